What follows belongs to an exercise in optimizing a design on an open flow for a short achievable clock period and few clock cycles; a production flow would make more cautious choices.
At most, simulation tests tie the RTL to the original design; equivalence was not proved.
The runs stand in the order in which they began. Some may have run side by side, so a run need not build on the results above it, and the first need not be the original design.
The series may have gaps, and a smaller design here may also do less where the tests do not look.
For runs 3, 4, 6 and 7, only the layout was checked, not whether the RTL still works.

**flow/design.v**
```verilog
`default_nettype none
package mips_pkg;
    typedef enum logic [5:0] {
        OP_RTYPE = 6'h00,
        OP_BEQ   = 6'h04,
        OP_ADDI  = 6'h08,
        OP_LW    = 6'h23,
        OP_SW    = 6'h2b
    } opcode_e;
    typedef enum logic [5:0] {
        FN_ADD = 6'h20,
        FN_SUB = 6'h22,
        FN_AND = 6'h24,
        FN_OR  = 6'h25,
        FN_SLT = 6'h2a
    } funct_e;
    typedef enum logic [2:0] {
        ALU_ADD = 3'd0,
        ALU_SUB = 3'd1,
        ALU_AND = 3'd2,
        ALU_OR  = 3'd3,
        ALU_SLT = 3'd4
    } alu_op_e;
    typedef enum logic [1:0] {
        FWD_RF  = 2'b00,
        FWD_WB  = 2'b01,
        FWD_MEM = 2'b10
    } fwd_sel_e;
    typedef struct packed {
        opcode_e                      opcode;
        logic [5-1:0]  rs;
        logic [5-1:0]  rt;
        logic [5-1:0]  rd;
        logic [4:0]                   shamt;
        funct_e                       funct;
    } r_fmt_t;
    typedef struct packed {
        opcode_e                      opcode;
        logic [5-1:0]  rs;
        logic [5-1:0]  rt;
        logic [15:0]                  imm;
    } i_fmt_t;
    typedef union packed {
        r_fmt_t r_fmt;
        i_fmt_t i_fmt;
    } instr_u;
    typedef struct packed {
        logic    reg_write;
        logic    mem_to_reg;
        logic    mem_write;
        logic    branch;
        logic    alu_src_imm;
        logic    reg_dst_rd;
        alu_op_e alu_op;
    } ctrl_t;
    typedef struct packed {
        instr_u                 instr;
        logic [$clog2(256)-1:0]  pc_next;
    } if_id_t;
    typedef struct packed {
        ctrl_t                        ctrl;
        logic [32-1:0]        rd1;
        logic [32-1:0]        rd2;
        logic [32-1:0]        imm;
        logic [5-1:0]  rs;
        logic [5-1:0]  rt;
        logic [5-1:0]  dst;
    } id_ex_t;
    typedef struct packed {
        logic                         reg_write;
        logic                         mem_to_reg;
        logic                         mem_write;
        logic [32-1:0]        alu_result;
        logic [32-1:0]        store_data;
        logic [5-1:0]  dst;
    } ex_mem_t;
    typedef struct packed {
        logic                         reg_write;
        logic                         mem_to_reg;
        logic [32-1:0]        alu_result;
        logic [32-1:0]        load_data;
        logic [5-1:0]  dst;
    } mem_wb_t;
    typedef struct packed {
        logic                   wr_en;
        logic                   rd_en;
        logic [32-1:0]  addr;
        logic [32-1:0]  wdata;
    } dmem_req_t;
endpackage
`default_nettype wire
`timescale 1ns/1ns
`default_nettype none
module hazard_unit (
    input  logic                         branch_id
    ,input  logic [5-1:0] rs_id
    ,input  logic [5-1:0] rt_id
    ,input  logic [5-1:0] rs_ex
    ,input  logic [5-1:0] rt_ex
    ,input  logic [5-1:0] dst_ex
    ,input  logic                        mem_to_reg_ex
    ,input  logic                        reg_write_ex
    ,input  logic [5-1:0] dst_mem
    ,input  logic                        mem_to_reg_mem
    ,input  logic                        reg_write_mem
    ,input  logic [5-1:0] dst_wb
    ,input  logic                        reg_write_wb
    ,output logic                        stall
    ,output logic                        forward_rd1
    ,output logic                        forward_rd2
    ,output mips_pkg::fwd_sel_e          forward_src_a
    ,output mips_pkg::fwd_sel_e          forward_src_b
);
    logic ex_hits_id;
    logic mem_hits_id;
    logic load_use_stall;
    logic branch_stall;
    assign ex_hits_id  = (dst_ex != '0) && (dst_ex == rs_id || dst_ex == rt_id);
    assign mem_hits_id = (dst_mem != '0) && (dst_mem == rs_id || dst_mem == rt_id);
    assign load_use_stall = mem_to_reg_ex && ex_hits_id;
    assign branch_stall = branch_id
                          && ((reg_write_ex && ex_hits_id)
                              || (mem_to_reg_mem && mem_hits_id));
    assign stall = load_use_stall || branch_stall;
    assign forward_rd1 = (rs_id != '0) && (rs_id == dst_mem) && reg_write_mem;
    assign forward_rd2 = (rt_id != '0) && (rt_id == dst_mem) && reg_write_mem;
    always_comb begin
        if (rs_ex != '0 && rs_ex == dst_mem && reg_write_mem)
            forward_src_a = mips_pkg::FWD_MEM;
        else if (rs_ex != '0 && rs_ex == dst_wb && reg_write_wb)
            forward_src_a = mips_pkg::FWD_WB;
        else
            forward_src_a = mips_pkg::FWD_RF;
    end
    always_comb begin
        if (rt_ex != '0 && rt_ex == dst_mem && reg_write_mem)
            forward_src_b = mips_pkg::FWD_MEM;
        else if (rt_ex != '0 && rt_ex == dst_wb && reg_write_wb)
            forward_src_b = mips_pkg::FWD_WB;
        else
            forward_src_b = mips_pkg::FWD_RF;
    end
endmodule
`default_nettype wire
`timescale 1ns/1ns
`default_nettype none
module control_decoder (
    input  mips_pkg::instr_u instr,
    output mips_pkg::ctrl_t  ctrl
);
    always_comb begin
        ctrl        = '0;
        ctrl.alu_op = mips_pkg::ALU_ADD;
        case (instr.r_fmt.opcode)
            mips_pkg::OP_RTYPE: begin
                ctrl.reg_write  = 1'b1;
                ctrl.reg_dst_rd = 1'b1;
                case (instr.r_fmt.funct)
                    mips_pkg::FN_ADD: ctrl.alu_op = mips_pkg::ALU_ADD;
                    mips_pkg::FN_SUB: ctrl.alu_op = mips_pkg::ALU_SUB;
                    mips_pkg::FN_AND: ctrl.alu_op = mips_pkg::ALU_AND;
                    mips_pkg::FN_OR:  ctrl.alu_op = mips_pkg::ALU_OR;
                    mips_pkg::FN_SLT: ctrl.alu_op = mips_pkg::ALU_SLT;
                    default: begin
                        ctrl.reg_write  = 1'b0;
                        ctrl.reg_dst_rd = 1'b0;
                    end
                endcase
            end
            mips_pkg::OP_ADDI: begin
                ctrl.reg_write   = 1'b1;
                ctrl.alu_src_imm = 1'b1;
            end
            mips_pkg::OP_LW: begin
                ctrl.reg_write   = 1'b1;
                ctrl.mem_to_reg  = 1'b1;
                ctrl.alu_src_imm = 1'b1;
            end
            mips_pkg::OP_SW: begin
                ctrl.mem_write   = 1'b1;
                ctrl.alu_src_imm = 1'b1;
            end
            mips_pkg::OP_BEQ: begin
                ctrl.branch = 1'b1;
                ctrl.alu_op = mips_pkg::ALU_SUB;
            end
            default: ;
        endcase
    end
endmodule
`default_nettype wire
`timescale 1ns/1ns
`default_nettype none
module register_file (
    input  logic                         clk,
    input  logic                         reset,
    input  logic [5-1:0]  rd_addr1,
    input  logic [5-1:0]  rd_addr2,
    output logic [32-1:0]        rd_data1,
    output logic [32-1:0]        rd_data2,
    input  logic                         wr_en,
    input  logic [5-1:0]  wr_addr,
    input  logic [32-1:0]        wr_data
);
    logic [32-1:0] regs [32];
    logic                  wr_live;
    assign wr_live = wr_en && (wr_addr != '0);
    always_ff @(posedge clk) begin
        if (reset) begin
            for (int i = 0; i < 32; i++)
                regs[i] <= '0;
        end else if (wr_live) begin
            regs[wr_addr] <= wr_data;
        end
    end
    assign rd_data1 = (wr_live && wr_addr == rd_addr1) ? wr_data : regs[rd_addr1];
    assign rd_data2 = (wr_live && wr_addr == rd_addr2) ? wr_data : regs[rd_addr2];
endmodule
`default_nettype wire
`timescale 1ns/1ns
`default_nettype none
module alu (
    input  mips_pkg::alu_op_e      op,
    input  logic [32-1:0]  a,
    input  logic [32-1:0]  b,
    output logic [32-1:0]  result,
    output logic                   zero
);
    logic set_lt;
    assign set_lt = $signed(a) < $signed(b);
    always_comb begin
        case (op)
            mips_pkg::ALU_ADD: result = a + b;
            mips_pkg::ALU_SUB: result = a - b;
            mips_pkg::ALU_AND: result = a & b;
            mips_pkg::ALU_OR:  result = a | b;
            mips_pkg::ALU_SLT: result = {{(32-1){1'b0}}, set_lt};
            default:           result = '0;
        endcase
    end
    assign zero = (result == '0);
endmodule
`default_nettype wire
`timescale 1ns/1ns
`default_nettype none
module mips_core (
    input  logic                   clk,
    input  logic                   reset,
    output logic [$clog2(256)-1:0]  imem_addr,
    input  logic [32-1:0]  imem_data,
    output logic                   dmem_wr_en,
    output logic                   dmem_rd_en,
    output logic [32-1:0]  dmem_addr,
    output logic [32-1:0]  dmem_wdata,
    input  logic [32-1:0]  dmem_rdata,
    output logic                   wb_valid,
    output logic [5-1:0] wb_addr,
    output logic [32-1:0]  wb_data
);
    logic [$clog2(256)-1:0]        pc;
    logic [$clog2(256)-1:0]        pc_plus1;
    logic [$clog2(256)-1:0]        branch_target;
    mips_pkg::if_id_t             if_id;
    mips_pkg::id_ex_t             id_ex;
    mips_pkg::ex_mem_t            ex_mem;
    mips_pkg::mem_wb_t            mem_wb;
    mips_pkg::ctrl_t              ctrl_id;
    logic [32-1:0]        rf_rd1;
    logic [32-1:0]        rf_rd2;
    logic [32-1:0]        imm_id;
    logic [5-1:0]  dst_id;
    logic [32-1:0]        cmp_a;
    logic [32-1:0]        cmp_b;
    logic                         branch_taken;
    logic                         stall;
    logic                         forward_rd1;
    logic                         forward_rd2;
    mips_pkg::fwd_sel_e           forward_src_a;
    mips_pkg::fwd_sel_e           forward_src_b;
    logic [32-1:0]        src_a;
    logic [32-1:0]        src_b;
    logic [32-1:0]        alu_b;
    logic [32-1:0]        alu_result;
    mips_pkg::dmem_req_t          dmem_req;
    assign dmem_wr_en = dmem_req.wr_en;
    assign dmem_rd_en = dmem_req.rd_en;
    assign dmem_addr  = dmem_req.addr;
    assign dmem_wdata = dmem_req.wdata;
    assign pc_plus1  = pc + 1'b1;
    assign imem_addr = pc;
    always_ff @(posedge clk) begin
        if (reset)
            pc <= '0;
        else if (!stall)
            pc <= branch_taken ? branch_target : pc_plus1;
    end
    always_ff @(posedge clk) begin
        if (reset) begin
            if_id.instr <= '0;
        end else if (!stall) begin
            if_id.instr   <= imem_data;
            if_id.pc_next <= pc_plus1;
        end
    end
    control_decoder i_control_decoder (
        .instr (if_id.instr),
        .ctrl  (ctrl_id)
    );
    register_file i_register_file (
        .clk      (clk),
        .reset    (reset),
        .rd_addr1 (if_id.instr.i_fmt.rs),
        .rd_addr2 (if_id.instr.i_fmt.rt),
        .rd_data1 (rf_rd1),
        .rd_data2 (rf_rd2),
        .wr_en    (wb_valid),
        .wr_addr  (wb_addr),
        .wr_data  (wb_data)
    );
    assign imm_id = {{(32-16){if_id.instr.i_fmt.imm[15]}}, if_id.instr.i_fmt.imm};
    assign dst_id = ctrl_id.reg_dst_rd ? if_id.instr.r_fmt.rd : if_id.instr.i_fmt.rt;
    assign branch_target = if_id.pc_next + imm_id[$clog2(256)-1:0];
    assign cmp_a = forward_rd1 ? ex_mem.alu_result : rf_rd1;
    assign cmp_b = forward_rd2 ? ex_mem.alu_result : rf_rd2;
    assign branch_taken = ctrl_id.branch && (cmp_a == cmp_b);
    hazard_unit i_hazard_unit (
        .branch_id      (ctrl_id.branch),
        .rs_id          (if_id.instr.i_fmt.rs),
        .rt_id          (if_id.instr.i_fmt.rt),
        .rs_ex          (id_ex.rs),
        .rt_ex          (id_ex.rt),
        .dst_ex         (id_ex.dst),
        .mem_to_reg_ex  (id_ex.ctrl.mem_to_reg),
        .reg_write_ex   (id_ex.ctrl.reg_write),
        .dst_mem        (ex_mem.dst),
        .mem_to_reg_mem (ex_mem.mem_to_reg),
        .reg_write_mem  (ex_mem.reg_write),
        .dst_wb         (mem_wb.dst),
        .reg_write_wb   (mem_wb.reg_write),
        .stall          (stall),
        .forward_rd1    (forward_rd1),
        .forward_rd2    (forward_rd2),
        .forward_src_a  (forward_src_a),
        .forward_src_b  (forward_src_b)
    );
    always_ff @(posedge clk) begin
        if (reset || stall) begin
            id_ex.ctrl <= '0;
        end else begin
            id_ex.ctrl <= ctrl_id;
            id_ex.rd1  <= rf_rd1;
            id_ex.rd2  <= rf_rd2;
            id_ex.imm  <= imm_id;
            id_ex.rs   <= if_id.instr.i_fmt.rs;
            id_ex.rt   <= if_id.instr.i_fmt.rt;
            id_ex.dst  <= dst_id;
        end
    end
    always_comb begin
        case (forward_src_a)
            mips_pkg::FWD_MEM: src_a = ex_mem.alu_result;
            mips_pkg::FWD_WB:  src_a = wb_data;
            default:           src_a = id_ex.rd1;
        endcase
        case (forward_src_b)
            mips_pkg::FWD_MEM: src_b = ex_mem.alu_result;
            mips_pkg::FWD_WB:  src_b = wb_data;
            default:           src_b = id_ex.rd2;
        endcase
    end
    assign alu_b = id_ex.ctrl.alu_src_imm ? id_ex.imm : src_b;
    alu i_alu (
        .op     (id_ex.ctrl.alu_op),
        .a      (src_a),
        .b      (alu_b),
        .result (alu_result),
        .zero   ()
    );
    always_ff @(posedge clk) begin
        if (reset) begin
            ex_mem.reg_write  <= 1'b0;
            ex_mem.mem_to_reg <= 1'b0;
            ex_mem.mem_write  <= 1'b0;
        end else begin
            ex_mem.reg_write  <= id_ex.ctrl.reg_write;
            ex_mem.mem_to_reg <= id_ex.ctrl.mem_to_reg;
            ex_mem.mem_write  <= id_ex.ctrl.mem_write;
            ex_mem.alu_result <= alu_result;
            ex_mem.store_data <= src_b;
            ex_mem.dst        <= id_ex.dst;
        end
    end
    assign dmem_req.wr_en = ex_mem.mem_write;
    assign dmem_req.rd_en = ex_mem.mem_to_reg;
    assign dmem_req.addr  = ex_mem.alu_result >> 2;
    assign dmem_req.wdata = ex_mem.store_data;
    always_ff @(posedge clk) begin
        if (reset) begin
            mem_wb.reg_write  <= 1'b0;
            mem_wb.mem_to_reg <= 1'b0;
        end else begin
            mem_wb.reg_write  <= ex_mem.reg_write;
            mem_wb.mem_to_reg <= ex_mem.mem_to_reg;
            mem_wb.alu_result <= ex_mem.alu_result;
            mem_wb.load_data  <= dmem_rdata;
            mem_wb.dst        <= ex_mem.dst;
        end
    end
    assign wb_valid = mem_wb.reg_write && (mem_wb.dst != '0);
    assign wb_addr  = mem_wb.dst;
    assign wb_data  = mem_wb.mem_to_reg ? mem_wb.load_data : mem_wb.alu_result;
endmodule
`default_nettype wire
```
**flow/run.sh**
```bash
#!/bin/bash
# synth_recipe.tcl (not shown) runs the flow's synth.tcl, then flattens the netlist and writes it again
# the make line also repeats each setting of config.mk as NAME=value (left out here)
make -C /OpenROAD-flow-scripts/flow DESIGN_CONFIG=/design/flow/config.mk WORK_HOME=/design/flow/orfs CLKGATE_MAP_FILE= SYNTH_SCRIPT=/design/flow/synth_recipe.tcl finish
```
**flow/config.mk**
```make
export PLATFORM = sky130hd
export DESIGN_NAME = mips_core
export DESIGN_NICKNAME = mips_core
export VERILOG_FILES = /design/flow/design.v
export SDC_FILE = /design/flow/constraint.sdc
export NUM_CORES = 4
export LEC_CHECK = 0
export CAP_MARGIN = 20
export CORE_MARGIN = 2
export CORE_UTILIZATION = 40
export SLEW_MARGIN = 20
```
**flow/constraint.sdc**
```tcl
create_clock -name core_clock -period 7.0 [get_ports {clk}]
set_input_delay 1.4000 -clock core_clock [delete_from_list [all_inputs] [get_ports {clk}]]
set_output_delay 1.4000 -clock core_clock [all_outputs]
set_load 0.01 [all_outputs]
```
==> results of run 1 <==
layer usage:
layer | share of wire | up-vias
li1 | - | 20800
met1 | 0.35 | 25700
met2 | 0.46 | 3582
met3 | 0.12 | 827
met4 | 0.064 | 4
met5 | 0.00010 | -
flip-flops by register name, summed over array words and instances (netlist names), named ones only:
name	cells
id_ex	102
pc	8
if_id	40
mem_wb	71
i_register_file.regs	1024
ex_mem	72
final cells by class:
| class | instances | area [um2] | share of cell area |
|---|---|---|---|
| clock inverters | 82 | 749 | 0.00923 |
| clock buffers | 179 | 3920 | 0.0483 |
| well taps | 2355 | 2950 | 0.0363 |
| inverters | 182 | 696 | 0.00856 |
| flip-flops and latches | 1327 | 39300 | 0.483 |
| multi-input cells | 3519 | 30300 | 0.373 |
| diodes | 3 | 7.51 | 0.0000924 |
| repair buffers | 362 | 3350 | 0.0413 |
logic make-up (layout without fill, tap and decap cells):
group	after synthesis	in the layout	share of synthesized area
and+or+nand+nor	1722	1722	0.0985
DFF	1327	1327	0.543
muxes	800	800	0.207
buffers and inverters	756	805	0.0499
AOI/OAI and AO/OA	738	738	0.0682
xor gates and xnor gates	114	114	0.0138
adders and majority gates	111	111	0.0195
other	1	37	0.0000519
path summary, 6_finish.rpt:
path	cells past startpoint	from	slack, ps	to
hold reg to reg	0	if_id[17]$_SDFFE_PP0N_	440	id_ex[24]$_DFFE_PP_
setup reg to reg	22	mem_wb[4]$_DFFE_PN_	630	ex_mem[67]$_DFFE_PN_
setup / recovery	22	mem_wb[4]$_DFFE_PN_	630	ex_mem[67]$_DFFE_PN_
hold / removal	0	if_id[17]$_SDFFE_PP0N_	440	id_ex[24]$_DFFE_PP_
cells in the mapped netlist, types with 77 or more instances:
| cell | count | area share |
|---|---|---|
| a21oi_1 | 134 | 0.0093 |
| buf_2 | 77 | 0.0053 |
| buf_4 | 100 | 0.010 |
| clkbuf_1 | 336 | 0.017 |
| edfxtp_1 | 1265 | 0.53 |
| ha_1 | 108 | 0.019 |
| inv_1 | 181 | 0.0094 |
| mux2i_1 | 218 | 0.030 |
| mux4_2 | 552 | 0.17 |
| nand2_1 | 299 | 0.016 |
| nor2_1 | 1150 | 0.060 |
| o21ai_0 | 205 | 0.014 |
stage by stage:
stage | cells | setup WS, ps
2_1_floorplan | 5602 | 1340
3_3_place_gp | 7745 | 784
3_5_place_dp | 7745 | 684
4_1_cts | 8006 | 698
5_1_grt | 8006 | 31.4
6_report | 8009 | 630
==> out/qor.yml, run 1 <==
worstSetupStartpointType: "register"
maxCapViolations: 0
ys_warn_count: 5
drt_pre_antenna_iters: 8
gp_congestion: 0.924
die_area_um2: 184000
final_area_um2: 81200
grt_use_met2: 0.460
tightest_slew_ps: 1280
grt.busiest_layer: "met2"
nNetsFinal: 5714
wire_per_inst_um: 33.7
post_cts_buffers: 0
critical-path-top-delay-family: "compound AO/OA/AOI/OAI gates"
worstSetupPathType: "reg2reg"
clkSinkCount: 1327
vias: 50900
grt_pass1_wl_mm: 377
crit_buf_inv: 2
finalCritPeriodShare: 0.910
cts_tree: "built"
crit_slowest_cell: "edfxtp_1"
wirelength_mm: 270
fmax_mhz: 157
hold_viol: 0
crit_arrival_ps: 6900
cts_hold_buf: 0
cts_buffer_depth: 3
cts_resized: 0
cts_made_buffers: 145
syn_area_um2: 72200
fillers: 15900
ys_seq_area_frac: 0.543
dpl_cell_area_um2: 76500
setup_violations: 0
start_util: 0.404
finish.utilization: 0.454
rows: 155
clk_pin_slew_worst_paths_ps: 60
synth-edff-count: 1265
overflow: 0
cp_cell_sequence: "xnor2_1, nand4_1, nor4_2, buf_4, buf_4, nand2_1, o21ai_0, o21ai_0, mux2_2, ha_1, nand4_1, nor2_1, nand2_1, o211ai_1, a21oi_1, o31ai_1, a41oi_1, a2111oi_0, a211oi_1, a2111oi_0, xnor2_1, o21ai_0"
htreeDepth: 4
dominantRegCellSynth: "edfxtp_1"
rsz0062_at_grt: "false"
whs_ps: 440
die_w_um: 429
drt-initial-drc-count: 7540
ios: 178
yosys_register_bits: 1327
critPathMaxFanout: 42
outcome: "timing/DRC/antenna clean"
port_buffers: 175
fin_crit_ps: 6370
cp_slowest_stage_delay_ps: 640
layout_commonest_cell: "edfxtp_1"
routed_via_density: 6.36
use_met1: 0.361
core_area_um2: 179000
slew_viol_final: 0
finalSetupTns_ps: 0
grt_pass1_vias: 49700
ys_types: 96
syn_avg_cell_area_um2: 13.0
grt_antenna_before_repair: 8
track_usage: 0.290
area_growth_pct: 12.4
hpwl_mm: 163
max_slew_margin: 0.145
layout-drive-gt1-share: 0.201
postSynthCellCount: 5569
mostFrequentLayoutCells: "1265 x edfxtp_1, 1148 x nor2_1, 552 x mux4_2"
async_flop_share: 0
post-route-drc-count: 0
cp-end-kind: "register"
required_ps: 7530
dieHeight_um: 429
clkLatencyLatePin_ps: 800
crit_top_cell: "o21ai_0"
min_path_type: "reg2reg"
postRouteAntennaNets: 0
grt_max_degree: 68
cts.root.buffer_cell: "clkbuf_16"
clock-skew-final_ps: 27.7
grt_use_met3: 0.0770
Testbench counts, summed over its fixed seeds: cycles 21,792.
Power of run 1 is not shown: the default activity estimate is doubtful for this run.
==> inputs of run 2 (changes only) <==
--- a/flow/config.mk
+++ b/flow/config.mk
@@ -7,2 +7,3 @@
 export LEC_CHECK = 0
+export ABC_CLOCK_PERIOD_IN_PS = 2500
 export CAP_MARGIN = 20
@@ -10,2 +11,4 @@
 export CORE_UTILIZATION = 40
+export SETUP_SLACK_MARGIN = 4
 export SLEW_MARGIN = 20
+export TNS_END_PERCENT = 100
==> out/qor.yml, run 2 <==
slew_viol_final: 0  # unchanged
grt_max_degree: 73  # was 68
clk_pin_slew_worst_paths_ps: 60  # about the same
start_util: 0.404  # unchanged
crit_buf_inv: 4  # was 2
dieHeight_um: 429  # unchanged
worstSetupStartpointType: "register"  # unchanged
yosys_register_bits: 1327  # unchanged
routed_via_density: 6.53  # was 6.36
async_flop_share: 0  # unchanged
core_area_um2: 179000  # unchanged
synth-edff-count: 1265  # unchanged
syn_area_um2: 72200  # unchanged
nNetsFinal: 6312  # was 5714
critPathMaxFanout: 8  # was 42
min_to: "id_ex[23]$_DFFE_PP_"  # was id_ex[24]$_DFFE_PP_
track_usage: 0.327  # was 0.290
ios: 178  # unchanged
clkSinkCount: 1327  # unchanged
layout-drive-gt1-share: 0.342  # was 0.201
outcome: "timing/DRC/antenna clean"  # unchanged
critical-path-top-delay-family: "compound AO/OA/AOI/OAI gates"  # unchanged
gp_congestion: 0.931  # was 0.924
port_buffers: 175  # unchanged
synth_top_area_frac: 0.526  # unchanged
overflow: 0  # unchanged
clock-skew-final_ps: 33.4  # was 27.7 ps
ys_warn_count: 5  # unchanged
crit_slowest_cell: "or4_4"  # was edfxtp_1
whs_ps: 432  # was 440 ps
postSynthCellCount: 5569  # unchanged
cts_tree: "built"  # unchanged
grt_pass1_vias: 53800  # was 49.7k
rows: 155  # unchanged
tightest_slew_ps: 1230  # was 1280 ps
timing.reg2reg.setup_slack_ps: 1820  # was 630 ps
finalCritPeriodShare: 0.739  # was 0.910
worstRegToRegCells: 24  # was 22
die_area_um2: 184000  # unchanged
ys_seq_area_frac: 0.543  # unchanged
vias: 56200  # was 50.9k
yosysTopAreaCell: "edfxtp_1"  # unchanged
dominantRegCellSynth: "edfxtp_1"  # unchanged
min_path_type: "reg2reg"  # unchanged
hold_viol: 0  # unchanged
fmax_mhz: 193  # was 157 MHz
place_ws_ps: 683  # was 684 ps
clkLatencyLatePin_ps: 820  # was 800 ps
grt_antenna_before_repair: 11  # was 8
worstSetupPathType: "reg2reg"  # unchanged
htreeDepth: 4  # unchanged
wirelength_mm: 312  # was 270 mm
synth.most_common_cell: "edfxtp_1"  # unchanged
grt_pass1_wl_mm: 422  # was 377 mm
cp_slowest_stage_delay_ps: 570  # was 640 ps
r2r_end: "ex_mem[67]$_DFFE_PN_"  # unchanged
postRouteAntennaNets: 0  # unchanged
cts_buffer_depth: 3  # unchanged
cp_cell_sequence: "or4_4, nor2_4, nor4_4, buf_6, buf_12, buf_8, nand2_2, o21ai_2, o21ai_2, mux2i_4, fa_2, nor2b_1, o21bai_1, a21oi_2, o31ai_4, a31oi_4, o21ai_4, a31oi_4, o41ai_2, buf_4, o21ai_4, a2111oi_4, xnor2_1, o21ai_1"  # was xnor2_1, nand4_1, nor4_2, buf_4, buf_4, nand2_1, o21ai_0, o21ai_0, mux2_2, ha_1, nand4_1, nor2_1, nand2_1, o211ai_1, a21oi_1, o31ai_1, a41oi_1, a2111oi_0, a211oi_1, a2111oi_0, xnor2_1, o21ai_0
hpwl_mm: 172  # was 163 mm
drt-initial-drc-count: 8163  # was 7540
finalSetupTns_ps: 0  # unchanged
drt_pre_antenna_iters: 6  # was 8
cts_made_buffers: 147  # was 145
layout_commonest_cell: "edfxtp_1"  # unchanged
fin_ws_ps: 1820  # was 630 ps
setup_violations: 0  # unchanged
mostFrequentLayoutCells: "1265 x edfxtp_1, 1140 x nor2_1, 552 x mux4_2"  # was 1265 x edfxtp_1, 1148 x nor2_1, 552 x mux4_2
area_growth_pct: 27.7  # was 12.4%
regToRegStartpoint: "id_ex[9]$_DFFE_PP_"  # was mem_wb[4]$_DFFE_PN_
hold_path_depth: 0  # unchanged
hold_start: "if_id[16]$_SDFFE_PP0N_"  # was if_id[17]$_SDFFE_PP0N_
syn_avg_cell_area_um2: 13.0  # unchanged
synth_area_leaders: "edfxtp_1 53%, mux4_2 17%, nor2_1 6.0%, mux2i_1 3.0%, ha_1 1.9%"  # unchanged
ys_types: 96  # unchanged
layout.cells.non_filler: 8605  # was 8009
wire_per_inst_um: 36.2  # was 33.7 um
cp-end-kind: "register"  # unchanged
fin_crit_ps: 5180  # was 6370 ps
crit_arrival_ps: 5710  # was 6900 ps
max_flop_register: "i_register_file.regs"  # unchanged
largest_reg_flops: 1024  # unchanged
rsz0062_at_grt: "true"  # was false
post-route-drc-count: 0  # unchanged
yosys-top-cells-count: "1265 x edfxtp_1, 1150 x nor2_1, 552 x mux4_2, 336 x clkbuf_1, 299 x nand2_1"  # unchanged
cts.root.buffer_cell: "clkbuf_16"  # unchanged
dp.cells: 7758  # was 7745
required_ps: 7540  # was 7530 ps
top_regs: "i_register_file.regs (1024), id_ex (102), ex_mem (72)"  # unchanged
die_w_um: 429  # unchanged
max_slew_margin: 0.177  # was 0.145
maxCapViolations: 0  # unchanged
## run 2: how the worst max path moves through the flow
stage                              from                   end  slack [ps]  depth (start not counted)
finish               id_ex[9]$_DFFE_PP_  ex_mem[67]$_DFFE_PN_        1820                         24
global route         id_ex[9]$_DFFE_PP_  ex_mem[67]$_DFFE_PN_        1710                         24
CTS                  id_ex[9]$_DFFE_PP_  ex_mem[67]$_DFFE_PN_        1890                         22
detailed placement  mem_wb[2]$_DFFE_PN_  ex_mem[67]$_DFFE_PN_         680                         17
global placement    mem_wb[2]$_DFFE_PN_  ex_mem[67]$_DFFE_PN_         740                         17
floorplan           mem_wb[3]$_DFFE_PN_  ex_mem[67]$_DFFE_PN_        2280                         23
## run 2: layout make-up
| cell class | count | area (um2) |
|---|---|---|
| Fill cell | 14800 | 86700 |
| Inverter | 182 | 826 |
| Clock inverter | 77 | 753 |
| Tap cell | 2355 | 2950 |
| Sequential cell | 1327 | 39300 |
| Clock buffer | 183 | 3960 |
| Antenna cell | 4 | 10.0 |
| Timing Repair Buffer | 949 | 11600 |
| Multi-Input combinational cell | 3528 | 32900 |
## run 2: worst register-to-register path, cell delays in order, from the launching register on
cell and delay (ps):
edfxtp_1 410, or4_4 570, nor2_4 140, nor4_4 60
buf_6 150, buf_12 150, buf_8 140, nand2_2 50
o21ai_2 60, o21ai_2 200, mux2i_4 120, fa_2 420
nor2b_1 140, o21bai_1 220, a21oi_2 140, o31ai_4 260
a31oi_4 160, o21ai_4 210, a31oi_4 130, o41ai_2 260
buf_4 210, o21ai_4 90, a2111oi_4 390, xnor2_1 160
o21ai_1 70
## run 2: layer usage
| layer | routed length [um] | part of all wire | track usage | up-vias |
|---|---|---|---|---|
| li1 | - | - | - | 22000 |
| met1 | 105000 | 0.34 | 0.397 | 28400 |
| met2 | 139000 | 0.44 | 0.503 | 4486 |
| met3 | 41900 | 0.13 | 0.105 | 1198 |
| met4 | 26300 | 0.084 | 0.214 | 12 |
| met5 | 92 | 0.00030 | 0 | - |
## run 2: through the flow
stage	cell area (um2)	utilization
finish	92300	0.515
detailed placement	77000	0.430
global placement	77000	0.430
floorplan	73200	-
global route	92300	0.515
CTS	89800	0.502
## run 2: what timing repair did
action	CTS	global route
hold endpoints to repair	0	0
pin swaps	111	120
resized for setup	1017	264
cloned	67	23
setup endpoints to repair	1799	571
setup buffers	386	107
hold buffers	0	0
## run 2: kinds of logic after synthesis
kind of cell,synth area share
AND/OR/NAND/NOR,0.0985
flip-flops,0.543
multiplexers,0.207
buffers and inverters,0.0499
AO/OA/AOI/OAI,0.0682
XOR/XNOR,0.0138
adder cells (fa/ha/maj),0.0195
other,0.0000519
Power of run 2 is not shown: the default activity estimate is doubtful for this run.
==> inputs of run 3 (changes only) <==
==> flow/design.v (replaced) <==
`default_nettype none
package mips_pkg;
    typedef enum logic [5:0] {
        OP_RTYPE = 6'h00,
        OP_BEQ   = 6'h04,
        OP_ADDI  = 6'h08,
        OP_LW    = 6'h23,
        OP_SW    = 6'h2b
    } opcode_e;
    typedef enum logic [5:0] {
        FN_ADD = 6'h20,
        FN_SUB = 6'h22,
        FN_AND = 6'h24,
        FN_OR  = 6'h25,
        FN_SLT = 6'h2a
    } funct_e;
    typedef enum logic [2:0] {
        ALU_ADD = 3'd0,
        ALU_SUB = 3'd1,
        ALU_AND = 3'd2,
        ALU_OR  = 3'd3,
        ALU_SLT = 3'd4
    } alu_op_e;
    typedef enum logic [1:0] {
        FWD_RF  = 2'b00,
        FWD_WB  = 2'b01,
        FWD_MEM = 2'b10
    } fwd_sel_e;
    typedef struct packed {
        opcode_e                      opcode;
        logic [5-1:0]  rs;
        logic [5-1:0]  rt;
        logic [5-1:0]  rd;
        logic [4:0]                   shamt;
        funct_e                       funct;
    } r_fmt_t;
    typedef struct packed {
        opcode_e                      opcode;
        logic [5-1:0]  rs;
        logic [5-1:0]  rt;
        logic [15:0]                  imm;
    } i_fmt_t;
    typedef union packed {
        r_fmt_t r_fmt;
        i_fmt_t i_fmt;
    } instr_u;
    typedef struct packed {
        logic    reg_write;
        logic    mem_to_reg;
        logic    mem_write;
        logic    branch;
        logic    alu_src_imm;
        logic    reg_dst_rd;
        alu_op_e alu_op;
    } ctrl_t;
    typedef struct packed {
        instr_u                 instr;
        logic [$clog2(256)-1:0]  pc_next;
    } if_id_t;
    typedef struct packed {
        ctrl_t                        ctrl;
        logic [32-1:0]        rd1;
        logic [32-1:0]        rd2;
        logic [32-1:0]        imm;
        logic [5-1:0]  rs;
        logic [5-1:0]  rt;
        logic [5-1:0]  dst;
    } id_ex_t;
    typedef struct packed {
        logic                         reg_write;
        logic                         mem_to_reg;
        logic                         mem_write;
        logic [32-1:0]        alu_result;
        logic [32-1:0]        store_data;
        logic [5-1:0]  dst;
    } ex_mem_t;
    typedef struct packed {
        logic                         reg_write;
        logic                         mem_to_reg;
        logic [32-1:0]        alu_result;
        logic [32-1:0]        load_data;
        logic [5-1:0]  dst;
    } mem_wb_t;
    typedef struct packed {
        logic                   wr_en;
        logic                   rd_en;
        logic [32-1:0]  addr;
        logic [32-1:0]  wdata;
    } dmem_req_t;
endpackage
`default_nettype wire
`timescale 1ns/1ns
`default_nettype none
module hazard_unit (
    input  logic [5-1:0] rs_id
    ,input  logic [5-1:0] rt_id
    ,input  logic                        uses_rs_id
    ,input  logic                        uses_rt_id
    ,input  logic [5-1:0] dst_ex
    ,input  logic                        load_ex
    ,input  logic [5-1:0] dst_mem
    ,output logic                        stall
    ,output logic                        rs_from_mem
    ,output logic                        rs_from_wb
    ,output logic                        rt_from_mem
    ,output logic                        rt_from_wb
);
    logic rs_hits_ex;
    logic rt_hits_ex;
    logic rs_hits_mem;
    logic rt_hits_mem;
    assign rs_hits_ex  = (dst_ex  != '0) && (dst_ex  == rs_id);
    assign rt_hits_ex  = (dst_ex  != '0) && (dst_ex  == rt_id);
    assign rs_hits_mem = (dst_mem != '0) && (dst_mem == rs_id);
    assign rt_hits_mem = (dst_mem != '0) && (dst_mem == rt_id);
    assign stall = load_ex && ((uses_rs_id && rs_hits_ex) || (uses_rt_id && rt_hits_ex));
    assign rs_from_mem = rs_hits_ex;
    assign rs_from_wb  = !rs_hits_ex && rs_hits_mem;
    assign rt_from_mem = rt_hits_ex;
    assign rt_from_wb  = !rt_hits_ex && rt_hits_mem;
endmodule
`default_nettype wire
`timescale 1ns/1ns
`default_nettype none
module control_decoder (
    input  logic [31:0]                  instr,
    output logic                         is_alu,      
    output logic                         is_slt,
    output logic                         is_addi,
    output logic                         is_lw,
    output logic                         is_sw,
    output logic                         is_beq,
    output logic                         op_sub,      
    output logic                         op_and,
    output logic                         op_or,
    output logic                         uses_rs,
    output logic                         uses_rt,
    output logic [5-1:0]  dst          
);
    logic [5:0] opcode;
    logic [5:0] funct;
    logic       rtype;
    assign opcode = instr[31:26];
    assign funct  = instr[5:0];
    assign rtype  = (opcode == 6'h00);
    always_comb begin
        is_alu = 1'b0;
        is_slt = 1'b0;
        op_sub = 1'b0;
        op_and = 1'b0;
        op_or  = 1'b0;
        if (rtype) begin
            case (funct)
                6'h20: is_alu = 1'b1;
                6'h22: begin is_alu = 1'b1; op_sub = 1'b1; end
                6'h24: begin is_alu = 1'b1; op_and = 1'b1; end
                6'h25: begin is_alu = 1'b1; op_or  = 1'b1; end
                6'h2a: begin is_slt = 1'b1; op_sub = 1'b1; end
                default: ;
            endcase
        end
    end
    assign is_addi = (opcode == 6'h08);
    assign is_lw   = (opcode == 6'h23);
    assign is_sw   = (opcode == 6'h2b);
    assign is_beq  = (opcode == 6'h04);
    assign uses_rs = is_alu | is_slt | is_addi | is_lw | is_sw | is_beq;
    assign uses_rt = is_alu | is_slt | is_sw | is_beq;
    assign dst = (is_alu | is_slt) ? instr[15:11]
               : (is_addi | is_lw) ? instr[20:16]
               : '0;
endmodule
`default_nettype wire
`timescale 1ns/1ns
`default_nettype none
module register_file (
    input  logic                         clk,
    input  logic                         reset,
    input  logic [5-1:0]  rd_addr1,
    input  logic [5-1:0]  rd_addr2,
    output logic [32-1:0]        rd_data1,
    output logic [32-1:0]        rd_data2,
    input  logic                         wr_en,       
    input  logic [5-1:0]  wr_addr,
    input  logic [32-1:0]        wr_data
);
    logic [32-1:0] regs [1:32-1];
    always_ff @(posedge clk) begin
        if (reset) begin
            for (int i = 1; i < 32; i++)
                regs[i] <= '0;
        end else if (wr_en) begin
            regs[wr_addr] <= wr_data;
        end
    end
    logic [32-1:0] raw1;
    logic [32-1:0] raw2;
    assign raw1 = (rd_addr1 == '0) ? '0 : regs[rd_addr1];
    assign raw2 = (rd_addr2 == '0) ? '0 : regs[rd_addr2];
    assign rd_data1 = (wr_en && wr_addr == rd_addr1) ? wr_data : raw1;
    assign rd_data2 = (wr_en && wr_addr == rd_addr2) ? wr_data : raw2;
endmodule
`default_nettype wire
`timescale 1ns/1ns
`default_nettype none
module alu (
    input  logic                   op_sum,    
    input  logic                   op_sub,
    input  logic                   op_and,
    input  logic                   op_or,
    input  logic                   op_slt,
    input  logic [32-1:0]  a,
    input  logic [32-1:0]  b,
    output logic [32-1:0]  result,
    output logic [32-1:0]  sum
);
    logic set_lt;
    assign sum = op_sub ? (a - b) : (a + b);
    assign set_lt = (a[32-1] != b[32-1]) ? a[32-1] : sum[32-1];
    assign result = ({32{op_sum}} & sum)
                  | ({32{op_and}} & (a & b))
                  | ({32{op_or}}  & (a | b))
                  | {{(32-1){1'b0}}, op_slt & set_lt};
endmodule
`default_nettype wire
`timescale 1ns/1ns
`default_nettype none
module mips_core (
    input  logic                   clk,
    input  logic                   reset,
    output logic [$clog2(256)-1:0]  imem_addr,
    input  logic [32-1:0]  imem_data,
    output logic                   dmem_wr_en,
    output logic                   dmem_rd_en,
    output logic [32-1:0]  dmem_addr,
    output logic [32-1:0]  dmem_wdata,
    input  logic [32-1:0]  dmem_rdata,
    output logic                   wb_valid,
    output logic [5-1:0] wb_addr,
    output logic [32-1:0]  wb_data
);
    localparam int XLEN = 32;
    localparam int PCW  = $clog2(256);
    localparam int RAW  = 5;
    logic [PCW-1:0]  pc;
    logic [PCW-1:0]  pc_plus1;
    logic [XLEN-1:0] d_instr;
    logic [PCW-1:0]  d_pcn;         
    logic            e_op_sum;
    logic            e_op_sub;
    logic            e_op_and;
    logic            e_op_or;
    logic            e_op_slt;
    logic            e_load;
    logic            e_store;
    logic            e_br;          
    logic [PCW-1:0]  e_target;
    logic [RAW-1:0]  e_dst;
    logic [XLEN-1:0] e_a;           
    logic [XLEN-1:0] e_b;           
    logic [XLEN-1:0] e_t;           
    logic            e_a_mem;
    logic            e_a_wb;
    logic            e_b_mem;
    logic            e_b_wb;
    logic            e_t_mem;
    logic            e_t_wb;
    logic [XLEN-1:0] m_res;
    logic [XLEN-1:0] m_wdata;
    logic [RAW-1:0]  m_dst;
    logic            m_load;
    logic            m_store;
    logic [XLEN-1:0] w_res;
    logic [RAW-1:0]  w_dst;
    logic            w_valid;
    assign imem_addr = pc;
    assign pc_plus1  = pc + 1'b1;
    logic            d_alu, d_slt, d_addi, d_lw, d_sw, d_beq;
    logic            d_sub, d_and, d_or;
    logic            d_uses_rs, d_uses_rt;
    logic [RAW-1:0]  d_dst;
    logic [RAW-1:0]  d_rs;
    logic [RAW-1:0]  d_rt;
    logic [XLEN-1:0] d_imm;
    logic [PCW-1:0]  d_target;
    logic            d_taken;
    logic [XLEN-1:0] rf_rd1;
    logic [XLEN-1:0] rf_rd2;
    logic            stall;
    logic            rs_from_mem, rs_from_wb, rt_from_mem, rt_from_wb;
    logic            mispredict;
    assign d_rs  = d_instr[25:21];
    assign d_rt  = d_instr[20:16];
    assign d_imm = {{(XLEN-16){d_instr[15]}}, d_instr[15:0]};
    control_decoder i_control_decoder (
        .instr   (d_instr),
        .is_alu  (d_alu),
        .is_slt  (d_slt),
        .is_addi (d_addi),
        .is_lw   (d_lw),
        .is_sw   (d_sw),
        .is_beq  (d_beq),
        .op_sub  (d_sub),
        .op_and  (d_and),
        .op_or   (d_or),
        .uses_rs (d_uses_rs),
        .uses_rt (d_uses_rt),
        .dst     (d_dst)
    );
    register_file i_register_file (
        .clk      (clk),
        .reset    (reset),
        .rd_addr1 (d_rs),
        .rd_addr2 (d_rt),
        .rd_data1 (rf_rd1),
        .rd_data2 (rf_rd2),
        .wr_en    (w_valid),
        .wr_addr  (w_dst),
        .wr_data  (w_res)
    );
    hazard_unit i_hazard_unit (
        .rs_id       (d_rs),
        .rt_id       (d_rt),
        .uses_rs_id  (d_uses_rs),
        .uses_rt_id  (d_uses_rt),
        .dst_ex      (e_dst),
        .load_ex     (e_load),
        .dst_mem     (m_dst),
        .stall       (stall),
        .rs_from_mem (rs_from_mem),
        .rs_from_wb  (rs_from_wb),
        .rt_from_mem (rt_from_mem),
        .rt_from_wb  (rt_from_wb)
    );
    assign d_target = d_pcn + d_instr[PCW-1:0];
    assign d_taken  = d_beq && (d_rs == d_rt);
    always_ff @(posedge clk) begin
        if (reset)
            pc <= '0;
        else if (mispredict)
            pc <= e_target;
        else if (!stall)
            pc <= d_taken ? d_target : pc_plus1;
    end
    always_ff @(posedge clk) begin
        if (reset || mispredict) begin
            d_instr <= '0;
        end else if (!stall) begin
            d_instr <= imem_data;
            d_pcn   <= pc_plus1;
        end
    end
    logic d_imm_b;
    assign d_imm_b = d_addi | d_lw | d_sw;
    always_ff @(posedge clk) begin
        if (reset || stall) begin
            e_op_sum <= 1'b0;
            e_op_sub <= 1'b0;
            e_op_and <= 1'b0;
            e_op_or  <= 1'b0;
            e_op_slt <= 1'b0;
            e_load   <= 1'b0;
            e_store  <= 1'b0;
            e_br     <= 1'b0;
            e_dst    <= '0;
        end else begin
            e_op_sum <= (d_alu & ~d_and & ~d_or) | d_imm_b;
            e_op_sub <= d_sub;
            e_op_and <= d_and;
            e_op_or  <= d_or;
            e_op_slt <= d_slt;
            e_load   <= d_lw;
            e_store  <= d_sw;
            e_br     <= d_beq & ~d_taken;
            e_dst    <= d_dst;
        end
    end
    always_ff @(posedge clk) begin
        e_target <= d_target;
        e_a      <= rf_rd1;
        e_b      <= d_imm_b ? d_imm : rf_rd2;
        e_t      <= rf_rd2;
        e_a_mem  <= rs_from_mem;
        e_a_wb   <= rs_from_wb;
        e_b_mem  <= rt_from_mem & ~d_imm_b;
        e_b_wb   <= rt_from_wb  & ~d_imm_b;
        e_t_mem  <= rt_from_mem;
        e_t_wb   <= rt_from_wb;
    end
    logic [XLEN-1:0] x_a;
    logic [XLEN-1:0] x_b;
    logic [XLEN-1:0] x_t;
    logic [XLEN-1:0] alu_result;
    logic [XLEN-1:0] alu_sum;
    assign x_a = e_a_mem ? m_res : e_a_wb ? w_res : e_a;
    assign x_b = e_b_mem ? m_res : e_b_wb ? w_res : e_b;
    assign x_t = e_t_mem ? m_res : e_t_wb ? w_res : e_t;
    alu i_alu (
        .op_sum (e_op_sum),
        .op_sub (e_op_sub),
        .op_and (e_op_and),
        .op_or  (e_op_or),
        .op_slt (e_op_slt),
        .a      (x_a),
        .b      (x_b),
        .result (alu_result),
        .sum    (alu_sum)
    );
    assign mispredict = e_br && (x_a == x_t);
    always_ff @(posedge clk) begin
        if (reset) begin
            m_load  <= 1'b0;
            m_store <= 1'b0;
            m_dst   <= '0;
        end else begin
            m_load  <= e_load;
            m_store <= e_store;
            m_dst   <= e_dst;
        end
    end
    always_ff @(posedge clk) begin
        m_res   <= alu_result;
        m_wdata <= x_t;
    end
    assign dmem_wr_en = m_store;
    assign dmem_rd_en = m_load;
    assign dmem_addr  = m_res >> 2;
    assign dmem_wdata = m_wdata;
    always_ff @(posedge clk) begin
        if (reset) begin
            w_valid <= 1'b0;
            w_dst   <= '0;
        end else begin
            w_valid <= (m_dst != '0);
            w_dst   <= m_dst;
        end
    end
    always_ff @(posedge clk) begin
        w_res <= m_load ? dmem_rdata : m_res;
    end
    assign wb_valid = w_valid;
    assign wb_addr  = w_dst;
    assign wb_data  = w_res;
endmodule
`default_nettype wire
==> out/qor.yml, run 3 <==
wire_per_inst_um: 34.1  # was 36.2 um
synth_top_area_frac: 0.450  # was 0.526
rows: 152  # was 155
core_area_um2: 171000  # was 179000 um2
grt_pass1_wl_mm: 356  # was 422 mm
synth-edff-count: 1032  # was 1265
clkSinkCount: 1314  # was 1327
die_area_um2: 175000  # was 184000 um2
post-route-drc-count: 0  # unchanged
clock-skew-final_ps: 34.8  # was 33.4 ps
whs_ps: 454  # was 432 ps
hpwl_mm: 134  # was 172 mm
dpl_cell_area_um2: 73000  # was 77000 um2
start_util: 0.402  # was 0.404
fmax_mhz: 225  # was 193 MHz
area_growth_pct: 23.9  # was 27.7%
track_usage: 0.292  # was 0.327
worstRegToRegCells: 18  # was 24
slew_viol_final: 0  # unchanged
grt_pass1_vias: 45800  # was 53.8k
clk_pin_slew_worst_paths_ps: 60  # about the same
setup_violations: 0  # unchanged
max_slew_margin: 0.186  # was 0.177
mostFrequentLayoutCells: "1032 x edfxtp_1, 994 x and2_1, 640 x mux4_2"  # was 1265 x edfxtp_1, 1140 x nor2_1, 552 x mux4_2
worstSetupStartpointType: "register"  # unchanged
drt_pre_antenna_iters: 6  # unchanged
worstSetupPathType: "reg2reg"  # unchanged
layout-drive-gt1-share: 0.343  # was 0.342
hold_path_depth: 1  # was 0
largest_reg_flops: 1024  # unchanged
htreeDepth: 4  # unchanged
r2r_end: "m_res[0]$_DFF_P_"  # was ex_mem[67]$_DFFE_PN_
ys_warn_count: 3  # was 5
syn_area_um2: 68800  # was 72200 um2
gp_congestion: 0.883  # was 0.931
layout_commonest_cell: "edfxtp_1"  # unchanged
timing.reg2reg.setup_slack_ps: 2560  # was 1820 ps
synth_area_leaders: "edfxtp_1 45%, mux4_2 21%, and2_1 9.1%, dfxtp_1 8.2%, mux2i_1 2.6%"  # was edfxtp_1 53%, mux4_2 17%, nor2_1 6.0%, mux2i_1 3.0%, ha_1 1.9%
multiInputGateArea_um2: 31900  # was 32900 um2
wirelength_mm: 260  # was 312 mm
overflow: 0  # unchanged
cts_made_buffers: 143  # was 147
final_area_um2: 85300  # was 92300 um2
grt_antenna_before_repair: 22  # was 11
regToRegStartpoint: "e_b_wb$_DFF_P_"  # was id_ex[9]$_DFFE_PP_
max_flop_register: "i_register_file.regs"  # unchanged
grt.busiest_layer: "met2"  # unchanged
nNetsFinal: 5287  # was 6312
yosys_register_bits: 1314  # was 1327
grt_max_degree: 82  # was 73
crit_arrival_ps: 5120  # was 5710 ps
postSynthCellCount: 4863  # was 5569
finalSetupTns_ps: 0  # unchanged
postRouteAntennaNets: 0  # unchanged
regArea_um2: 36900  # was 39300 um2
hold_viol: 0  # unchanged
syn_avg_cell_area_um2: 14.2  # was 13.0 um2
fillers: 14200  # was 14.8k
fin_ws_ps: 2560  # was 1820 ps
cts_tree: "built"  # unchanged
tightest_slew_ps: 1220  # was 1230 ps
maxCapViolations: 0  # unchanged
fin_crit_ps: 4440  # was 5180 ps
min_path_type: "reg2reg"  # unchanged
synth.most_common_cell: "edfxtp_1"  # unchanged
dieHeight_um: 419  # was 429 um
vias: 46300  # was 56.2k
cts_buffer_depth: 3  # unchanged
ys_seq_area_frac: 0.532  # was 0.543
finalCritPeriodShare: 0.634  # was 0.739
grt_use_met2: 0.475  # was 0.503
cp-end-kind: "register"  # unchanged
required_ps: 7690  # was 7540 ps
use_met1: 0.376  # was 0.397
ios: 178  # unchanged
outcome: "timing/DRC/antenna clean"  # unchanged
port_buffers: 175  # unchanged
cts_hold_buf: 0  # unchanged
ys_types: 75  # was 96
dominantRegCellSynth: "edfxtp_1"  # unchanged
die_w_um: 419  # was 429 um
drt-initial-drc-count: 6449  # was 8163
async_flop_share: 0  # unchanged
hold_start: "e_store$_SDFF_PP0_"  # was if_id[16]$_SDFFE_PP0N_
critPathMaxFanout: 6  # was 8
clkLatencyLatePin_ps: 820  # about the same
routed_via_density: 6.09  # was 6.53
rsz0062_at_grt: "true"  # unchanged
yosysTopAreaCell: "edfxtp_1"  # unchanged
yosys-top-cells-count: "1032 x edfxtp_1, 997 x and2_1, 640 x mux4_2, 383 x clkbuf_1, 282 x dfxtp_1"  # was 1265 x edfxtp_1, 1150 x nor2_1, 552 x mux4_2, 336 x clkbuf_1, 299 x nand2_1
place_ws_ps: 1720  # was 683 ps
grt_use_met3: 0.0565  # was 0.105
min_to: "m_store$_SDFF_PP0_"  # was id_ex[23]$_DFFE_PP_
cts.root.buffer_cell: "clkbuf_16"  # unchanged
[run 3: per-stage QoR]
stage                util  cells
floorplan               -   4864
global placement    0.426   6956
detailed placement  0.426   6956
CTS                 0.490   7542
global route        0.498   7603
finish              0.498   7607
[run 3: area by class of cell]
cell class / count / share of cell area
timing repair buffer: 642 / 0.101
antenna: 7 / 0.000205
tap: 2310 / 0.0339
clock buffer: 189 / 0.0461
sequential: 1314 / 0.433
inverter: 55 / 0.00242
clock inverter: 71 / 0.00933
multi-input combinational: 3019 / 0.374
[run 3: repair_timing]
| item | 4_1_cts | 5_1_grt |
|---|---|---|
| resized for setup | 770 | 164 |
| pin swaps | 73 | 54 |
| cloned | 65 | 6 |
| endpoints found under the setup margin | 1730 | 510 |
| setup buffers | 261 | 52 |
[run 3: cells by family after synthesis]
group,after synthesis,share of synthesized area
AOI/OAI and AO/OA,384,0.0329
xor gates and xnor gates,137,0.0174
adders and majority gates,46,0.00858
buffers and inverters,558,0.0328
DFF,1314,0.532
muxes,909,0.251
other,1,0.0000545
and+or+nand+nor,1514,0.125
[run 3: worst max path at each step]
stage | start | end | cells after the start
2_1_floorplan | e_b_wb$_DFF_P_ | m_res[30]$_DFF_P_ | 18
3_3_place_gp | e_b_wb$_DFF_P_ | m_res[0]$_DFF_P_ | 19
3_5_place_dp | e_b_wb$_DFF_P_ | m_res[0]$_DFF_P_ | 19
4_1_cts | e_b_wb$_DFF_P_ | m_res[0]$_DFF_P_ | 20
5_1_grt | e_b_wb$_DFF_P_ | m_res[0]$_DFF_P_ | 18
6_report | e_b_wb$_DFF_P_ | m_res[0]$_DFF_P_ | 18
[run 3: critical path, cell delays in order, from the launching register on]
cell and delay [ps]:
dfxtp_4 390, buf_12 130, mux2_4 310, mux2i_4 200, ha_4 160, nand4_1 160
buf_4 210, nor3_4 140, a31oi_1 130, xnor2_1 290, ha_2 380, a21o_1 230
and3_1 210, o31ai_4 250, a21o_1 270, o21ai_2 110, xnor2_2 160, mux2_4 280
a221o_1 310
[run 3: routing by layer]
layer	part of all wire	vias up
li1	-	18900
met1	0.37	24200
met2	0.47	2675
met3	0.10	566
met4	0.054	2
met5	0.000050	-
Power of run 3 is not shown: the default activity estimate is doubtful for this run.
==> inputs of run 4 (changes only) <==
--- a/flow/design.v
+++ b/flow/design.v
@@ -177,3 +177,3 @@
     input  logic                         clk,
-    input  logic                         reset,
+    input  logic                         clear,
     input  logic [5-1:0]  rd_addr1,
@@ -182,4 +182,3 @@
     output logic [32-1:0]        rd_data2,
-    input  logic                         wr_en,       
-    input  logic [5-1:0]  wr_addr,
+    input  logic [5-1:0]  wr_addr,     
     input  logic [32-1:0]        wr_data
@@ -188,6 +187,6 @@
     always_ff @(posedge clk) begin
-        if (reset) begin
+        if (clear) begin
             for (int i = 1; i < 32; i++)
                 regs[i] <= '0;
-        end else if (wr_en) begin
+        end else if (wr_addr != '0) begin
             regs[wr_addr] <= wr_data;
@@ -199,4 +198,4 @@
     assign raw2 = (rd_addr2 == '0) ? '0 : regs[rd_addr2];
-    assign rd_data1 = (wr_en && wr_addr == rd_addr1) ? wr_data : raw1;
-    assign rd_data2 = (wr_en && wr_addr == rd_addr2) ? wr_data : raw2;
+    assign rd_data1 = (wr_addr != '0 && wr_addr == rd_addr1) ? wr_data : raw1;
+    assign rd_data2 = (wr_addr != '0 && wr_addr == rd_addr2) ? wr_data : raw2;
 endmodule
@@ -205,4 +204,40 @@
 `default_nettype none
+module ks_adder #(
+    parameter int N = 32,
+    parameter bit INVERT_B = 1'b0
+) (
+    input  logic [N-1:0] a,
+    input  logic [N-1:0] b,
+    input  logic         cin,
+    output logic [N-1:0] sum
+);
+    localparam int LEVELS = $clog2(N);
+    logic [N-1:0] bb;
+    logic [N-1:0] g [LEVELS+1];
+    logic [N-1:0] p [LEVELS+1];
+    logic [N-1:0] p0;
+    logic [N-1:0] g0;
+    logic [N-1:0] carry;
+    assign bb = INVERT_B ? ~b : b;
+    assign g0 = a & bb;
+    assign p0 = a ^ bb;
+    assign g[0] = {g0[N-1:1], g0[0] | (p0[0] & cin)};
+    assign p[0] = p0;
+    for (genvar l = 1; l <= LEVELS; l++) begin : g_level
+        localparam int D = 1 << (l - 1);
+        for (genvar i = 0; i < N; i++) begin : g_bit
+            if (i >= D) begin : g_merge
+                assign g[l][i] = g[l-1][i] | (p[l-1][i] & g[l-1][i-D]);
+                assign p[l][i] = p[l-1][i] & p[l-1][i-D];
+            end else begin : g_pass
+                assign g[l][i] = g[l-1][i];
+                assign p[l][i] = p[l-1][i];
+            end
+        end
+    end
+    assign carry = {g[LEVELS][N-2:0], cin};
+    assign sum   = p0 ^ carry;
+endmodule
 module alu (
-    input  logic                   op_sum,    
+    input  logic                   op_add,    
     input  logic                   op_sub,
@@ -216,9 +251,13 @@
 );
-    logic set_lt;
-    assign sum = op_sub ? (a - b) : (a + b);
-    assign set_lt = (a[32-1] != b[32-1]) ? a[32-1] : sum[32-1];
-    assign result = ({32{op_sum}} & sum)
-                  | ({32{op_and}} & (a & b))
-                  | ({32{op_or}}  & (a | b))
-                  | {{(32-1){1'b0}}, op_slt & set_lt};
+    localparam int N = 32;
+    logic [N-1:0] diff;
+    logic         set_lt;
+    ks_adder #(.N(N), .INVERT_B(1'b0)) i_add (.a(a), .b(b), .cin(1'b0), .sum(sum));
+    ks_adder #(.N(N), .INVERT_B(1'b1)) i_sub (.a(a), .b(b), .cin(1'b1), .sum(diff));
+    assign set_lt = (a[N-1] ^ b[N-1]) ? a[N-1] : diff[N-1];
+    assign result = ({N{op_add}} & sum)
+                  | ({N{op_sub}} & diff)
+                  | ({N{op_and}} & (a & b))
+                  | ({N{op_or}}  & (a | b))
+                  | {{(N-1){1'b0}}, op_slt & set_lt};
 endmodule
@@ -244,7 +283,6 @@
     localparam int RAW  = 5;
-    logic [PCW-1:0]  pc;
-    logic [PCW-1:0]  pc_plus1;
-    logic [XLEN-1:0] d_instr;
-    logic [PCW-1:0]  d_pcn;         
-    logic            e_op_sum;
+    logic [PCW-1:0]  pc;            
+    logic [PCW-1:0]  pc_plus1;      
+    logic            reset_q;       
+    logic            e_op_add;
     logic            e_op_sub;
@@ -255,5 +293,6 @@
     logic            e_store;
-    logic            e_br;          
+    logic            e_br;
     logic [PCW-1:0]  e_target;
-    logic [RAW-1:0]  e_dst;
+    logic [PCW-1:0]  e_target_p1;
+    logic [RAW-1:0]  e_dst;         
     logic [XLEN-1:0] e_a;           
@@ -261,18 +300,14 @@
     logic [XLEN-1:0] e_t;           
-    logic            e_a_mem;
-    logic            e_a_wb;
-    logic            e_b_mem;
-    logic            e_b_wb;
-    logic            e_t_mem;
-    logic            e_t_wb;
-    logic [XLEN-1:0] m_res;
+    logic [XLEN-1:0] m_res;         
+    logic [XLEN-3:0] m_addr;        
     logic [XLEN-1:0] m_wdata;
     logic [RAW-1:0]  m_dst;
-    logic            m_load;
+    logic            m_load;        
     logic            m_store;
+    logic            m_load_wb;     
     logic [XLEN-1:0] w_res;
-    logic [RAW-1:0]  w_dst;
-    logic            w_valid;
-    assign imem_addr = pc;
-    assign pc_plus1  = pc + 1'b1;
+    logic [RAW-1:0]  w_dst;         
+    logic [XLEN-1:0] w_res_o;
+    logic [RAW-1:0]  w_dst_o;
+    logic            w_valid_o;
     logic            d_alu, d_slt, d_addi, d_lw, d_sw, d_beq;
@@ -284,4 +319,5 @@
     logic [XLEN-1:0] d_imm;
+    logic            d_imm_b;
     logic [PCW-1:0]  d_target;
-    logic            d_taken;
+    logic [PCW-1:0]  d_target_p1;
     logic [XLEN-1:0] rf_rd1;
@@ -290,8 +326,10 @@
     logic            rs_from_mem, rs_from_wb, rt_from_mem, rt_from_wb;
-    logic            mispredict;
-    assign d_rs  = d_instr[25:21];
-    assign d_rt  = d_instr[20:16];
-    assign d_imm = {{(XLEN-16){d_instr[15]}}, d_instr[15:0]};
+    logic            taken;
+    assign imem_addr = pc;
+    assign d_rs    = imem_data[25:21];
+    assign d_rt    = imem_data[20:16];
+    assign d_imm   = {{(XLEN-16){imem_data[15]}}, imem_data[15:0]};
+    assign d_imm_b = d_addi | d_lw | d_sw;
     control_decoder i_control_decoder (
-        .instr   (d_instr),
+        .instr   (imem_data),
         .is_alu  (d_alu),
@@ -311,3 +349,3 @@
         .clk      (clk),
-        .reset    (reset),
+        .clear    (reset_q),
         .rd_addr1 (d_rs),
@@ -316,3 +354,2 @@
         .rd_data2 (rf_rd2),
-        .wr_en    (w_valid),
         .wr_addr  (w_dst),
@@ -334,25 +371,22 @@
     );
-    assign d_target = d_pcn + d_instr[PCW-1:0];
-    assign d_taken  = d_beq && (d_rs == d_rt);
-    always_ff @(posedge clk) begin
-        if (reset)
-            pc <= '0;
-        else if (mispredict)
-            pc <= e_target;
-        else if (!stall)
-            pc <= d_taken ? d_target : pc_plus1;
-    end
+    assign d_target    = pc_plus1 + imem_data[PCW-1:0];
+    assign d_target_p1 = d_target + 1'b1;
     always_ff @(posedge clk) begin
-        if (reset || mispredict) begin
-            d_instr <= '0;
+        if (reset) begin
+            pc       <= '0;
+            pc_plus1 <= 8'd1;
+        end else if (taken) begin
+            pc       <= e_target;
+            pc_plus1 <= e_target_p1;
         end else if (!stall) begin
-            d_instr <= imem_data;
-            d_pcn   <= pc_plus1;
+            pc       <= pc_plus1;
+            pc_plus1 <= pc_plus1 + 1'b1;
         end
     end
-    logic d_imm_b;
-    assign d_imm_b = d_addi | d_lw | d_sw;
+    always_ff @(posedge clk) begin
+        reset_q <= reset;
+    end
     always_ff @(posedge clk) begin
         if (reset || stall) begin
-            e_op_sum <= 1'b0;
+            e_op_add <= 1'b0;
             e_op_sub <= 1'b0;
@@ -366,4 +400,4 @@
         end else begin
-            e_op_sum <= (d_alu & ~d_and & ~d_or) | d_imm_b;
-            e_op_sub <= d_sub;
+            e_op_add <= (d_alu & ~d_sub & ~d_and & ~d_or) | d_imm_b;
+            e_op_sub <= d_sub & d_alu;
             e_op_and <= d_and;
@@ -373,3 +407,3 @@
             e_store  <= d_sw;
-            e_br     <= d_beq & ~d_taken;
+            e_br     <= d_beq;
             e_dst    <= d_dst;
@@ -377,24 +411,28 @@
     end
-    always_ff @(posedge clk) begin
-        e_target <= d_target;
-        e_a      <= rf_rd1;
-        e_b      <= d_imm_b ? d_imm : rf_rd2;
-        e_t      <= rf_rd2;
-        e_a_mem  <= rs_from_mem;
-        e_a_wb   <= rs_from_wb;
-        e_b_mem  <= rt_from_mem & ~d_imm_b;
-        e_b_wb   <= rt_from_wb  & ~d_imm_b;
-        e_t_mem  <= rt_from_mem;
-        e_t_wb   <= rt_from_wb;
-    end
-    logic [XLEN-1:0] x_a;
-    logic [XLEN-1:0] x_b;
-    logic [XLEN-1:0] x_t;
+    logic            a_alu, a_mem, a_rf;
+    logic            b_alu, b_mem, b_rf, b_imm;
+    logic            t_alu, t_mem, t_rf;
     logic [XLEN-1:0] alu_result;
     logic [XLEN-1:0] alu_sum;
-    assign x_a = e_a_mem ? m_res : e_a_wb ? w_res : e_a;
-    assign x_b = e_b_mem ? m_res : e_b_wb ? w_res : e_b;
-    assign x_t = e_t_mem ? m_res : e_t_wb ? w_res : e_t;
+    logic [XLEN-1:0] m_val;
+    assign a_alu = rs_from_mem;
+    assign a_mem = rs_from_wb;
+    assign a_rf  = !rs_from_mem && !rs_from_wb && !reset_q;
+    assign t_alu = rt_from_mem;
+    assign t_mem = rt_from_wb;
+    assign t_rf  = !rt_from_mem && !rt_from_wb && !reset_q;
+    assign b_imm = d_imm_b;
+    assign b_alu = t_alu && !d_imm_b;
+    assign b_mem = t_mem && !d_imm_b;
+    assign b_rf  = t_rf  && !d_imm_b;
+    always_ff @(posedge clk) begin
+        e_target    <= d_target;
+        e_target_p1 <= d_target_p1;
+        e_a <= ({XLEN{a_alu}} & alu_result) | ({XLEN{a_mem}} & m_val) | ({XLEN{a_rf}} & rf_rd1);
+        e_b <= ({XLEN{b_alu}} & alu_result) | ({XLEN{b_mem}} & m_val) | ({XLEN{b_rf}} & rf_rd2)
+             | ({XLEN{b_imm}} & d_imm);
+        e_t <= ({XLEN{t_alu}} & alu_result) | ({XLEN{t_mem}} & m_val) | ({XLEN{t_rf}} & rf_rd2);
+    end
     alu i_alu (
-        .op_sum (e_op_sum),
+        .op_add (e_op_add),
         .op_sub (e_op_sub),
@@ -403,4 +441,4 @@
         .op_slt (e_op_slt),
-        .a      (x_a),
-        .b      (x_b),
+        .a      (e_a),
+        .b      (e_b),
         .result (alu_result),
@@ -408,3 +446,3 @@
     );
-    assign mispredict = e_br && (x_a == x_t);
+    assign taken = e_br && (e_a == e_t);
     always_ff @(posedge clk) begin
@@ -421,4 +459,6 @@
     always_ff @(posedge clk) begin
-        m_res   <= alu_result;
-        m_wdata <= x_t;
+        m_res     <= alu_result;
+        m_addr    <= alu_sum[XLEN-1:2];
+        m_wdata   <= e_t;
+        m_load_wb <= e_load && (e_dst != '0);
     end
@@ -426,3 +466,3 @@
     assign dmem_rd_en = m_load;
-    assign dmem_addr  = m_res >> 2;
+    assign dmem_addr  = {{2{1'b0}}, m_addr};
     assign dmem_wdata = m_wdata;
@@ -430,15 +470,18 @@
         if (reset) begin
-            w_valid <= 1'b0;
-            w_dst   <= '0;
+            w_valid_o <= 1'b0;
+            w_dst     <= '0;
         end else begin
-            w_valid <= (m_dst != '0);
-            w_dst   <= m_dst;
+            w_valid_o <= (m_dst != '0);
+            w_dst     <= m_dst;
         end
     end
+    assign m_val = m_load_wb ? dmem_rdata : m_res;
     always_ff @(posedge clk) begin
-        w_res <= m_load ? dmem_rdata : m_res;
+        w_res   <= m_val;
+        w_res_o <= m_load ? dmem_rdata : m_res;
+        w_dst_o <= m_dst;
     end
-    assign wb_valid = w_valid;
-    assign wb_addr  = w_dst;
-    assign wb_data  = w_res;
+    assign wb_valid = w_valid_o;
+    assign wb_addr  = w_dst_o;
+    assign wb_data  = w_res_o;
 endmodule
==> out/qor.yml, run 4 <==
outcome: "timing/DRC/antenna clean"  # unchanged
cts_buffer_depth: 3  # unchanged
synth.most_common_cell: "edfxtp_1"  # unchanged
rsz0062_at_grt: "true"  # unchanged
slew_viol_final: 0  # unchanged
crit_top_cell: "a21oi_2"
drt_pre_antenna_iters: 6  # unchanged
clkLatencyLatePin_ps: 830  # was 820 ps
cts_made_buffers: 149  # was 143
area_growth_pct: 24.1  # was 23.9%
max_slew_margin: 0.166  # was 0.186
htreeDepth: 4  # unchanged
nNetsFinal: 5595  # was 5287
grt_antenna_before_repair: 25  # was 22
finalCritPeriodShare: 0.564  # was 0.634
dieHeight_um: 424  # was 419 um
hold_viol: 0  # unchanged
syn_area_um2: 70500  # was 68800 um2
synth_top_area_frac: 0.436  # was 0.450
track_usage: 0.318  # was 0.292
worstSetupPathType: "reg2reg"  # unchanged
synth-edff-count: 1024  # was 1032
clk_pin_slew_worst_paths_ps: 60  # about the same
core_area_um2: 176000  # was 171000 um2
finalSetupTns_ps: 0  # unchanged
regToRegStartpoint: "e_a[9]$_DFF_P_"  # was e_b_wb$_DFF_P_
worstSetupStartpointType: "register"  # unchanged
crit_slowest_cell: "or4_4"  # was dfxtp_4
grt.busiest_layer: "met2"  # unchanged
crit_arrival_ps: 4650  # was 5120 ps
mostFrequentLayoutCells: "1024 x edfxtp_1, 967 x and2_1, 627 x mux4_2"  # was 1032 x edfxtp_1, 994 x and2_1, 640 x mux4_2
overflow: 0  # unchanged
cts_tree: "built"  # unchanged
postSynthCellCount: 5054  # was 4863
cp-end-kind: "register"  # unchanged
grt_pass1_vias: 49200  # was 45.8k
use_met1: 0.387  # was 0.376
hold_start: "e_t[28]$_DFF_P_"  # was e_store$_SDFF_PP0_
tightest_slew_ps: 1250  # was 1220 ps
ys_types: 85  # was 75
async_flop_share: 0  # unchanged
hold_path_depth: 0  # was 1
max_flop_register: "i_register_file.regs"  # unchanged
gp_congestion: 1.05  # was 0.883
grt_use_met3: 0.0797  # was 0.0565
cp_cell_sequence: "inv_2, ha_4, buf_6, or4_4, or3_4, a211oi_4, nor3_4, o221ai_2, a21oi_2, o21bai_1, a21oi_2, fa_2, a22oi_2, o211ai_1, a222oi_1, o21ai_1, nor2_1, a21oi_1"  # was buf_12, mux2_4, mux2i_4, ha_4, nand4_1, buf_4, nor3_4, a31oi_1, xnor2_1, ha_2, a21o_1, and3_1, o31ai_4, a21o_1, o21ai_2, xnor2_2, mux2_4, a221o_1
port_buffers: 175  # unchanged
fin_crit_ps: 3950  # was 4440 ps
grt_max_degree: 53  # was 82
die_w_um: 424  # was 419 um
routed_via_density: 6.36  # was 6.09
wire_per_inst_um: 36.8  # was 34.1 um
wirelength_mm: 290  # was 260 mm
yosys_register_bits: 1343  # was 1314
setup_violations: 0  # unchanged
postRouteAntennaNets: 0  # unchanged
start_util: 0.402  # about the same
clkSinkCount: 1343  # was 1314
dominantRegCellSynth: "edfxtp_1"  # unchanged
fmax_mhz: 253  # was 225 MHz
grt_use_met2: 0.503  # was 0.475
cp_slowest_stage_delay_ps: 470  # was 390 ps
cts_hold_buf: 0  # unchanged
synth_area_leaders: "edfxtp_1 44%, mux4_2 20%, dfxtp_1 9.1%, and2_1 8.6%, clkbuf_1 1.9%"  # was edfxtp_1 45%, mux4_2 21%, and2_1 9.1%, dfxtp_1 8.2%, mux2i_1 2.6%
rows: 154  # was 152
vias: 50200  # was 46.3k
hpwl_mm: 163  # was 134 mm
min_path_type: "reg2reg"  # unchanged
largest_reg_flops: 1024  # unchanged
required_ps: 7700  # was 7690 ps
layout_commonest_cell: "edfxtp_1"  # unchanged
ys_seq_area_frac: 0.527  # was 0.532
post-route-drc-count: 0  # unchanged
critPathMaxFanout: 2  # was 6
yosysTopAreaCell: "edfxtp_1"  # unchanged
ys_warn_count: 9  # was 3
syn_avg_cell_area_um2: 13.9  # was 14.2 um2
worstSetupStartpoint: "e_a[9]$_DFF_P_"  # was e_b_wb$_DFF_P_
cts.root.buffer_cell: "clkbuf_16"  # unchanged
die_area_um2: 180000  # was 175000 um2
grt_pass1_wl_mm: 396  # was 356 mm
maxCapViolations: 0  # unchanged
fillers: 14700  # was 14.2k
drt-initial-drc-count: 7176  # was 6449
layout-drive-gt1-share: 0.341  # was 0.343
worstRegToRegCells: 18  # unchanged
yosys-top-cells-count: "1024 x edfxtp_1, 971 x and2_1, 627 x mux4_2, 350 x clkbuf_1, 319 x dfxtp_1"  # was 1032 x edfxtp_1, 997 x and2_1, 640 x mux4_2, 383 x clkbuf_1, 282 x dfxtp_1
clock-skew-final_ps: 32.6  # was 34.8 ps
ios: 178  # unchanged
## run 4: changes by cell type in the layout (fill, tap and decap cells not counted), sizes merged, moves of 22 or more
cell         delta
nand2          -98
o21ai          -55
and2           -26
nor2           +44
a21oi          +23
ha             +60
nor3           +38
a221oi         +51
inv            +77
conb           +32
mux2i         -135
dlygate4sd2    +29
a221o          +22
dfxtp          +37
## run 4: worst paths after layout
path | to | slack (ps)
max | e_b[0]$_DFF_P_ | 3050
max reg2reg | e_b[0]$_DFF_P_ | 3050
min reg2reg | m_wdata[28]$_DFF_P_ | 380
min | m_wdata[28]$_DFF_P_ | 380
## run 4: worst max-delay path, delay by kind of cell, from the launching register on
family          cells  cell delay (ps)
flops               1              330
fa+ha+maj           2              590
buf+inv             2              150
simple gates        4             1080
compound gates     10             1670
## run 4: cell families (layout without fill, tap and decap cells)
logic type,count (synthesis),in the layout,share of synthesized area
AND/OR/NAND/NOR,1568,1576,0.129
flip-flops,1343,1343,0.527
other,1,47,0.0000532
buffers and inverters,604,1054,0.0348
XOR/XNOR,119,119,0.0148
multiplexers,767,767,0.222
AO/OA/AOI/OAI,544,544,0.0532
adder cells (fa/ha/maj),108,108,0.0196
## run 4: layout make-up
type | instances | area (um2) | share of cell area
flip-flops and latches | 1343 | 37200 | 0.425
multi-input cells | 3148 | 33900 | 0.388
repair buffers | 646 | 8000 | 0.0914
clock buffers | 199 | 4130 | 0.0472
well taps | 2340 | 2930 | 0.0335
clock inverters | 76 | 727 | 0.00831
inverters | 133 | 520 | 0.00595
diodes | 13 | 32.5 | 0.000372
## run 4: what timing repair did
| action | CTS | global route |
|---|---|---|
| setup buffers | 190 | 84 |
| gates cloned | 52 | 8 |
| setup endpoints to repair | 1032 | 461 |
| pin swaps | 104 | 118 |
| resized for setup | 658 | 210 |
## run 4: metal layers
layer | vias to the layer above | share of wire
li1 | 19900 | -
met1 | 25800 | 0.35
met2 | 3506 | 0.46
met3 | 962 | 0.11
met4 | 6 | 0.082
met5 | - | 0.00015
## run 4: through the flow
step / instance area, um2 / instances / hold WS (ps) / util / setup slack, ps
after floorplan: 71900 / 5087 / 349 / - / 3280
after global placement: 75200 / 7275 / 362 / 0.428 / 1360
after detailed placement: 75200 / 7275 / 365 / 0.428 / 1440
after CTS: 85700 / 7792 / 373 / 0.488 / 3110
after global routing: 87400 / 7885 / 379 / 0.498 / 2940
final: 87500 / 7898 / 378 / 0.498 / 3050
Power of run 4 is not shown: the default activity estimate is doubtful for this run.
==> inputs of run 5 (changes only) <==
--- a/flow/design.v
+++ b/flow/design.v
@@ -204,22 +204,26 @@
 `default_nettype none
-module ks_adder #(
-    parameter int N = 32,
-    parameter bit INVERT_B = 1'b0
-) (
-    input  logic [N-1:0] a,
-    input  logic [N-1:0] b,
-    input  logic         cin,
-    output logic [N-1:0] sum
+module alu (
+    input  logic                   op_sum,    
+    input  logic                   op_sub,
+    input  logic                   op_and,
+    input  logic                   op_or,
+    input  logic                   op_slt,
+    input  logic [32-1:0]  a,
+    input  logic [32-1:0]  b,
+    output logic [32-1:0]  result,
+    output logic [32-1:0]  sum
 );
-    localparam int LEVELS = $clog2(N);
+    localparam int N      = 32;
+    localparam int LEVELS = $clog2(32);
     logic [N-1:0] bb;
+    logic [N-1:0] g0;
+    logic [N-1:0] p0;
     logic [N-1:0] g [LEVELS+1];
     logic [N-1:0] p [LEVELS+1];
-    logic [N-1:0] p0;
-    logic [N-1:0] g0;
     logic [N-1:0] carry;
-    assign bb = INVERT_B ? ~b : b;
+    logic         set_lt;
+    assign bb = b ^ {N{op_sub}};
     assign g0 = a & bb;
     assign p0 = a ^ bb;
-    assign g[0] = {g0[N-1:1], g0[0] | (p0[0] & cin)};
+    assign g[0] = {g0[N-1:1], g0[0] | (p0[0] & op_sub)};
     assign p[0] = p0;
@@ -237,24 +241,6 @@
     end
-    assign carry = {g[LEVELS][N-2:0], cin};
+    assign carry = {g[LEVELS][N-2:0], op_sub};
     assign sum   = p0 ^ carry;
-endmodule
-module alu (
-    input  logic                   op_add,    
-    input  logic                   op_sub,
-    input  logic                   op_and,
-    input  logic                   op_or,
-    input  logic                   op_slt,
-    input  logic [32-1:0]  a,
-    input  logic [32-1:0]  b,
-    output logic [32-1:0]  result,
-    output logic [32-1:0]  sum
-);
-    localparam int N = 32;
-    logic [N-1:0] diff;
-    logic         set_lt;
-    ks_adder #(.N(N), .INVERT_B(1'b0)) i_add (.a(a), .b(b), .cin(1'b0), .sum(sum));
-    ks_adder #(.N(N), .INVERT_B(1'b1)) i_sub (.a(a), .b(b), .cin(1'b1), .sum(diff));
-    assign set_lt = (a[N-1] ^ b[N-1]) ? a[N-1] : diff[N-1];
-    assign result = ({N{op_add}} & sum)
-                  | ({N{op_sub}} & diff)
+    assign set_lt = (a[N-1] ^ b[N-1]) ? a[N-1] : sum[N-1];
+    assign result = ({N{op_sum}} & sum)
                   | ({N{op_and}} & (a & b))
@@ -286,3 +272,3 @@
     logic            reset_q;       
-    logic            e_op_add;
+    logic            e_op_sum;
     logic            e_op_sub;
@@ -300,2 +286,5 @@
     logic [XLEN-1:0] e_t;           
+    logic            e_a_mem, e_a_wb, e_a_rf;
+    logic            e_b_mem, e_b_wb, e_b_rf;
+    logic            e_t_mem, e_t_wb, e_t_rf;
     logic [XLEN-1:0] m_res;         
@@ -390,3 +379,3 @@
         if (reset || stall) begin
-            e_op_add <= 1'b0;
+            e_op_sum <= 1'b0;
             e_op_sub <= 1'b0;
@@ -400,4 +389,4 @@
         end else begin
-            e_op_add <= (d_alu & ~d_sub & ~d_and & ~d_or) | d_imm_b;
-            e_op_sub <= d_sub & d_alu;
+            e_op_sum <= (d_alu & ~d_and & ~d_or) | d_imm_b;
+            e_op_sub <= d_sub;
             e_op_and <= d_and;
@@ -411,18 +400,2 @@
     end
-    logic            a_alu, a_mem, a_rf;
-    logic            b_alu, b_mem, b_rf, b_imm;
-    logic            t_alu, t_mem, t_rf;
-    logic [XLEN-1:0] alu_result;
-    logic [XLEN-1:0] alu_sum;
-    logic [XLEN-1:0] m_val;
-    assign a_alu = rs_from_mem;
-    assign a_mem = rs_from_wb;
-    assign a_rf  = !rs_from_mem && !rs_from_wb && !reset_q;
-    assign t_alu = rt_from_mem;
-    assign t_mem = rt_from_wb;
-    assign t_rf  = !rt_from_mem && !rt_from_wb && !reset_q;
-    assign b_imm = d_imm_b;
-    assign b_alu = t_alu && !d_imm_b;
-    assign b_mem = t_mem && !d_imm_b;
-    assign b_rf  = t_rf  && !d_imm_b;
     always_ff @(posedge clk) begin
@@ -430,9 +403,25 @@
         e_target_p1 <= d_target_p1;
-        e_a <= ({XLEN{a_alu}} & alu_result) | ({XLEN{a_mem}} & m_val) | ({XLEN{a_rf}} & rf_rd1);
-        e_b <= ({XLEN{b_alu}} & alu_result) | ({XLEN{b_mem}} & m_val) | ({XLEN{b_rf}} & rf_rd2)
-             | ({XLEN{b_imm}} & d_imm);
-        e_t <= ({XLEN{t_alu}} & alu_result) | ({XLEN{t_mem}} & m_val) | ({XLEN{t_rf}} & rf_rd2);
+        e_a         <= rf_rd1;
+        e_b         <= d_imm_b ? d_imm : rf_rd2;
+        e_t         <= rf_rd2;
+        e_a_mem     <= rs_from_mem;
+        e_a_wb      <= rs_from_wb;
+        e_a_rf      <= !rs_from_mem && !rs_from_wb && !reset_q;
+        e_b_mem     <= rt_from_mem & ~d_imm_b;
+        e_b_wb      <= rt_from_wb  & ~d_imm_b;
+        e_b_rf      <= d_imm_b || (!rt_from_mem && !rt_from_wb && !reset_q);
+        e_t_mem     <= rt_from_mem;
+        e_t_wb      <= rt_from_wb;
+        e_t_rf      <= !rt_from_mem && !rt_from_wb && !reset_q;
     end
+    logic [XLEN-1:0] x_a;
+    logic [XLEN-1:0] x_b;
+    logic [XLEN-1:0] x_t;
+    logic [XLEN-1:0] alu_result;
+    logic [XLEN-1:0] alu_sum;
+    assign x_a = ({XLEN{e_a_mem}} & m_res) | ({XLEN{e_a_wb}} & w_res) | ({XLEN{e_a_rf}} & e_a);
+    assign x_b = ({XLEN{e_b_mem}} & m_res) | ({XLEN{e_b_wb}} & w_res) | ({XLEN{e_b_rf}} & e_b);
+    assign x_t = ({XLEN{e_t_mem}} & m_res) | ({XLEN{e_t_wb}} & w_res) | ({XLEN{e_t_rf}} & e_t);
     alu i_alu (
-        .op_add (e_op_add),
+        .op_sum (e_op_sum),
         .op_sub (e_op_sub),
@@ -441,4 +430,4 @@
         .op_slt (e_op_slt),
-        .a      (e_a),
-        .b      (e_b),
+        .a      (x_a),
+        .b      (x_b),
         .result (alu_result),
@@ -446,3 +435,3 @@
     );
-    assign taken = e_br && (e_a == e_t);
+    assign taken = e_br && (x_a == x_t);
     always_ff @(posedge clk) begin
@@ -461,3 +450,3 @@
         m_addr    <= alu_sum[XLEN-1:2];
-        m_wdata   <= e_t;
+        m_wdata   <= x_t;
         m_load_wb <= e_load && (e_dst != '0);
@@ -477,5 +466,4 @@
     end
-    assign m_val = m_load_wb ? dmem_rdata : m_res;
     always_ff @(posedge clk) begin
-        w_res   <= m_val;
+        w_res   <= m_load_wb ? dmem_rdata : m_res;
         w_res_o <= m_load ? dmem_rdata : m_res;
==> out/qor.yml, run 5 <==
grt_pass1_wl_mm: 370  # was 396 mm
rsz0062_at_grt: "true"  # unchanged
postSynthCellCount: 5625  # was 5054
r2r_end: "m_res[27]$_DFF_P_"  # was e_b[0]$_DFF_P_
core_area_um2: 173000  # was 176000 um2
timing.reg2reg.setup_slack_ps: 3450  # was 3050 ps
slew_viol_final: 0  # unchanged
outcome: "timing/DRC/antenna clean"  # unchanged
synth.most_common_cell: "edfxtp_1"  # unchanged
async_flop_share: 0  # unchanged
grt_pass1_vias: 50300  # was 49.2k
hold_path_depth: 0  # unchanged
mostFrequentLayoutCells: "1024 x edfxtp_1, 996 x and2_1, 377 x mux2i_1"  # was 1024 x edfxtp_1, 967 x and2_1, 627 x mux4_2
start_util: 0.402  # about the same
cp-end-kind: "register"  # unchanged
routed_via_density: 6.20  # was 6.36
dieHeight_um: 421  # was 424 um
setup_violations: 0  # unchanged
max_slew_margin: 0.179  # was 0.166
cp_slowest_stage_delay_ps: 420  # was 470 ps
htreeDepth: 4  # unchanged
cts_made_buffers: 147  # was 149
fin_ws_ps: 3450  # was 3050 ps
gp_congestion: 0.930  # was 1.05
cts.root.buffer_cell: "clkbuf_16"  # unchanged
layout_commonest_cell: "edfxtp_1"  # unchanged
min_path_type: "reg2reg"  # unchanged
cts_hold_buf: 0  # unchanged
clkSinkCount: 1352  # was 1343
tightest_slew_ps: 1230  # was 1250 ps
clk_pin_slew_worst_paths_ps: 60  # about the same
grt_antenna_before_repair: 23  # was 25
synth_top_area_frac: 0.441  # was 0.436
finalCritPeriodShare: 0.507  # was 0.564
ys_types: 66  # was 85
hold_start: "m_dst[1]$_SDFF_PP0_"  # was e_t[28]$_DFF_P_
max_flop_register: "i_register_file.regs"  # unchanged
required_ps: 7680  # was 7700 ps
yosys-top-cells-count: "1024 x edfxtp_1, 996 x and2_1, 433 x clkbuf_1, 387 x mux2i_1, 328 x dfxtp_1"  # was 1024 x edfxtp_1, 971 x and2_1, 627 x mux4_2, 350 x clkbuf_1, 319 x dfxtp_1
clock-skew-final_ps: 33.0  # was 32.6 ps
cp_cell_sequence: "buf_12, a222oi_1, buf_4, xnor2_2, buf_4, ha_2, nand4_1, a21oi_4, a21oi_4, a211oi_4, buf_6, nor3_4, o41ai_4, xnor2_2, a221o_1"  # was inv_2, ha_4, buf_6, or4_4, or3_4, a211oi_4, nor3_4, o221ai_2, a21oi_2, o21bai_1, a21oi_2, fa_2, a22oi_2, o211ai_1, a222oi_1, o21ai_1, nor2_1, a21oi_1
syn_area_um2: 69700  # was 70500 um2
die_area_um2: 178000  # was 180000 um2
syn_avg_cell_area_um2: 12.4  # was 13.9 um2
dominantRegCellSynth: "edfxtp_1"  # unchanged
cts_tree: "built"  # unchanged
worstSetupPathType: "reg2reg"  # unchanged
worstSetupStartpointType: "register"  # unchanged
crit_slowest_cell: "dfxtp_4"  # was or4_4
grt_max_degree: 113  # was 53
worstRegToRegCells: 15  # was 18
place_ws_ps: 2000  # was 1440 ps
drt_pre_antenna_iters: 10  # was 6
layout-drive-gt1-share: 0.253  # was 0.341
wire_per_inst_um: 32.2  # was 36.8 um
port_buffers: 175  # unchanged
overflow: 0  # unchanged
yosysTopAreaCell: "edfxtp_1"  # unchanged
crit_arrival_ps: 4220  # was 4650 ps
cts_buffer_depth: 3  # unchanged
yosys_register_bits: 1352  # was 1343
ios: 178  # unchanged
synth-edff-count: 1024  # unchanged
nNetsFinal: 6017  # was 5595
post-route-drc-count: 0  # unchanged
critPathMaxFanout: 6  # was 2
vias: 51800  # was 50.2k
hpwl_mm: 147  # was 163 mm
min_to: "w_dst_o[1]$_DFF_P_"  # was m_wdata[28]$_DFF_P_
clkLatencyLatePin_ps: 810  # was 830 ps
hold_viol: 0  # unchanged
rows: 153  # was 154
postRouteAntennaNets: 0  # unchanged
maxCapViolations: 0  # unchanged
fmax_mhz: 282  # was 253 MHz
fin_crit_ps: 3550  # was 3950 ps
ys_warn_count: 6  # was 9
track_usage: 0.289  # was 0.318
ys_seq_area_frac: 0.536  # was 0.527
synth_area_leaders: "edfxtp_1 44%, dfxtp_1 9.4%, and2_1 8.9%, mux4_2 8.5%, mux2i_1 5.6%"  # was edfxtp_1 44%, mux4_2 20%, dfxtp_1 9.1%, and2_1 8.6%, clkbuf_1 1.9%
die_w_um: 421  # was 424 um
area_growth_pct: 21.9  # was 24.1%
finalSetupTns_ps: 0  # unchanged
wirelength_mm: 269  # was 290 mm
largest_reg_flops: 1024  # unchanged
regToRegStartpoint: "e_b_mem$_DFF_P_"  # was e_a[9]$_DFF_P_
drt-initial-drc-count: 7578  # was 7176
[run 5: changes by cell type in the layout (fill, tap and decap cells not counted), sizes merged, moves of 71 or more]
cell / change
mux4: -365
mux2i: +340
o21ai: +182
a22oi: +153
mux2: +130
a221oi: +74
inv: -71
[run 5: how the worst max path moves through the flow]
stage | startpoint | to | slack (ps)
floorplan | w_res[0]$_DFF_P_ | m_res[28]$_DFF_P_ | 3520
global placement | imem_data[23] | e_a[1]$_DFF_P_ | 2050
detailed placement | imem_data[23] | e_a[1]$_DFF_P_ | 2000
CTS | e_b_mem$_DFF_P_ | m_res[28]$_DFF_P_ | 3500
global route | e_b_mem$_DFF_P_ | m_res[28]$_DFF_P_ | 3380
finish | e_b_mem$_DFF_P_ | m_res[27]$_DFF_P_ | 3450
[run 5: area by class of cell]
class	instances	area [um2]
Sequential cell	1352	37400
Fill cell	15200	88500
Multi-Input combinational cell	3699	32400
Timing Repair Buffer	643	7160
Inverter	65	244
Clock inverter	58	636
Clock buffer	206	4200
Tap cell	2325	2910
Antenna cell	11	27.5
[run 5: layer usage]
metal | track usage | part of all wire | up-vias
li1 | - | - | 21600
met1 | 0.389 | 0.38 | 26300
met2 | 0.447 | 0.45 | 3215
met3 | 0.0567 | 0.11 | 705
met4 | 0.143 | 0.059 | 4
met5 | 0 | 0.00021 | -
[run 5: critical path, delay by kind of cell, from the launching register on]
family,cells,cell delay [ps]
AOI/OAI and AO/OA,6,1550
DFF,1,420
adders and majority gates,1,310
and+or+nand+nor,2,220
buffers and inverters,4,680
xor gates and xnor gates,2,230
[run 5: cell families after synthesis]
| kind of cell | after synthesis | synth area share |
|---|---|---|
| xor+xnor | 137 | 0.0172 |
| other cells | 1 | 0.0000538 |
| mux | 872 | 0.176 |
| fa+ha+maj | 43 | 0.00794 |
| buf+inv | 613 | 0.0342 |
| simple gates | 1553 | 0.125 |
| flops | 1352 | 0.536 |
| compound gates | 1054 | 0.103 |
[run 5: metrics by stage]
stage	util	hold WS [ps]	cell area (um2)	std cells
floorplan	-	389	70600	5658
global placement	0.427	430	74100	7773
detailed placement	0.427	428	74100	7773
CTS	0.476	435	82600	8236
global route	0.489	444	84900	8348
finish	0.490	432	84900	8359
[run 5: repair_timing]
action / 4_1_cts / 5_1_grt
pin swaps: 142 / 90
gates resized for setup: 460 / 254
setup buffers: 168 / 96
gates cloned: 31 / 16
endpoints found under the setup margin: 896 / 390
Testbench counts for the RTL of run 5, summed over its fixed seeds: cycles 20,540.
Power of run 5 is not shown: the default activity estimate is doubtful for this run.
==> inputs of run 6 (changes only) <==
--- a/flow/design.v
+++ b/flow/design.v
@@ -204,26 +204,22 @@
 `default_nettype none
-module alu (
-    input  logic                   op_sum,    
-    input  logic                   op_sub,
-    input  logic                   op_and,
-    input  logic                   op_or,
-    input  logic                   op_slt,
-    input  logic [32-1:0]  a,
-    input  logic [32-1:0]  b,
-    output logic [32-1:0]  result,
-    output logic [32-1:0]  sum
+module ks_adder #(
+    parameter int N = 32,
+    parameter bit INVERT_B = 1'b0
+) (
+    input  logic [N-1:0] a,
+    input  logic [N-1:0] b,
+    input  logic         cin,
+    output logic [N-1:0] sum
 );
-    localparam int N      = 32;
-    localparam int LEVELS = $clog2(32);
+    localparam int LEVELS = $clog2(N);
     logic [N-1:0] bb;
-    logic [N-1:0] g0;
-    logic [N-1:0] p0;
     logic [N-1:0] g [LEVELS+1];
     logic [N-1:0] p [LEVELS+1];
+    logic [N-1:0] p0;
+    logic [N-1:0] g0;
     logic [N-1:0] carry;
-    logic         set_lt;
-    assign bb = b ^ {N{op_sub}};
+    assign bb = INVERT_B ? ~b : b;
     assign g0 = a & bb;
     assign p0 = a ^ bb;
-    assign g[0] = {g0[N-1:1], g0[0] | (p0[0] & op_sub)};
+    assign g[0] = {g0[N-1:1], g0[0] | (p0[0] & cin)};
     assign p[0] = p0;
@@ -241,5 +237,20 @@
     end
-    assign carry = {g[LEVELS][N-2:0], op_sub};
+    assign carry = {g[LEVELS][N-2:0], cin};
     assign sum   = p0 ^ carry;
-    assign set_lt = (a[N-1] ^ b[N-1]) ? a[N-1] : sum[N-1];
+endmodule
+module alu (
+    input  logic                   op_sum,    
+    input  logic                   op_and,
+    input  logic                   op_or,
+    input  logic                   op_slt,
+    input  logic                   cin,
+    input  logic [32-1:0]  a,
+    input  logic [32-1:0]  b,         
+    output logic [32-1:0]  result,
+    output logic [32-1:0]  sum
+);
+    localparam int N = 32;
+    logic set_lt;
+    ks_adder #(.N(N), .INVERT_B(1'b0)) i_add (.a(a), .b(b), .cin(cin), .sum(sum));
+    assign set_lt = (a[N-1] == b[N-1]) ? a[N-1] : sum[N-1];
     assign result = ({N{op_sum}} & sum)
@@ -273,3 +284,3 @@
     logic            e_op_sum;
-    logic            e_op_sub;
+    logic            e_cin;         
     logic            e_op_and;
@@ -286,5 +297,2 @@
     logic [XLEN-1:0] e_t;           
-    logic            e_a_mem, e_a_wb, e_a_rf;
-    logic            e_b_mem, e_b_wb, e_b_rf;
-    logic            e_t_mem, e_t_wb, e_t_rf;
     logic [XLEN-1:0] m_res;         
@@ -380,3 +388,3 @@
             e_op_sum <= 1'b0;
-            e_op_sub <= 1'b0;
+            e_cin    <= 1'b0;
             e_op_and <= 1'b0;
@@ -390,3 +398,3 @@
             e_op_sum <= (d_alu & ~d_and & ~d_or) | d_imm_b;
-            e_op_sub <= d_sub;
+            e_cin    <= d_sub;
             e_op_and <= d_and;
@@ -400,2 +408,19 @@
     end
+    logic            a_alu, a_mem, a_rf;
+    logic            b_alu, b_mem, b_rf, b_imm, b_inv;
+    logic            t_alu, t_mem, t_rf;
+    logic [XLEN-1:0] alu_result;
+    logic [XLEN-1:0] alu_sum;
+    logic [XLEN-1:0] m_val;
+    assign a_alu = rs_from_mem;
+    assign a_mem = rs_from_wb;
+    assign a_rf  = !rs_from_mem && !rs_from_wb && !reset_q;
+    assign t_alu = rt_from_mem;
+    assign t_mem = rt_from_wb;
+    assign t_rf  = !rt_from_mem && !rt_from_wb && !reset_q;
+    assign b_imm = d_imm_b;
+    assign b_inv = d_sub;
+    assign b_alu = t_alu && !d_imm_b;
+    assign b_mem = t_mem && !d_imm_b;
+    assign b_rf  = t_rf  && !d_imm_b;
     always_ff @(posedge clk) begin
@@ -403,26 +428,13 @@
         e_target_p1 <= d_target_p1;
-        e_a         <= rf_rd1;
-        e_b         <= d_imm_b ? d_imm : rf_rd2;
-        e_t         <= rf_rd2;
-        e_a_mem     <= rs_from_mem;
-        e_a_wb      <= rs_from_wb;
-        e_a_rf      <= !rs_from_mem && !rs_from_wb && !reset_q;
-        e_b_mem     <= rt_from_mem & ~d_imm_b;
-        e_b_wb      <= rt_from_wb  & ~d_imm_b;
-        e_b_rf      <= d_imm_b || (!rt_from_mem && !rt_from_wb && !reset_q);
-        e_t_mem     <= rt_from_mem;
-        e_t_wb      <= rt_from_wb;
-        e_t_rf      <= !rt_from_mem && !rt_from_wb && !reset_q;
+        e_a <= ({XLEN{a_alu}} & alu_result) | ({XLEN{a_mem}} & m_val) | ({XLEN{a_rf}} & rf_rd1);
+        e_b <= ({XLEN{b_alu && !b_inv}} & alu_result) | ({XLEN{b_alu && b_inv}} & ~alu_result)
+             | ({XLEN{b_mem && !b_inv}} & m_val)      | ({XLEN{b_mem && b_inv}} & ~m_val)
+             | ({XLEN{b_rf  && !b_inv}} & rf_rd2)     | ({XLEN{b_rf  && b_inv}} & ~rf_rd2)
+             | ({XLEN{b_imm}} & d_imm)
+             | {XLEN{b_inv && reset_q && !rt_from_mem && !rt_from_wb}};
+        e_t <= ({XLEN{t_alu}} & alu_result) | ({XLEN{t_mem}} & m_val) | ({XLEN{t_rf}} & rf_rd2);
     end
-    logic [XLEN-1:0] x_a;
-    logic [XLEN-1:0] x_b;
-    logic [XLEN-1:0] x_t;
-    logic [XLEN-1:0] alu_result;
-    logic [XLEN-1:0] alu_sum;
-    assign x_a = ({XLEN{e_a_mem}} & m_res) | ({XLEN{e_a_wb}} & w_res) | ({XLEN{e_a_rf}} & e_a);
-    assign x_b = ({XLEN{e_b_mem}} & m_res) | ({XLEN{e_b_wb}} & w_res) | ({XLEN{e_b_rf}} & e_b);
-    assign x_t = ({XLEN{e_t_mem}} & m_res) | ({XLEN{e_t_wb}} & w_res) | ({XLEN{e_t_rf}} & e_t);
     alu i_alu (
         .op_sum (e_op_sum),
-        .op_sub (e_op_sub),
+        .cin    (e_cin),
         .op_and (e_op_and),
@@ -430,4 +442,4 @@
         .op_slt (e_op_slt),
-        .a      (x_a),
-        .b      (x_b),
+        .a      (e_a),
+        .b      (e_b),
         .result (alu_result),
@@ -435,3 +447,3 @@
     );
-    assign taken = e_br && (x_a == x_t);
+    assign taken = e_br && (e_a == e_t);
     always_ff @(posedge clk) begin
@@ -450,3 +462,3 @@
         m_addr    <= alu_sum[XLEN-1:2];
-        m_wdata   <= x_t;
+        m_wdata   <= e_t;
         m_load_wb <= e_load && (e_dst != '0);
@@ -466,4 +478,5 @@
     end
+    assign m_val = m_load_wb ? dmem_rdata : m_res;
     always_ff @(posedge clk) begin
-        w_res   <= m_load_wb ? dmem_rdata : m_res;
+        w_res   <= m_val;
         w_res_o <= m_load ? dmem_rdata : m_res;
--- a/flow/config.mk
+++ b/flow/config.mk
@@ -7,3 +7,3 @@
 export LEC_CHECK = 0
-export ABC_CLOCK_PERIOD_IN_PS = 2500
+export ABC_CLOCK_PERIOD_IN_PS = 2000
 export CAP_MARGIN = 20
@@ -11,3 +11,3 @@
 export CORE_UTILIZATION = 40
-export SETUP_SLACK_MARGIN = 4
+export SETUP_SLACK_MARGIN = 4.6
 export SLEW_MARGIN = 20
==> out/qor.yml, run 6 <==
outcome: "timing/DRC/antenna clean"  # unchanged
ys_types: 87  # was 66
synth.most_common_cell: "edfxtp_1"  # unchanged
grt_pass1_vias: 49600  # was 50.3k
cp_slowest_stage_delay_ps: 610  # was 420 ps
clock-skew-final_ps: 31.4  # was 33.0 ps
post-route-drc-count: 0  # unchanged
highest_layer: "met5"  # unchanged
largest_reg_flops: 1024  # unchanged
dp.cells: 7292  # was 7773
track_usage: 0.311  # was 0.289
wire_per_inst_um: 35.3  # was 32.2 um
routed_via_density: 6.31  # was 6.20
cp_cell_sequence: "buf_16, buf_12, buf_16, mux4_2, mux4_2, mux2i_1, nor2_1, a2111oi_1, a211oi_1"  # was buf_12, a222oi_1, buf_4, xnor2_2, buf_4, ha_2, nand4_1, a21oi_4, a21oi_4, a211oi_4, buf_6, nor3_4, o41ai_4, xnor2_2, a221o_1
syn_avg_cell_area_um2: 13.8  # was 12.4 um2
finalSetupTns_ps: 0  # unchanged
cts_buffer_depth: 3  # unchanged
gp_congestion: 0.979  # was 0.930
htreeDepth: 4  # unchanged
rsz0062_at_grt: "true"  # unchanged
layout-drive-gt1-share: 0.387  # was 0.253
critical-path-top-delay-family: "multiplexers"  # was compound AO/OA/AOI/OAI gates
finalCritPeriodShare: 0.465  # was 0.507
synth_top_area_frac: 0.437  # was 0.441
setup_violations: 0  # unchanged
fin_crit_ps: 3250  # was 3550 ps
wirelength_mm: 282  # was 269 mm
worstSetupPathType: "in2reg"  # was reg2reg
synth-edff-count: 1024  # unchanged
min_path_type: "reg2reg"  # unchanged
critPathMaxFanout: 10  # was 6
mostFrequentLayoutCells: "1024 x edfxtp_1, 1005 x and2_1, 620 x mux4_2"  # was 1024 x edfxtp_1, 996 x and2_1, 377 x mux2i_1
postRouteAntennaNets: 0  # unchanged
grt_pass1_wl_mm: 389  # was 370 mm
wl_met3_mm: 32.3  # was 28.7 mm
cp-end-kind: "register"  # unchanged
cts_made_buffers: 147  # unchanged
die_w_um: 424  # was 421 um
cts_tree: "built"  # unchanged
yosys_register_bits: 1343  # was 1352
port_buffers: 175  # unchanged
synth_area_leaders: "edfxtp_1 44%, mux4_2 20%, dfxtp_1 9.1%, and2_1 9.0%, clkbuf_1 1.8%"  # was edfxtp_1 44%, dfxtp_1 9.4%, and2_1 8.9%, mux4_2 8.5%, mux2i_1 5.6%
clkSinkCount: 1343  # was 1352
overflow: 0  # unchanged
crit_buf_inv: 3  # was 4
hpwl_mm: 153  # was 147 mm
ios: 178  # unchanged
required_ps: 7660  # was 7680 ps
dominantRegCellSynth: "edfxtp_1"  # unchanged
cts.root.buffer_cell: "clkbuf_16"  # unchanged
ys_seq_area_frac: 0.527  # was 0.536
clkLatencyLatePin_ps: 830  # was 810 ps
drt-initial-drc-count: 7872  # was 7578
ys_warn_count: 6  # unchanged
layout_commonest_cell: "edfxtp_1"  # unchanged
max_flop_register: "i_register_file.regs"  # unchanged
crit_slowest_cell: "a2111oi_1"  # was dfxtp_4
tightest_slew_ps: 1170  # was 1230 ps
postSynthCellCount: 5087  # was 5625
nNetsFinal: 5673  # was 6017
rows: 154  # was 153
drt_pre_antenna_iters: 6  # was 10
fmax_mhz: 307  # was 282 MHz
die_area_um2: 179000  # was 178000 um2
dieHeight_um: 424  # was 421 um
grt_antenna_before_repair: 22  # was 23
async_flop_share: 0  # unchanged
slew_viol_final: 0  # unchanged
layout.cells.non_filler: 7992  # was 8359
yosys-top-cells-count: "1024 x edfxtp_1, 1011 x and2_1, 620 x mux4_2, 333 x clkbuf_1, 319 x dfxtp_1"  # was 1024 x edfxtp_1, 996 x and2_1, 433 x clkbuf_1, 387 x mux2i_1, 328 x dfxtp_1
worstSetupStartpointType: "input pin"  # was register
clk_pin_slew_worst_paths_ps: 60  # about the same
syn_area_um2: 70400  # was 69700 um2
vias: 50500  # was 51.8k
wl_met2_mm: 129  # was 121 mm
final_area_um2: 88400  # was 84900 um2
maxCapViolations: 0  # unchanged
max_slew_margin: 0.220  # was 0.179
grt_max_degree: 62  # was 113
yosysTopAreaCell: "edfxtp_1"  # unchanged
wl_met1_mm: 97.5  # was 103 mm
finish.utilization: 0.504  # was 0.490
start_util: 0.401  # was 0.402
hold_viol: 0  # unchanged
dpl_cell_area_um2: 75100  # was 74100 um2
core_area_um2: 176000  # was 173000 um2
area_growth_pct: 25.5  # was 21.9%
crit_arrival_ps: 3920  # was 4220 ps
-- run 6: cell type report --
type	instances	area (um2)
diodes	6	15.0
clock inverters	70	618
inverters	110	435
flip-flops and latches	1343	37300
multi-input cells	3207	34200
fillers	14400	87100
repair buffers	722	8910
clock buffers	194	3990
well taps	2340	2930
-- run 6: path summary, 6_finish.rpt --
kind,startpoint,endpoint,slack [ps],depth (start not counted)
hold reg to reg,e_t[26]$_DFF_P_,m_wdata[26]$_DFF_P_,360,0
setup / recovery,imem_data[21],e_a[30]$_DFF_P_,3750,9
hold / removal,e_t[26]$_DFF_P_,m_wdata[26]$_DFF_P_,360,0
setup reg to reg,e_cin$_SDFF_PP0_,e_b[6]$_DFF_P_,3750,13
-- run 6: worst reg2reg max path, cell delays in order, from the launching register on --
cell and delay (ps):
dfxtp_2 320, fa_2 500, inv_2 110, fa_2 240
nor2b_4 60, o2111a_2 290, buf_4 150, buf_6 110
o31a_1 340, nor2_2 140, a221o_2 320, mux2i_4 390
nand2_1 100, o2111ai_1 100
-- run 6: logic make-up after synthesis --
family | count (synthesis) | share of synthesized area
buf+inv | 590 | 0.0359
simple gates | 1657 | 0.134
xor+xnor | 103 | 0.0128
mux | 764 | 0.220
compound gates | 553 | 0.0560
other cells | 1 | 0.0000532
flops | 1343 | 0.527
fa+ha+maj | 76 | 0.0138
-- run 6: through the flow --
stage               hold WS (ps)  setup slack, ps
floorplan                    349             3360
global placement             360             1780
detailed placement           359             1750
CTS                          355             3730
global route                 370             3680
finish                       356             3750
-- run 6: routing by layer --
layer  global-route usage  vias to the layer above
met3               0.0808                      992
met5                    0                        -
met2                0.488                     3621
met1                0.379                    25600
met4                0.203                        6
li1                     -                    20200
-- run 6: what timing repair did --
item	in CTS	in global routing
hold endpoints to repair	0	0
pin swaps	178	158
setup buffers	281	61
resized for setup	1243	238
endpoints found under the setup margin	2112	1018
hold buffers	0	0
cloned	85	3
Power of run 6 is not shown: the default activity estimate is doubtful for this run.
==> inputs of run 7 (changes only) <==
--- a/flow/design.v
+++ b/flow/design.v
@@ -101,21 +101,29 @@
     ,input  logic [5-1:0] dst_mem
+    ,input  logic [5-1:0] dst_wb
     ,output logic                        stall
+    ,output logic                        rs_from_ex
     ,output logic                        rs_from_mem
     ,output logic                        rs_from_wb
+    ,output logic                        rs_from_rf
+    ,output logic                        rt_from_ex
     ,output logic                        rt_from_mem
     ,output logic                        rt_from_wb
+    ,output logic                        rt_from_rf
 );
-    logic rs_hits_ex;
-    logic rt_hits_ex;
-    logic rs_hits_mem;
-    logic rt_hits_mem;
-    assign rs_hits_ex  = (dst_ex  != '0) && (dst_ex  == rs_id);
-    assign rt_hits_ex  = (dst_ex  != '0) && (dst_ex  == rt_id);
-    assign rs_hits_mem = (dst_mem != '0) && (dst_mem == rs_id);
-    assign rt_hits_mem = (dst_mem != '0) && (dst_mem == rt_id);
-    assign stall = load_ex && ((uses_rs_id && rs_hits_ex) || (uses_rt_id && rt_hits_ex));
-    assign rs_from_mem = rs_hits_ex;
-    assign rs_from_wb  = !rs_hits_ex && rs_hits_mem;
-    assign rt_from_mem = rt_hits_ex;
-    assign rt_from_wb  = !rt_hits_ex && rt_hits_mem;
+    logic rs_ex, rt_ex, rs_mem, rt_mem, rs_wb, rt_wb;
+    assign rs_ex  = (dst_ex  != '0) && (dst_ex  == rs_id);
+    assign rt_ex  = (dst_ex  != '0) && (dst_ex  == rt_id);
+    assign rs_mem = (dst_mem != '0) && (dst_mem == rs_id);
+    assign rt_mem = (dst_mem != '0) && (dst_mem == rt_id);
+    assign rs_wb  = (dst_wb  != '0) && (dst_wb  == rs_id);
+    assign rt_wb  = (dst_wb  != '0) && (dst_wb  == rt_id);
+    assign stall = load_ex && ((uses_rs_id && rs_ex) || (uses_rt_id && rt_ex));
+    assign rs_from_ex  = rs_ex;
+    assign rs_from_mem = !rs_ex && rs_mem;
+    assign rs_from_wb  = !rs_ex && !rs_mem && rs_wb;
+    assign rs_from_rf  = !rs_ex && !rs_mem && !rs_wb;
+    assign rt_from_ex  = rt_ex;
+    assign rt_from_mem = !rt_ex && rt_mem;
+    assign rt_from_wb  = !rt_ex && !rt_mem && rt_wb;
+    assign rt_from_rf  = !rt_ex && !rt_mem && !rt_wb;
 endmodule
@@ -186,2 +194,3 @@
     logic [32-1:0] regs [1:32-1];
+    logic [32-1:0] view [32];
     always_ff @(posedge clk) begin
@@ -194,8 +203,8 @@
     end
-    logic [32-1:0] raw1;
-    logic [32-1:0] raw2;
-    assign raw1 = (rd_addr1 == '0) ? '0 : regs[rd_addr1];
-    assign raw2 = (rd_addr2 == '0) ? '0 : regs[rd_addr2];
-    assign rd_data1 = (wr_addr != '0 && wr_addr == rd_addr1) ? wr_data : raw1;
-    assign rd_data2 = (wr_addr != '0 && wr_addr == rd_addr2) ? wr_data : raw2;
+    assign view[0] = '0;
+    for (genvar i = 1; i < 32; i++) begin : g_view
+        assign view[i] = regs[i];
+    end
+    assign rd_data1 = view[rd_addr1];
+    assign rd_data2 = view[rd_addr2];
 endmodule
@@ -283,2 +292,5 @@
     logic            reset_q;       
+    logic [XLEN-1:0] d_instr;
+    logic            d_valid;       
+    logic [PCW-1:0]  d_pcn;         
     logic            e_op_sum;
@@ -290,3 +302,3 @@
     logic            e_store;
-    logic            e_br;
+    logic            e_br;          
     logic [PCW-1:0]  e_target;
@@ -309,2 +321,5 @@
     logic            w_valid_o;
+    logic            c_alu, c_slt, c_addi, c_lw, c_sw, c_beq;
+    logic            c_uses_rs, c_uses_rt;
+    logic [RAW-1:0]  c_dst;
     logic            d_alu, d_slt, d_addi, d_lw, d_sw, d_beq;
@@ -319,2 +334,3 @@
     logic [PCW-1:0]  d_target_p1;
+    logic            d_taken;
     logic [XLEN-1:0] rf_rd1;
@@ -322,17 +338,16 @@
     logic            stall;
-    logic            rs_from_mem, rs_from_wb, rt_from_mem, rt_from_wb;
-    logic            taken;
-    assign imem_addr = pc;
-    assign d_rs    = imem_data[25:21];
-    assign d_rt    = imem_data[20:16];
-    assign d_imm   = {{(XLEN-16){imem_data[15]}}, imem_data[15:0]};
-    assign d_imm_b = d_addi | d_lw | d_sw;
+    logic            mispredict;
+    logic            a_ex, a_mem, a_wb, a_rf;
+    logic            t_ex, t_mem, t_wb, t_rf;
+    assign d_rs    = d_instr[25:21];
+    assign d_rt    = d_instr[20:16];
+    assign d_imm   = {{(XLEN-16){d_instr[15]}}, d_instr[15:0]};
     control_decoder i_control_decoder (
-        .instr   (imem_data),
-        .is_alu  (d_alu),
-        .is_slt  (d_slt),
-        .is_addi (d_addi),
-        .is_lw   (d_lw),
-        .is_sw   (d_sw),
-        .is_beq  (d_beq),
+        .instr   (d_instr),
+        .is_alu  (c_alu),
+        .is_slt  (c_slt),
+        .is_addi (c_addi),
+        .is_lw   (c_lw),
+        .is_sw   (c_sw),
+        .is_beq  (c_beq),
         .op_sub  (d_sub),
@@ -340,6 +355,16 @@
         .op_or   (d_or),
-        .uses_rs (d_uses_rs),
-        .uses_rt (d_uses_rt),
-        .dst     (d_dst)
+        .uses_rs (c_uses_rs),
+        .uses_rt (c_uses_rt),
+        .dst     (c_dst)
     );
+    assign d_alu     = d_valid & c_alu;
+    assign d_slt     = d_valid & c_slt;
+    assign d_addi    = d_valid & c_addi;
+    assign d_lw      = d_valid & c_lw;
+    assign d_sw      = d_valid & c_sw;
+    assign d_beq     = d_valid & c_beq;
+    assign d_uses_rs = d_valid & c_uses_rs;
+    assign d_uses_rt = d_valid & c_uses_rt;
+    assign d_dst     = d_valid ? c_dst : '0;
+    assign d_imm_b   = d_addi | d_lw | d_sw;
     register_file i_register_file (
@@ -362,10 +387,17 @@
         .dst_mem     (m_dst),
+        .dst_wb      (w_dst),
         .stall       (stall),
-        .rs_from_mem (rs_from_mem),
-        .rs_from_wb  (rs_from_wb),
-        .rt_from_mem (rt_from_mem),
-        .rt_from_wb  (rt_from_wb)
+        .rs_from_ex  (a_ex),
+        .rs_from_mem (a_mem),
+        .rs_from_wb  (a_wb),
+        .rs_from_rf  (a_rf),
+        .rt_from_ex  (t_ex),
+        .rt_from_mem (t_mem),
+        .rt_from_wb  (t_wb),
+        .rt_from_rf  (t_rf)
     );
-    assign d_target    = pc_plus1 + imem_data[PCW-1:0];
+    assign d_target    = d_pcn + d_instr[PCW-1:0];
     assign d_target_p1 = d_target + 1'b1;
+    assign d_taken     = d_beq && (d_rs == d_rt);
+    assign imem_addr = pc;
     always_ff @(posedge clk) begin
@@ -374,3 +406,3 @@
             pc_plus1 <= 8'd1;
-        end else if (taken) begin
+        end else if (mispredict) begin
             pc       <= e_target;
@@ -378,4 +410,9 @@
         end else if (!stall) begin
-            pc       <= pc_plus1;
-            pc_plus1 <= pc_plus1 + 1'b1;
+            if (d_taken) begin
+                pc       <= d_target;
+                pc_plus1 <= d_target_p1;
+            end else begin
+                pc       <= pc_plus1;
+                pc_plus1 <= pc_plus1 + 1'b1;
+            end
         end
@@ -386,2 +423,14 @@
     always_ff @(posedge clk) begin
+        if (reset || mispredict)
+            d_valid <= 1'b0;
+        else if (!stall)
+            d_valid <= 1'b1;
+    end
+    always_ff @(posedge clk) begin
+        if (!stall) begin
+            d_instr <= imem_data;
+            d_pcn   <= pc_plus1;
+        end
+    end
+    always_ff @(posedge clk) begin
         if (reset || stall) begin
@@ -404,3 +453,3 @@
             e_store  <= d_sw;
-            e_br     <= d_beq;
+            e_br     <= d_beq & ~d_taken;
             e_dst    <= d_dst;
@@ -408,5 +457,2 @@
     end
-    logic            a_alu, a_mem, a_rf;
-    logic            b_alu, b_mem, b_rf, b_imm, b_inv;
-    logic            t_alu, t_mem, t_rf;
     logic [XLEN-1:0] alu_result;
@@ -414,13 +460,6 @@
     logic [XLEN-1:0] m_val;
-    assign a_alu = rs_from_mem;
-    assign a_mem = rs_from_wb;
-    assign a_rf  = !rs_from_mem && !rs_from_wb && !reset_q;
-    assign t_alu = rt_from_mem;
-    assign t_mem = rt_from_wb;
-    assign t_rf  = !rt_from_mem && !rt_from_wb && !reset_q;
-    assign b_imm = d_imm_b;
+    logic            b_inv;
+    logic            b_imm;
     assign b_inv = d_sub;
-    assign b_alu = t_alu && !d_imm_b;
-    assign b_mem = t_mem && !d_imm_b;
-    assign b_rf  = t_rf  && !d_imm_b;
+    assign b_imm = d_imm_b;
     always_ff @(posedge clk) begin
@@ -428,9 +467,15 @@
         e_target_p1 <= d_target_p1;
-        e_a <= ({XLEN{a_alu}} & alu_result) | ({XLEN{a_mem}} & m_val) | ({XLEN{a_rf}} & rf_rd1);
-        e_b <= ({XLEN{b_alu && !b_inv}} & alu_result) | ({XLEN{b_alu && b_inv}} & ~alu_result)
-             | ({XLEN{b_mem && !b_inv}} & m_val)      | ({XLEN{b_mem && b_inv}} & ~m_val)
-             | ({XLEN{b_rf  && !b_inv}} & rf_rd2)     | ({XLEN{b_rf  && b_inv}} & ~rf_rd2)
-             | ({XLEN{b_imm}} & d_imm)
-             | {XLEN{b_inv && reset_q && !rt_from_mem && !rt_from_wb}};
-        e_t <= ({XLEN{t_alu}} & alu_result) | ({XLEN{t_mem}} & m_val) | ({XLEN{t_rf}} & rf_rd2);
+        e_a <= ({XLEN{a_ex}} & alu_result) | ({XLEN{a_mem}} & m_val)
+             | ({XLEN{a_wb}} & w_res)      | ({XLEN{a_rf}}  & rf_rd1);
+        e_b <= ({XLEN{t_ex  && !b_imm && !b_inv}} & alu_result)
+             | ({XLEN{t_ex  && !b_imm &&  b_inv}} & ~alu_result)
+             | ({XLEN{t_mem && !b_imm && !b_inv}} & m_val)
+             | ({XLEN{t_mem && !b_imm &&  b_inv}} & ~m_val)
+             | ({XLEN{t_wb  && !b_imm && !b_inv}} & w_res)
+             | ({XLEN{t_wb  && !b_imm &&  b_inv}} & ~w_res)
+             | ({XLEN{t_rf  && !b_imm && !b_inv}} & rf_rd2)
+             | ({XLEN{t_rf  && !b_imm &&  b_inv}} & ~rf_rd2)
+             | ({XLEN{b_imm}} & d_imm);
+        e_t <= ({XLEN{t_ex}} & alu_result) | ({XLEN{t_mem}} & m_val)
+             | ({XLEN{t_wb}} & w_res)      | ({XLEN{t_rf}}  & rf_rd2);
     end
@@ -447,3 +492,3 @@
     );
-    assign taken = e_br && (e_a == e_t);
+    assign mispredict = e_br && (e_a == e_t);
     always_ff @(posedge clk) begin
@@ -469,2 +514,3 @@
     assign dmem_wdata = m_wdata;
+    assign m_val = m_load_wb ? dmem_rdata : m_res;
     always_ff @(posedge clk) begin
@@ -478,3 +524,2 @@
     end
-    assign m_val = m_load_wb ? dmem_rdata : m_res;
     always_ff @(posedge clk) begin
==> out/qor.yml, run 7 <==
clock-skew-final_ps: 37.9  # was 31.4 ps
synth_area_leaders: "edfxtp_1 46%, dfxtp_1 9.6%, and2_1 9.4%, a22oi_1 9.3%, nand2_1 2.4%"  # was edfxtp_1 44%, mux4_2 20%, dfxtp_1 9.1%, and2_1 9.0%, clkbuf_1 1.8%
max_flop_register: "i_register_file.regs"  # unchanged
required_ps: 7680  # was 7660 ps
hold_viol: 0  # unchanged
grt_pass1_wl_mm: 524  # was 389 mm
grt_pass1_vias: 59900  # was 49.6k
ys_types: 99  # was 87
syn_area_um2: 66800  # was 70400 um2
die_area_um2: 170000  # was 179000 um2
synth_top_area_frac: 0.464  # was 0.437
track_usage: 0.455  # was 0.311
clkLatencyLatePin_ps: 860  # was 830 ps
dpl_cell_area_um2: 72200  # was 75100 um2
crit_top_cell: "a2111oi_4"
hold_path_depth: 0  # unchanged
area_growth_pct: 35.6  # was 25.5%
wirelength_mm: 411  # was 282 mm
dominantRegCellSynth: "edfxtp_1"  # unchanged
start_util: 0.404  # was 0.401
wl_met2_mm: 156  # was 129 mm
min_path_type: "reg2reg"  # unchanged
cts.root.buffer_cell: "clkbuf_16"  # unchanged
final_area_um2: 90600  # was 88400 um2
syn_avg_cell_area_um2: 11.1  # was 13.8 um2
mostFrequentLayoutCells: "1032 x edfxtp_1, 995 x and2_1, 753 x a22oi_1"  # was 1024 x edfxtp_1, 1005 x and2_1, 620 x mux4_2
worstSetupPathType: "reg2reg"  # was in2reg
yosys_register_bits: 1352  # was 1343
cp.depth: 10  # was 9
crit_slowest_cell: "or4_4"  # was a2111oi_1
yosysTopAreaCell: "edfxtp_1"  # unchanged
critical-path-top-delay-family: "simple AND/OR/NAND/NOR gates"  # was multiplexers
crit_buf_inv: 2  # was 3
dp.cells: 8135  # was 7292
htreeDepth: 4  # unchanged
cp_slowest_stage_delay_ps: 560  # was 610 ps
hpwl_mm: 221  # was 153 mm
max_slew_margin: 0.201  # was 0.220
outcome: "timing/DRC/antenna clean"  # unchanged
ys_warn_count: 7  # was 6
regToRegStartpoint: "d_instr[18]$_DFFE_PN_"  # was e_cin$_SDFF_PP0_
worstSetupStartpoint: "d_instr[18]$_DFFE_PN_"  # was imem_data[21]
largest_reg_flops: 992  # was 1024
slew_viol_final: 0  # unchanged
postSynthCellCount: 6046  # was 5087
postRouteAntennaNets: 0  # unchanged
rows: 149  # was 154
overflow: 0  # unchanged
yosys-top-cells-count: "1032 x edfxtp_1, 999 x and2_1, 828 x a22oi_1, 421 x nand2_1, 355 x clkbuf_1"  # was 1024 x edfxtp_1, 1011 x and2_1, 620 x mux4_2, 333 x clkbuf_1, 319 x dfxtp_1
core_area_um2: 165000  # was 176000 um2
maxCapViolations: 0  # unchanged
crit_arrival_ps: 3860  # was 3920 ps
layout_commonest_cell: "edfxtp_1"  # unchanged
layout-drive-gt1-share: 0.310  # was 0.387
gp_congestion: 1.04  # was 0.979
cts_hold_buf: 0  # unchanged
whs_ps: 378  # was 356 ps
grt_antenna_before_repair: 47  # was 22
worstSetupStartpointType: "register"  # was input pin
wire_per_inst_um: 44.8  # was 35.3 um
cp_cell_sequence: "buf_12, nor2b_4, buf_6, and3_1, a2111oi_4, nand3_1, or4_4, mux2i_2, a2111oi_4, o311ai_1"  # was buf_16, buf_12, buf_16, mux4_2, mux4_2, mux2i_1, nor2_1, a2111oi_1, a211oi_1
rsz0062_at_grt: "true"  # unchanged
critPathMaxFanout: 10  # unchanged
hold_start: "e_t[4]$_DFF_P_"  # was e_t[26]$_DFF_P_
synth-edff-count: 1032  # was 1024
fin_crit_ps: 3180  # was 3250 ps
timing.reg2reg.setup_slack_ps: 3820  # was 3750 ps
nNetsFinal: 6929  # was 5673
drt_pre_antenna_iters: 17  # was 6
async_flop_share: 0  # unchanged
wl_met3_mm: 72.5  # was 32.3 mm
synth.most_common_cell: "edfxtp_1"  # unchanged
post-route-drc-count: 0  # unchanged
setup_violations: 0  # unchanged
cts_made_buffers: 150  # was 147
ys_seq_area_frac: 0.560  # was 0.527
clkSinkCount: 1352  # was 1343
worstRegToRegCells: 10  # was 13
cts_tree: "built"  # unchanged
highest_layer: "met5"  # unchanged
cp-end-kind: "register"  # unchanged
port_buffers: 175  # unchanged
finalSetupTns_ps: 0  # unchanged
finalCritPeriodShare: 0.454  # was 0.465
cts_buffer_depth: 3  # unchanged
drt-initial-drc-count: 16000  # was 7872
die_w_um: 413  # was 424 um
fmax_mhz: 315  # was 307 MHz
ios: 178  # unchanged
grt_max_degree: 37  # was 62
vias: 66600  # was 50.5k
wl_met1_mm: 132  # was 97.5 mm
clk_pin_slew_worst_paths_ps: 60  # about the same
tightest_slew_ps: 1200  # was 1170 ps
routed_via_density: 7.26  # was 6.31
layout.cells.non_filler: 9167  # was 7992
dieHeight_um: 413  # was 424 um
## run 7: final timing paths
kind | endpoint
worst max-delay path | e_b[26]$_DFF_P_
worst min-delay path | m_wdata[4]$_DFF_P_
worst max register to register | e_b[26]$_DFF_P_
worst min register to register | m_wdata[4]$_DFF_P_
## run 7: kinds of logic after synthesis
group	Yosys count	share of synthesized area
other cells	1	0.0000561
flops	1352	0.560
fa+ha+maj	76	0.0146
buf+inv	635	0.0394
simple gates	2272	0.187
mux	136	0.0217
compound gates	1443	0.161
xor+xnor	131	0.0172
## run 7: layout make-up
cell class	count	area (um2)
inverter	121	484
antenna	72	180
sequential	1352	37600
clock inverter	73	657
clock buffer	198	4180
timing repair buffer	1090	13200
timing repair inverter	5	92.6
fill	13500	74800
multi-input combinational	4067	31500
tap	2189	2740
## run 7: metrics by stage
step,utilization,setup WS [ps]
floorplan,-,4350
global placement,0.437,2600
detailed placement,0.437,2550
CTS,0.521,3910
global route,0.547,3830
finish,0.548,3820
## run 7: repair_timing
| action | CTS | global route |
|---|---|---|
| gates resized for setup | 1511 | 474 |
| setup buffers | 435 | 181 |
| pin swaps | 310 | 257 |
| gates cloned | 47 | 26 |
| endpoints found under the setup margin | 2207 | 1075 |
## run 7: layer usage
| layer | track usage | vias up |
|---|---|---|
| li1 | - | 24200 |
| met1 | 0.514 | 31700 |
| met2 | 0.611 | 7777 |
| met3 | 0.264 | 2921 |
| met4 | 0.370 | 51 |
| met5 | 0.0611 | - |
## run 7: worst register-to-register path, stage by stage (launching register included)
cell	delay, ps
edfxtp_1	500
buf_12	220
nor2b_4	110
buf_6	180
and3_1	280
a2111oi_4	340
nand3_1	130
or4_4	560
mux2i_2	200
a2111oi_4	340
o311ai_1	150
Power of run 7 is not shown: the default activity estimate is doubtful for this run.
==> inputs of run 8 (changes only) <==
--- a/flow/design.v
+++ b/flow/design.v
@@ -96,34 +96,41 @@
     ,input  logic [5-1:0] rt_id
-    ,input  logic                        uses_rs_id
-    ,input  logic                        uses_rt_id
     ,input  logic [5-1:0] dst_ex
-    ,input  logic                        load_ex
     ,input  logic [5-1:0] dst_mem
     ,input  logic [5-1:0] dst_wb
-    ,output logic                        stall
-    ,output logic                        rs_from_ex
+    ,input  logic [5-1:0] dst_wb2
+    ,input  logic [5-1:0] dst_wb3
+    ,output logic                        rs_hits_ex
+    ,output logic                        rt_hits_ex
     ,output logic                        rs_from_mem
     ,output logic                        rs_from_wb
+    ,output logic                        rs_from_wb2
+    ,output logic                        rs_from_wb3
     ,output logic                        rs_from_rf
-    ,output logic                        rt_from_ex
     ,output logic                        rt_from_mem
     ,output logic                        rt_from_wb
+    ,output logic                        rt_from_wb2
+    ,output logic                        rt_from_wb3
     ,output logic                        rt_from_rf
 );
-    logic rs_ex, rt_ex, rs_mem, rt_mem, rs_wb, rt_wb;
-    assign rs_ex  = (dst_ex  != '0) && (dst_ex  == rs_id);
-    assign rt_ex  = (dst_ex  != '0) && (dst_ex  == rt_id);
-    assign rs_mem = (dst_mem != '0) && (dst_mem == rs_id);
-    assign rt_mem = (dst_mem != '0) && (dst_mem == rt_id);
-    assign rs_wb  = (dst_wb  != '0) && (dst_wb  == rs_id);
-    assign rt_wb  = (dst_wb  != '0) && (dst_wb  == rt_id);
-    assign stall = load_ex && ((uses_rs_id && rs_ex) || (uses_rt_id && rt_ex));
-    assign rs_from_ex  = rs_ex;
-    assign rs_from_mem = !rs_ex && rs_mem;
-    assign rs_from_wb  = !rs_ex && !rs_mem && rs_wb;
-    assign rs_from_rf  = !rs_ex && !rs_mem && !rs_wb;
-    assign rt_from_ex  = rt_ex;
-    assign rt_from_mem = !rt_ex && rt_mem;
-    assign rt_from_wb  = !rt_ex && !rt_mem && rt_wb;
-    assign rt_from_rf  = !rt_ex && !rt_mem && !rt_wb;
+    logic rs_mem, rt_mem, rs_wb, rt_wb, rs_wb2, rt_wb2, rs_wb3, rt_wb3;
+    assign rs_hits_ex = (dst_ex  != '0) && (dst_ex  == rs_id);
+    assign rt_hits_ex = (dst_ex  != '0) && (dst_ex  == rt_id);
+    assign rs_mem     = (dst_mem != '0) && (dst_mem == rs_id);
+    assign rt_mem     = (dst_mem != '0) && (dst_mem == rt_id);
+    assign rs_wb      = (dst_wb  != '0) && (dst_wb  == rs_id);
+    assign rt_wb      = (dst_wb  != '0) && (dst_wb  == rt_id);
+    assign rs_wb2     = (dst_wb2 != '0) && (dst_wb2 == rs_id);
+    assign rt_wb2     = (dst_wb2 != '0) && (dst_wb2 == rt_id);
+    assign rs_wb3     = (dst_wb3 != '0) && (dst_wb3 == rs_id);
+    assign rt_wb3     = (dst_wb3 != '0) && (dst_wb3 == rt_id);
+    assign rs_from_mem = rs_mem;
+    assign rs_from_wb  = !rs_mem && rs_wb;
+    assign rs_from_wb2 = !rs_mem && !rs_wb && rs_wb2;
+    assign rs_from_wb3 = !rs_mem && !rs_wb && !rs_wb2 && rs_wb3;
+    assign rs_from_rf  = !rs_mem && !rs_wb && !rs_wb2 && !rs_wb3;
+    assign rt_from_mem = rt_mem;
+    assign rt_from_wb  = !rt_mem && rt_wb;
+    assign rt_from_wb2 = !rt_mem && !rt_wb && rt_wb2;
+    assign rt_from_wb3 = !rt_mem && !rt_wb && !rt_wb2 && rt_wb3;
+    assign rt_from_rf  = !rt_mem && !rt_wb && !rt_wb2 && !rt_wb3;
 endmodule
@@ -186,7 +193,8 @@
     input  logic                         clear,
-    input  logic [5-1:0]  rd_addr1,
-    input  logic [5-1:0]  rd_addr2,
-    output logic [32-1:0]        rd_data1,
-    output logic [32-1:0]        rd_data2,
-    input  logic [5-1:0]  wr_addr,     
+    input  logic [1:0]                   rd_lo1,      
+    input  logic [1:0]                   rd_lo2,
+    input  logic                         rd_hold,     
+    output logic [7:0][32-1:0]   rd_part1,    
+    output logic [7:0][32-1:0]   rd_part2,
+    input  logic [32-1:1]    wr_sel,      
     input  logic [32-1:0]        wr_data
@@ -194,11 +202,13 @@
     logic [32-1:0] regs [1:32-1];
-    logic [32-1:0] view [32];
     always_ff @(posedge clk) begin
-        if (clear) begin
-            for (int i = 1; i < 32; i++)
+        for (int i = 1; i < 32; i++) begin
+            if (clear)
                 regs[i] <= '0;
-        end else if (wr_addr != '0) begin
-            regs[wr_addr] <= wr_data;
+            else if (wr_sel[i])
+                regs[i] <= wr_data;
         end
     end
+    logic [32-1:0]      view [32];
+    logic [7:0][32-1:0] part1;
+    logic [7:0][32-1:0] part2;
     assign view[0] = '0;
@@ -207,4 +217,12 @@
     end
-    assign rd_data1 = view[rd_addr1];
-    assign rd_data2 = view[rd_addr2];
+    for (genvar j = 0; j < 8; j++) begin : g_part
+        assign part1[j] = view[4*j + rd_lo1];
+        assign part2[j] = view[4*j + rd_lo2];
+    end
+    always_ff @(posedge clk) begin
+        if (!rd_hold) begin
+            rd_part1 <= part1;
+            rd_part2 <= part2;
+        end
+    end
 endmodule
@@ -214,4 +232,3 @@
 module ks_adder #(
-    parameter int N = 32,
-    parameter bit INVERT_B = 1'b0
+    parameter int N = 32
 ) (
@@ -223,13 +240,7 @@
     localparam int LEVELS = $clog2(N);
-    logic [N-1:0] bb;
     logic [N-1:0] g [LEVELS+1];
     logic [N-1:0] p [LEVELS+1];
-    logic [N-1:0] p0;
-    logic [N-1:0] g0;
     logic [N-1:0] carry;
-    assign bb = INVERT_B ? ~b : b;
-    assign g0 = a & bb;
-    assign p0 = a ^ bb;
-    assign g[0] = {g0[N-1:1], g0[0] | (p0[0] & cin)};
-    assign p[0] = p0;
+    assign g[0] = a & b;
+    assign p[0] = a ^ b;
     for (genvar l = 1; l <= LEVELS; l++) begin : g_level
@@ -246,4 +257,4 @@
     end
-    assign carry = {g[LEVELS][N-2:0], cin};
-    assign sum   = p0 ^ carry;
+    assign carry = {g[LEVELS][N-2:0] | (p[LEVELS][N-2:0] & {(N-1){cin}}), cin};
+    assign sum   = p[0] ^ carry;
 endmodule
@@ -254,7 +265,8 @@
     input  logic                   op_slt,
-    input  logic                   cin,
-    input  logic [32-1:0]  a,
-    input  logic [32-1:0]  b,         
-    output logic [32-1:0]  result,
-    output logic [32-1:0]  sum
+    input  logic [32-1:0]  sum,
+    input  logic [32-1:0]  and_v,
+    input  logic [32-1:0]  or_v,
+    input  logic                   a_sign,
+    input  logic                   b_sign,    
+    output logic [32-1:0]  result
 );
@@ -262,7 +274,6 @@
     logic set_lt;
-    ks_adder #(.N(N), .INVERT_B(1'b0)) i_add (.a(a), .b(b), .cin(cin), .sum(sum));
-    assign set_lt = (a[N-1] == b[N-1]) ? a[N-1] : sum[N-1];
+    assign set_lt = (a_sign == b_sign) ? a_sign : sum[N-1];
     assign result = ({N{op_sum}} & sum)
-                  | ({N{op_and}} & (a & b))
-                  | ({N{op_or}}  & (a | b))
+                  | ({N{op_and}} & and_v)
+                  | ({N{op_or}}  & or_v)
                   | {{(N-1){1'b0}}, op_slt & set_lt};
@@ -289,2 +300,3 @@
     localparam int RAW  = 5;
+    localparam int NREG = 32;
     logic [PCW-1:0]  pc;            
@@ -295,3 +307,5 @@
     logic [PCW-1:0]  d_pcn;         
-    logic            e_op_sum;
+    logic [7:0][XLEN-1:0] d_part1;  
+    logic [7:0][XLEN-1:0] d_part2;  
+    logic            e_op_sum;      
     logic            e_cin;         
@@ -308,4 +322,14 @@
     logic [XLEN-1:0] e_b;           
+    logic [XLEN-1:0] e_z;           
     logic [XLEN-1:0] e_t;           
-    logic [XLEN-1:0] m_res;         
+    logic            e_t_m;         
+    logic            m_op_sum;
+    logic            m_op_and;
+    logic            m_op_or;
+    logic            m_op_slt;
+    logic [XLEN-1:0] m_sum;
+    logic [XLEN-1:0] m_and;
+    logic [XLEN-1:0] m_or;
+    logic            m_a_sign;
+    logic            m_b_sign;
     logic [XLEN-3:0] m_addr;        
@@ -316,4 +340,8 @@
     logic            m_load_wb;     
+    logic            m_load_o;      
+    logic [XLEN-1:0] m_result;      
+    logic [XLEN-1:0] m_val;         
     logic [XLEN-1:0] w_res;
     logic [RAW-1:0]  w_dst;         
+    logic [NREG-1:1] w_sel;         
     logic [XLEN-1:0] w_res_o;
@@ -321,2 +349,6 @@
     logic            w_valid_o;
+    logic [XLEN-1:0] w2_res;
+    logic [RAW-1:0]  w2_dst;
+    logic [XLEN-1:0] w3_res;
+    logic [RAW-1:0]  w3_dst;
     logic            c_alu, c_slt, c_addi, c_lw, c_sw, c_beq;
@@ -339,4 +371,7 @@
     logic            mispredict;
-    logic            a_ex, a_mem, a_wb, a_rf;
-    logic            t_ex, t_mem, t_wb, t_rf;
+    logic            rs_hits_ex, rt_hits_ex;
+    logic            a_mem, a_wb, a_wb2, a_wb3, a_rf;
+    logic            t_mem, t_wb, t_wb2, t_wb3, t_rf;
+    logic [7:0]      d_hi1;         
+    logic [7:0]      d_hi2;         
     assign d_rs    = d_instr[25:21];
@@ -372,9 +407,18 @@
         .clear    (reset_q),
-        .rd_addr1 (d_rs),
-        .rd_addr2 (d_rt),
-        .rd_data1 (rf_rd1),
-        .rd_data2 (rf_rd2),
-        .wr_addr  (w_dst),
+        .rd_lo1   (imem_data[22:21]),
+        .rd_lo2   (imem_data[17:16]),
+        .rd_hold  (stall),
+        .rd_part1 (d_part1),
+        .rd_part2 (d_part2),
+        .wr_sel   (w_sel),
         .wr_data  (w_res)
     );
+    always_comb begin
+        rf_rd1 = '0;
+        rf_rd2 = '0;
+        for (int j = 0; j < 8; j++) begin
+            rf_rd1 = rf_rd1 | ({XLEN{d_hi1[j]}} & d_part1[j]);
+            rf_rd2 = rf_rd2 | ({XLEN{d_hi2[j]}} & d_part2[j]);
+        end
+    end
     hazard_unit i_hazard_unit (
@@ -382,37 +426,94 @@
         .rt_id       (d_rt),
-        .uses_rs_id  (d_uses_rs),
-        .uses_rt_id  (d_uses_rt),
         .dst_ex      (e_dst),
-        .load_ex     (e_load),
         .dst_mem     (m_dst),
         .dst_wb      (w_dst),
-        .stall       (stall),
-        .rs_from_ex  (a_ex),
+        .dst_wb2     (w2_dst),
+        .dst_wb3     (w3_dst),
+        .rs_hits_ex  (rs_hits_ex),
+        .rt_hits_ex  (rt_hits_ex),
         .rs_from_mem (a_mem),
         .rs_from_wb  (a_wb),
+        .rs_from_wb2 (a_wb2),
+        .rs_from_wb3 (a_wb3),
         .rs_from_rf  (a_rf),
-        .rt_from_ex  (t_ex),
         .rt_from_mem (t_mem),
         .rt_from_wb  (t_wb),
+        .rt_from_wb2 (t_wb2),
+        .rt_from_wb3 (t_wb3),
         .rt_from_rf  (t_rf)
     );
+    logic            d_same;
+    logic            d_zero_ex;     
+    logic            d_br_here;     
+    logic            sum_is_zero;
     assign d_target    = d_pcn + d_instr[PCW-1:0];
     assign d_target_p1 = d_target + 1'b1;
-    assign d_taken     = d_beq && (d_rs == d_rt);
+    assign d_same      = (d_rs == d_rt);
+    assign d_zero_ex   = e_op_sum
+                         && (((d_rt == '0) && rs_hits_ex) || ((d_rs == '0) && rt_hits_ex));
+    assign sum_is_zero = (e_z == '0);
+    assign d_br_here   = d_same || d_zero_ex;
+    assign d_taken     = d_beq && (d_same || (d_zero_ex && sum_is_zero));
+    logic            f_alu, f_slt, f_addi, f_lw, f_sw, f_beq;
+    logic            f_sub, f_and, f_or;
+    logic            f_uses_rs, f_uses_rt;
+    logic [RAW-1:0]  f_dst;
+    logic [RAW-1:0]  f_rs;
+    logic [RAW-1:0]  f_rt;
+    logic            f_rs_hits_d, f_rt_hits_d;
+    logic            f_zero_d;
+    logic            f_stall;
+    logic            d_op_sum;
+    control_decoder i_fetch_decoder (
+        .instr   (imem_data),
+        .is_alu  (f_alu),
+        .is_slt  (f_slt),
+        .is_addi (f_addi),
+        .is_lw   (f_lw),
+        .is_sw   (f_sw),
+        .is_beq  (f_beq),
+        .op_sub  (f_sub),
+        .op_and  (f_and),
+        .op_or   (f_or),
+        .uses_rs (f_uses_rs),
+        .uses_rt (f_uses_rt),
+        .dst     (f_dst)
+    );
+    assign f_rs        = imem_data[25:21];
+    assign f_rt        = imem_data[20:16];
+    assign d_op_sum    = (d_alu & ~d_and & ~d_or) | d_addi;
+    assign f_rs_hits_d = (d_dst != '0) && (d_dst == f_rs);
+    assign f_rt_hits_d = (d_dst != '0) && (d_dst == f_rt);
+    assign f_zero_d    = d_op_sum && (((f_rt == '0) && f_rs_hits_d) || ((f_rs == '0) && f_rt_hits_d));
+    assign f_stall     = !(f_beq && ((f_rs == f_rt) || f_zero_d))
+                         && ((f_uses_rs && f_rs_hits_d) || (f_uses_rt && f_rt_hits_d && !f_sw));
+    always_ff @(posedge clk) begin
+        if (reset || mispredict || stall)
+            stall <= 1'b0;
+        else
+            stall <= f_stall;
+    end
     assign imem_addr = pc;
     always_ff @(posedge clk) begin
+        if (reset)
+            pc <= '0;
+        else if (mispredict)
+            pc <= e_target;
+        else if (stall)
+            pc <= d_pcn;
+        else if (d_taken)
+            pc <= d_target;
+        else
+            pc <= pc_plus1;
+    end
+    always_ff @(posedge clk) begin
         if (reset) begin
-            pc       <= '0;
             pc_plus1 <= 8'd1;
         end else if (mispredict) begin
-            pc       <= e_target;
             pc_plus1 <= e_target_p1;
         end else if (!stall) begin
-            if (d_taken) begin
-                pc       <= d_target;
+            if (d_taken)
                 pc_plus1 <= d_target_p1;
-            end else begin
-                pc       <= pc_plus1;
+            else
                 pc_plus1 <= pc_plus1 + 1'b1;
-            end
         end
@@ -435,2 +536,10 @@
     always_ff @(posedge clk) begin
+        if (!stall) begin
+            for (int j = 0; j < 8; j++) begin
+                d_hi1[j] <= !reset_q && (imem_data[25:23] == 3'(j));
+                d_hi2[j] <= !reset_q && (imem_data[20:18] == 3'(j));
+            end
+        end
+    end
+    always_ff @(posedge clk) begin
         if (reset || stall) begin
@@ -446,3 +555,3 @@
         end else begin
-            e_op_sum <= (d_alu & ~d_and & ~d_or) | d_imm_b;
+            e_op_sum <= d_op_sum;
             e_cin    <= d_sub;
@@ -453,3 +562,3 @@
             e_store  <= d_sw;
-            e_br     <= d_beq & ~d_taken;
+            e_br     <= d_beq & ~d_br_here;
             e_dst    <= d_dst;
@@ -457,9 +566,16 @@
     end
-    logic [XLEN-1:0] alu_result;
-    logic [XLEN-1:0] alu_sum;
-    logic [XLEN-1:0] m_val;
-    logic            b_inv;
-    logic            b_imm;
+    logic b_inv;
+    logic b_imm;
     assign b_inv = d_sub;
     assign b_imm = d_imm_b;
+    logic [XLEN-1:0] next_a;
+    logic [XLEN-1:0] next_b;
+    assign next_a = ({XLEN{a_mem}} & m_val)  | ({XLEN{a_wb}} & w_res)
+                  | ({XLEN{a_wb2}} & w2_res) | ({XLEN{a_wb3}} & w3_res)
+                  | ({XLEN{a_rf}} & rf_rd1);
+    always_ff @(posedge clk) begin
+        e_z <= b_inv ? ~(next_a ^ next_b)
+             : d_beq ? (next_a ^ next_b)
+             : ((next_a ^ next_b) ^ {(next_a[XLEN-2:0] | next_b[XLEN-2:0]), 1'b0});
+    end
     always_ff @(posedge clk) begin
@@ -467,7 +583,7 @@
         e_target_p1 <= d_target_p1;
-        e_a <= ({XLEN{a_ex}} & alu_result) | ({XLEN{a_mem}} & m_val)
-             | ({XLEN{a_wb}} & w_res)      | ({XLEN{a_rf}}  & rf_rd1);
-        e_b <= ({XLEN{t_ex  && !b_imm && !b_inv}} & alu_result)
-             | ({XLEN{t_ex  && !b_imm &&  b_inv}} & ~alu_result)
-             | ({XLEN{t_mem && !b_imm && !b_inv}} & m_val)
+        e_a <= next_a;
+        e_b <= next_b;
+    end
+    always_comb begin
+        next_b = ({XLEN{t_mem && !b_imm && !b_inv}} & m_val)
              | ({XLEN{t_mem && !b_imm &&  b_inv}} & ~m_val)
@@ -475,2 +591,6 @@
              | ({XLEN{t_wb  && !b_imm &&  b_inv}} & ~w_res)
+             | ({XLEN{t_wb2 && !b_imm && !b_inv}} & w2_res)
+             | ({XLEN{t_wb2 && !b_imm &&  b_inv}} & ~w2_res)
+             | ({XLEN{t_wb3 && !b_imm && !b_inv}} & w3_res)
+             | ({XLEN{t_wb3 && !b_imm &&  b_inv}} & ~w3_res)
              | ({XLEN{t_rf  && !b_imm && !b_inv}} & rf_rd2)
@@ -478,17 +598,17 @@
              | ({XLEN{b_imm}} & d_imm);
-        e_t <= ({XLEN{t_ex}} & alu_result) | ({XLEN{t_mem}} & m_val)
-             | ({XLEN{t_wb}} & w_res)      | ({XLEN{t_rf}}  & rf_rd2);
     end
-    alu i_alu (
-        .op_sum (e_op_sum),
-        .cin    (e_cin),
-        .op_and (e_op_and),
-        .op_or  (e_op_or),
-        .op_slt (e_op_slt),
-        .a      (e_a),
-        .b      (e_b),
-        .result (alu_result),
-        .sum    (alu_sum)
+    always_ff @(posedge clk) begin
+        e_t <= ({XLEN{t_mem}} & m_val)  | ({XLEN{t_wb}} & w_res)
+             | ({XLEN{t_wb2}} & w2_res) | ({XLEN{t_wb3}} & w3_res)
+             | ({XLEN{t_rf}} & rf_rd2);
+        e_t_m <= rt_hits_ex;
+    end
+    logic [XLEN-1:0] x_sum;
+    ks_adder #(.N(XLEN)) i_adder (
+        .a   (e_a),
+        .b   (e_b),
+        .cin (e_cin),
+        .sum (x_sum)
     );
-    assign mispredict = e_br && (e_a == e_t);
+    assign mispredict = e_br && (e_z == '0);
     always_ff @(posedge clk) begin
@@ -505,7 +625,29 @@
     always_ff @(posedge clk) begin
-        m_res     <= alu_result;
-        m_addr    <= alu_sum[XLEN-1:2];
-        m_wdata   <= e_t;
+        m_op_sum  <= e_op_sum;
+        m_op_and  <= e_op_and;
+        m_op_or   <= e_op_or;
+        m_op_slt  <= e_op_slt;
+        m_sum     <= x_sum;
+        m_and     <= e_a & e_b;
+        m_or      <= e_a | e_b;
+        m_a_sign  <= e_a[XLEN-1];
+        m_b_sign  <= e_b[XLEN-1];
+        m_addr    <= x_sum[XLEN-1:2];
+        m_wdata   <= e_t_m ? m_val : e_t;
         m_load_wb <= e_load && (e_dst != '0);
+        m_load_o  <= e_load;
     end
+    alu i_alu (
+        .op_sum (m_op_sum),
+        .op_and (m_op_and),
+        .op_or  (m_op_or),
+        .op_slt (m_op_slt),
+        .sum    (m_sum),
+        .and_v  (m_and),
+        .or_v   (m_or),
+        .a_sign (m_a_sign),
+        .b_sign (m_b_sign),
+        .result (m_result)
+    );
+    assign m_val = m_load_wb ? dmem_rdata : m_result;
     assign dmem_wr_en = m_store;
@@ -514,3 +656,2 @@
     assign dmem_wdata = m_wdata;
-    assign m_val = m_load_wb ? dmem_rdata : m_res;
     always_ff @(posedge clk) begin
@@ -519,2 +660,5 @@
             w_dst     <= '0;
+            w_sel     <= '0;
+            w2_dst    <= '0;
+            w3_dst    <= '0;
         end else begin
@@ -522,2 +666,6 @@
             w_dst     <= m_dst;
+            for (int i = 1; i < NREG; i++)
+                w_sel[i] <= (m_dst == RAW'(i));
+            w2_dst    <= w_dst;
+            w3_dst    <= w2_dst;
         end
@@ -526,4 +674,6 @@
         w_res   <= m_val;
-        w_res_o <= m_load ? dmem_rdata : m_res;
+        w_res_o <= m_load_o ? dmem_rdata : m_result;
         w_dst_o <= m_dst;
+        w2_res  <= w_res;
+        w3_res  <= w2_res;
     end
--- a/flow/config.mk
+++ b/flow/config.mk
@@ -10,4 +10,4 @@
 export CORE_MARGIN = 2
-export CORE_UTILIZATION = 40
-export SETUP_SLACK_MARGIN = 4.6
+export CORE_UTILIZATION = 30
+export SETUP_SLACK_MARGIN = 4.2
 export SLEW_MARGIN = 20
==> out/qor.yml, run 8 <==
layout-drive-gt1-share: 0.243  # was 0.310
nNetsFinal: 7741  # was 6929
crit_arrival_ps: 4080  # was 3860 ps
ys_seq_area_frac: 0.523  # was 0.560
max_slew_margin: 0.178  # was 0.201
fmax_mhz: 305  # was 315 MHz
track_usage: 0.191  # was 0.455
routed_via_density: 5.42  # was 7.26
yosys-top-cells-count: "1492 x dfxtp_1, 1165 x nor2_1, 1065 x mux2i_1, 568 x edfxtp_1, 450 x clkbuf_1"  # was 1032 x edfxtp_1, 999 x and2_1, 828 x a22oi_1, 421 x nand2_1, 355 x clkbuf_1
clock-skew-final_ps: 45.4  # was 37.9 ps
maxCapViolations: 0  # unchanged
postSynthCellCount: 7469  # was 6046
required_ps: 7810  # was 7680 ps
cts.root.buffer_cell: "clkbuf_16"  # unchanged
grt_max_degree: 176  # was 37
rows: 200  # was 149
yosysTopAreaCell: "dfxtp_1"  # was edfxtp_1
outcome: "timing/DRC/antenna clean"  # unchanged
start_util: 0.302  # was 0.404
cp_cell_sequence: "buf_6, xor2_4, nor3_4, buf_6, nand3_4, buf_4, a31oi_1, o221a_2, mux2i_2, or2_4, ha_1, nor2_1, a41o_1, a21oi_1"  # was buf_12, nor2b_4, buf_6, and3_1, a2111oi_4, nand3_1, or4_4, mux2i_2, a2111oi_4, o311ai_1
clkSinkCount: 2060  # was 1352
drt-initial-drc-count: 7195  # was 16.0k
die_area_um2: 303000  # was 170000 um2
cts_buffer_depth: 3  # unchanged
grt_pass1_wl_mm: 430  # was 524 mm
hold_viol: 0  # unchanged
slew_viol_final: 0  # unchanged
syn_avg_cell_area_um2: 12.0  # was 11.1 um2
gp_congestion: 0.875  # was 1.04
post-route-drc-count: 0  # unchanged
max_flop_register: "i_register_file.regs"  # unchanged
synth_area_leaders: "dfxtp_1 33%, edfxtp_1 19%, mux2i_1 12%, mux4_2 11%, nor2_1 4.9%"  # was edfxtp_1 46%, dfxtp_1 9.6%, and2_1 9.4%, a22oi_1 9.3%, nand2_1 2.4%
synth_top_area_frac: 0.333  # was 0.464
critPathMaxFanout: 6  # was 10
worstSetupStartpoint: "d_instr[17]$_DFFE_PN_"  # was d_instr[18]$_DFFE_PN_
dieHeight_um: 551  # was 413 um
ios: 178  # unchanged
min_path_type: "reg2reg"  # unchanged
synth-edff-count: 568  # was 1032
clk_pin_slew_worst_paths_ps: 70  # was 60 ps
clkLatencyLatePin_ps: 890  # was 860 ps
htreeDepth: 4  # unchanged
crit_top_cell: "buf_6"  # was a2111oi_4
tightest_slew_ps: 1230  # was 1200 ps
syn_area_um2: 89700  # was 66800 um2
top_regs: "i_register_file.regs (992), i_register_file.rd_part1 (256), i_register_file.rd_part2 (256)"
port_buffers: 175  # unchanged
cts_tree: "built"  # unchanged
drt_pre_antenna_iters: 6  # was 17
cts_made_buffers: 207  # was 150
regToRegStartpoint: "d_instr[17]$_DFFE_PN_"  # was d_instr[18]$_DFFE_PN_
worstSetupPathType: "reg2reg"  # unchanged
layout_commonest_cell: "dfxtp_1"  # was edfxtp_1
finish.utilization: 0.360  # was 0.548
hold_start: "e_op_and$_SDFF_PP0_"  # was e_t[4]$_DFF_P_
grt_antenna_before_repair: 13  # was 47
cp-end-kind: "register"  # unchanged
finalCritPeriodShare: 0.468  # was 0.454
synth.most_common_cell: "dfxtp_1"  # was edfxtp_1
rsz0062_at_grt: "true"  # unchanged
wire_per_inst_um: 26.1  # was 44.8 um
area_growth_pct: 19.2  # was 35.6%
yosys_register_bits: 2060  # was 1352
hpwl_mm: 174  # was 221 mm
ys_warn_count: 8  # was 7
fin_crit_ps: 3270  # was 3180 ps
core_area_um2: 297000  # was 165000 um2
dominantRegCellSynth: "dfxtp_1"  # was edfxtp_1
ys_types: 100  # was 99
wirelength_mm: 305  # was 411 mm
async_flop_share: 0  # unchanged
largest_reg_flops: 992  # unchanged
crit_slowest_cell: "edfxtp_1"  # was or4_4
postRouteAntennaNets: 0  # unchanged
mostFrequentLayoutCells: "1413 x dfxtp_1, 1154 x nor2_1, 1049 x mux2i_1"  # was 1032 x edfxtp_1, 995 x and2_1, 753 x a22oi_1
grt_pass1_vias: 61200  # was 59.9k
cp_slowest_stage_delay_ps: 410  # was 560 ps
setup_violations: 0  # unchanged
worstSetupStartpointType: "register"  # unchanged
overflow: 0  # unchanged
die_w_um: 551  # was 413 um
vias: 63400  # was 66.6k
==> run 8: changes by cell type after synthesis, moves of 87 or more <==
cell,before,now
a22o_1,22,111
a22oi_1,828,201
and2_1,999,5
buf_1,24,184
clkbuf_1,355,450
dfxtp_1,320,1492
edfxtp_1,1032,568
inv_1,118,205
mux2i_1,67,1065
mux4_2,0,448
nand2_1,421,170
nor2_1,258,1165
==> run 8: repair_timing <==
item                                    in CTS  in global routing
resized for setup                          747                287
hold buffers                                 0                  0
cloned                                      16                 13
endpoints found under the setup margin     455                293
pin swaps                                   86                111
setup buffers                              146                101
==> run 8: layout make-up <==
cell class | count | area [um2]
tap | 3939 | 4930
inverter | 207 | 781
antenna | 5 | 12.5
clock inverter | 74 | 950
fill | 28500 | 190000
timing repair buffer | 592 | 5820
multi-input combinational | 4500 | 41300
clock buffer | 317 | 6110
sequential | 2060 | 47100
timing repair inverter | 1 | 5.00
==> run 8: critical path: cells and delay by family (launching register included) <==
family | cells | cell delay [ps]
AOI/OAI and AO/OA | 4 | 950
and+or+nand+nor | 4 | 760
buffers and inverters | 3 | 530
DFF | 1 | 410
adders and majority gates | 1 | 280
xor gates and xnor gates | 1 | 160
muxes | 1 | 100
==> run 8: final timing paths <==
kind                            to  slack (ps)  cells after the start
setup / recovery    e_z[9]$_DFF_P_        3730                     14
hold / removal    m_op_and$_DFF_P_         330                      0
setup reg to reg    e_z[9]$_DFF_P_        3730                     14
hold reg to reg   m_op_and$_DFF_P_         330                      0
==> run 8: cells by family after synthesis <==
group	share of synthesized area
AO/OA/AOI/OAI	0.0764
other	0.0000418
XOR/XNOR	0.0164
buffers and inverters	0.0413
AND/OR/NAND/NOR	0.0790
multiplexers	0.249
flip-flops	0.523
adder cells (fa/ha/maj)	0.0151
==> run 8: per-stage QoR <==
step | setup TNS, ps | hold WS, ps | area (um2) | setup WS (ps) | cells
after floorplan | -1334120 | 310 | 90000 | -2310 | 7470
after global placement | 0 | 317 | 95000 | 3020 | 11000
after global routing | 0 | 329 | 107000 | 3650 | 11700
after detailed placement | 0 | 313 | 95100 | 2990 | 11000
after CTS | 0 | 329 | 104000 | 3920 | 11600
final | 0 | 327 | 107000 | 3730 | 11700
==> run 8: layer usage <==
| metal | global-route usage | vias up | wire length (um) |
|---|---|---|---|
| li1 | - | 27400 | - |
| met1 | 0.252 | 32000 | 124000 |
| met2 | 0.304 | 3271 | 139000 |
| met3 | 0.0360 | 745 | 27400 |
| met4 | 0.0859 | 0 | 15200 |
| met5 | 0 | - | 0 |
Testbench counts for the RTL of run 8, summed over its fixed seeds: cycles 21,606.
Power of run 8 is not shown: the default activity estimate is doubtful for this run.
==> inputs of run 9 (changes only) <==
--- a/flow/design.v
+++ b/flow/design.v
@@ -125,12 +125,12 @@
     assign rt_wb3     = (dst_wb3 != '0) && (dst_wb3 == rt_id);
-    assign rs_from_mem = rs_mem;
-    assign rs_from_wb  = !rs_mem && rs_wb;
-    assign rs_from_wb2 = !rs_mem && !rs_wb && rs_wb2;
-    assign rs_from_wb3 = !rs_mem && !rs_wb && !rs_wb2 && rs_wb3;
-    assign rs_from_rf  = !rs_mem && !rs_wb && !rs_wb2 && !rs_wb3;
-    assign rt_from_mem = rt_mem;
-    assign rt_from_wb  = !rt_mem && rt_wb;
-    assign rt_from_wb2 = !rt_mem && !rt_wb && rt_wb2;
-    assign rt_from_wb3 = !rt_mem && !rt_wb && !rt_wb2 && rt_wb3;
-    assign rt_from_rf  = !rt_mem && !rt_wb && !rt_wb2 && !rt_wb3;
+    assign rs_from_mem = !rs_hits_ex && rs_mem;
+    assign rs_from_wb  = !rs_hits_ex && !rs_mem && rs_wb;
+    assign rs_from_wb2 = !rs_hits_ex && !rs_mem && !rs_wb && rs_wb2;
+    assign rs_from_wb3 = !rs_hits_ex && !rs_mem && !rs_wb && !rs_wb2 && rs_wb3;
+    assign rs_from_rf  = !rs_hits_ex && !rs_mem && !rs_wb && !rs_wb2 && !rs_wb3;
+    assign rt_from_mem = !rt_hits_ex && rt_mem;
+    assign rt_from_wb  = !rt_hits_ex && !rt_mem && rt_wb;
+    assign rt_from_wb2 = !rt_hits_ex && !rt_mem && !rt_wb && rt_wb2;
+    assign rt_from_wb3 = !rt_hits_ex && !rt_mem && !rt_wb && !rt_wb2 && rt_wb3;
+    assign rt_from_rf  = !rt_hits_ex && !rt_mem && !rt_wb && !rt_wb2 && !rt_wb3;
 endmodule
@@ -372,3 +372,3 @@
     logic            rs_hits_ex, rt_hits_ex;
-    logic            a_mem, a_wb, a_wb2, a_wb3, a_rf;
+    logic            a_mem, a_wb, a_wb2, a_wb3, a_rf;      
     logic            t_mem, t_wb, t_wb2, t_wb3, t_rf;
@@ -487,3 +487,3 @@
     assign f_zero_d    = d_op_sum && (((f_rt == '0) && f_rs_hits_d) || ((f_rs == '0) && f_rt_hits_d));
-    assign f_stall     = !(f_beq && ((f_rs == f_rt) || f_zero_d))
+    assign f_stall     = !(f_beq && ((f_rs == f_rt) || f_zero_d)) && !(d_and || d_or)
                          && ((f_uses_rs && f_rs_hits_d) || (f_uses_rt && f_rt_hits_d && !f_sw));
@@ -572,5 +572,72 @@
     logic [XLEN-1:0] next_b;
-    assign next_a = ({XLEN{a_mem}} & m_val)  | ({XLEN{a_wb}} & w_res)
-                  | ({XLEN{a_wb2}} & w2_res) | ({XLEN{a_wb3}} & w3_res)
-                  | ({XLEN{a_rf}} & rf_rd1);
+    logic [XLEN-1:0] x_logic;
+    assign x_logic = ({XLEN{e_op_and}} & (e_a & e_b)) | ({XLEN{e_op_or}} & (e_a | e_b));
+    logic [RAW-1:0]  n_rs, n_rt;
+    logic [RAW-1:0]  nx_dst;
+    logic            nx_logic;
+    logic            n_imm_b, n_inv;
+    logic            n_rs_ex, n_rt_ex;
+    logic            n_a_mem, n_a_wb, n_a_wb2, n_a_wb3, n_a_rf;
+    logic            n_t_mem, n_t_wb, n_t_wb2, n_t_wb3, n_t_rf;
+    logic            s_a_ex, s_a_mem, s_a_wb, s_a_wb2, s_a_wb3, s_a_rf;
+    logic            s_t_mem, s_t_wb, s_t_wb2, s_t_wb3, s_t_rf;
+    logic            s_bp_ex, s_bp_mem, s_bp_wb, s_bp_wb2, s_bp_wb3, s_bp_rf;
+    logic            s_bn_ex, s_bn_mem, s_bn_wb, s_bn_wb2, s_bn_wb3, s_bn_rf;
+    logic            s_b_imm;
+    assign n_rs     = stall ? d_rs : imem_data[25:21];
+    assign n_rt     = stall ? d_rt : imem_data[20:16];
+    assign nx_dst   = stall ? '0 : d_dst;
+    assign nx_logic = !stall && d_valid && (d_and || d_or);
+    assign n_imm_b  = stall ? d_imm_b : (f_addi || f_lw || f_sw);
+    assign n_inv    = stall ? d_sub : f_sub;
+    hazard_unit i_next_sources (
+        .rs_id       (n_rs),
+        .rt_id       (n_rt),
+        .dst_ex      (nx_dst),
+        .dst_mem     (e_dst),
+        .dst_wb      (m_dst),
+        .dst_wb2     (w_dst),
+        .dst_wb3     (w2_dst),
+        .rs_hits_ex  (n_rs_ex),
+        .rt_hits_ex  (n_rt_ex),
+        .rs_from_mem (n_a_mem),
+        .rs_from_wb  (n_a_wb),
+        .rs_from_wb2 (n_a_wb2),
+        .rs_from_wb3 (n_a_wb3),
+        .rs_from_rf  (n_a_rf),
+        .rt_from_mem (n_t_mem),
+        .rt_from_wb  (n_t_wb),
+        .rt_from_wb2 (n_t_wb2),
+        .rt_from_wb3 (n_t_wb3),
+        .rt_from_rf  (n_t_rf)
+    );
+    always_ff @(posedge clk) begin
+        s_a_ex   <= n_rs_ex && nx_logic;
+        s_a_mem  <= n_a_mem;
+        s_a_wb   <= n_a_wb;
+        s_a_wb2  <= n_a_wb2;
+        s_a_wb3  <= n_a_wb3;
+        s_a_rf   <= n_a_rf;
+        s_t_mem  <= n_t_mem;
+        s_t_wb   <= n_t_wb;
+        s_t_wb2  <= n_t_wb2;
+        s_t_wb3  <= n_t_wb3;
+        s_t_rf   <= n_t_rf;
+        s_bp_ex  <= n_rt_ex && nx_logic && !n_imm_b && !n_inv;
+        s_bp_mem <= n_t_mem && !n_imm_b && !n_inv;
+        s_bp_wb  <= n_t_wb  && !n_imm_b && !n_inv;
+        s_bp_wb2 <= n_t_wb2 && !n_imm_b && !n_inv;
+        s_bp_wb3 <= n_t_wb3 && !n_imm_b && !n_inv;
+        s_bp_rf  <= n_t_rf  && !n_imm_b && !n_inv;
+        s_bn_ex  <= n_rt_ex && nx_logic && !n_imm_b &&  n_inv;
+        s_bn_mem <= n_t_mem && !n_imm_b &&  n_inv;
+        s_bn_wb  <= n_t_wb  && !n_imm_b &&  n_inv;
+        s_bn_wb2 <= n_t_wb2 && !n_imm_b &&  n_inv;
+        s_bn_wb3 <= n_t_wb3 && !n_imm_b &&  n_inv;
+        s_bn_rf  <= n_t_rf  && !n_imm_b &&  n_inv;
+        s_b_imm  <= n_imm_b;
+    end
+    assign next_a = ({XLEN{s_a_ex}} & x_logic) | ({XLEN{s_a_mem}} & m_val)  | ({XLEN{s_a_wb}} & w_res)
+                  | ({XLEN{s_a_wb2}} & w2_res) | ({XLEN{s_a_wb3}} & w3_res)
+                  | ({XLEN{s_a_rf}} & rf_rd1);
     always_ff @(posedge clk) begin
@@ -587,18 +654,14 @@
     always_comb begin
-        next_b = ({XLEN{t_mem && !b_imm && !b_inv}} & m_val)
-             | ({XLEN{t_mem && !b_imm &&  b_inv}} & ~m_val)
-             | ({XLEN{t_wb  && !b_imm && !b_inv}} & w_res)
-             | ({XLEN{t_wb  && !b_imm &&  b_inv}} & ~w_res)
-             | ({XLEN{t_wb2 && !b_imm && !b_inv}} & w2_res)
-             | ({XLEN{t_wb2 && !b_imm &&  b_inv}} & ~w2_res)
-             | ({XLEN{t_wb3 && !b_imm && !b_inv}} & w3_res)
-             | ({XLEN{t_wb3 && !b_imm &&  b_inv}} & ~w3_res)
-             | ({XLEN{t_rf  && !b_imm && !b_inv}} & rf_rd2)
-             | ({XLEN{t_rf  && !b_imm &&  b_inv}} & ~rf_rd2)
-             | ({XLEN{b_imm}} & d_imm);
-    end
-    always_ff @(posedge clk) begin
-        e_t <= ({XLEN{t_mem}} & m_val)  | ({XLEN{t_wb}} & w_res)
-             | ({XLEN{t_wb2}} & w2_res) | ({XLEN{t_wb3}} & w3_res)
-             | ({XLEN{t_rf}} & rf_rd2);
+        next_b = ({XLEN{s_bp_ex}}  & x_logic) | ({XLEN{s_bn_ex}}  & ~x_logic)
+               | ({XLEN{s_bp_mem}} & m_val)   | ({XLEN{s_bn_mem}} & ~m_val)
+               | ({XLEN{s_bp_wb}}  & w_res)   | ({XLEN{s_bn_wb}}  & ~w_res)
+               | ({XLEN{s_bp_wb2}} & w2_res)  | ({XLEN{s_bn_wb2}} & ~w2_res)
+               | ({XLEN{s_bp_wb3}} & w3_res)  | ({XLEN{s_bn_wb3}} & ~w3_res)
+               | ({XLEN{s_bp_rf}}  & rf_rd2)  | ({XLEN{s_bn_rf}}  & ~rf_rd2)
+               | ({XLEN{s_b_imm}}  & d_imm);
+    end
+    always_ff @(posedge clk) begin
+        e_t <= ({XLEN{s_t_mem}} & m_val)  | ({XLEN{s_t_wb}} & w_res)
+             | ({XLEN{s_t_wb2}} & w2_res) | ({XLEN{s_t_wb3}} & w3_res)
+             | ({XLEN{s_t_rf}} & rf_rd2);
         e_t_m <= rt_hits_ex;
==> out/qor.yml, run 9 <==
outcome: "timing/DRC/antenna clean"  # unchanged
synthAdderAreaFrac: 0.0111  # was 0.0151
routed_via_density: 5.40  # was 5.42
wirelength_mm: 295  # was 305 mm
mostFrequentLayoutCells: "1446 x dfxtp_1, 1216 x mux2i_1, 1079 x nor2_1"  # was 1413 x dfxtp_1, 1154 x nor2_1, 1049 x mux2i_1
hold_viol: 0  # unchanged
yosys_register_bits: 2079  # was 2060
start_util: 0.301  # was 0.302
yosysTopAreaCell: "dfxtp_1"  # unchanged
synth_top_area_frac: 0.338  # was 0.333
cts_made_buffers: 212  # was 207
rsz0062_at_grt: "true"  # unchanged
synth_area_leaders: "dfxtp_1 34%, edfxtp_1 19%, mux2i_1 14%, mux4_2 11%, nor2_1 4.6%"  # was dfxtp_1 33%, edfxtp_1 19%, mux2i_1 12%, mux4_2 11%, nor2_1 4.9%
wl_met3_mm: 28.0  # was 27.4 mm
cts.root.buffer_cell: "clkbuf_16"  # unchanged
ys_warn_count: 8  # unchanged
synth.most_common_cell: "dfxtp_1"  # unchanged
rows: 200  # unchanged
cts_hold_buf: 0  # unchanged
postSynthCellCount: 7373  # was 7469
post-route-drc-count: 0  # unchanged
die_area_um2: 302000  # was 303000 um2
ios: 178  # unchanged
core_area_um2: 297000  # about the same
yosys-top-cells-count: "1511 x dfxtp_1, 1219 x mux2i_1, 1084 x nor2_1, 568 x edfxtp_1, 492 x clkbuf_1"  # was 1492 x dfxtp_1, 1165 x nor2_1, 1065 x mux2i_1, 568 x edfxtp_1, 450 x clkbuf_1
critPathMaxFanout: 20  # was 6
cp_slowest_stage_delay_ps: 420  # was 410 ps
overflow: 0  # unchanged
required_ps: 7770  # was 7810 ps
cp_cell_sequence: "buf_4, buf_8, a22oi_1, nand4_1, buf_4, mux2i_1, and4_1, ha_4, o21ai_4, xnor2_2, xnor2_2"  # was buf_6, xor2_4, nor3_4, buf_6, nand3_4, buf_4, a31oi_1, o221a_2, mux2i_2, or2_4, ha_1, nor2_1, a41o_1, a21oi_1
clkLatencyLatePin_ps: 880  # was 890 ps
drt-initial-drc-count: 7002  # was 7195
finalCritPeriodShare: 0.420  # was 0.468
max_slew_margin: 0.169  # was 0.178
grt_pass1_vias: 60900  # was 61.2k
crit_arrival_ps: 3710  # was 4080 ps
synth.area.mux_share: 0.266  # was 0.249
vias: 61700  # was 63.4k
worstSetupStartpointType: "register"  # unchanged
synth-simple-area-share: 0.0822  # was 0.0790
synth-edff-count: 568  # unchanged
port_buffers: 175  # unchanged
ys_types: 82  # was 100
finish.utilization: 0.349  # was 0.360
drt_pre_antenna_iters: 9  # was 6
synth_compound_area_frac: 0.0598  # was 0.0764
async_flop_share: 0  # unchanged
slew_viol_final: 0  # unchanged
clkSinkCount: 2079  # was 2060
min_path_type: "reg2reg"  # unchanged
regArea_um2: 47500  # was 47100 um2
syn_avg_cell_area_um2: 12.1  # was 12.0 um2
top_regs: "i_register_file.regs (992), i_register_file.rd_part1 (256), i_register_file.rd_part2 (256)"  # unchanged
largest_reg_flops: 992  # unchanged
tightest_slew_ps: 1250  # was 1230 ps
max_flop_register: "i_register_file.regs"  # unchanged
htreeDepth: 4  # unchanged
grt_antenna_before_repair: 9  # was 13
highest_layer: "met5"  # was met4
cts_buffer_depth: 3  # unchanged
layout-drive-gt1-share: 0.192  # was 0.243
ys_seq_area_frac: 0.529  # was 0.523
critical-path-top-delay-family: "buffers and inverters"  # was compound AO/OA/AOI/OAI gates
wl_met1_mm: 122  # was 124 mm
syn_area_um2: 89400  # was 89700 um2
fin_crit_ps: 2940  # was 3270 ps
clk_pin_slew_worst_paths_ps: 70  # about the same
die_w_um: 550  # was 551 um
fmax_mhz: 340  # was 305 MHz
hpwl_mm: 170  # was 174 mm
multiInputGateArea_um2: 39300  # was 41300 um2
postRouteAntennaNets: 0  # unchanged
fin_ws_ps: 4060  # was 3730 ps
maxCapViolations: 0  # unchanged
cp-end-kind: "register"  # unchanged
grt_pass1_wl_mm: 423  # was 430 mm
dpl_cell_area_um2: 94900  # was 95100 um2
crit_buf_inv: 3  # unchanged
crit_slowest_cell: "buf_8"  # was edfxtp_1
gp_congestion: 0.866  # was 0.875
setup_violations: 0  # unchanged
worstSetupPathType: "reg2reg"  # unchanged
layout_commonest_cell: "dfxtp_1"  # unchanged
nNetsFinal: 7457  # was 7741
track_usage: 0.188  # was 0.191
finalSetupTns_ps: 0  # unchanged
fillers: 28800  # was 28.5k
synth_comb_area_leader: "multiplexers"  # unchanged
synth_xor_area_frac: 0.0153  # was 0.0164
dieHeight_um: 550  # was 551 um
area_growth_pct: 15.8  # was 19.2%
place_ws_ps: 2970  # was 2990 ps
wl_met2_mm: 133  # was 139 mm
clock-skew-final_ps: 31.3  # was 45.4 ps
final_area_um2: 104000  # was 107000 um2
dominantRegCellSynth: "dfxtp_1"  # unchanged
wire_per_inst_um: 25.8  # was 26.1 um
grt_max_degree: 210  # was 176
cts_tree: "built"  # unchanged
-- run 9: what timing repair did --
| action | in CTS | in global routing |
|---|---|---|
| setup buffers | 22 | 60 |
| setup endpoints to repair | 600 | 269 |
| resized for setup | 569 | 99 |
| pin swaps | 16 | 57 |
| cloned | 4 | 4 |
-- run 9: per-layer routing --
layer	vias up	track usage
li1	26800	-
met1	31200	0.249
met2	3015	0.297
met3	664	0.0401
met4	4	0.0806
met5	-	0
-- run 9: path summary, 6_finish.rpt --
check	start	endpoint	slack (ps)	cells after the start
max	d_hi2[2]$_DFFE_PN_	e_z[31]$_DFF_P_	4060	11
min	e_op_slt$_SDFF_PP0_	m_op_slt$_DFF_P_	340	0
max reg2reg	d_hi2[2]$_DFFE_PN_	e_z[31]$_DFF_P_	4060	11
min reg2reg	e_op_slt$_SDFF_PP0_	m_op_slt$_DFF_P_	340	0
-- run 9: cell families (layout without fill, tap and decap cells) --
kind of cell / Yosys count / count (layout)
DFF: 2079 / 2079
and+or+nand+nor: 1705 / 1705
adders and majority gates: 78 / 78
other: 1 / 4
xor gates and xnor gates: 156 / 156
muxes: 1799 / 1799
AOI/OAI and AO/OA: 717 / 718
buffers and inverters: 838 / 965
-- run 9: layout make-up --
class / count / share of cell area
repair buffers: 430 / 0.0376
inverters: 133 / 0.00498
flip-flops and latches: 2079 / 0.458
well taps: 3939 / 0.0476
diodes: 2 / 0.0000483
clock buffers: 320 / 0.0609
multi-input cells: 4458 / 0.380
clock inverters: 82 / 0.0104
-- run 9: worst register-to-register path, cell delays in order (launching register included) --
cell and delay [ps]:
edfxtp_1 340, buf_4 380, buf_8 430, a22oi_1 210
nand4_1 120, buf_4 200, mux2i_1 210, and4_1 290
ha_4 200, o21ai_4 70, xnor2_2 180, xnor2_2 220
-- run 9: stage by stage --
stage / cells / hold slack, ps
finish: 11400 / 340
detailed placement: 10900 / 326
floorplan: 7374 / 310
CTS: 11400 / 337
global route: 11400 / 346
global placement: 10900 / 318
Testbench counts for the RTL of run 9, summed over its fixed seeds: cycles 21,402.
Power of run 9 is not shown: the default activity estimate is doubtful for this run.
==> inputs of run 10 (changes only) <==
--- a/flow/design.v
+++ b/flow/design.v
@@ -322,3 +322,4 @@
     logic [XLEN-1:0] e_b;           
-    logic [XLEN-1:0] e_z;           
+    logic [XLEN-1:0] e_x;           
+    logic [XLEN-1:0] e_o;           
     logic [XLEN-1:0] e_t;           
@@ -453,3 +454,4 @@
                          && (((d_rt == '0) && rs_hits_ex) || ((d_rs == '0) && rt_hits_ex));
-    assign sum_is_zero = (e_z == '0);
+    assign sum_is_zero = e_cin ? (e_x == '1)
+                               : ((e_x ^ {e_o[XLEN-2:0], 1'b0}) == '0);
     assign d_br_here   = d_same || d_zero_ex;
@@ -643,5 +645,4 @@
     always_ff @(posedge clk) begin
-        e_z <= b_inv ? ~(next_a ^ next_b)
-             : d_beq ? (next_a ^ next_b)
-             : ((next_a ^ next_b) ^ {(next_a[XLEN-2:0] | next_b[XLEN-2:0]), 1'b0});
+        e_x <= next_a ^ next_b;
+        e_o <= next_a | next_b;
     end
@@ -675,3 +676,3 @@
     );
-    assign mispredict = e_br && (e_z == '0);
+    assign mispredict = e_br && (e_x == '0);
     always_ff @(posedge clk) begin
==> out/qor.yml, run 10 <==
outcome: "timing/DRC/antenna clean"  # unchanged
finalCritPeriodShare: 0.400  # was 0.420
post-route-drc-count: 0  # unchanged
worstSetupPathType: "reg2reg"  # unchanged
die_area_um2: 307000  # was 302000 um2
top_regs: "i_register_file.regs (992), i_register_file.rd_part1 (256), i_register_file.rd_part2 (256)"  # unchanged
critPathMaxFanout: 18  # was 20
ys_seq_area_frac: 0.529  # about the same
max_flop_register: "i_register_file.regs"  # unchanged
crit_top_cell: "buf_4"
synth-edff-count: 568  # unchanged
cp-end-kind: "register"  # unchanged
dpl_cell_area_um2: 96000  # was 94900 um2
synth_area_leaders: "dfxtp_1 34%, edfxtp_1 19%, mux2i_1 13%, mux4_2 11%, nor2_1 4.5%"  # was dfxtp_1 34%, edfxtp_1 19%, mux2i_1 14%, mux4_2 11%, nor2_1 4.6%
clkSinkCount: 2110  # was 2079
drt-initial-drc-count: 6882  # was 7002
fin_crit_ps: 2800  # was 2940 ps
hold_viol: 0  # unchanged
rsz0062_at_grt: "true"  # unchanged
finish.utilization: 0.346  # was 0.349
overflow: 0  # unchanged
clk_pin_slew_worst_paths_ps: 60  # was 70 ps
worstRegToRegCells: 7  # was 11
tightest_slew_ps: 1220  # was 1250 ps
multiInputGateArea_um2: 39500  # was 39300 um2
hpwl_mm: 174  # was 170 mm
worstSetupStartpointType: "register"  # unchanged
cts.root.buffer_cell: "clkbuf_16"  # unchanged
crit_slowest_cell: "buf_4"  # was buf_8
grt_pass1_vias: 60700  # was 60.9k
synth.area.mux_share: 0.264  # was 0.266
fillers: 29100  # was 28.8k
nNetsFinal: 7512  # was 7457
area_growth_pct: 14.5  # was 15.8%
synthAdderAreaFrac: 0.0149  # was 0.0111
postSynthCellCount: 7435  # was 7373
crit_buf_inv: 2  # was 3
hold_start: "e_op_slt$_SDFF_PP0_"  # unchanged
regArea_um2: 48100  # was 47500 um2
yosys-top-cells-count: "1542 x dfxtp_1, 1200 x mux2i_1, 1093 x nor2_1, 568 x edfxtp_1, 478 x clkbuf_1"  # was 1511 x dfxtp_1, 1219 x mux2i_1, 1084 x nor2_1, 568 x edfxtp_1, 492 x clkbuf_1
drt_pre_antenna_iters: 9  # unchanged
setup_violations: 0  # unchanged
layout-drive-gt1-share: 0.187  # was 0.192
required_ps: 7750  # was 7770 ps
crit_arrival_ps: 3550  # was 3710 ps
r2r_end: "e_x[13]$_DFF_P_"  # was e_z[31]$_DFF_P_
synth_compound_area_frac: 0.0577  # was 0.0598
core_area_um2: 300000  # was 297000 um2
layout_commonest_cell: "dfxtp_1"  # unchanged
syn_area_um2: 90600  # was 89400 um2
vias: 61800  # was 61.7k
port_buffers: 175  # unchanged
cts_tree: "built"  # unchanged
ys_warn_count: 8  # unchanged
ios: 178  # unchanged
postRouteAntennaNets: 0  # unchanged
grt_pass1_wl_mm: 426  # was 423 mm
wire_per_inst_um: 25.8  # about the same
hold_path_depth: 0  # unchanged
min_to: "m_op_slt$_DFF_P_"  # unchanged
wirelength_mm: 296  # was 295 mm
gp_congestion: 0.896  # was 0.866
dieHeight_um: 554  # was 550 um
maxCapViolations: 0  # unchanged
regToRegStartpoint: "d_hi2[7]$_DFFE_PN_"  # was d_hi2[2]$_DFFE_PN_
timing.reg2reg.setup_slack_ps: 4200  # was 4060 ps
mostFrequentLayoutCells: "1467 x dfxtp_1, 1194 x mux2i_1, 1091 x nor2_1"  # was 1446 x dfxtp_1, 1216 x mux2i_1, 1079 x nor2_1
synth_top_area_frac: 0.341  # was 0.338
max_slew_margin: 0.186  # was 0.169
clock-skew-final_ps: 45.3  # was 31.3 ps
finalSetupTns_ps: 0  # unchanged
async_flop_share: 0  # unchanged
largest_reg_flops: 992  # unchanged
grt_antenna_before_repair: 9  # unchanged
synth_xor_area_frac: 0.0120  # was 0.0153
yosysTopAreaCell: "dfxtp_1"  # unchanged
grt_max_degree: 215  # was 210
cts_buffer_depth: 3  # unchanged
yosys_register_bits: 2110  # was 2079
htreeDepth: 4  # unchanged
syn_avg_cell_area_um2: 12.2  # was 12.1 um2
routed_via_density: 5.38  # was 5.40
slew_viol_final: 0  # unchanged
dominantRegCellSynth: "dfxtp_1"  # unchanged
cp_slowest_stage_delay_ps: 570  # was 420 ps
critical-path-top-delay-family: "buffers and inverters"  # unchanged
synth.most_common_cell: "dfxtp_1"  # unchanged
final_area_um2: 104000  # about the same
cts_made_buffers: 220  # was 212
die_w_um: 554  # was 550 um
place_ws_ps: 2780  # was 2970 ps
clkLatencyLatePin_ps: 880  # about the same
rows: 201  # was 200
cp_cell_sequence: "buf_4, buf_4, a22oi_1, nand4_1, mux2i_1, and4b_1, ha_1"  # was buf_4, buf_8, a22oi_1, nand4_1, buf_4, mux2i_1, and4_1, ha_4, o21ai_4, xnor2_2, xnor2_2
synth-simple-area-share: 0.0825  # was 0.0822
start_util: 0.302  # was 0.301
track_usage: 0.187  # was 0.188
fin_ws_ps: 4200  # was 4060 ps
ys_types: 88  # was 82
fmax_mhz: 357  # was 340 MHz
synth_comb_area_leader: "multiplexers"  # unchanged
min_path_type: "reg2reg"  # unchanged
==> run 10: cell count changes after synthesis, sizes merged, moves of 31 or more <==
cell,before,now
a22o,32,66
o21ai,124,73
xnor2,122,77
dfxtp,1511,1542
nand2,242,192
inv,133,218
==> run 10: cell type report <==
cell class / instances / area share
timing repair inverter: 1 / 0.000157
clock inverter: 68 / 0.00687
tap: 3958 / 0.0477
antenna: 2 / 0.0000482
multi-input combinational: 4411 / 0.380
sequential: 2110 / 0.463
timing repair buffer: 377 / 0.0301
inverter: 219 / 0.00817
clock buffer: 348 / 0.0637
==> run 10: logic make-up after synthesis <==
group | after synthesis
xor gates and xnor gates | 124
buffers and inverters | 916
AOI/OAI and AO/OA | 681
muxes | 1810
DFF | 2110
other | 1
and+or+nand+nor | 1686
adders and majority gates | 107
==> run 10: layer usage <==
layer | share of wire | GRT usage | up-vias
li1 | - | - | 27000
met1 | 0.42 | 0.246 | 31100
met2 | 0.45 | 0.295 | 3043
met3 | 0.089 | 0.0388 | 636
met4 | 0.046 | 0.0825 | 4
met5 | 0.000074 | 0 | -
==> run 10: worst register-to-register path: stages (launching register included) <==
cell      delay (ps)
edfxtp_1         340
buf_4            380
buf_4            570
a22oi_1          180
nand4_1          460
mux2i_1          250
and4b_1          260
ha_1             240
==> run 10: worst max path at each step <==
stage / slack (ps) / end / startpoint / depth (start not counted)
after CTS: 4150 / wb_valid / w_valid_o$_SDFF_PP0_ / 1
after detailed placement: 2780 / i_register_file.rd_part1[99]$_DFFE_PN_ / imem_data[21] / 4
final: 4200 / e_x[13]$_DFF_P_ / d_hi2[7]$_DFFE_PN_ / 7
after global placement: 2770 / i_register_file.rd_part1[3]$_DFFE_PN_ / imem_data[21] / 5
after floorplan: 4090 / s_bn_mem$_DFF_P_ / imem_data[17] / 7
after global routing: 4180 / wb_valid / w_valid_o$_SDFF_PP0_ / 1
==> run 10: per-stage QoR <==
step,instances,hold WS (ps)
after floorplan,7436,310
after global placement,11000,316
after detailed placement,11000,315
after CTS,11500,330
after global routing,11500,351
final,11500,328
==> run 10: timing repair <==
action / 4_1_cts / 5_1_grt
gates cloned: 1 / 2
hold buffers: 0 / 0
pin swaps: 14 / 23
setup buffers: 19 / 33
setup endpoints to repair: 355 / 161
resized for setup: 538 / 51
Testbench counts for the RTL of run 10, summed over its fixed seeds: cycles 21,402.
Power of run 10 is not shown: the default activity estimate is doubtful for this run.
==> inputs of run 11 (changes only) <==
--- a/flow/design.v
+++ b/flow/design.v
@@ -585,5 +585,6 @@
     logic            s_t_mem, s_t_wb, s_t_wb2, s_t_wb3, s_t_rf;
+    logic            s_t_ex;
+    logic            s_b_pos, s_b_neg, s_b_imm;    
     logic            s_bp_ex, s_bp_mem, s_bp_wb, s_bp_wb2, s_bp_wb3, s_bp_rf;
     logic            s_bn_ex, s_bn_mem, s_bn_wb, s_bn_wb2, s_bn_wb3, s_bn_rf;
-    logic            s_b_imm;
     assign n_rs     = stall ? d_rs : imem_data[25:21];
@@ -627,16 +628,19 @@
         s_t_rf   <= n_t_rf;
-        s_bp_ex  <= n_rt_ex && nx_logic && !n_imm_b && !n_inv;
-        s_bp_mem <= n_t_mem && !n_imm_b && !n_inv;
-        s_bp_wb  <= n_t_wb  && !n_imm_b && !n_inv;
-        s_bp_wb2 <= n_t_wb2 && !n_imm_b && !n_inv;
-        s_bp_wb3 <= n_t_wb3 && !n_imm_b && !n_inv;
-        s_bp_rf  <= n_t_rf  && !n_imm_b && !n_inv;
-        s_bn_ex  <= n_rt_ex && nx_logic && !n_imm_b &&  n_inv;
-        s_bn_mem <= n_t_mem && !n_imm_b &&  n_inv;
-        s_bn_wb  <= n_t_wb  && !n_imm_b &&  n_inv;
-        s_bn_wb2 <= n_t_wb2 && !n_imm_b &&  n_inv;
-        s_bn_wb3 <= n_t_wb3 && !n_imm_b &&  n_inv;
-        s_bn_rf  <= n_t_rf  && !n_imm_b &&  n_inv;
+        s_t_ex   <= n_rt_ex && nx_logic;
+        s_b_pos  <= !n_imm_b && !n_inv;
+        s_b_neg  <= !n_imm_b &&  n_inv;
         s_b_imm  <= n_imm_b;
     end
+    assign s_bp_ex  = s_t_ex  && s_b_pos;
+    assign s_bp_mem = s_t_mem && s_b_pos;
+    assign s_bp_wb  = s_t_wb  && s_b_pos;
+    assign s_bp_wb2 = s_t_wb2 && s_b_pos;
+    assign s_bp_wb3 = s_t_wb3 && s_b_pos;
+    assign s_bp_rf  = s_t_rf  && s_b_pos;
+    assign s_bn_ex  = s_t_ex  && s_b_neg;
+    assign s_bn_mem = s_t_mem && s_b_neg;
+    assign s_bn_wb  = s_t_wb  && s_b_neg;
+    assign s_bn_wb2 = s_t_wb2 && s_b_neg;
+    assign s_bn_wb3 = s_t_wb3 && s_b_neg;
+    assign s_bn_rf  = s_t_rf  && s_b_neg;
     assign next_a = ({XLEN{s_a_ex}} & x_logic) | ({XLEN{s_a_mem}} & m_val)  | ({XLEN{s_a_wb}} & w_res)
--- a/flow/config.mk
+++ b/flow/config.mk
@@ -10,3 +10,3 @@
 export CORE_MARGIN = 2
-export CORE_UTILIZATION = 30
+export CORE_UTILIZATION = 36
 export SETUP_SLACK_MARGIN = 4.2
==> out/qor.yml, run 11 <==
critical-path-top-delay-family: "compound AO/OA/AOI/OAI gates"  # was buffers and inverters
synth.most_common_cell: "dfxtp_1"  # unchanged
largest_reg_flops: 992  # unchanged
clkSinkCount: 2101  # was 2110
tightest_slew_ps: 1110  # was 1220 ps
top_regs: "i_register_file.regs (992), i_register_file.rd_part1 (256), i_register_file.rd_part2 (256)"  # unchanged
clock-skew-final_ps: 34.1  # was 45.3 ps
rsz0062_at_grt: "true"  # unchanged
htreeDepth: 4  # unchanged
clkLatencyLatePin_ps: 870  # was 880 ps
synth_top_area_frac: 0.340  # was 0.341
mostFrequentLayoutCells: "1437 x dfxtp_1, 1104 x nor2_1, 1048 x mux2i_1"  # was 1467 x dfxtp_1, 1194 x mux2i_1, 1091 x nor2_1
cp_slowest_stage_delay_ps: 580  # was 570 ps
synth-edff-count: 568  # unchanged
ys_types: 73  # was 88
outcome: "timing/DRC/antenna clean"  # unchanged
fin_crit_ps: 2930  # was 2800 ps
dominantRegCellSynth: "dfxtp_1"  # unchanged
yosys_register_bits: 2101  # was 2110
cts_buffer_depth: 3  # unchanged
cp_cell_sequence: "or4b_4, a21oi_4, a22o_1, xnor2_1, and3_1, o21ai_2, a221o_1, buf_6, o2111ai_4, a21oi_1"  # was buf_4, buf_4, a22oi_1, nand4_1, mux2i_1, and4b_1, ha_1
cts_tree: "built"  # unchanged
yosysTopAreaCell: "dfxtp_1"  # unchanged
grt_max_degree: 206  # was 215
hold_viol: 0  # unchanged
post-route-drc-count: 0  # unchanged
critPathMaxFanout: 6  # was 18
dpl_cell_area_um2: 94900  # was 96000 um2
track_usage: 0.226  # was 0.187
min_path_type: "reg2reg"  # unchanged
fmax_mhz: 341  # was 357 MHz
die_w_um: 504  # was 554 um
finalCritPeriodShare: 0.419  # was 0.400
wirelength_mm: 301  # was 296 mm
place_ws_ps: 3270  # was 2780 ps
ys_warn_count: 8  # unchanged
synth_area_leaders: "dfxtp_1 34%, edfxtp_1 19%, mux2i_1 12%, mux4_2 11%, nor2_1 4.6%"  # was dfxtp_1 34%, edfxtp_1 19%, mux2i_1 13%, mux4_2 11%, nor2_1 4.5%
ys_seq_area_frac: 0.529  # about the same
cts_hold_buf: 0  # unchanged
gp_congestion: 0.961  # was 0.896
grt_antenna_before_repair: 9  # unchanged
finalSetupTns_ps: 0  # unchanged
yosys-top-cells-count: "1533 x dfxtp_1, 1109 x nor2_1, 1051 x mux2i_1, 568 x edfxtp_1, 513 x clkbuf_1"  # was 1542 x dfxtp_1, 1200 x mux2i_1, 1093 x nor2_1, 568 x edfxtp_1, 478 x clkbuf_1
port_buffers: 175  # unchanged
postSynthCellCount: 7516  # was 7435
worstSetupStartpointType: "register"  # unchanged
maxCapViolations: 0  # unchanged
required_ps: 7720  # was 7750 ps
grt_pass1_wl_mm: 429  # was 426 mm
routed_via_density: 5.74  # was 5.38
layout-drive-gt1-share: 0.205  # was 0.187
cts.root.buffer_cell: "clkbuf_16"  # unchanged
max_flop_register: "i_register_file.regs"  # unchanged
rows: 183  # was 201
crit_arrival_ps: 3650  # was 3550 ps
nNetsFinal: 7632  # was 7512
final_area_um2: 103000  # was 104000 um2
cts_made_buffers: 210  # was 220
cp-end-kind: "register"  # unchanged
setup_violations: 0  # unchanged
grt.busiest_layer: "met2"  # unchanged
slew_viol_final: 0  # unchanged
grt_use_met2: 0.359  # was 0.295
worstSetupPathType: "reg2reg"  # unchanged
die_area_um2: 255000  # was 307000 um2
async_flop_share: 0  # unchanged
crit_slowest_cell: "or4b_4"  # was buf_4
dieHeight_um: 504  # was 554 um
vias: 63000  # was 61.8k
start_util: 0.362  # was 0.302
max_slew_margin: 0.262  # was 0.186
grt_pass1_vias: 61000  # was 60.7k
hpwl_mm: 175  # was 174 mm
overflow: 0  # unchanged
postRouteAntennaNets: 0  # unchanged
use_met1: 0.299  # was 0.246
drt_pre_antenna_iters: 9  # unchanged
clk_pin_slew_worst_paths_ps: 60  # about the same
syn_avg_cell_area_um2: 12.0  # was 12.2 um2
core_area_um2: 249000  # was 300000 um2
grt_use_met3: 0.0448  # was 0.0388
syn_area_um2: 90200  # was 90600 um2
fin_ws_ps: 4070  # was 4200 ps
wire_per_inst_um: 27.4  # was 25.8 um
crit_buf_inv: 1  # was 2
layout_commonest_cell: "dfxtp_1"  # unchanged
ios: 178  # unchanged
drt-initial-drc-count: 7911  # was 6882
area_growth_pct: 14.7  # was 14.5%
==> run 11: cell count changes in the layout (fill, tap and decap cells not counted), moves of 16 or more <==
cell | before | now
a21oi_1 | 26 | 186
mux2i_1 | 1194 | 1048
buf_4 | 172 | 218
mux2_2 | 162 | 200
and4_1 | 38 | 2
dfxtp_1 | 1467 | 1437
a221o_1 | 2 | 24
buf_12 | 13 | 34
nor4_1 | 21 | 41
dfxtp_2 | 44 | 60
==> run 11: what timing repair did <==
action / 4_1_cts / 5_1_grt
setup endpoints to repair: 219 / 177
setup buffers: 56 / 59
resized for setup: 600 / 105
cloned: 2 / 6
pin swaps: 38 / 49
==> run 11: kinds of logic after synthesis <==
| group | count (synthesis) | share of synthesized area |
|---|---|---|
| buffers and inverters | 939 | 0.0405 |
| XOR/XNOR | 123 | 0.0119 |
| multiplexers | 1699 | 0.254 |
| flip-flops | 2101 | 0.529 |
| adder cells (fa/ha/maj) | 107 | 0.0150 |
| other | 1 | 0.0000416 |
| AND/OR/NAND/NOR | 1636 | 0.0769 |
| AO/OA/AOI/OAI | 910 | 0.0727 |
==> run 11: path summary, 6_finish.rpt <==
path / from / endpoint / slack [ps] / depth (start not counted)
hold reg to reg: e_op_slt$_SDFF_PP0_ / m_op_slt$_DFF_P_ / 340 / 0
setup / recovery: d_instr[26]$_DFFE_PN_ / s_t_rf$_DFF_P_ / 4070 / 10
setup reg to reg: d_instr[26]$_DFFE_PN_ / s_t_rf$_DFF_P_ / 4070 / 10
hold / removal: e_op_slt$_SDFF_PP0_ / m_op_slt$_DFF_P_ / 340 / 0
==> run 11: metrics by stage <==
step / std cells / util / hold WS (ps)
final: 11000 / 0.416 / 343
after global routing: 11000 / 0.416 / 343
after CTS: 10900 / 0.411 / 343
after detailed placement: 10500 / 0.381 / 330
after global placement: 10500 / 0.381 / 320
after floorplan: 7517 / - / 310
==> run 11: final cells by class <==
cell class,count,area [um2]
fillers,23000,145000
multi-input cells,4478,39500
flip-flops and latches,2101,48000
inverters,219,846
repair buffers,450,4090
clock inverters,89,895
well taps,3330,4170
clock buffers,309,6010
diodes,1,2.50
==> run 11: routing by layer <==
layer / up-vias / wire, um
met4: 4 / 15000
met1: 31600 / 121000
met5: - / 24
li1: 27400 / -
met3: 713 / 28000
met2: 3284 / 137000
Testbench counts for the RTL of run 11, summed over its fixed seeds: cycles 21,402.
Power of run 11 is not shown: the default activity estimate is doubtful for this run.
==> inputs of run 12 (changes only) <==
--- a/flow/config.mk
+++ b/flow/config.mk
@@ -10,3 +10,3 @@
 export CORE_MARGIN = 2
-export CORE_UTILIZATION = 36
+export CORE_UTILIZATION = 30
 export SETUP_SLACK_MARGIN = 4.2
==> out/qor.yml, run 12 <==
outcome: "timing/DRC/antenna clean"  # unchanged
die_area_um2: 305000  # was 255000 um2
gp_congestion: 0.982  # was 0.961
layout_commonest_cell: "dfxtp_1"  # unchanged
max_flop_register: "i_register_file.regs"  # unchanged
tightest_slew_ps: 1110  # about the same
worstSetupStartpointType: "register"  # unchanged
die_w_um: 552  # was 504 um
finalCritPeriodShare: 0.417  # was 0.419
clkSinkCount: 2101  # unchanged
dieHeight_um: 552  # was 504 um
port_buffers: 175  # unchanged
vias: 62700  # was 63.0k
synth-edff-count: 568  # unchanged
core_area_um2: 300000  # was 249000 um2
routed_via_density: 5.42  # was 5.74
rsz0062_at_grt: "true"  # unchanged
syn_avg_cell_area_um2: 12.0  # unchanged
clk_pin_slew_worst_paths_ps: 60  # about the same
fin_crit_ps: 2920  # was 2930 ps
hold_viol: 0  # unchanged
yosysTopAreaCell: "dfxtp_1"  # unchanged
critPathMaxFanout: 6  # unchanged
cts_buffer_depth: 3  # unchanged
grt_antenna_before_repair: 5  # was 9
rows: 201  # was 183
yosys-top-cells-count: "1533 x dfxtp_1, 1109 x nor2_1, 1051 x mux2i_1, 568 x edfxtp_1, 513 x clkbuf_1"  # unchanged
ios: 178  # unchanged
maxCapViolations: 0  # unchanged
crit_buf_inv: 0  # was 1
synth_xor_area_frac: 0.0119  # unchanged
nNetsFinal: 7598  # was 7632
cp_slowest_stage_delay_ps: 570  # was 580 ps
post-route-drc-count: 0  # unchanged
synth.most_common_cell: "dfxtp_1"  # unchanged
ys_types: 73  # unchanged
cts_made_buffers: 212  # was 210
max_slew_margin: 0.259  # was 0.262
synth_compound_area_frac: 0.0727  # unchanged
synth_comb_area_leader: "multiplexers"  # unchanged
crit_slowest_cell: "or4b_4"  # unchanged
dominantRegCellSynth: "dfxtp_1"  # unchanged
hpwl_mm: 176  # was 175 mm
htreeDepth: 4  # unchanged
top_regs: "i_register_file.regs (992), i_register_file.rd_part1 (256), i_register_file.rd_part2 (256)"  # unchanged
postSynthCellCount: 7516  # unchanged
required_ps: 7740  # was 7720 ps
wirelength_mm: 298  # was 301 mm
cp-end-kind: "register"  # unchanged
wire_per_inst_um: 25.7  # was 27.4 um
diodes: 0  # was 1
synth_top_area_frac: 0.340  # unchanged
mostFrequentLayoutCells: "1448 x dfxtp_1, 1105 x nor2_1, 1047 x mux2i_1"  # was 1437 x dfxtp_1, 1104 x nor2_1, 1048 x mux2i_1
syn_area_um2: 90200  # unchanged
slew_viol_final: 0  # unchanged
postRouteAntennaNets: 0  # unchanged
area_growth_pct: 15.4  # was 14.7%
clkLatencyLatePin_ps: 870  # about the same
start_util: 0.301  # was 0.362
clock-skew-final_ps: 41.6  # was 34.1 ps
finalSetupTns_ps: 0  # unchanged
crit_arrival_ps: 3660  # was 3650 ps
synth_area_leaders: "dfxtp_1 34%, edfxtp_1 19%, mux2i_1 12%, mux4_2 11%, nor2_1 4.6%"  # unchanged
layout-drive-gt1-share: 0.204  # was 0.205
critical-path-top-delay-family: "compound AO/OA/AOI/OAI gates"  # unchanged
drt_pre_antenna_iters: 9  # unchanged
worstSetupPathType: "reg2reg"  # unchanged
cp_cell_sequence: "or4b_4, a21oi_4, a22oi_2, xor2_1, and3_1, o21ai_2, a221o_1, o21a_1, a2111oi_2"  # was or4b_4, a21oi_4, a22o_1, xnor2_1, and3_1, o21ai_2, a221o_1, buf_6, o2111ai_4, a21oi_1
cts_hold_buf: 0  # unchanged
track_usage: 0.189  # was 0.226
async_flop_share: 0  # unchanged
cts.root.buffer_cell: "clkbuf_16"  # unchanged
fmax_mhz: 342  # was 341 MHz
synthAdderAreaFrac: 0.0150  # unchanged
setup_violations: 0  # unchanged
grt_pass1_wl_mm: 430  # was 429 mm
grt_max_degree: 194  # was 206
ys_seq_area_frac: 0.529  # unchanged
ys_warn_count: 8  # unchanged
overflow: 0  # unchanged
drt-initial-drc-count: 7398  # was 7911
largest_reg_flops: 992  # unchanged
yosys_register_bits: 2101  # unchanged
synth-simple-area-share: 0.0769  # unchanged
grt_pass1_vias: 61400  # was 61.0k
synth.area.mux_share: 0.254  # unchanged
cts_tree: "built"  # unchanged
min_path_type: "reg2reg"  # unchanged
==> run 12: cell counts after synthesis <==
No cell type changed its count.
==> run 12: per-stage QoR <==
stage | setup slack (ps) | instances | utilization | hold WS (ps) | instance area [um2]
after CTS | 3990 | 11500 | 0.345 | 351 | 103000
after floorplan | 3820 | 7517 | - | 310 | 90500
after global routing | 3940 | 11600 | 0.347 | 361 | 104000
after global placement | 3060 | 11100 | 0.319 | 317 | 95600
final | 4080 | 11600 | 0.347 | 347 | 104000
after detailed placement | 3080 | 11100 | 0.319 | 334 | 95600
==> run 12: final timing paths <==
path,start,end,slack (ps),depth (start not counted)
max,d_instr[27]$_DFFE_PN_,stall$_SDFF_PP0_,4080,9
min,e_op_slt$_SDFF_PP0_,m_op_slt$_DFF_P_,350,0
max reg2reg,d_instr[27]$_DFFE_PN_,stall$_SDFF_PP0_,4080,9
min reg2reg,e_op_slt$_SDFF_PP0_,m_op_slt$_DFF_P_,350,0
==> run 12: layout make-up <==
| cell class | count | area (um2) |
|---|---|---|
| timing repair buffer | 414 | 3630 |
| inverter | 219 | 850 |
| tap | 3958 | 4950 |
| clock buffer | 305 | 6210 |
| sequential | 2101 | 47900 |
| fill | 28900 | 195000 |
| clock inverter | 97 | 945 |
| multi-input combinational | 4478 | 39500 |
==> run 12: repair_timing <==
action / in CTS / in global routing
gates cloned: 3 / 1
setup buffers: 56 / 31
endpoints found under the setup margin: 310 / 200
pin swaps: 43 / 41
resized for setup: 568 / 102
==> run 12: per-layer routing <==
metal | track usage | vias to the layer above | part of all wire
li1 | - | 27300 | -
met1 | 0.249 | 31600 | 0.41
met2 | 0.296 | 3148 | 0.45
met3 | 0.0357 | 635 | 0.090
met4 | 0.0890 | 4 | 0.049
met5 | 0 | - | 0.000084
==> run 12: logic make-up after synthesis <==
group | count (synthesis)
flip-flops | 2101
adder cells (fa/ha/maj) | 107
other | 1
XOR/XNOR | 123
buffers and inverters | 939
multiplexers | 1699
AO/OA/AOI/OAI | 910
AND/OR/NAND/NOR | 1636
==> run 12: worst reg2reg max path, cell delays in order, from the launching register on <==
cell	delay (ps)
edfxtp_1	440
or4b_4	570
a21oi_4	290
a22oi_2	200
xor2_1	150
and3_1	200
o21ai_2	60
a221o_1	420
o21a_1	210
a2111oi_2	270
Power of run 12 is not shown: the default activity estimate is doubtful for this run.

==> what the ideal ports hide <==
In the flow no input, the clock included, has a driving cell. The finished layouts below were timed again as built, in two steps.
Step 1, drivers: a clkbuf_16 drives clk and a buf_2 each remaining input, both assumed.
Step 2 adds t to the input delays and takes it off the output delays; t is the mean of the earliest and latest rising clock arrival at the registers after step 1. Input paths then give back, and output paths get back, about the clock's delay inside the block.
a / b / c = ideal / step 1 / step 2; a / b = the first two.
run	t, ns	setup WS [ns]	latest minus earliest clock arrival (ns)	worst data-port slew with drivers (ns)	cell pins on the clock port's net
run 1	0.885	0.630 / 0.630 / 0.630	0.037 / 0.037	0.06	1
run 2	0.895	1.824 / 1.824 / 1.824	0.038 / 0.038	0.08	1
run 3	0.893	2.565 / 2.565 / 2.565	0.039 / 0.039	0.07	1
run 4	0.896	3.053 / 2.884 / 1.988	0.035 / 0.036	0.61	1
run 5	0.875	3.453 / 3.453 / 2.754	0.035 / 0.035	0.45	1
run 6	0.906	3.748 / 3.241 / 2.335	0.032 / 0.032	0.81	1
run 7	0.935	3.821 / 3.821 / 3.534	0.040 / 0.040	0.06	1
run 8	0.970	3.726 / 3.726 / 3.119	0.046 / 0.046	0.07	1
run 9	0.961	4.057 / 4.057 / 3.309	0.038 / 0.038	0.07	1
run 10	0.959	4.202 / 4.112 / 3.336	0.047 / 0.047	0.07	1
run 11	0.950	4.067 / 4.067 / 3.209	0.038 / 0.038	0.09	1
run 12	0.950	4.080 / 4.080 / 3.203	0.043 / 0.044	0.06	1
After both steps setup and hold are still met in every run listed. For run 6, which loses most, drivers alone change the setup slack by -0.507 ns; drivers and shift together by -1.413 ns.
